Context: an optimization exercise on an open-source flow, tuned for small area. The choices shown serve that exercise and are no tape-out recipe. The RTL was checked by simulation tests, not by an equivalence proof against the original design. Runs are listed by start time; runs that overlapped did not see each other's results, and the first one shown may already differ from the original design. The series may have gaps, and a smaller design here may also do less where the tests do not look. Power is estimated from default activity; no workload was simulated.

--- flow/config.mk ---
export PLATFORM = sky130hd
export DESIGN_NAME = video_frontend
export DESIGN_NICKNAME = video_frontend
export VERILOG_FILES = /design/flow/design.v
export SDC_FILE = /design/flow/constraint.sdc
export NUM_CORES = 4
export LEC_CHECK = 0
export CAP_MARGIN = 20
export CORE_MARGIN = 2
export CORE_UTILIZATION = 40
export SLEW_MARGIN = 20
--- flow/constraint.sdc ---
create_clock -name core_clock -period 7.0 [get_ports {PCLK_i}]
set_input_delay 1.4000 -clock core_clock [delete_from_list [all_inputs] [get_ports {PCLK_i}]]
set_output_delay 1.4000 -clock core_clock [all_outputs]
set_load 0.01 [all_outputs]
--- flow/design.v ---
`timescale 1ns/10ps
`default_nettype none
module sync_regen (
    input  wire        PCLK_i,
    input  wire        rst_i,
    input  wire        hs_i,
    input  wire        vs_i,
    input  wire        hs_pol_i,
    input  wire        vs_pol_i,
    input  wire [63:0] timing_cfg_i,
    output wire [25:0] sync_o
);
    localparam HW = 12;
    localparam VW = 11;
    localparam SYNC_W = 3 + 2*VW + 1;
    wire [7:0]    cfg_h_synclen   = timing_cfg_i[63:56];
    wire [8:0]    cfg_h_backporch = timing_cfg_i[55:47];
    wire [HW-1:0] cfg_h_active    = timing_cfg_i[46:35];
    wire [3:0]    cfg_v_synclen   = timing_cfg_i[34:31];
    wire [8:0]    cfg_v_backporch = timing_cfg_i[30:22];
    wire [VW-1:0] cfg_v_active    = timing_cfg_i[21:11];
    wire [VW-1:0] cfg_v_sof_line  = timing_cfg_i[10:0];
    wire          hs_act;
    wire          vs_act;
    reg           hs_act_q;
    reg           vs_act_q;
    wire          h_edge;
    wire          v_edge;
    reg           line_pend;
    reg  [HW-1:0] h_cnt;
    reg  [VW-1:0] v_cnt;
    wire [VW-1:0] v_next;
    wire [HW-1:0] h_start;
    wire [HW:0]   h_end;
    wire [VW-1:0] v_start;
    wire [VW:0]   v_end;
    wire [HW-1:0] x_full;
    wire [VW-1:0] y_full;
    reg           hsync_q;
    reg           vsync_q;
    reg           de_q;
    reg           sof_q;
    reg  [VW-1:0] xpos_q;
    reg  [VW-1:0] ypos_q;
    wire [SYNC_W-1:0] stage1;
    reg  [SYNC_W-1:0] dly_q [0:5-2];
    integer i;
    assign hs_act = hs_i ~^ hs_pol_i;
    assign vs_act = vs_i ~^ vs_pol_i;
    assign h_edge = hs_act_q & ~hs_act;
    assign v_edge = vs_act_q & ~vs_act;
    assign h_start = {{(HW-8){1'b0}}, cfg_h_synclen} + {{(HW-9){1'b0}}, cfg_h_backporch};
    assign h_end   = {1'b0, h_start} + {1'b0, cfg_h_active};
    assign v_start = {{(VW-4){1'b0}}, cfg_v_synclen} + {{(VW-9){1'b0}}, cfg_v_backporch};
    assign v_end   = {1'b0, v_start} + {1'b0, cfg_v_active};
    assign x_full = h_cnt - h_start;
    assign y_full = v_cnt - v_start;
    assign v_next = line_pend ? {{(VW-1){1'b0}}, 1'b1} : v_cnt + 1'b1;
    always @(posedge PCLK_i) begin
        if (rst_i) begin
            hs_act_q  <= 1'b0;
            vs_act_q  <= 1'b0;
            h_cnt     <= {HW{1'b0}};
            v_cnt     <= {VW{1'b0}};
            line_pend <= 1'b0;
            hsync_q   <= 1'b0;
            vsync_q   <= 1'b0;
            de_q      <= 1'b0;
            sof_q     <= 1'b0;
        end else begin
            hs_act_q <= hs_act;
            vs_act_q <= vs_act;
            de_q <= (h_cnt >= h_start) && ({1'b0, h_cnt} < h_end)
                 && (v_cnt >= v_start) && ({1'b0, v_cnt} < v_end);
            if (h_edge) begin
                h_cnt   <= {HW{1'b0}};
                hsync_q <= 1'b0;
                v_cnt   <= v_next;
                sof_q   <= (v_next == cfg_v_sof_line);
                if (line_pend) begin
                    vsync_q <= 1'b0;
                end else if (v_cnt == {{(VW-4){1'b0}}, cfg_v_synclen} - 1'b1) begin
                    vsync_q <= 1'b1;
                end
            end else begin
                h_cnt <= h_cnt + 1'b1;
                if (h_cnt == {{(HW-8){1'b0}}, cfg_h_synclen} - 1'b1) begin
                    hsync_q <= 1'b1;
                end
            end
            if (v_edge) begin
                line_pend <= 1'b1;
            end else if (h_edge) begin
                line_pend <= 1'b0;
            end
        end
    end
    always @(posedge PCLK_i) begin
        xpos_q <= x_full[VW-1:0];
        ypos_q <= y_full;
    end
    assign stage1 = {hsync_q, vsync_q, de_q, xpos_q, ypos_q, sof_q};
    always @(posedge PCLK_i) begin
        if (rst_i) begin
            for (i = 0; i < 5-1; i = i + 1) begin
                dly_q[i] <= {SYNC_W{1'b0}};
            end
        end else begin
            dly_q[0] <= stage1;
            for (i = 1; i < 5-1; i = i + 1) begin
                dly_q[i] <= dly_q[i-1];
            end
        end
    end
    assign sync_o = dly_q[5-2];
endmodule
`default_nettype wire
`timescale 1ns/10ps
`default_nettype none
module csc_ycbcr_rgb (
    input  wire        PCLK_i,
    input  wire        rst_i,
    input  wire        csc_en_i,
    input  wire        csc_mode_i,
    input  wire [23:0] video_i,
    output reg  [23:0] video_o
);
    localparam SUM_W  = 8 + 3;
    localparam PROD_W = SUM_W + 18;
    localparam FRAC_W = 15;
    localparam PW     = 8;
    reg         [3*PW-1:0]       byp_q [0:5-2];
    reg  signed [SUM_W-1:0]      y2_q;
    reg  signed [SUM_W-1:0]      cb2_q;
    reg  signed [SUM_W-1:0]      cr2_q;
    reg  signed [18-1:0] rcr_coef_q;
    reg  signed [18-1:0] gcb_coef_q;
    reg  signed [18-1:0] gcr_coef_q;
    reg  signed [18-1:0] bcb_coef_q;
    wire signed [PROD_W-1:0]     rcr_prod;
    wire signed [PROD_W-1:0]     gcb_prod;
    wire signed [PROD_W-1:0]     gcr_prod;
    wire signed [PROD_W-1:0]     bcb_prod;
    reg  signed [SUM_W-1:0]      y3_q;
    reg  signed [SUM_W-1:0]      rcr3_q;
    reg  signed [SUM_W-1:0]      gcb3_q;
    reg  signed [SUM_W-1:0]      gcr3_q;
    reg  signed [SUM_W-1:0]      bcb3_q;
    wire signed [SUM_W-1:0]      r_sum;
    wire signed [SUM_W-1:0]      g_sum;
    wire signed [SUM_W-1:0]      b_sum;
    reg         [3*PW-1:0]       rgb4_q;
    integer i;
    function [PW-1:0] clamp_pix;
        input signed [SUM_W-1:0] s;
        begin
            if (s < 0) begin
                clamp_pix = 0;
            end else if (s > 255) begin
                clamp_pix = 255;
            end else begin
                clamp_pix = s[PW-1:0];
            end
        end
    endfunction
    always @(posedge PCLK_i) begin
        byp_q[0] <= video_i;
        for (i = 1; i < 5-1; i = i + 1) begin
            byp_q[i] <= byp_q[i-1];
        end
    end
    assign rcr_prod = cr2_q * rcr_coef_q;
    assign gcb_prod = cb2_q * gcb_coef_q;
    assign gcr_prod = cr2_q * gcr_coef_q;
    assign bcb_prod = cb2_q * bcb_coef_q;
    assign r_sum = y3_q + rcr3_q;
    assign g_sum = y3_q - gcb3_q - gcr3_q;
    assign b_sum = y3_q + bcb3_q;
    always @(posedge PCLK_i) begin
        if (csc_en_i) begin
            y2_q  <= $signed({3'b000, byp_q[0][2*PW-1:PW]});
            cb2_q <= $signed({3'b000, byp_q[0][PW-1:0]}) - 128;
            cr2_q <= $signed({3'b000, byp_q[0][3*PW-1:2*PW]}) - 128;
            if (csc_mode_i) begin
                rcr_coef_q <= 18'h0C8F9;
                gcb_coef_q <= 18'h017EF;
                gcr_coef_q <= 18'h03BB2;
                bcb_coef_q <= 18'h0ED84;
            end else begin
                rcr_coef_q <= 18'h0B395;
                gcb_coef_q <= 18'h02C08;
                gcr_coef_q <= 18'h05B64;
                bcb_coef_q <= 18'h0E2F1;
            end
            y3_q   <= y2_q;
            rcr3_q <= rcr_prod[FRAC_W+SUM_W-1:FRAC_W];
            gcb3_q <= gcb_prod[FRAC_W+SUM_W-1:FRAC_W];
            gcr3_q <= gcr_prod[FRAC_W+SUM_W-1:FRAC_W];
            bcb3_q <= bcb_prod[FRAC_W+SUM_W-1:FRAC_W];
            rgb4_q[3*PW-1:2*PW] <= clamp_pix(r_sum);
            rgb4_q[2*PW-1:PW]   <= clamp_pix(g_sum);
            rgb4_q[PW-1:0]      <= clamp_pix(b_sum);
        end
    end
    always @(posedge PCLK_i) begin
        if (rst_i) begin
            video_o <= {3*PW{1'b0}};
        end else if (csc_en_i) begin
            video_o <= rgb4_q;
        end else begin
            video_o <= byp_q[5-2];
        end
    end
endmodule
`default_nettype wire
`timescale 1ns/10ps
`default_nettype none
module video_frontend (
    input  wire        PCLK_i,
    input  wire        rst_i,
    input  wire [23:0] video_i,
    input  wire        hs_i,
    input  wire        vs_i,
    input  wire        hs_pol_i,
    input  wire        vs_pol_i,
    input  wire [63:0] timing_cfg_i,
    input  wire        csc_en_i,
    input  wire        csc_mode_i,
    output wire [23:0] video_o,
    output wire [25:0] sync_o
);
    sync_regen u_sync_regen (
        .PCLK_i       (PCLK_i),
        .rst_i        (rst_i),
        .hs_i         (hs_i),
        .vs_i         (vs_i),
        .hs_pol_i     (hs_pol_i),
        .vs_pol_i     (vs_pol_i),
        .timing_cfg_i (timing_cfg_i),
        .sync_o       (sync_o)
    );
    csc_ycbcr_rgb u_csc (
        .PCLK_i     (PCLK_i),
        .rst_i      (rst_i),
        .csc_en_i   (csc_en_i),
        .csc_mode_i (csc_mode_i),
        .video_i    (video_i),
        .video_o    (video_o)
    );
endmodule
`default_nettype wire
--- flow/run.sh ---
#!/bin/bash
# synth_recipe.tcl (not shown) runs the flow's synth.tcl, then flattens the netlist and writes it again
# the make line also repeats each setting of config.mk as NAME=value (left out here)
make -C /OpenROAD-flow-scripts/flow DESIGN_CONFIG=/design/flow/config.mk WORK_HOME=/design/flow/orfs CLKGATE_MAP_FILE= SYNTH_SCRIPT=/design/flow/synth_recipe.tcl finish
==> results.tsv, run 1 <==
metric	value	unit
seq_power_share	23.4	%
power	13.1	mW
hp-class	flop to flop	
clockPowerShare	15.7	%
floorplan.initialDensity	40.3	%
cts_resized	0	
wl	64700	um
worstMarginPinSlew	0.881	ns
cts_setup_buffers	0	
syn-cell-area	29300	um^2
p_per_area	394	nW/um^2
clk_path_buf_depth	3	
synth_edf_count	102	
p_comb_share	61.0	%
place.gp.congestion	0.933	
multi_input_area	18400	um^2
critPathKind	flop to flop	
ant_nets	0	
h-tree-depth	2	
final_nets	3807	
clkSinkCount	378	
ys.flop_type	dfxtp_1	
tns	0	ns
wl_per_cell	16.3	um
fin_worst_skew	0.0255	ns
dieArea	75400	um^2
clk_pin_slew	0.07	ns
track_usage	17.7	%
synth_seq_cells	378	
post-route-util	45.7	%
layout-drive-gt1-share	3.50	%
drtPass1Iterations	6	
core-area	72700	um^2
p_switching	5.59	mW
finalMaxSlewViolations	0	
post-route-period-util	92.2	%
route.vias.total	19100	
cp_max_fo	21	
io_pins	146	
drc	0	
cts_root_buffer	clkbuf_16	
area_growth	13.4	%
hold_viol_final	0	
startpoint_type	flop	
irDropWorstVdd	0.222	mV
overflow	0	
ys_types	74	
io_buffer_count	145	
grt_pass1_wl	107000	um
grt_start_max_net_pins	81	
period_needed	6.45	ns
clk_latency	0.54	ns
place_hpwl	54600	um
cp_data_required_time	7.28	ns
syn_avg_cell_area	10.5	um^2
synthCells	2803	
grt_pass1_vias	20600	
antenna_found_initial	1	
ys_seq_area_share	29.3	%
setup_violations	0	
tritoncts	done	
fill_cells	6668	
outcome	finished clean	
timing.slew.headroom	41.1	%
fp-row-count	99	
drt_iter0_markers	800	
postSynth.asyncResetShare	0	%
vias_per_cell	4.84	
regArea	8590	um^2
rsz0062_at_grt	no	
timing.final.ws_setup	0.545	ns
cp-end-kind	flop	
hold_buffers	0	
max_freq	155	MHz
die_h	275	um
syn-num-nets	3642	
dp_slack	0.617	ns
yosys_warnings	4	
arrival	6.73	ns
leakagePower	16.1	nW
p_sw_share	42.6	%
intPower	7.52	mW
drv_cap	0	
fp.dieW	275	um
numCtsBuffers	38	
cell families after synthesis:
kind of cell | Yosys count | synth area share (%)
xor gates and xnor gates | 155 | 4.66
and+or+nand+nor | 521 | 9.13
adders and majority gates | 743 | 40.0
muxes | 29 | 0.995
buffers and inverters | 623 | 8.00
other | 1 | 0.0128
AOI/OAI and AO/OA | 353 | 7.91
DFF | 378 | 29.3
cells in the final DEF (no fill, tap or decap), drive strengths merged, types with 24 or more instances in the layout:
cell,count
nand2b,29
ha,421
dfxtp,276
clkdlybuf4s50,143
nand2,76
o21ai,59
a21o,41
inv,590
nand3,31
a21oi,124
nor3,27
xnor2,97
edfxtp,102
mux2i,28
xor2,58
clkbuf,52
fa,322
o21a,24
nor2,152
nor2b,120
layout make-up:
| class | instances | area share (%) |
|---|---|---|
| antenna | 1 | 0.00753 |
| clock buffer | 52 | 3.29 |
| clock inverter | 18 | 0.602 |
| inverter | 584 | 6.60 |
| multi-input combinational | 1802 | 55.3 |
| sequential | 378 | 25.8 |
| tap | 959 | 3.61 |
| timing repair buffer | 164 | 4.79 |
synth_stat cells (20+ instances only):
cell type,count,area share [%]
o21ai_0,43,0.73
clkbuf_1,32,0.41
edfxtp_1,102,10
nor2_1,151,1.9
a21o_1,41,1.1
mux2i_1,28,0.96
nand2b_1,29,0.62
and2_1,20,0.43
nand2_1,76,0.97
xnor2_1,97,2.9
dfxtp_1,276,19
nand3_1,31,0.53
o21a_1,24,0.61
xor2_1,57,1.7
inv_1,584,7.5
nor2b_1,120,2.6
nor3_1,27,0.46
ha_1,421,18
fa_1,322,22
a21oi_1,121,2.1
path summary, 6_finish.rpt:
| path | slack (ns) | startpoint | cells past startpoint | to |
|---|---|---|---|---|
| worst min-delay path | 0.32 | u_csc.byp_q[1][10] | 0 | u_csc.byp_q[2][10] |
| worst min register to register | 0.32 | u_csc.byp_q[1][10] | 0 | u_csc.byp_q[2][10] |
| worst max-delay path | 0.55 | u_csc.rcr_coef_q[11] | 21 | u_csc.gcr3_q[6] |
| worst max register to register | 0.55 | u_csc.rcr_coef_q[11] | 21 | u_csc.gcr3_q[6] |
layer usage:
layer / share of wire, % / GRT usage [%] / routed length [um] / vias up
met4: 2.1 / 4.05 / 1330 / 0
met5: 0 / 0 / 0 / -
met2: 49 / 31.1 / 31900 / 289
met1: 45 / 23.5 / 29400 / 9386
met3: 3.3 / 1.74 / 2100 / 83
li1: - / - / - / 9390
power by group through the flow:
stage	Sequential (mW)	Clock, mW	Combinational (mW)
floorplan	3.04	0	5.93
global placement	3.11	0	7.76
detailed placement	3.12	0	7.98
CTS	3.07	2.12	8.06
global route	3.10	2.21	9.16
finish	3.07	2.05	7.99
worst max-delay path: stages (launching register included):
cell	delay (ns)
edfxtp_1	0.89
and2_1	0.42
xnor2_1	0.23
inv_1	0.14
ha_1	0.21
nand2b_1	0.17
fa_1	0.48
fa_1	0.53
fa_1	0.51
inv_1	0.05
fa_1	0.48
inv_1	0.04
ha_1	0.28
nand3_1	0.11
o22ai_1	0.08
o21ai_1	0.12
o31ai_1	0.09
buf_4	0.15
a311o_1	0.39
a21o_1	0.24
a2111oi_0	0.47
nor3_1	0.10
registers in the layout, indices dropped and copies added, names as in the netlist, 12 cells and up:
signal,count
u_sync_regen.dly_q,104
u_sync_regen.h_cnt,12
u_csc.video_o,24
u_csc.rgb4_q,24
u_csc.byp_q,96
metrics by stage:
step | cell area, um^2 | hold slack, ns | instances
2_1_floorplan | 29300 | 0.310 | 2803
3_3_place_gp | 31900 | 0.310 | 3887
3_5_place_dp | 31900 | 0.312 | 3887
4_1_cts | 33200 | 0.326 | 3957
5_1_grt | 33200 | 0.330 | 3957
6_report | 33200 | 0.324 | 3958
==> inputs of run 2 (changes only) <==
==> flow/design.v (replaced) <==
`timescale 1ns/10ps
`default_nettype none
module sync_regen (
    input  wire        PCLK_i,
    input  wire        rst_i,
    input  wire        hs_i,
    input  wire        vs_i,
    input  wire        hs_pol_i,
    input  wire        vs_pol_i,
    input  wire [63:0] timing_cfg_i,
    output wire [25:0] sync_o
);
    wire [7:0]  cfg_h_synclen   = timing_cfg_i[63:56];
    wire [8:0]  cfg_h_backporch = timing_cfg_i[55:47];
    wire [11:0] cfg_h_active    = timing_cfg_i[46:35];
    wire [3:0]  cfg_v_synclen   = timing_cfg_i[34:31];
    wire [8:0]  cfg_v_backporch = timing_cfg_i[30:22];
    wire [10:0] cfg_v_active    = timing_cfg_i[21:11];
    wire [10:0] cfg_v_sof_line  = timing_cfg_i[10:0];
    reg         hs_act_q, vs_act_q, line_pend;
    reg  [11:0] h_cnt;
    reg  [10:0] v_cnt;
    reg         hsync_q, vsync_q, de_q, sof_q;
    reg  [10:0] xpos_q, ypos_q;
    wire hs_act = hs_i ~^ hs_pol_i;
    wire vs_act = vs_i ~^ vs_pol_i;
    wire h_edge = hs_act_q & ~hs_act;
    wire v_edge = vs_act_q & ~vs_act;
    wire [12:0] xa = {1'b0, h_cnt};
    wire [12:0] xb = ~{5'd0, cfg_h_synclen};
    wire [12:0] xc = ~{4'd0, cfg_h_backporch};
    wire [12:0] xs = xa ^ xb ^ xc;
    wire [13:0] xk = {(xa & xb) | (xa & xc) | (xb & xc), 1'b1};
    wire [13:0] xr;
    wire [12:0] x_d;
    assign xr[0] = 1'b1;
    genvar gi;
    generate
        for (gi = 0; gi < 13; gi = gi + 1) begin : g_x
            assign x_d[gi]  = xs[gi] ^ xk[gi] ^ xr[gi];
            assign xr[gi+1] = (xs[gi] & xk[gi]) | (xr[gi] & (xs[gi] ^ xk[gi]));
        end
    endgenerate
    wire [11:0] ya = {1'b0, v_cnt};
    wire [11:0] yb = ~{8'd0, cfg_v_synclen};
    wire [11:0] yc = ~{3'd0, cfg_v_backporch};
    wire [11:0] ys = ya ^ yb ^ yc;
    wire [12:0] yk = {(ya & yb) | (ya & yc) | (yb & yc), 1'b1};
    wire [12:0] yr;
    wire [11:0] y_d;
    assign yr[0] = 1'b1;
    generate
        for (gi = 0; gi < 12; gi = gi + 1) begin : g_y
            assign y_d[gi]  = ys[gi] ^ yk[gi] ^ yr[gi];
            assign yr[gi+1] = (ys[gi] & yk[gi]) | (yr[gi] & (ys[gi] ^ yk[gi]));
        end
    endgenerate
    wire [12:0] hb;
    wire [11:0] vb;
    assign hb[0] = 1'b0;
    assign vb[0] = 1'b0;
    generate
        for (gi = 0; gi < 12; gi = gi + 1) begin : g_hc
            assign hb[gi+1] = (~x_d[gi] & cfg_h_active[gi]) | (~(x_d[gi] ^ cfg_h_active[gi]) & hb[gi]);
        end
        for (gi = 0; gi < 11; gi = gi + 1) begin : g_vc
            assign vb[gi+1] = (~y_d[gi] & cfg_v_active[gi]) | (~(y_d[gi] ^ cfg_v_active[gi]) & vb[gi]);
        end
    endgenerate
    wire h_in = ~x_d[12] & hb[12];
    wire v_in = ~y_d[11] & vb[11];
    wire [12:0] hc;
    wire [11:0] vc;
    wire [11:0] h_inc;
    wire [10:0] v_inc;
    assign hc[0] = 1'b1;
    assign vc[0] = 1'b1;
    generate
        for (gi = 0; gi < 12; gi = gi + 1) begin : g_hi
            assign h_inc[gi] = h_cnt[gi] ^ hc[gi];
            assign hc[gi+1]  = h_cnt[gi] & hc[gi];
        end
        for (gi = 0; gi < 11; gi = gi + 1) begin : g_vi
            assign v_inc[gi] = v_cnt[gi] ^ vc[gi];
            assign vc[gi+1]  = v_cnt[gi] & vc[gi];
        end
    endgenerate
    wire [10:0] v_next = line_pend ? 11'd1 : v_inc;
    always @(posedge PCLK_i) begin
        if (rst_i) begin
            hs_act_q  <= 1'b0;
            vs_act_q  <= 1'b0;
            h_cnt     <= 12'd0;
            v_cnt     <= 11'd0;
            line_pend <= 1'b0;
            hsync_q   <= 1'b0;
            vsync_q   <= 1'b0;
            de_q      <= 1'b0;
            sof_q     <= 1'b0;
        end else begin
            hs_act_q <= hs_act;
            vs_act_q <= vs_act;
            de_q     <= h_in & v_in;
            if (h_edge) begin
                h_cnt   <= 12'd0;
                hsync_q <= 1'b0;
                v_cnt   <= v_next;
                sof_q   <= (v_next == cfg_v_sof_line);
                if (line_pend) begin
                    vsync_q <= 1'b0;
                end else if (v_inc == {7'd0, cfg_v_synclen}) begin
                    vsync_q <= 1'b1;
                end
            end else begin
                h_cnt <= h_inc;
                if (h_inc == {4'd0, cfg_h_synclen}) begin
                    hsync_q <= 1'b1;
                end
            end
            if (v_edge) begin
                line_pend <= 1'b1;
            end else if (h_edge) begin
                line_pend <= 1'b0;
            end
        end
    end
    always @(posedge PCLK_i) begin
        xpos_q <= x_d[10:0];
        ypos_q <= y_d[10:0];
    end
    reg [3:0]  c1_q, c2_q, c3_q, c4_q;
    reg [21:0] p1_q, p2_q, p3_q, p4_q;
    always @(posedge PCLK_i) begin
        if (rst_i) begin
            c1_q <= 4'd0;
            c2_q <= 4'd0;
            c3_q <= 4'd0;
            c4_q <= 4'd0;
        end else begin
            c1_q <= {hsync_q, vsync_q, de_q, sof_q};
            c2_q <= c1_q;
            c3_q <= c2_q;
            c4_q <= c3_q;
        end
        p1_q <= {xpos_q, ypos_q};
        p2_q <= p1_q;
        p3_q <= p2_q;
        p4_q <= p3_q;
    end
    assign sync_o = {c4_q[3:1], p4_q, c4_q[0]};
endmodule
`default_nettype wire
`timescale 1ns/10ps
`default_nettype none
module csc_ycbcr_rgb (
    input  wire        PCLK_i,
    input  wire        rst_i,
    input  wire        csc_en_i,
    input  wire        csc_mode_i,
    input  wire [23:0] video_i,
    output reg  [23:0] video_o
);
    reg  [23:0] d1_q, d2_q, d3_q, d4_q;
    reg         mode_q;
    wire [9:0]  r_s, g_s, b_s;
    csc_conv u_conv (
        .p   (d4_q),
        .m   (mode_q),
        .r_s (r_s),
        .g_s (g_s),
        .b_s (b_s)
    );
    function [7:0] clamp8;
        input [9:0] s;
        begin
            clamp8 = s[9] ? 8'd0 : s[8] ? 8'd255 : s[7:0];
        end
    endfunction
    always @(posedge PCLK_i) begin
        d1_q   <= video_i;
        d2_q   <= d1_q;
        d3_q   <= d2_q;
        d4_q   <= d3_q;
        mode_q <= csc_mode_i;
        if (rst_i) begin
            video_o <= 24'd0;
        end else if (csc_en_i) begin
            video_o <= {clamp8(r_s), clamp8(g_s), clamp8(b_s)};
        end else begin
            video_o <= d4_q;
        end
    end
endmodule
module csc_conv (
    input  wire [23:0] p,
    input  wire        m,
    output wire [9:0]  r_s,
    output wire [9:0]  g_s,
    output wire [9:0]  b_s
);
    wire t0 = p[16] & ~m;
    wire t1 = p[17] & ~m;
    wire t2 = p[18] & ~m;
    wire t3 = p[19] & m;
    wire t4 = p[19] & ~m;
    wire t5 = p[19] ^ m;
    wire t6 = p[20] ^ m;
    wire t7 = p[20] & ~m;
    wire t8 = p[21] ^ m;
    wire t9 = p[21] & ~m;
    wire t10 = p[22] & ~m;
    wire t11 = p[22] & m;
    wire t12 = p[22] ^ m;
    wire t13 = p[23] ^ m;
    wire t14 = p[23] & ~m;
    wire t15 = p[23] & m;
    wire t16 = ~p[20];
    wire t17 = t13 ^ m;
    wire t18 = t17 ^ t16;
    wire t19 = (t13 & m) | (t17 & t16);
    wire t20 = t18 & ~p[21];
    wire t21 = t3 ^ t19;
    wire t22 = t21 ^ t20;
    wire t23 = (t3 & t19) | (t21 & t20);
    wire t24 = t22 & ~p[16];
    wire t25 = t14 ^ p[16];
    wire t26 = t25 ^ t23;
    wire t27 = (t14 & p[16]) | (t25 & t23);
    wire t28 = ~t6;
    wire t29 = t24 ^ t26;
    wire t30 = t29 ^ t28;
    wire t31 = (t24 & t26) | (t29 & t28);
    wire t32 = t30 & ~p[17];
    wire t33 = p[18] ^ p[17];
    wire t34 = t33 ^ t27;
    wire t35 = (p[18] & p[17]) | (t33 & t27);
    wire t36 = t31 ^ t32;
    wire t37 = t36 ^ t34;
    wire t38 = (t31 & t32) | (t36 & t34);
    wire t39 = ~t37;
    wire t40 = (t0 & t8) | (t0 & t39) | (t8 & t39);
    wire t41 = t35 ^ t38;
    wire t42 = t41 ^ t1;
    wire t43 = (t35 & t38) | (t41 & t1);
    wire t44 = t4 ^ t10;
    wire t45 = t44 ^ t40;
    wire t46 = (t4 & t10) | (t44 & t40);
    wire t47 = t42 & ~t45;
    wire t48 = p[16] ^ t11;
    wire t49 = t48 ^ m;
    wire t50 = (p[16] & t11) | (t48 & m);
    wire t51 = t2 ^ t5;
    wire t52 = t51 ^ t7;
    wire t53 = (t2 & t5) | (t51 & t7);
    wire t54 = t43 ^ t47;
    wire t55 = t54 ^ t49;
    wire t56 = (t43 & t47) | (t54 & t49);
    wire t57 = t14 ^ t1;
    wire t58 = t57 ^ t46;
    wire t59 = (t14 & t1) | (t57 & t46);
    wire t60 = ~t55;
    wire t61 = (t52 & t58) | (t52 & t60) | (t58 & t60);
    wire t62 = p[16] ^ p[17];
    wire t63 = t62 ^ t15;
    wire t64 = (p[16] & p[17]) | (t62 & t15);
    wire t65 = t6 ^ t9;
    wire t66 = t65 ^ t53;
    wire t67 = (t6 & t9) | (t65 & t53);
    wire t68 = t50 ^ t56;
    wire t69 = t68 ^ t63;
    wire t70 = (t50 & t56) | (t68 & t63);
    wire t71 = t59 ^ t61;
    wire t72 = t71 ^ p[8];
    wire t73 = (t59 & t61) | (t71 & p[8]);
    wire t74 = ~t69;
    wire t75 = t66 ^ t72;
    wire t76 = t75 ^ t74;
    wire t77 = (t66 & t72) | (t75 & t74);
    wire t78 = p[9] ^ p[17];
    wire t79 = t78 ^ p[18];
    wire t80 = (p[9] & p[17]) | (t78 & p[18]);
    wire t81 = t8 ^ t10;
    wire t82 = t81 ^ m;
    wire t83 = (t8 & t10) | (t81 & m);
    wire t84 = p[8] ^ t64;
    wire t85 = t84 ^ t70;
    wire t86 = (p[8] & t64) | (t84 & t70);
    wire t87 = t67 ^ t73;
    wire t88 = t87 ^ t77;
    wire t89 = (t67 & t73) | (t87 & t77);
    wire t90 = ~t82;
    wire t91 = t79 ^ t85;
    wire t92 = t91 ^ t90;
    wire t93 = (t79 & t85) | (t91 & t90);
    wire t94 = t92 & ~t88;
    wire t95 = t92 ^ t88;
    wire t96 = p[10] ^ p[18];
    wire t97 = t96 ^ p[19];
    wire t98 = (p[10] & p[18]) | (t96 & p[19]);
    wire t99 = t12 ^ t14;
    wire t100 = t99 ^ t83;
    wire t101 = (t12 & t14) | (t99 & t83);
    wire t102 = m ^ t80;
    wire t103 = t102 ^ t86;
    wire t104 = (m & t80) | (t102 & t86);
    wire t105 = t93 ^ t94;
    wire t106 = t105 ^ t97;
    wire t107 = (t93 & t94) | (t105 & t97);
    wire t108 = ~t89;
    wire t109 = t103 ^ t106;
    wire t110 = t109 ^ t108;
    wire t111 = (t103 & t106) | (t109 & t108);
    wire t112 = t110 & ~t100;
    wire t113 = t110 ^ t100;
    wire t114 = p[11] ^ p[19];
    wire t115 = t114 ^ p[20];
    wire t116 = (p[11] & p[19]) | (t114 & p[20]);
    wire t117 = m ^ t98;
    wire t118 = t117 ^ t104;
    wire t119 = (m & t98) | (t117 & t104);
    wire t120 = t107 ^ t111;
    wire t121 = t120 ^ t112;
    wire t122 = (t107 & t111) | (t120 & t112);
    wire t123 = t115 ^ t118;
    wire t124 = t123 ^ t121;
    wire t125 = (t115 & t118) | (t123 & t121);
    wire t126 = ~t124;
    wire t127 = t13 ^ t101;
    wire t128 = t127 ^ t126;
    wire t129 = (t13 & t101) | (t127 & t126);
    wire t130 = p[12] ^ p[20];
    wire t131 = t130 ^ p[21];
    wire t132 = (p[12] & p[20]) | (t130 & p[21]);
    wire t133 = t116 ^ t119;
    wire t134 = t133 ^ t122;
    wire t135 = (t116 & t119) | (t133 & t122);
    wire t136 = t125 ^ t131;
    wire t137 = t136 ^ t134;
    wire t138 = (t125 & t131) | (t136 & t134);
    wire t139 = ~t137;
    wire t140 = m ^ t129;
    wire t141 = t140 ^ t139;
    wire t142 = (m & t129) | (t140 & t139);
    wire t143 = p[21] ^ p[22];
    wire t144 = t143 ^ t132;
    wire t145 = (p[21] & p[22]) | (t143 & t132);
    wire t146 = t135 ^ t138;
    wire t147 = t146 ^ t144;
    wire t148 = (t135 & t138) | (t146 & t144);
    wire t149 = ~t147;
    wire t150 = t142 ^ p[13];
    wire t151 = t150 ^ t149;
    wire t152 = (t142 & p[13]) | (t150 & t149);
    wire t153 = p[14] ^ p[22];
    wire t154 = t153 ^ p[23];
    wire t155 = (p[14] & p[22]) | (t153 & p[23]);
    wire t156 = p[13] ^ t145;
    wire t157 = t156 ^ t148;
    wire t158 = (p[13] & t145) | (t156 & t148);
    wire t159 = ~t152;
    wire t160 = t154 ^ t157;
    wire t161 = t160 ^ t159;
    wire t162 = (t154 & t157) | (t160 & t159);
    wire t163 = p[15] ^ p[23];
    wire t164 = t163 ^ t155;
    wire t165 = (p[15] & p[23]) | (t163 & t155);
    wire t166 = t158 ^ t162;
    wire t167 = t166 ^ t164;
    wire t168 = (t158 & t162) | (t166 & t164);
    wire t169 = t168 & ~t165;
    wire t170 = t168 ^ t165;
    wire t171 = t169 & ~t165;
    wire t172 = t169 ^ t165;
    wire t173 = p[0] ^ m;
    wire t174 = p[1] & m;
    wire t175 = p[1] & ~m;
    wire t176 = p[2] ^ m;
    wire t177 = p[3] & ~m;
    wire t178 = p[3] ^ m;
    wire t179 = p[4] & ~m;
    wire t180 = p[4] ^ m;
    wire t181 = p[5] & m;
    wire t182 = p[5] & ~m;
    wire t183 = p[5] ^ m;
    wire t184 = p[6] & m;
    wire t185 = p[6] & ~m;
    wire t186 = p[6] ^ m;
    wire t187 = p[7] & m;
    wire t188 = p[7] & ~m;
    wire t189 = p[7] ^ m;
    wire t190 = p[4] ^ t181;
    wire t191 = t190 ^ t184;
    wire t192 = (p[4] & t181) | (t190 & t184);
    wire t193 = ~t176;
    wire t194 = m ^ t191;
    wire t195 = t194 ^ t193;
    wire t196 = (m & t191) | (t194 & t193);
    wire t197 = t195 & ~p[7];
    wire t198 = m ^ t192;
    wire t199 = t198 ^ t196;
    wire t200 = (m & t192) | (t198 & t196);
    wire t201 = ~t173;
    wire t202 = (t197 & t199) | (t197 & t201) | (t199 & t201);
    wire t203 = t187 ^ m;
    wire t204 = t203 ^ t200;
    wire t205 = (t187 & m) | (t203 & t200);
    wire t206 = ~t174;
    wire t207 = (t202 & t204) | (t202 & t206) | (t204 & t206);
    wire t208 = t205 ^ t207;
    wire t209 = t208 ^ p[0];
    wire t210 = (t205 & t207) | (t208 & p[0]);
    wire t211 = p[1] ^ t176;
    wire t212 = t211 ^ t177;
    wire t213 = (p[1] & t176) | (t211 & t177);
    wire t214 = t209 & ~t212;
    wire t215 = m ^ t210;
    wire t216 = t215 ^ t214;
    wire t217 = (m & t210) | (t215 & t214);
    wire t218 = t175 ^ t178;
    wire t219 = t218 ^ t179;
    wire t220 = (t175 & t178) | (t218 & t179);
    wire t221 = p[0] ^ t213;
    wire t222 = t221 ^ t219;
    wire t223 = (p[0] & t213) | (t221 & t219);
    wire t224 = t216 & ~t222;
    wire t225 = m & ~p[22];
    wire t226 = t225 & ~p[18];
    wire t227 = p[16] ^ p[17];
    wire t228 = t227 ^ p[19];
    wire t229 = (p[16] & p[17]) | (t227 & p[19]);
    wire t230 = p[20] ^ p[21];
    wire t231 = t230 ^ t12;
    wire t232 = (p[20] & p[21]) | (t230 & t12);
    wire t233 = p[18] ^ t226;
    wire t234 = t233 ^ t228;
    wire t235 = (p[18] & t226) | (t233 & t228);
    wire t236 = ~t13;
    wire t237 = t231 ^ t234;
    wire t238 = t237 ^ t236;
    wire t239 = (t231 & t234) | (t237 & t236);
    wire t240 = t238 & ~m;
    wire t241 = p[18] ^ t9;
    wire t242 = t241 ^ t229;
    wire t243 = (p[18] & t9) | (t241 & t229);
    wire t244 = t232 ^ t235;
    wire t245 = t244 ^ t239;
    wire t246 = (t232 & t235) | (t244 & t239);
    wire t247 = t240 ^ t242;
    wire t248 = t247 ^ t245;
    wire t249 = (t240 & t242) | (t247 & t245);
    wire t250 = t248 & ~m;
    wire t251 = p[19] ^ p[22];
    wire t252 = t251 ^ p[23];
    wire t253 = (p[19] & p[22]) | (t251 & p[23]);
    wire t254 = t243 ^ t246;
    wire t255 = t254 ^ t249;
    wire t256 = (t243 & t246) | (t254 & t249);
    wire t257 = t250 ^ t0;
    wire t258 = t257 ^ t252;
    wire t259 = (t250 & t0) | (t257 & t252);
    wire t260 = t255 & t258;
    wire t261 = p[20] ^ t14;
    wire t262 = t261 ^ t253;
    wire t263 = (p[20] & t14) | (t261 & t253);
    wire t264 = p[16] ^ t1;
    wire t265 = t264 ^ m;
    wire t266 = (p[16] & t1) | (t264 & m);
    wire t267 = t256 ^ t259;
    wire t268 = t267 ^ t260;
    wire t269 = (t256 & t259) | (t267 & t260);
    wire t270 = ~t0;
    wire t271 = t262 ^ t268;
    wire t272 = t271 ^ t270;
    wire t273 = (t262 & t268) | (t271 & t270);
    wire t274 = t272 & ~t265;
    wire t275 = t217 ^ t224;
    wire t276 = t275 ^ p[21];
    wire t277 = (t217 & t224) | (t275 & p[21]);
    wire t278 = p[2] ^ t180;
    wire t279 = t278 ^ t182;
    wire t280 = (p[2] & t180) | (t278 & t182);
    wire t281 = t263 ^ t269;
    wire t282 = t281 ^ t273;
    wire t283 = (t263 & t269) | (t281 & t273);
    wire t284 = t220 ^ t223;
    wire t285 = t284 ^ p[17];
    wire t286 = (t220 & t223) | (t284 & p[17]);
    wire t287 = t274 ^ t276;
    wire t288 = t287 ^ t282;
    wire t289 = (t274 & t276) | (t287 & t282);
    wire t290 = t2 ^ t266;
    wire t291 = t290 ^ p[8];
    wire t292 = (t2 & t266) | (t290 & p[8]);
    wire t293 = t279 ^ t285;
    wire t294 = t293 ^ t291;
    wire t295 = (t279 & t285) | (t293 & t291);
    wire t296 = t288 & ~t294;
    wire t297 = t288 ^ t294;
    wire t298 = p[9] ^ p[22];
    wire t299 = t298 ^ p[8];
    wire t300 = (p[9] & p[22]) | (t298 & p[8]);
    wire t301 = p[3] ^ t183;
    wire t302 = t301 ^ t185;
    wire t303 = (p[3] & t183) | (t301 & t185);
    wire t304 = t277 ^ t283;
    wire t305 = t304 ^ t289;
    wire t306 = (t277 & t283) | (t304 & t289);
    wire t307 = p[18] ^ t4;
    wire t308 = t307 ^ t280;
    wire t309 = (p[18] & t4) | (t307 & t280);
    wire t310 = t296 ^ t299;
    wire t311 = t310 ^ t305;
    wire t312 = (t296 & t299) | (t310 & t305);
    wire t313 = t286 ^ t292;
    wire t314 = t313 ^ t295;
    wire t315 = (t286 & t292) | (t313 & t295);
    wire t316 = t302 ^ t308;
    wire t317 = t316 ^ t314;
    wire t318 = (t302 & t308) | (t316 & t314);
    wire t319 = t311 & ~t317;
    wire t320 = t311 ^ t317;
    wire t321 = p[10] ^ p[23];
    wire t322 = t321 ^ m;
    wire t323 = (p[10] & p[23]) | (t321 & m);
    wire t324 = p[4] ^ t186;
    wire t325 = t324 ^ t188;
    wire t326 = (p[4] & t186) | (t324 & t188);
    wire t327 = t300 ^ t306;
    wire t328 = t327 ^ t312;
    wire t329 = (t300 & t306) | (t327 & t312);
    wire t330 = p[19] ^ t7;
    wire t331 = t330 ^ t303;
    wire t332 = (p[19] & t7) | (t330 & t303);
    wire t333 = t319 ^ t322;
    wire t334 = t333 ^ t328;
    wire t335 = (t319 & t322) | (t333 & t328);
    wire t336 = t309 ^ t315;
    wire t337 = t336 ^ t318;
    wire t338 = (t309 & t315) | (t336 & t318);
    wire t339 = t325 ^ t331;
    wire t340 = t339 ^ t337;
    wire t341 = (t325 & t331) | (t339 & t337);
    wire t342 = t334 & ~t340;
    wire t343 = t334 ^ t340;
    wire t344 = p[11] ^ m;
    wire t345 = t344 ^ t323;
    wire t346 = (p[11] & m) | (t344 & t323);
    wire t347 = p[5] ^ t189;
    wire t348 = t347 ^ p[20];
    wire t349 = (p[5] & t189) | (t347 & p[20]);
    wire t350 = t329 ^ t335;
    wire t351 = t350 ^ t342;
    wire t352 = (t329 & t335) | (t350 & t342);
    wire t353 = t9 ^ t326;
    wire t354 = t353 ^ t332;
    wire t355 = (t9 & t326) | (t353 & t332);
    wire t356 = t338 ^ t341;
    wire t357 = t356 ^ t348;
    wire t358 = (t338 & t341) | (t356 & t348);
    wire t359 = ~t354;
    wire t360 = t345 ^ t351;
    wire t361 = t360 ^ t359;
    wire t362 = (t345 & t351) | (t360 & t359);
    wire t363 = t361 & ~t357;
    wire t364 = t361 ^ t357;
    wire t365 = p[12] ^ t346;
    wire t366 = t365 ^ t352;
    wire t367 = (p[12] & t346) | (t365 & t352);
    wire t368 = p[6] ^ p[21];
    wire t369 = t368 ^ t10;
    wire t370 = (p[6] & p[21]) | (t368 & t10);
    wire t371 = t362 ^ t363;
    wire t372 = t371 ^ t366;
    wire t373 = (t362 & t363) | (t371 & t366);
    wire t374 = m ^ t349;
    wire t375 = t374 ^ t355;
    wire t376 = (m & t349) | (t374 & t355);
    wire t377 = t358 ^ t369;
    wire t378 = t377 ^ t375;
    wire t379 = (t358 & t369) | (t377 & t375);
    wire t380 = t372 & ~t378;
    wire t381 = t372 ^ t378;
    wire t382 = p[13] ^ t367;
    wire t383 = t382 ^ t373;
    wire t384 = (p[13] & t367) | (t382 & t373);
    wire t385 = p[7] ^ p[22];
    wire t386 = t385 ^ t14;
    wire t387 = (p[7] & p[22]) | (t385 & t14);
    wire t388 = m ^ t370;
    wire t389 = t388 ^ t376;
    wire t390 = (m & t370) | (t388 & t376);
    wire t391 = t379 ^ t386;
    wire t392 = t391 ^ t389;
    wire t393 = (t379 & t386) | (t391 & t389);
    wire t394 = ~t392;
    wire t395 = t380 ^ t383;
    wire t396 = t395 ^ t394;
    wire t397 = (t380 & t383) | (t395 & t394);
    wire t398 = p[23] ^ t387;
    wire t399 = t398 ^ t390;
    wire t400 = (p[23] & t387) | (t398 & t390);
    wire t401 = t393 ^ p[14];
    wire t402 = t401 ^ t399;
    wire t403 = (t393 & p[14]) | (t401 & t399);
    wire t404 = ~t402;
    wire t405 = t384 ^ t397;
    wire t406 = t405 ^ t404;
    wire t407 = (t384 & t397) | (t405 & t404);
    wire t408 = p[15] ^ p[14];
    wire t409 = t408 ^ t407;
    wire t410 = (p[15] & p[14]) | (t408 & t407);
    wire t411 = ~t409;
    wire t412 = t400 ^ t403;
    wire t413 = t412 ^ t411;
    wire t414 = (t400 & t403) | (t412 & t411);
    wire t415 = t414 | t410;
    wire t416 = t414 ^ t410;
    wire t417 = t415 | t410;
    wire t418 = t415 ^ t410;
    wire t419 = p[0] & m;
    wire t420 = p[2] & m;
    wire t421 = p[3] & m;
    wire t422 = p[4] & m;
    wire t423 = (p[0] & t188) | (p[0] & m) | (t188 & m);
    wire t424 = p[5] ^ t184;
    wire t425 = t424 ^ t423;
    wire t426 = (p[5] & t184) | (t424 & t423);
    wire t427 = t178 & ~t425;
    wire t428 = t185 ^ t426;
    wire t429 = t428 ^ p[1];
    wire t430 = (t185 & t426) | (t428 & p[1]);
    wire t431 = ~t429;
    wire t432 = (t180 & t427) | (t180 & t431) | (t427 & t431);
    wire t433 = t174 ^ p[2];
    wire t434 = t433 ^ t178;
    wire t435 = (t174 & p[2]) | (t433 & t178);
    wire t436 = t181 ^ p[1];
    wire t437 = t436 ^ t432;
    wire t438 = (t181 & p[1]) | (t436 & t432);
    wire t439 = ~t430;
    wire t440 = t434 ^ t437;
    wire t441 = t440 ^ t439;
    wire t442 = (t434 & t437) | (t440 & t439);
    wire t443 = t441 & ~t419;
    wire t444 = t420 ^ t180;
    wire t445 = t444 ^ t184;
    wire t446 = (t420 & t180) | (t444 & t184);
    wire t447 = p[0] ^ t183;
    wire t448 = t447 ^ m;
    wire t449 = (p[0] & t183) | (t447 & m);
    wire t450 = t419 ^ t435;
    wire t451 = t450 ^ t438;
    wire t452 = (t419 & t435) | (t450 & t438);
    wire t453 = t442 ^ t443;
    wire t454 = t453 ^ t445;
    wire t455 = (t442 & t443) | (t453 & t445);
    wire t456 = ~t448;
    wire t457 = (t451 & t454) | (t451 & t456) | (t454 & t456);
    wire t458 = t187 ^ t446;
    wire t459 = t458 ^ t452;
    wire t460 = (t187 & t446) | (t458 & t452);
    wire t461 = p[1] ^ t186;
    wire t462 = t461 ^ t449;
    wire t463 = (p[1] & t186) | (t461 & t449);
    wire t464 = t455 ^ t457;
    wire t465 = t464 ^ t459;
    wire t466 = (t455 & t457) | (t464 & t459);
    wire t467 = t465 & ~t462;
    wire t468 = p[8] ^ t421;
    wire t469 = t468 ^ t460;
    wire t470 = (p[8] & t421) | (t468 & t460);
    wire t471 = p[2] ^ p[5];
    wire t472 = t471 ^ t189;
    wire t473 = (p[2] & p[5]) | (t471 & t189);
    wire t474 = t466 ^ t467;
    wire t475 = t474 ^ m;
    wire t476 = (t466 & t467) | (t474 & m);
    wire t477 = ~t463;
    wire t478 = t469 ^ t475;
    wire t479 = t478 ^ t477;
    wire t480 = (t469 & t475) | (t478 & t477);
    wire t481 = t479 & ~t472;
    wire t482 = t479 ^ t472;
    wire t483 = p[9] ^ p[0];
    wire t484 = t483 ^ t422;
    wire t485 = (p[9] & p[0]) | (t483 & t422);
    wire t486 = p[3] ^ t182;
    wire t487 = t486 ^ p[6];
    wire t488 = (p[3] & t182) | (t486 & p[6]);
    wire t489 = t470 ^ t476;
    wire t490 = t489 ^ t480;
    wire t491 = (t470 & t476) | (t489 & t480);
    wire t492 = m ^ t473;
    wire t493 = t492 ^ t487;
    wire t494 = (m & t473) | (t492 & t487);
    wire t495 = t481 ^ t484;
    wire t496 = t495 ^ t490;
    wire t497 = (t481 & t484) | (t495 & t490);
    wire t498 = t496 & ~t493;
    wire t499 = t496 ^ t493;
    wire t500 = p[10] ^ p[1];
    wire t501 = t500 ^ t485;
    wire t502 = (p[10] & p[1]) | (t500 & t485);
    wire t503 = p[4] ^ p[5];
    wire t504 = t503 ^ t185;
    wire t505 = (p[4] & p[5]) | (t503 & t185);
    wire t506 = t491 ^ t497;
    wire t507 = t506 ^ t498;
    wire t508 = (t491 & t497) | (t506 & t498);
    wire t509 = p[7] ^ t488;
    wire t510 = t509 ^ t494;
    wire t511 = (p[7] & t488) | (t509 & t494);
    wire t512 = ~t504;
    wire t513 = t501 ^ t507;
    wire t514 = t513 ^ t512;
    wire t515 = (t501 & t507) | (t513 & t512);
    wire t516 = t514 & ~t510;
    wire t517 = t514 ^ t510;
    wire t518 = p[11] ^ p[2];
    wire t519 = t518 ^ m;
    wire t520 = (p[11] & p[2]) | (t518 & m);
    wire t521 = p[6] ^ t188;
    wire t522 = t521 ^ t505;
    wire t523 = (p[6] & t188) | (t521 & t505);
    wire t524 = t502 ^ t508;
    wire t525 = t524 ^ t515;
    wire t526 = (t502 & t508) | (t524 & t515);
    wire t527 = t516 ^ t519;
    wire t528 = t527 ^ t525;
    wire t529 = (t516 & t519) | (t527 & t525);
    wire t530 = ~t528;
    wire t531 = t511 ^ t522;
    wire t532 = t531 ^ t530;
    wire t533 = (t511 & t522) | (t531 & t530);
    wire t534 = p[12] ^ p[3];
    wire t535 = t534 ^ m;
    wire t536 = (p[12] & p[3]) | (t534 & m);
    wire t537 = p[7] ^ t523;
    wire t538 = t537 ^ t533;
    wire t539 = (p[7] & t523) | (t537 & t533);
    wire t540 = t520 ^ t526;
    wire t541 = t540 ^ t529;
    wire t542 = (t520 & t526) | (t540 & t529);
    wire t543 = ~t538;
    wire t544 = t535 ^ t541;
    wire t545 = t544 ^ t543;
    wire t546 = (t535 & t541) | (t544 & t543);
    wire t547 = p[13] ^ p[4];
    wire t548 = t547 ^ t536;
    wire t549 = (p[13] & p[4]) | (t547 & t536);
    wire t550 = t542 ^ t546;
    wire t551 = t550 ^ t548;
    wire t552 = (t542 & t546) | (t550 & t548);
    wire t553 = ~t551;
    wire t554 = m ^ t539;
    wire t555 = t554 ^ t553;
    wire t556 = (m & t539) | (t554 & t553);
    wire t557 = p[5] ^ t549;
    wire t558 = t557 ^ t552;
    wire t559 = (p[5] & t549) | (t557 & t552);
    wire t560 = ~t558;
    wire t561 = t556 ^ p[14];
    wire t562 = t561 ^ t560;
    wire t563 = (t556 & p[14]) | (t561 & t560);
    wire t564 = p[6] ^ p[14];
    wire t565 = t564 ^ t559;
    wire t566 = (p[6] & p[14]) | (t564 & t559);
    wire t567 = ~t565;
    wire t568 = t563 ^ p[15];
    wire t569 = t568 ^ t567;
    wire t570 = (t563 & p[15]) | (t568 & t567);
    wire t571 = p[7] ^ p[15];
    wire t572 = t571 ^ t566;
    wire t573 = (p[7] & p[15]) | (t571 & t566);
    wire t574 = t572 & ~t570;
    wire t575 = t572 ^ t570;
    wire t576 = t574 & ~t573;
    wire t577 = t574 ^ t573;
    assign r_s = {~t172, ~t170, t167, t161, ~t151, ~t141, ~t128, ~t113, ~t95, ~t76};
    assign g_s = {t418, t416, ~t413, t406, t396, ~t381, ~t364, ~t343, ~t320, ~t297};
    assign b_s = {~t577, ~t575, ~t569, ~t562, ~t555, t545, ~t532, ~t517, ~t499, ~t482};
endmodule
`default_nettype wire
`timescale 1ns/10ps
`default_nettype none
module video_frontend (
    input  wire        PCLK_i,
    input  wire        rst_i,
    input  wire [23:0] video_i,
    input  wire        hs_i,
    input  wire        vs_i,
    input  wire        hs_pol_i,
    input  wire        vs_pol_i,
    input  wire [63:0] timing_cfg_i,
    input  wire        csc_en_i,
    input  wire        csc_mode_i,
    output wire [23:0] video_o,
    output wire [25:0] sync_o
);
    sync_regen u_sync_regen (
        .PCLK_i       (PCLK_i),
        .rst_i        (rst_i),
        .hs_i         (hs_i),
        .vs_i         (vs_i),
        .hs_pol_i     (hs_pol_i),
        .vs_pol_i     (vs_pol_i),
        .timing_cfg_i (timing_cfg_i),
        .sync_o       (sync_o)
    );
    csc_ycbcr_rgb u_csc (
        .PCLK_i     (PCLK_i),
        .rst_i      (rst_i),
        .csc_en_i   (csc_en_i),
        .csc_mode_i (csc_mode_i),
        .video_i    (video_i),
        .video_o    (video_o)
    );
endmodule
`default_nettype wire
==> results.tsv, run 2 <==
metric	value	unit
drv_cap	0	
synth_seq_cells	277	
place_hpwl	20400	um
reg2reg_depth	41	
stdcell_area	16600	um^2
hold_path_depth	0	
fin_worst_skew	0.0173	ns
worstMarginPinSlew	0.726	ns
startpoint_type	flop	
slowest_delay	0.58	ns
num_antenna_cells	0	
grt_pass1_wl	42300	um
io_buffer_count	145	
syn-cell-area	12800	um^2
synth_most_common_cell	dfxtp_1	
tritoncts	done	
rsz0062_at_grt	yes	
so_faults	setup timing	
ys_seq_area_share	43.4	%
mostFrequentLayoutCells	276 x dfxtp_1, 210 x inv_1, 153 x fa_1	
dp_slack	-5.16	ns
floorplan.initialDensity	40.6	%
yosys-top-cells-area	dfxtp_1 43%, fa_1 27%, ha_1 8.9%	
final_nets	1658	
slowest_stage	fa_1	
track_usage	16.1	%
drt_iter0_markers	240	
hold_buffers	0	
syn_avg_cell_area	12.1	um^2
dieArea	33400	um^2
wl	25300	um
clk_path_buf_depth	3	
timing.slew.headroom	51.6	%
placed_area	15400	um^2
cp-end-kind	flop	
timing.final.ws_setup	-4.90	ns
finalMaxSlewViolations	0	
fp-row-count	65	
clkSinkCount	277	
tns	-107.06	ns
drtPass1Iterations	4	
crit_top_cell	fa_1	
startpoint	u_csc.mode_q	
fp.dieW	183	um
max_freq	84.0	MHz
synthMuxAreaShare	1.58	%
worstHoldStart	u_csc.d2_q[15]	
ys_types	47	
final_common_cell	dfxtp_1	
p_per_area	587	nW/um^2
clk_pin_slew	0.06	ns
period_needed	11.90	ns
postSynth.asyncResetShare	0	%
arrival	12.36	ns
synth_edf_count	0	
leakagePower	7.43	nW
hold_viol_final	0	
route.vias.total	7583	
syn-num-nets	1418	
cts_root_buffer	clkbuf_16	
drc	0	
critPathKind	flop to flop	
synth_xor_area_share	1.71	%
cp_data_required_time	7.46	ns
outcome	complete, but fails checks	
synth_comb_area_leader	adder cells	
h-tree-depth	1	
synth-compound-area-share	4.05	%
clk_latency	0.53	ns
ant_nets	0	
synth_fa_ha_area_share	36.3	%
synthCells	1057	
worstReg2RegStart	u_csc.mode_q	
setup_violations	24	
hp-class	flop to flop	
die_h	183	um
overflow	0	
ys.flop_type	dfxtp_1	
yosys.area_share.simple	5.86	%
place.gp.congestion	0.868	
wl_per_cell	14.7	um
cp_max_fo	7	
antenna_found_initial	1	
layout-drive-gt1-share	16.2	%
grt_start_max_net_pins	62	
vias_per_cell	4.41	
grt_pass1_vias	8319	
yosys.area.top_type	dfxtp_1	
post-route-period-util	170	%
irDropWorstVdd	0.626	mV
yosysTopAreaCellShare	43.4	%
core-area	31500	um^2
yosys_warnings	2	
numCtsBuffers	28	
io_pins	146	
synth_common_cells	277 x dfxtp_1, 218 x inv_1, 174 x fa_1	
area_growth	29.7	%
==> run 2: cell count changes in the layout (fill, tap and decap cells not counted), sizes merged, moves of 54 or more <==
cell    previous run  this run
xnor2             97        18
a21oi            124        38
nor2             152        42
edfxtp           102         0
nand2             76        22
fa               322       174
inv              590       220
ha               421        91
nor2b            120        18
buf               21        87
==> run 2: kinds of logic after synthesis <==
kind of cell | Yosys count
muxes | 20
adders and majority gates | 267
AOI/OAI and AO/OA | 82
xor gates and xnor gates | 25
buffers and inverters | 240
and+or+nand+nor | 146
DFF | 277
==> run 2: area by class of cell <==
class                           count  area [um^2]
Fill cell                        2690        14900
Clock buffer                       35          800
Sequential cell                   277         5550
Tap cell                          402          503
Multi-Input combinational cell    540         6590
Timing Repair Buffer              231         2110
Inverter                          219          826
Clock inverter                     15          201
==> run 2: metrics by stage <==
step	cells	power (mW)	hold WS [ns]	util, %
5_1_grt	1719	10.8	0.323	52.7
3_5_place_dp	1664	7.44	0.312	48.8
3_3_place_gp	1664	7.20	0.310	48.8
2_1_floorplan	1057	5.90	0.310	-
4_1_cts	1718	9.53	0.316	52.5
6_report	1719	9.73	0.318	52.7
==> run 2: routing by layer <==
metal  routed length [um]  part of all wire [%]  vias up  track usage, %
li1                     -                     -     3714               -
met1                10500                    42     3673            19.8
met2                12900                    51      160            28.9
met3                 1370                   5.4       36            3.28
met4                  578                   2.3        0            4.13
met5                    0                     0        -               0
==> run 2: timing repair <==
action / CTS / global route
pin swaps: 42 / 16
endpoints found under the setup margin: 24 / 24
setup buffers: 4 / 1
resized for setup: 38 / 15
==> run 2: final timing paths <==
| check | end | slack, ns |
|---|---|---|
| hold reg to reg | u_csc.d3_q[15] | 0.32 |
| setup reg to reg | u_csc.video_o[5] | -4.90 |
| hold / removal | u_csc.d3_q[15] | 0.32 |
| setup / recovery | u_csc.video_o[5] | -4.90 |
==> run 2: report_power, final <==
part           internal [mW]  leakage, nW  switching [mW]
combinational           3.12         4.62            3.11
sequential              1.84         2.32          0.0793
clock                  0.962        0.496           0.612
==> run 2: critical path: cells and delay by family, from the launching register on <==
family	cells	cell delay, ns
AO/OA/AOI/OAI	3	0.33
XOR/XNOR	1	0.15
adder cells (fa/ha/maj)	25	10.03
buffers and inverters	7	0.49
flip-flops	1	0.38
AND/OR/NAND/NOR	5	0.44
==> inputs of run 3 (changes only) <==
==> flow/design.v (replaced) <==
`timescale 1ns/10ps
`default_nettype none
module sync_regen (
    input  wire        PCLK_i,
    input  wire        rst_i,
    input  wire        hs_i,
    input  wire        vs_i,
    input  wire        hs_pol_i,
    input  wire        vs_pol_i,
    input  wire [63:0] timing_cfg_i,
    output wire [25:0] sync_o
);
    wire [7:0]  cfg_h_synclen   = timing_cfg_i[63:56];
    wire [8:0]  cfg_h_backporch = timing_cfg_i[55:47];
    wire [11:0] cfg_h_active    = timing_cfg_i[46:35];
    wire [3:0]  cfg_v_synclen   = timing_cfg_i[34:31];
    wire [8:0]  cfg_v_backporch = timing_cfg_i[30:22];
    wire [10:0] cfg_v_active    = timing_cfg_i[21:11];
    wire [10:0] cfg_v_sof_line  = timing_cfg_i[10:0];
    reg         hs_act_q, vs_act_q, line_pend;
    reg  [11:0] h_cnt;
    reg  [10:0] v_cnt;
    reg         hsync_q, vsync_q, de_q, sof_q;
    reg  [10:0] xpos_q, ypos_q;
    wire hs_act = hs_i ~^ hs_pol_i;
    wire vs_act = vs_i ~^ vs_pol_i;
    wire h_edge = hs_act_q & ~hs_act;
    wire v_edge = vs_act_q & ~vs_act;
    wire [12:0] xa = {1'b0, h_cnt};
    wire [12:0] xb = ~{5'd0, cfg_h_synclen};
    wire [12:0] xc = ~{4'd0, cfg_h_backporch};
    wire [12:0] xs = xa ^ xb ^ xc;
    wire [13:0] xk = {(xa & xb) | (xa & xc) | (xb & xc), 1'b1};
    wire [13:0] xr;
    wire [12:0] x_d;
    assign xr[0] = 1'b1;
    genvar gi;
    generate
        for (gi = 0; gi < 13; gi = gi + 1) begin : g_x
            assign x_d[gi]  = xs[gi] ^ xk[gi] ^ xr[gi];
            assign xr[gi+1] = (xs[gi] & xk[gi]) | (xr[gi] & (xs[gi] ^ xk[gi]));
        end
    endgenerate
    wire [11:0] ya = {1'b0, v_cnt};
    wire [11:0] yb = ~{8'd0, cfg_v_synclen};
    wire [11:0] yc = ~{3'd0, cfg_v_backporch};
    wire [11:0] ys = ya ^ yb ^ yc;
    wire [12:0] yk = {(ya & yb) | (ya & yc) | (yb & yc), 1'b1};
    wire [12:0] yr;
    wire [11:0] y_d;
    assign yr[0] = 1'b1;
    generate
        for (gi = 0; gi < 12; gi = gi + 1) begin : g_y
            assign y_d[gi]  = ys[gi] ^ yk[gi] ^ yr[gi];
            assign yr[gi+1] = (ys[gi] & yk[gi]) | (yr[gi] & (ys[gi] ^ yk[gi]));
        end
    endgenerate
    wire [12:0] hb;
    wire [11:0] vb;
    assign hb[0] = 1'b0;
    assign vb[0] = 1'b0;
    generate
        for (gi = 0; gi < 12; gi = gi + 1) begin : g_hc
            assign hb[gi+1] = (~x_d[gi] & cfg_h_active[gi]) | (~(x_d[gi] ^ cfg_h_active[gi]) & hb[gi]);
        end
        for (gi = 0; gi < 11; gi = gi + 1) begin : g_vc
            assign vb[gi+1] = (~y_d[gi] & cfg_v_active[gi]) | (~(y_d[gi] ^ cfg_v_active[gi]) & vb[gi]);
        end
    endgenerate
    wire h_in = ~x_d[12] & hb[12];
    wire v_in = ~y_d[11] & vb[11];
    wire [12:0] hc;
    wire [11:0] vc;
    wire [11:0] h_inc;
    wire [10:0] v_inc;
    assign hc[0] = 1'b1;
    assign vc[0] = 1'b1;
    generate
        for (gi = 0; gi < 12; gi = gi + 1) begin : g_hi
            assign h_inc[gi] = h_cnt[gi] ^ hc[gi];
            assign hc[gi+1]  = h_cnt[gi] & hc[gi];
        end
        for (gi = 0; gi < 11; gi = gi + 1) begin : g_vi
            assign v_inc[gi] = v_cnt[gi] ^ vc[gi];
            assign vc[gi+1]  = v_cnt[gi] & vc[gi];
        end
    endgenerate
    wire [10:0] v_next = line_pend ? 11'd1 : v_inc;
    always @(posedge PCLK_i) begin
        if (rst_i) begin
            hs_act_q  <= 1'b0;
            vs_act_q  <= 1'b0;
            h_cnt     <= 12'd0;
            v_cnt     <= 11'd0;
            line_pend <= 1'b0;
            hsync_q   <= 1'b0;
            vsync_q   <= 1'b0;
            de_q      <= 1'b0;
            sof_q     <= 1'b0;
        end else begin
            hs_act_q <= hs_act;
            vs_act_q <= vs_act;
            de_q     <= h_in & v_in;
            if (h_edge) begin
                h_cnt   <= 12'd0;
                hsync_q <= 1'b0;
                v_cnt   <= v_next;
                sof_q   <= (v_next == cfg_v_sof_line);
                if (line_pend) begin
                    vsync_q <= 1'b0;
                end else if (v_inc == {7'd0, cfg_v_synclen}) begin
                    vsync_q <= 1'b1;
                end
            end else begin
                h_cnt <= h_inc;
                if (h_inc == {4'd0, cfg_h_synclen}) begin
                    hsync_q <= 1'b1;
                end
            end
            if (v_edge) begin
                line_pend <= 1'b1;
            end else if (h_edge) begin
                line_pend <= 1'b0;
            end
        end
    end
    always @(posedge PCLK_i) begin
        xpos_q <= x_d[10:0];
        ypos_q <= y_d[10:0];
    end
    reg [3:0]  c1_q, c2_q, c3_q, c4_q;
    reg [21:0] p1_q, p2_q, p3_q, p4_q;
    always @(posedge PCLK_i) begin
        if (rst_i) begin
            c1_q <= 4'd0;
            c2_q <= 4'd0;
            c3_q <= 4'd0;
            c4_q <= 4'd0;
        end else begin
            c1_q <= {hsync_q, vsync_q, de_q, sof_q};
            c2_q <= c1_q;
            c3_q <= c2_q;
            c4_q <= c3_q;
        end
        p1_q <= {xpos_q, ypos_q};
        p2_q <= p1_q;
        p3_q <= p2_q;
        p4_q <= p3_q;
    end
    assign sync_o = {c4_q[3:1], p4_q, c4_q[0]};
endmodule
`default_nettype wire
`timescale 1ns/10ps
`default_nettype none
module csc_ycbcr_rgb (
    input  wire        PCLK_i,
    input  wire        rst_i,
    input  wire        csc_en_i,
    input  wire        csc_mode_i,
    input  wire [23:0] video_i,
    output reg  [23:0] video_o
);
    reg  [23:0] d1_q, d2_q, d3_q, d4_q;
    reg         mode_q;
    wire [9:0]  r_s, g_s, b_s;
    wire [10:0] lc;
    reg  [10:0] lc_q;
    csc_lowc u_lowc (
        .p  (d3_q),
        .m  (mode_q),
        .lc (lc)
    );
    csc_conv u_conv (
        .p   (d4_q),
        .m   (mode_q),
        .lc  (lc_q),
        .r_s (r_s),
        .g_s (g_s),
        .b_s (b_s)
    );
    function [7:0] clamp8;
        input [9:0] s;
        begin
            clamp8 = s[9] ? 8'd0 : s[8] ? 8'd255 : s[7:0];
        end
    endfunction
    always @(posedge PCLK_i) begin
        d1_q   <= video_i;
        d2_q   <= d1_q;
        d3_q   <= d2_q;
        d4_q   <= d3_q;
        mode_q <= csc_mode_i;
        lc_q   <= lc;
        if (rst_i) begin
            video_o <= 24'd0;
        end else if (csc_en_i) begin
            video_o <= {clamp8(r_s), clamp8(g_s), clamp8(b_s)};
        end else begin
            video_o <= d4_q;
        end
    end
endmodule
module csc_lowc (
    input  wire [23:0] p,
    input  wire        m,
    output wire [10:0]  lc
);
    wire t0 = p[16] & ~m;
    wire t1 = p[17] & ~m;
    wire t2 = p[18] & ~m;
    wire t3 = p[19] & m;
    wire t4 = p[19] & ~m;
    wire t5 = p[19] ^ m;
    wire t6 = p[20] ^ m;
    wire t7 = p[20] & ~m;
    wire t8 = p[21] ^ m;
    wire t9 = p[21] & ~m;
    wire t10 = p[22] & ~m;
    wire t11 = p[22] & m;
    wire t12 = p[22] ^ m;
    wire t13 = p[23] ^ m;
    wire t14 = p[23] & ~m;
    wire t15 = p[23] & m;
    wire t16 = ~m;
    wire t17 = p[20] ^ p[21];
    wire t18 = t17 ^ t16;
    wire t19 = (p[20] & p[21]) | (t17 & t16);
    wire t20 = t13 & ~t18;
    wire t21 = ~t19;
    wire t22 = p[16] ^ t3;
    wire t23 = t22 ^ t21;
    wire t24 = (p[16] & t3) | (t22 & t21);
    wire t25 = t23 & ~t20;
    wire t26 = ~t6;
    wire t27 = p[17] ^ t26;
    wire t28 = t27 ^ t14;
    wire t29 = (p[17] & t26) | (t27 & t14);
    wire t30 = t28 ^ t20;
    wire t31 = t30 ^ t24;
    wire t32 = (t28 & t20) | (t30 & t24);
    wire t33 = t31 & ~t25;
    wire t34 = ~p[18];
    wire t35 = t34 ^ t0;
    wire t36 = t35 ^ t8;
    wire t37 = (t34 & t0) | (t35 & t8);
    wire t38 = ~t36;
    wire t39 = t29 ^ t38;
    wire t40 = t39 ^ t25;
    wire t41 = (t29 & t38) | (t39 & t25);
    wire t42 = (t32 & t33) | (t32 & t40) | (t33 & t40);
    wire t43 = t1 ^ t4;
    wire t44 = t43 ^ t10;
    wire t45 = (t1 & t4) | (t43 & t10);
    wire t46 = ~t41;
    wire t47 = t37 ^ t44;
    wire t48 = t47 ^ t46;
    wire t49 = (t37 & t44) | (t47 & t46);
    wire t50 = t42 | t48;
    wire t51 = t2 ^ t5;
    wire t52 = t51 ^ t7;
    wire t53 = (t2 & t5) | (t51 & t7);
    wire t54 = p[16] ^ m;
    wire t55 = t54 ^ t11;
    wire t56 = (p[16] & m) | (t54 & t11);
    wire t57 = t14 ^ t45;
    wire t58 = t57 ^ t52;
    wire t59 = (t14 & t45) | (t57 & t52);
    wire t60 = ~t58;
    wire t61 = t55 ^ t60;
    wire t62 = t61 ^ t42;
    wire t63 = (t55 & t60) | (t61 & t42);
    wire t64 = ~t62;
    wire t65 = (t49 & t50) | (t49 & t64) | (t50 & t64);
    wire t66 = ~t56;
    wire t67 = t53 ^ t66;
    wire t68 = t67 ^ t59;
    wire t69 = (t53 & t66) | (t67 & t59);
    wire t70 = ~t63;
    wire t71 = t68 ^ t70;
    wire t72 = t71 ^ t65;
    wire t73 = (t68 & t70) | (t71 & t65);
    wire t74 = t69 | t73;
    wire t75 = t69 ^ t73;
    wire t76 = p[0] ^ m;
    wire t77 = p[1] & m;
    wire t78 = p[1] & ~m;
    wire t79 = p[2] ^ m;
    wire t80 = p[3] & ~m;
    wire t81 = p[3] ^ m;
    wire t82 = p[4] & ~m;
    wire t83 = p[4] ^ m;
    wire t84 = p[5] & m;
    wire t85 = p[5] & ~m;
    wire t86 = p[5] ^ m;
    wire t87 = p[6] & m;
    wire t88 = p[6] & ~m;
    wire t89 = p[6] ^ m;
    wire t90 = p[7] & m;
    wire t91 = p[7] & ~m;
    wire t92 = p[7] ^ m;
    wire t93 = ~p[7];
    wire t94 = p[4] ^ t93;
    wire t95 = t94 ^ m;
    wire t96 = (p[4] & t93) | (t94 & m);
    wire t97 = ~t79;
    wire t98 = t97 ^ t84;
    wire t99 = t98 ^ t87;
    wire t100 = (t97 & t84) | (t98 & t87);
    wire t101 = t95 & t99;
    wire t102 = ~t76;
    wire t103 = m ^ t102;
    wire t104 = t103 ^ t96;
    wire t105 = (m & t102) | (t103 & t96);
    wire t106 = (t100 & t101) | (t100 & t104) | (t101 & t104);
    wire t107 = ~t77;
    wire t108 = m ^ t107;
    wire t109 = t108 ^ t90;
    wire t110 = (m & t107) | (t108 & t90);
    wire t111 = (t109 & t105) | (t109 & t106) | (t105 & t106);
    wire t112 = p[0] ^ p[1];
    wire t113 = t112 ^ t79;
    wire t114 = (p[0] & p[1]) | (t112 & t79);
    wire t115 = ~t110;
    wire t116 = t80 ^ t115;
    wire t117 = t116 ^ t113;
    wire t118 = (t80 & t115) | (t116 & t113);
    wire t119 = t117 | t111;
    wire t120 = t78 ^ t81;
    wire t121 = t120 ^ t82;
    wire t122 = (t78 & t81) | (t120 & t82);
    wire t123 = ~m;
    wire t124 = t123 ^ t114;
    wire t125 = t124 ^ t121;
    wire t126 = (t123 & t114) | (t124 & t121);
    wire t127 = ~t111;
    wire t128 = t118 ^ t125;
    wire t129 = t128 ^ t127;
    wire t130 = (t118 & t125) | (t128 & t127);
    wire t131 = t119 | t129;
    wire t132 = t122 ^ t126;
    wire t133 = t132 ^ t130;
    wire t134 = (t122 & t126) | (t132 & t130);
    wire t135 = t131 | t133;
    wire t136 = t131 ^ t133;
    wire t137 = t134 | t135;
    wire t138 = t134 ^ t135;
    wire t139 = m & ~p[22];
    wire t140 = p[18] & ~t139;
    wire t141 = p[16] ^ p[17];
    wire t142 = t141 ^ p[19];
    wire t143 = (p[16] & p[17]) | (t141 & p[19]);
    wire t144 = ~m;
    wire t145 = p[20] ^ p[21];
    wire t146 = t145 ^ t144;
    wire t147 = (p[20] & p[21]) | (t145 & t144);
    wire t148 = ~t13;
    wire t149 = t12 ^ t148;
    wire t150 = t149 ^ t139;
    wire t151 = (t12 & t148) | (t149 & t139);
    wire t152 = t140 ^ t142;
    wire t153 = t152 ^ t146;
    wire t154 = (t140 & t142) | (t152 & t146);
    wire t155 = t150 & t153;
    wire t156 = ~m;
    wire t157 = p[18] ^ t156;
    wire t158 = t157 ^ t9;
    wire t159 = (p[18] & t156) | (t157 & t9);
    wire t160 = t143 ^ t147;
    wire t161 = t160 ^ t151;
    wire t162 = (t143 & t147) | (t160 & t151);
    wire t163 = t158 ^ t154;
    wire t164 = t163 ^ t161;
    wire t165 = (t158 & t154) | (t163 & t161);
    wire t166 = t155 & t164;
    wire t167 = p[19] ^ p[22];
    wire t168 = t167 ^ p[23];
    wire t169 = (p[19] & p[22]) | (t167 & p[23]);
    wire t170 = ~t0;
    wire t171 = t170 ^ t168;
    wire t172 = t171 ^ t159;
    wire t173 = (t170 & t168) | (t171 & t159);
    wire t174 = t162 ^ t172;
    wire t175 = t174 ^ t165;
    wire t176 = (t162 & t172) | (t174 & t165);
    wire t177 = t175 & ~t166;
    wire t178 = ~p[20];
    wire t179 = p[16] ^ t178;
    wire t180 = t179 ^ m;
    wire t181 = (p[16] & t178) | (t179 & m);
    wire t182 = ~t1;
    wire t183 = t182 ^ t14;
    wire t184 = t183 ^ t169;
    wire t185 = (t182 & t14) | (t183 & t169);
    wire t186 = ~t180;
    wire t187 = t186 ^ t184;
    wire t188 = t187 ^ t173;
    wire t189 = (t186 & t184) | (t187 & t173);
    wire t190 = t188 ^ t166;
    wire t191 = t190 ^ t176;
    wire t192 = (t188 & t166) | (t190 & t176);
    wire t193 = t177 & t191;
    wire t194 = ~t181;
    wire t195 = t194 ^ t185;
    wire t196 = t195 ^ t189;
    wire t197 = (t194 & t185) | (t195 & t189);
    wire t198 = t196 ^ t192;
    wire t199 = t198 ^ t193;
    wire t200 = (t196 & t192) | (t198 & t193);
    wire t201 = t197 & t200;
    wire t202 = t197 ^ t200;
    wire t203 = p[0] & m;
    wire t204 = p[2] & m;
    wire t205 = p[3] & m;
    wire t206 = p[4] & m;
    wire t207 = (p[0] & m) | (p[0] & t91) | (m & t91);
    wire t208 = ~t81;
    wire t209 = p[5] ^ t208;
    wire t210 = t209 ^ t87;
    wire t211 = (p[5] & t208) | (t209 & t87);
    wire t212 = t207 | t210;
    wire t213 = ~t88;
    wire t214 = p[1] ^ t83;
    wire t215 = t214 ^ t213;
    wire t216 = (p[1] & t83) | (t214 & t213);
    wire t217 = ~t211;
    wire t218 = (t217 & t215) | (t217 & t212) | (t215 & t212);
    wire t219 = p[2] ^ t203;
    wire t220 = t219 ^ t77;
    wire t221 = (p[2] & t203) | (t219 & t77);
    wire t222 = t81 ^ t84;
    wire t223 = t222 ^ t216;
    wire t224 = (t81 & t84) | (t222 & t216);
    wire t225 = ~t212;
    wire t226 = t220 ^ t225;
    wire t227 = t226 ^ t223;
    wire t228 = (t220 & t225) | (t226 & t223);
    wire t229 = t227 & ~t218;
    wire t230 = p[0] ^ m;
    wire t231 = t230 ^ t86;
    wire t232 = (p[0] & m) | (t230 & t86);
    wire t233 = t204 ^ t83;
    wire t234 = t233 ^ t87;
    wire t235 = (t204 & t83) | (t233 & t87);
    wire t236 = ~t231;
    wire t237 = t221 ^ t236;
    wire t238 = t237 ^ t234;
    wire t239 = (t221 & t236) | (t237 & t234);
    wire t240 = t224 ^ t238;
    wire t241 = t240 ^ t218;
    wire t242 = (t224 & t238) | (t240 & t218);
    wire t243 = (t228 & t241) | (t228 & t229) | (t241 & t229);
    wire t244 = ~t90;
    wire t245 = p[1] ^ t89;
    wire t246 = t245 ^ t244;
    wire t247 = (p[1] & t89) | (t245 & t244);
    wire t248 = ~t235;
    wire t249 = t232 ^ t248;
    wire t250 = t249 ^ t246;
    wire t251 = (t232 & t248) | (t249 & t246);
    wire t252 = ~t250;
    wire t253 = t239 ^ t252;
    wire t254 = t253 ^ t242;
    wire t255 = (t239 & t252) | (t253 & t242);
    wire t256 = t243 & t254;
    wire t257 = ~t255;
    wire t258 = t247 ^ t251;
    wire t259 = t258 ^ t257;
    wire t260 = (t247 & t251) | (t258 & t257);
    wire t261 = t256 & ~t259;
    wire t262 = t256 ^ t259;
    wire t263 = t261 & ~t260;
    wire t264 = t261 ^ t260;
    assign lc = {t263, t264, t262, t201, t202, t199, t138, t136, t74, t75, t72};
endmodule
module csc_conv (
    input  wire [23:0] p,
    input  wire        m,
    input  wire [10:0]  lc,
    output wire [9:0]  r_s,
    output wire [9:0]  g_s,
    output wire [9:0]  b_s
);
    wire t0 = p[20] ^ m;
    wire t1 = p[21] & ~m;
    wire t2 = p[21] ^ m;
    wire t3 = p[22] & ~m;
    wire t4 = p[22] ^ m;
    wire t5 = p[23] & m;
    wire t6 = p[23] & ~m;
    wire t7 = p[23] ^ m;
    wire t8 = p[8] ^ p[16];
    wire t9 = t8 ^ p[17];
    wire t10 = (p[8] & p[16]) | (t8 & p[17]);
    wire t11 = ~t5;
    wire t12 = lc[0] ^ t1;
    wire t13 = t12 ^ t11;
    wire t14 = (lc[0] & t1) | (t12 & t11);
    wire t15 = ~t13;
    wire t16 = t0 ^ t9;
    wire t17 = t16 ^ t15;
    wire t18 = (t0 & t9) | (t16 & t15);
    wire t19 = p[9] ^ p[17];
    wire t20 = t19 ^ p[18];
    wire t21 = (p[9] & p[17]) | (t19 & p[18]);
    wire t22 = m ^ t2;
    wire t23 = t22 ^ t3;
    wire t24 = (m & t2) | (t22 & t3);
    wire t25 = ~t0;
    wire t26 = lc[1] ^ t25;
    wire t27 = t26 ^ t10;
    wire t28 = (lc[1] & t25) | (t26 & t10);
    wire t29 = ~t20;
    wire t30 = t29 ^ t14;
    wire t31 = t30 ^ t23;
    wire t32 = (t29 & t14) | (t30 & t23);
    wire t33 = ~t31;
    wire t34 = t27 ^ t18;
    wire t35 = t34 ^ t33;
    wire t36 = (t27 & t18) | (t34 & t33);
    wire t37 = p[10] ^ p[18];
    wire t38 = t37 ^ p[19];
    wire t39 = (p[10] & p[18]) | (t37 & p[19]);
    wire t40 = lc[2] ^ t4;
    wire t41 = t40 ^ t6;
    wire t42 = (lc[2] & t4) | (t40 & t6);
    wire t43 = m ^ t21;
    wire t44 = t43 ^ t38;
    wire t45 = (m & t21) | (t43 & t38);
    wire t46 = ~t28;
    wire t47 = t24 ^ t41;
    wire t48 = t47 ^ t46;
    wire t49 = (t24 & t41) | (t47 & t46);
    wire t50 = ~t44;
    wire t51 = t50 ^ t32;
    wire t52 = t51 ^ t48;
    wire t53 = (t50 & t32) | (t51 & t48);
    wire t54 = t36 & ~t52;
    wire t55 = t36 ^ t52;
    wire t56 = p[11] ^ p[19];
    wire t57 = t56 ^ p[20];
    wire t58 = (p[11] & p[19]) | (t56 & p[20]);
    wire t59 = ~t7;
    wire t60 = m ^ t59;
    wire t61 = t60 ^ t39;
    wire t62 = (m & t59) | (t60 & t39);
    wire t63 = t57 ^ t45;
    wire t64 = t63 ^ t61;
    wire t65 = (t57 & t45) | (t63 & t61);
    wire t66 = ~t64;
    wire t67 = t42 ^ t49;
    wire t68 = t67 ^ t66;
    wire t69 = (t42 & t49) | (t67 & t66);
    wire t70 = ~t54;
    wire t71 = t53 ^ t68;
    wire t72 = t71 ^ t70;
    wire t73 = (t53 & t68) | (t71 & t70);
    wire t74 = p[12] ^ p[20];
    wire t75 = t74 ^ p[21];
    wire t76 = (p[12] & p[20]) | (t74 & p[21]);
    wire t77 = ~m;
    wire t78 = t77 ^ t58;
    wire t79 = t78 ^ t75;
    wire t80 = (t77 & t58) | (t78 & t75);
    wire t81 = t62 ^ t79;
    wire t82 = t81 ^ t65;
    wire t83 = (t62 & t79) | (t81 & t65);
    wire t84 = ~t82;
    wire t85 = t84 ^ t69;
    wire t86 = t85 ^ t73;
    wire t87 = (t84 & t69) | (t85 & t73);
    wire t88 = p[13] ^ p[21];
    wire t89 = t88 ^ p[22];
    wire t90 = (p[13] & p[21]) | (t88 & p[22]);
    wire t91 = t76 ^ t89;
    wire t92 = t91 ^ t80;
    wire t93 = (t76 & t89) | (t91 & t80);
    wire t94 = t92 ^ t83;
    wire t95 = t94 ^ t87;
    wire t96 = (t92 & t83) | (t94 & t87);
    wire t97 = p[14] ^ p[22];
    wire t98 = t97 ^ p[23];
    wire t99 = (p[14] & p[22]) | (t97 & p[23]);
    wire t100 = t90 ^ t98;
    wire t101 = t100 ^ t93;
    wire t102 = (t90 & t98) | (t100 & t93);
    wire t103 = ~t87;
    wire t104 = t101 ^ t103;
    wire t105 = t104 ^ t96;
    wire t106 = (t101 & t103) | (t104 & t96);
    wire t107 = p[15] ^ p[23];
    wire t108 = t107 ^ t99;
    wire t109 = (p[15] & p[23]) | (t107 & t99);
    wire t110 = t108 ^ t102;
    wire t111 = t110 ^ t106;
    wire t112 = (t108 & t102) | (t110 & t106);
    wire t113 = t109 & ~t112;
    wire t114 = t109 ^ t112;
    wire t115 = t112 & ~t113;
    wire t116 = t112 ^ t113;
    wire t117 = p[4] ^ m;
    wire t118 = p[5] & ~m;
    wire t119 = p[5] ^ m;
    wire t120 = p[6] & ~m;
    wire t121 = p[6] ^ m;
    wire t122 = p[7] & ~m;
    wire t123 = p[7] ^ m;
    wire t124 = p[18] & ~m;
    wire t125 = p[19] & ~m;
    wire t126 = p[20] & ~m;
    wire t127 = p[8] ^ lc[3];
    wire t128 = t127 ^ p[21];
    wire t129 = (p[8] & lc[3]) | (t127 & p[21]);
    wire t130 = ~lc[5];
    wire t131 = p[2] ^ p[17];
    wire t132 = t131 ^ t130;
    wire t133 = (p[2] & p[17]) | (t131 & t130);
    wire t134 = ~t117;
    wire t135 = t118 ^ t124;
    wire t136 = t135 ^ t134;
    wire t137 = (t118 & t124) | (t135 & t134);
    wire t138 = ~t128;
    wire t139 = t138 ^ t132;
    wire t140 = t139 ^ t136;
    wire t141 = (t138 & t132) | (t139 & t136);
    wire t142 = p[9] ^ lc[4];
    wire t143 = t142 ^ p[22];
    wire t144 = (p[9] & lc[4]) | (t142 & p[22]);
    wire t145 = ~lc[6];
    wire t146 = p[3] ^ p[18];
    wire t147 = t146 ^ t145;
    wire t148 = (p[3] & p[18]) | (t146 & t145);
    wire t149 = t119 ^ t120;
    wire t150 = t149 ^ t125;
    wire t151 = (t119 & t120) | (t149 & t125);
    wire t152 = ~t129;
    wire t153 = t117 ^ t152;
    wire t154 = t153 ^ t133;
    wire t155 = (t117 & t152) | (t153 & t133);
    wire t156 = t147 ^ t137;
    wire t157 = t156 ^ t150;
    wire t158 = (t147 & t137) | (t156 & t150);
    wire t159 = t154 ^ t157;
    wire t160 = t159 ^ t141;
    wire t161 = (t154 & t157) | (t159 & t141);
    wire t162 = t143 & ~t160;
    wire t163 = t143 ^ t160;
    wire t164 = p[10] ^ p[23];
    wire t165 = t164 ^ lc[7];
    wire t166 = (p[10] & p[23]) | (t164 & lc[7]);
    wire t167 = ~m;
    wire t168 = p[4] ^ p[19];
    wire t169 = t168 ^ t167;
    wire t170 = (p[4] & p[19]) | (t168 & t167);
    wire t171 = t121 ^ t122;
    wire t172 = t171 ^ t126;
    wire t173 = (t121 & t122) | (t171 & t126);
    wire t174 = ~t148;
    wire t175 = t144 ^ t174;
    wire t176 = t175 ^ t165;
    wire t177 = (t144 & t174) | (t175 & t165);
    wire t178 = t169 ^ t151;
    wire t179 = t178 ^ t172;
    wire t180 = (t169 & t151) | (t178 & t172);
    wire t181 = ~t176;
    wire t182 = t155 ^ t181;
    wire t183 = t182 ^ t158;
    wire t184 = (t155 & t181) | (t182 & t158);
    wire t185 = t179 ^ t161;
    wire t186 = t185 ^ t183;
    wire t187 = (t179 & t161) | (t185 & t183);
    wire t188 = t162 & ~t186;
    wire t189 = t162 ^ t186;
    wire t190 = ~p[11];
    wire t191 = t190 ^ p[5];
    wire t192 = t191 ^ p[20];
    wire t193 = (t190 & p[5]) | (t191 & p[20]);
    wire t194 = ~m;
    wire t195 = t194 ^ t123;
    wire t196 = t195 ^ t1;
    wire t197 = (t194 & t123) | (t195 & t1);
    wire t198 = t170 ^ t192;
    wire t199 = t198 ^ t173;
    wire t200 = (t170 & t192) | (t198 & t173);
    wire t201 = ~t196;
    wire t202 = t166 ^ t201;
    wire t203 = t202 ^ t177;
    wire t204 = (t166 & t201) | (t202 & t177);
    wire t205 = t180 ^ t199;
    wire t206 = t205 ^ t184;
    wire t207 = (t180 & t199) | (t205 & t184);
    wire t208 = ~t203;
    wire t209 = t208 ^ t206;
    wire t210 = t209 ^ t187;
    wire t211 = (t208 & t206) | (t209 & t187);
    wire t212 = t188 & ~t210;
    wire t213 = t188 ^ t210;
    wire t214 = p[6] ^ p[21];
    wire t215 = t214 ^ m;
    wire t216 = (p[6] & p[21]) | (t214 & m);
    wire t217 = t3 ^ t193;
    wire t218 = t217 ^ t215;
    wire t219 = (t3 & t193) | (t217 & t215);
    wire t220 = t197 ^ t218;
    wire t221 = t220 ^ t200;
    wire t222 = (t197 & t218) | (t220 & t200);
    wire t223 = ~t221;
    wire t224 = p[12] ^ t204;
    wire t225 = t224 ^ t223;
    wire t226 = (p[12] & t204) | (t224 & t223);
    wire t227 = ~t225;
    wire t228 = t207 ^ t227;
    wire t229 = t228 ^ t211;
    wire t230 = (t207 & t227) | (t228 & t211);
    wire t231 = t212 & ~t229;
    wire t232 = t212 ^ t229;
    wire t233 = p[7] ^ p[22];
    wire t234 = t233 ^ m;
    wire t235 = (p[7] & p[22]) | (t233 & m);
    wire t236 = ~p[13];
    wire t237 = t236 ^ t6;
    wire t238 = t237 ^ t216;
    wire t239 = (t236 & t6) | (t237 & t216);
    wire t240 = t234 ^ t219;
    wire t241 = t240 ^ t238;
    wire t242 = (t234 & t219) | (t240 & t238);
    wire t243 = ~t226;
    wire t244 = t222 ^ t241;
    wire t245 = t244 ^ t243;
    wire t246 = (t222 & t241) | (t244 & t243);
    wire t247 = ~t231;
    wire t248 = t245 ^ t230;
    wire t249 = t248 ^ t247;
    wire t250 = (t245 & t230) | (t248 & t247);
    wire t251 = ~p[14];
    wire t252 = t251 ^ p[23];
    wire t253 = t252 ^ t235;
    wire t254 = (t251 & p[23]) | (t252 & t235);
    wire t255 = t239 ^ t253;
    wire t256 = t255 ^ t242;
    wire t257 = (t239 & t253) | (t255 & t242);
    wire t258 = ~t250;
    wire t259 = t256 ^ t246;
    wire t260 = t259 ^ t258;
    wire t261 = (t256 & t246) | (t259 & t258);
    wire t262 = ~p[15];
    wire t263 = t262 ^ t254;
    wire t264 = t263 ^ t257;
    wire t265 = (t262 & t254) | (t263 & t257);
    wire t266 = t264 ^ t250;
    wire t267 = t266 ^ t261;
    wire t268 = (t264 & t250) | (t266 & t261);
    wire t269 = t268 & ~t265;
    wire t270 = t268 ^ t265;
    wire t271 = t268 | t269;
    wire t272 = t268 ^ t269;
    wire t273 = p[3] & m;
    wire t274 = p[4] & m;
    wire t275 = p[2] ^ p[5];
    wire t276 = t275 ^ lc[8];
    wire t277 = (p[2] & p[5]) | (t275 & lc[8]);
    wire t278 = p[8] ^ m;
    wire t279 = t278 ^ t273;
    wire t280 = (p[8] & m) | (t278 & t273);
    wire t281 = ~t279;
    wire t282 = t123 ^ t276;
    wire t283 = t282 ^ t281;
    wire t284 = (t123 & t276) | (t282 & t281);
    wire t285 = p[3] ^ p[6];
    wire t286 = t285 ^ lc[9];
    wire t287 = (p[3] & p[6]) | (t285 & lc[9]);
    wire t288 = ~m;
    wire t289 = p[9] ^ p[0];
    wire t290 = t289 ^ t288;
    wire t291 = (p[9] & p[0]) | (t289 & t288);
    wire t292 = ~t274;
    wire t293 = t292 ^ t118;
    wire t294 = t293 ^ t277;
    wire t295 = (t292 & t118) | (t293 & t277);
    wire t296 = ~t286;
    wire t297 = t296 ^ t290;
    wire t298 = t297 ^ t280;
    wire t299 = (t296 & t290) | (t297 & t280);
    wire t300 = ~t298;
    wire t301 = t294 ^ t284;
    wire t302 = t301 ^ t300;
    wire t303 = (t294 & t284) | (t301 & t300);
    wire t304 = p[4] ^ p[5];
    wire t305 = t304 ^ p[7];
    wire t306 = (p[4] & p[5]) | (t304 & p[7]);
    wire t307 = p[10] ^ p[1];
    wire t308 = t307 ^ lc[10];
    wire t309 = (p[10] & p[1]) | (t307 & lc[10]);
    wire t310 = t120 ^ t287;
    wire t311 = t310 ^ t305;
    wire t312 = (t120 & t287) | (t310 & t305);
    wire t313 = ~t295;
    wire t314 = t291 ^ t308;
    wire t315 = t314 ^ t313;
    wire t316 = (t291 & t308) | (t314 & t313);
    wire t317 = ~t311;
    wire t318 = t317 ^ t299;
    wire t319 = t318 ^ t315;
    wire t320 = (t317 & t299) | (t318 & t315);
    wire t321 = t319 & ~t303;
    wire t322 = t319 ^ t303;
    wire t323 = p[11] ^ p[2];
    wire t324 = t323 ^ m;
    wire t325 = (p[11] & p[2]) | (t323 & m);
    wire t326 = p[6] ^ t122;
    wire t327 = t326 ^ t306;
    wire t328 = (p[6] & t122) | (t326 & t306);
    wire t329 = ~t312;
    wire t330 = t309 ^ t324;
    wire t331 = t330 ^ t329;
    wire t332 = (t309 & t324) | (t330 & t329);
    wire t333 = ~t327;
    wire t334 = t333 ^ t316;
    wire t335 = t334 ^ t331;
    wire t336 = (t333 & t316) | (t334 & t331);
    wire t337 = t320 ^ t335;
    wire t338 = t337 ^ t321;
    wire t339 = (t320 & t335) | (t337 & t321);
    wire t340 = p[12] ^ p[3];
    wire t341 = t340 ^ m;
    wire t342 = (p[12] & p[3]) | (t340 & m);
    wire t343 = ~p[7];
    wire t344 = t343 ^ t325;
    wire t345 = t344 ^ t341;
    wire t346 = (t343 & t325) | (t344 & t341);
    wire t347 = ~t328;
    wire t348 = t347 ^ t345;
    wire t349 = t348 ^ t332;
    wire t350 = (t347 & t345) | (t348 & t332);
    wire t351 = t349 ^ t336;
    wire t352 = t351 ^ t339;
    wire t353 = (t349 & t336) | (t351 & t339);
    wire t354 = ~m;
    wire t355 = p[13] ^ p[4];
    wire t356 = t355 ^ t354;
    wire t357 = (p[13] & p[4]) | (t355 & t354);
    wire t358 = t342 ^ t356;
    wire t359 = t358 ^ t346;
    wire t360 = (t342 & t356) | (t358 & t346);
    wire t361 = t359 ^ t350;
    wire t362 = t361 ^ t353;
    wire t363 = (t359 & t350) | (t361 & t353);
    wire t364 = p[14] ^ p[5];
    wire t365 = t364 ^ t357;
    wire t366 = (p[14] & p[5]) | (t364 & t357);
    wire t367 = ~t363;
    wire t368 = t365 ^ t360;
    wire t369 = t368 ^ t367;
    wire t370 = (t365 & t360) | (t368 & t367);
    wire t371 = p[15] ^ p[6];
    wire t372 = t371 ^ t366;
    wire t373 = (p[15] & p[6]) | (t371 & t366);
    wire t374 = ~t370;
    wire t375 = t372 ^ t363;
    wire t376 = t375 ^ t374;
    wire t377 = (t372 & t363) | (t375 & t374);
    wire t378 = p[7] ^ t373;
    wire t379 = t378 ^ t370;
    wire t380 = (p[7] & t373) | (t378 & t370);
    wire t381 = t377 & t379;
    wire t382 = t377 ^ t379;
    wire t383 = t380 & ~t381;
    wire t384 = t380 ^ t381;
    assign r_s = {~t116, ~t114, t111, t105, t95, ~t86, ~t72, ~t55, t35, t17};
    assign g_s = {t272, ~t270, ~t267, ~t260, ~t249, ~t232, ~t213, ~t189, ~t163, ~t140};
    assign b_s = {~t384, t382, t376, t369, t362, t352, t338, ~t322, ~t302, ~t283};
endmodule
`default_nettype wire
`timescale 1ns/10ps
`default_nettype none
module video_frontend (
    input  wire        PCLK_i,
    input  wire        rst_i,
    input  wire [23:0] video_i,
    input  wire        hs_i,
    input  wire        vs_i,
    input  wire        hs_pol_i,
    input  wire        vs_pol_i,
    input  wire [63:0] timing_cfg_i,
    input  wire        csc_en_i,
    input  wire        csc_mode_i,
    output wire [23:0] video_o,
    output wire [25:0] sync_o
);
    sync_regen u_sync_regen (
        .PCLK_i       (PCLK_i),
        .rst_i        (rst_i),
        .hs_i         (hs_i),
        .vs_i         (vs_i),
        .hs_pol_i     (hs_pol_i),
        .vs_pol_i     (vs_pol_i),
        .timing_cfg_i (timing_cfg_i),
        .sync_o       (sync_o)
    );
    csc_ycbcr_rgb u_csc (
        .PCLK_i     (PCLK_i),
        .rst_i      (rst_i),
        .csc_en_i   (csc_en_i),
        .csc_mode_i (csc_mode_i),
        .video_i    (video_i),
        .video_o    (video_o)
    );
endmodule
`default_nettype wire
==> results.tsv, run 3 <==
metric	value	unit
worstReg2RegStart	u_csc.mode_q	
ys_types	50	
placed_area	15200	um^2
crit_top_cell	fa_1	
synth_most_common_cell	dfxtp_1	
place.gp.congestion	0.816	
post-route-util	50.2	%
cts_setup_buffers	0	
cp_data_required_time	7.38	ns
tritoncts	done	
clk_latency	0.51	ns
startpoint_type	primary input	
intPower	4.03	mW
syn_avg_cell_area	11.8	um^2
startpoint	timing_cfg_i[48]	
timing.final.ws_setup	0.463	ns
wl	25000	um
route.vias.total	7609	
post-route-period-util	93.4	%
clk_path_buf_depth	3	
clockPowerShare	29.4	%
cts_resized	0	
outcome	finished clean	
layout-drive-gt1-share	5.04	%
fill_cells	2946	
p_sw_share	32.6	%
irDropWorstVdd	0.164	mV
final_common_cell	dfxtp_1	
fin_worst_skew	0.0198	ns
final_nets	1648	
p_comb_share	36.8	%
die_h	186	um
ys.flop_type	dfxtp_1	
yosys.area.top_type	dfxtp_1	
clk_pin_slew	0.06	ns
hp-class	flop to flop	
yosysTopAreaCellShare	43.6	%
ys_seq_area_share	43.6	%
finalMaxSlewViolations	0	
p_per_area	366	nW/um^2
stdcell_area	16300	um^2
yosys_warnings	2	
synth_seq_cells	288	
slowest_stage	fa_1	
clkSinkCount	288	
overflow	0	
drtPass1Iterations	4	
critPathKind	primary input to flop	
rsz0062_at_grt	no	
max_freq	153	MHz
fp-row-count	66	
p_switching	1.95	mW
synth_common_cells	288 x dfxtp_1, 263 x inv_1, 170 x fa_1	
fin_hold_ws	0.314	ns
seq_power_share	33.9	%
wl_per_cell	14.3	um
grt_pass1_wl	41300	um
cp_max_fo	2	
syn-num-nets	1483	
yosys-top-cells-area	dfxtp_1 44%, fa_1 26%, ha_1 9.1%	
timing.slew.headroom	44.0	%
drc	0	
mostFrequentLayoutCells	288 x dfxtp_1, 263 x inv_1, 170 x fa_1	
place_hpwl	19400	um
vias_per_cell	4.35	
drt_iter0_markers	202	
io_buffer_count	145	
h-tree-depth	2	
antenna_found_initial	0	
dieArea	34500	um^2
synthCells	1121	
hold_viol_final	0	
num_antenna_cells	0	
worstReg2RegEnd	u_csc.video_o[10]	
synth_edf_count	0	
cp-end-kind	flop	
dp_slack	-0.102	ns
core-area	32500	um^2
drv_cap	0	
area_growth	23.4	%
leakagePower	7.48	nW
floorplan.initialDensity	40.7	%
grt_pass1_vias	7980	
postSynth.asyncResetShare	0	%
syn-cell-area	13200	um^2
numCtsBuffers	34	
reg2reg_depth	22	
hold_buffers	0	
grt_start_max_net_pins	62	
ant_nets	0	
io_pins	146	
period_needed	6.54	ns
track_usage	15.5	%
setup_violations	0	
cp_cell_sequence	clkdlybuf4s50_1, inv_1, fa_1, inv_1, ha_1, inv_1, fa_1, inv_1, fa_1, fa_1, fa_1, fa_1, fa_1, fa_1, fa_1, ha_1, ha_1, ha_1, nand4_1, a221oi_1, o311a_1	
power	5.98	mW
fp.dieW	186	um
slowest_delay	0.53	ns
crit_end	u_sync_regen.de_q	
arrival	6.92	ns
worstMarginPinSlew	0.837	ns
r2r_slack	0.87	ns
cts_root_buffer	clkbuf_16	
-- run 3: changes by cell type after synthesis, sizes merged, moves of 3 or more --
cell,previous run,this run
ha,91,96
nor3,5,8
nor2b,18,21
nor2,42,33
dfxtp,277,288
fa,174,170
inv,218,264
xor2,7,14
nand3,12,5
a21oi,38,45
o22ai,4,1
or2,6,2
nand3b,1,8
-- run 3: routing by layer --
layer	GRT usage, %	up-vias	wire, um
met3	3.27	28	1270
met5	0	-	0
met1	20.9	3691	11600
met2	25.2	144	11700
met4	4.35	0	455
li1	-	3746	-
-- run 3: cell families (layout without fill, tap and decap cells) --
family / Yosys count / in the layout / synth area share [%]
compound gates: 88 / 88 / 4.10
xor+xnor: 31 / 31 / 2.05
fa+ha+maj: 267 / 267 / 34.9
buf+inv: 286 / 474 / 8.14
flops: 288 / 288 / 43.6
mux: 20 / 20 / 1.51
simple gates: 141 / 141 / 5.73
-- run 3: worst min-delay path by stage --
stage / cells past startpoint / slack, ns / start / endpoint
after floorplan: 0 / 0.31 / u_csc.d1_q[0] / u_csc.d2_q[0]
after global placement: 0 / 0.31 / u_csc.d1_q[20] / u_csc.d2_q[20]
after detailed placement: 0 / 0.31 / u_csc.d1_q[12] / u_csc.d2_q[12]
after CTS: 0 / 0.32 / u_sync_regen.p2_q[19] / u_sync_regen.p3_q[19]
after global routing: 0 / 0.32 / u_sync_regen.p1_q[2] / u_sync_regen.p2_q[2]
final: 0 / 0.31 / u_sync_regen.p2_q[19] / u_sync_regen.p3_q[19]
-- run 3: power by group through the flow --
stage	Combinational (mW)	Clock [mW]	Sequential, mW
after detailed placement	2.23	0	2.06
after floorplan	1.52	0	2.08
final	2.20	1.76	2.02
after global placement	2.19	0	2.06
after global routing	2.60	1.89	2.06
after CTS	2.25	1.82	2.03
-- run 3: final cells by class --
type,count,area (um^2),share of cell area (%)
Sequential cell,288,5770,35.3
Inverter,264,991,6.07
Multi-Input combinational cell,547,6390,39.1
Clock inverter,16,198,1.21
Clock buffer,43,936,5.73
Tap cell,442,553,3.39
Timing Repair Buffer,151,1490,9.14
-- run 3: critical path: cells and delay by family --
kind / cells / cell delay [ns]
buffers and inverters: 5 / 0.65
AO/OA/AOI/OAI: 2 / 0.40
adder cells (fa/ha/maj): 13 / 4.37
AND/OR/NAND/NOR: 1 / 0.10
-- run 3: per-stage QoR --
stage	setup TNS [ns]	cells
global route	0	1751
floorplan	0	1121
finish	0	1751
global placement	-0.0414	1692
CTS	0	1751
detailed placement	-0.102	1692
==> inputs of run 4 (changes only) <==
--- a/flow/config.mk
+++ b/flow/config.mk
@@ -7,5 +7,5 @@
 export LEC_CHECK = 0
 export CAP_MARGIN = 20
 export CORE_MARGIN = 2
-export CORE_UTILIZATION = 40
+export CORE_UTILIZATION = 65
 export SLEW_MARGIN = 20
==> results.tsv, run 4 <==
metric	value	unit
syn-num-nets	1483	
timing.final.ws_setup	0.315	ns
ys_types	50	
grt_start_max_net_pins	62	
tns	0	ns
final_nets	1642	
finalMaxSlewViolations	0	
cp_max_fo	2	
area_growth	21.1	%
reg2reg_depth	20	
mostFrequentLayoutCells	288 x dfxtp_1, 263 x inv_1, 170 x fa_1	
yosys.area.top_type	dfxtp_1	
instances_no_fill	1573	
cp-end-kind	flop	
wl	24100	um
core-area	20100	um^2
fin_worst_skew	0.0139	ns
postSynth.asyncResetShare	0	%
r2r_slack	0.79	ns
worstHoldStart	u_sync_regen.p2_q[11]	
final_common_cell	dfxtp_1	
path_buf_inv	5	
worstReg2RegStart	u_csc.mode_q	
io_pins	146	
post-route-period-util	95.5	%
wl_per_cell	15.3	um
vias_per_cell	4.93	
num_antenna_cells	0	
numCtsBuffers	29	
cts_resized	0	
timing.slew.headroom	50.7	%
period_needed	6.68	ns
synth_seq_cells	288	
min_to	u_sync_regen.p3_q[11]	
grt_pass1_wl	41200	um
yosys_warnings	2	
drc	0	
hold_path_depth	0	
drtPass1Iterations	5	
cp_cell_sequence	clkdlybuf4s50_1, inv_1, fa_1, inv_1, ha_1, inv_1, fa_1, inv_1, fa_1, fa_1, fa_1, fa_1, fa_1, fa_1, fa_1, ha_1, ha_1, ha_1, nand4_1, a221oi_1, o311a_1	
dieArea	21500	um^2
dp_cells	1519	
dp_slack	-0.164	ns
clk_path_buf_depth	3	
layout-drive-gt1-share	4.83	%
p_comb_share	37.9	%
hp-class	flop to flop	
power	5.94	mW
outcome	finished clean	
hold_buffers	0	
synthCells	1121	
max_freq	150	MHz
irDropWorstVdd	0.250	mV
ys.flop_type	dfxtp_1	
synth_common_cells	288 x dfxtp_1, 263 x inv_1, 170 x fa_1	
clkSinkCount	288	
floorplan.initialDensity	65.8	%
yosys-top-cells-area	dfxtp_1 44%, fa_1 26%, ha_1 9.1%	
fill_cells	1218	
place_hpwl	17700	um
ys_seq_area_share	43.6	%
cp_data_required_time	7.49	ns
cts_root_buffer	clkbuf_16	
post-route-util	79.7	%
p_switching	1.95	mW
cp_top_family	adder cells	
synth_most_common_cell	dfxtp_1	
yosysTopAreaCellShare	43.6	%
rsz0062_at_grt	no	
syn-cell-area	13200	um^2
drt_iter0_markers	251	
clk_pin_slew	0.06	ns
startpoint_type	primary input	
leakagePower	7.44	nW
track_usage	24.1	%
place.gp.congestion	0.832	
critPathKind	primary input to flop	
slowest_delay	0.49	ns
p_sw_share	32.9	%
cts_setup_buffers	0	
ant_nets	0	
route.vias.total	7751	
hold_viol_final	0	
p_per_area	370	nW/um^2
fp-row-count	52	
syn_avg_cell_area	11.8	um^2
antenna_found_initial	0	
setup_violations	0	
synth_edf_count	0	
crit_top_cell	fa_1	
h-tree-depth	1	
overflow	0	
io_buffer_count	145	
die_h	147	um
seq_power_share	34.2	%
arrival	7.18	ns
worstReg2RegEnd	u_csc.video_o[9]	
worstMarginPinSlew	0.737	ns
fp.dieW	147	um
clk_latency	0.55	ns
slowest_stage	fa_1	
tritoncts	done	
intPower	3.98	mW
drv_cap	0	
clockPowerShare	27.9	%
grt_pass1_vias	8446	
==> run 4: cell counts after synthesis <==
No cell type changed its count.
==> run 4: area by class of cell <==
class | count | area [um^2] | area share [%]
clock buffer | 36 | 802 | 5.00
clock inverter | 18 | 258 | 1.61
inverter | 264 | 991 | 6.18
multi-input combinational | 547 | 6390 | 39.9
sequential | 288 | 5770 | 36.0
tap | 270 | 338 | 2.11
timing repair buffer | 150 | 1480 | 9.26
==> run 4: kinds of logic after synthesis <==
family                   count (synthesis)  share of synthesized area [%]
flip-flops                             288                           43.6
buffers and inverters                  286                           8.14
multiplexers                            20                           1.51
adder cells (fa/ha/maj)                267                           34.9
AO/OA/AOI/OAI                           88                           4.10
AND/OR/NAND/NOR                        141                           5.73
XOR/XNOR                                31                           2.05
==> run 4: power by group through the flow <==
stage / Combinational (mW) / Sequential (mW) / Clock (mW)
floorplan: 1.52 / 2.08 / 0
global placement: 2.13 / 2.05 / 0
detailed placement: 2.21 / 2.06 / 0
CTS: 2.26 / 2.04 / 1.69
global route: 2.61 / 2.06 / 1.76
finish: 2.25 / 2.03 / 1.66
==> run 4: worst max-delay path by stage <==
stage                           from                 to  slack [ns]  cells after the start
finish              timing_cfg_i[57]  u_sync_regen.de_q        0.32                     21
global route        timing_cfg_i[57]  u_sync_regen.de_q        0.06                     21
CTS                 timing_cfg_i[57]  u_sync_regen.de_q        0.32                     21
detailed placement  timing_cfg_i[57]  u_sync_regen.de_q       -0.16                     21
global placement    timing_cfg_i[48]  u_sync_regen.de_q       -0.06                     21
floorplan               u_csc.mode_q  u_csc.video_o[10]        0.40                     24
==> run 4: worst reg2reg max path, cell delays in order, from the launching register on <==
cell and delay [ns]:
dfxtp_1 0.34, buf_4 0.42, ha_1 0.35, fa_1 0.45, fa_1 0.41, fa_1 0.38, inv_1 0.09, fa_1 0.41
inv_1 0.09, fa_1 0.17, inv_1 0.05, fa_1 0.48, inv_1 0.05, ha_1 0.19, fa_1 0.41, fa_1 0.45
fa_1 0.38, ha_1 0.48, a21oi_1 0.13, mux2i_1 0.24, nor2_1 0.08
==> run 4: per-stage QoR <==
| step | area (um^2) | hold slack, ns |
|---|---|---|
| 3_3_place_gp | 15000 | 0.310 |
| 2_1_floorplan | 13200 | 0.310 |
| 4_1_cts | 16000 | 0.324 |
| 3_5_place_dp | 15000 | 0.312 |
| 5_1_grt | 16000 | 0.327 |
| 6_report | 16000 | 0.321 |
==> run 4: routing by layer <==
layer	wire length (um)	GRT usage, %	up-vias
met1	10900	33.2	3810
met4	349	4.95	0
met5	0	0	-
li1	-	-	3739
met2	11800	40.8	175
met3	1130	3.84	27
==> inputs of run 5 (changes only) <==
--- a/flow/config.mk
+++ b/flow/config.mk
@@ -8,4 +8,5 @@
 export CAP_MARGIN = 20
 export CORE_MARGIN = 2
 export CORE_UTILIZATION = 65
+export CTS_BUF_LIST = sky130_fd_sc_hd__clkbuf_4
 export SLEW_MARGIN = 20
==> results.tsv, run 5 <==
metric	value	unit
outcome	finished clean	
overflow	0	
startpoint_type	primary input	
clk_path_buf_depth	3	
hold_viol_final	0	
dp_cells	1519	
die_h	147	um
cp_top_family	adder cells	
instances_no_fill	1647	
h-tree-depth	3	
cp_data_required_time	7.59	ns
clk_pin_slew	0.06	ns
setup_violations	0	
power	5.65	mW
arrival	7.15	ns
synth_seq_cells	288	
wl	23200	um
synth_most_common_cell	dfxtp_1	
dr_wl_met3	1390	um
post-route-period-util	93.8	%
timing.slew.headroom	51.5	%
syn-num-nets	1483	
core-area	20100	um^2
slowest_stage	fa_1	
yosys_warnings	2	
place.gp.congestion	0.832	
critPathKind	primary input to flop	
dp_slack	-0.164	ns
wl_per_cell	14.1	um
grt_start_max_net_pins	62	
mostFrequentLayoutCells	288 x dfxtp_1, 263 x inv_1, 170 x fa_1	
yosys.area.top_type	dfxtp_1	
grt_pass1_wl	40200	um
reg2reg_depth	20	
place_hpwl	17700	um
drt_iter0_markers	241	
worstReg2RegStart	u_csc.mode_q	
syn_avg_cell_area	11.8	um^2
cts_root_buffer	clkbuf_4	
r2r_slack	0.87	ns
route.vias.total	7915	
synthCells	1121	
floorplan.initialDensity	65.8	%
io_pins	146	
drv_cap	0	
yosysTopAreaCellShare	43.6	%
layout-drive-gt1-share	8.73	%
antenna_found_initial	1	
yosys-top-cells-area	dfxtp_1 44%, fa_1 26%, ha_1 9.1%	
leakagePower	7.48	nW
p_per_area	355	nW/um^2
hp-class	flop to flop	
max_freq	152	MHz
fp.dieW	147	um
cp_cell_sequence	clkdlybuf4s50_1, inv_1, fa_1, inv_1, ha_1, inv_1, fa_1, inv_1, fa_1, fa_1, fa_1, fa_1, fa_1, fa_1, fa_1, ha_1, ha_1, ha_1, nand4_1, a221oi_1, o311a_1	
vias_per_cell	4.81	
final_common_cell	dfxtp_1	
io_buffer_count	145	
dieArea	21500	um^2
worstReg2RegEnd	u_csc.video_o[10]	
drc	0	
highest_layer	met4	
tritoncts	done	
wl_met2	10800	um
syn-cell-area	13200	um^2
period_needed	6.56	ns
synth_edf_count	0	
worstMarginPinSlew	0.725	ns
drt-met1-wl	10500	um
clk_latency	0.68	ns
irDropWorstVdd	0.303	mV
path_buf_inv	5	
area_growth	20.3	%
worstHoldStart	u_csc.d2_q[6]	
cts_setup_buffers	0	
cp-end-kind	flop	
drtPass1Iterations	4	
min_to	u_csc.d3_q[6]	
hold_path_depth	0	
clkSinkCount	288	
timing.final.ws_setup	0.436	ns
slowest_delay	0.49	ns
fill_cells	1267	
track_usage	23.6	%
final_nets	1685	
postSynth.asyncResetShare	0	%
ys.flop_type	dfxtp_1	
crit_top_cell	fa_1	
grt_pass1_vias	8676	
ys_types	50	
fin_worst_skew	0.0656	ns
ant_nets	0	
cp_max_fo	2	
cts_resized	0	
hold_buffers	0	
finalMaxSlewViolations	0	
ys_seq_area_share	43.6	%
synth_common_cells	288 x dfxtp_1, 263 x inv_1, 170 x fa_1	
rsz0062_at_grt	no	
fp-row-count	52	
numCtsBuffers	72	
-- run 5: cell counts after synthesis --
Identical to the previous run, type by type.
-- run 5: worst register-to-register path, cell delays in order, from the launching register on --
cell	delay, ns
dfxtp_1	0.35
buf_4	0.43
ha_1	0.35
fa_1	0.45
fa_1	0.41
fa_1	0.37
inv_1	0.09
fa_1	0.42
inv_1	0.10
fa_1	0.17
inv_1	0.05
fa_1	0.48
inv_1	0.04
ha_1	0.18
fa_1	0.41
fa_1	0.45
fa_1	0.38
ha_1	0.48
a21oi_1	0.11
mux2i_1	0.23
nor2_1	0.07
-- run 5: worst max-delay path by stage --
stage / to / slack, ns / from / cells after the start
after floorplan: u_csc.video_o[10] / 0.40 / u_csc.mode_q / 24
after global placement: u_sync_regen.de_q / -0.06 / timing_cfg_i[48] / 21
after detailed placement: u_sync_regen.de_q / -0.16 / timing_cfg_i[57] / 21
after CTS: u_sync_regen.de_q / 0.49 / timing_cfg_i[57] / 21
after global routing: u_sync_regen.de_q / 0.23 / timing_cfg_i[57] / 21
final: u_sync_regen.de_q / 0.44 / timing_cfg_i[57] / 21
-- run 5: cells by family after synthesis --
logic type	synth area share, %
buffers and inverters	8.14
AO/OA/AOI/OAI	4.10
XOR/XNOR	2.05
AND/OR/NAND/NOR	5.73
multiplexers	1.51
flip-flops	43.6
adder cells (fa/ha/maj)	34.9
-- run 5: per-layer routing --
metal  vias to the layer above  GRT usage, %
li1                       3872             -
met1                      3816          31.6
met2                       183          37.8
met3                        44          6.41
met4                         0          7.91
met5                         -             0
-- run 5: stage by stage --
step / instance area (um^2) / hold WS (ns) / setup TNS (ns) / util, %
finish: 15900 / 0.278 / 0 / 79.2
CTS: 15900 / 0.279 / 0 / 79.2
floorplan: 13200 / 0.310 / 0 / -
global placement: 15000 / 0.310 / -0.0577 / 74.4
global route: 15900 / 0.289 / 0 / 79.2
detailed placement: 15000 / 0.312 / -0.164 / 74.4
-- run 5: cell type report --
class	count	area, um^2	share of cell area, %
Sequential cell	288	5770	36.2
Tap cell	270	338	2.12
Clock inverter	24	181	1.14
Inverter	264	991	6.22
Timing Repair Buffer	150	1480	9.32
Antenna cell	2	5.00	0.0314
Multi-Input combinational cell	547	6390	40.1
Clock buffer	102	766	4.81
-- run 5: report_power, final --
group	total (mW)	switching (mW)	internal, mW	leakage, nW
sequential	2.03	0.0958	1.93	2.41
combinational	2.21	1.17	1.04	4.52
clock	1.41	0.630	0.785	0.554
==> inputs of run 6 (changes only) <==
--- a/flow/config.mk
+++ b/flow/config.mk
@@ -8,5 +8,5 @@
 export CAP_MARGIN = 20
 export CORE_MARGIN = 2
 export CORE_UTILIZATION = 65
-export CTS_BUF_LIST = sky130_fd_sc_hd__clkbuf_4
+export CTS_BUF_LIST = sky130_fd_sc_hd__clkbuf_2 sky130_fd_sc_hd__clkbuf_8
 export SLEW_MARGIN = 20
==> results.tsv, run 6 <==
metric	value	unit
io_pins	146	
ys_seq_area_share	43.6	%
clk_path_buf_depth	3	
floorplan.initialDensity	65.8	%
worstHoldStart	u_sync_regen.p2_q[12]	
p_per_area	365	nW/um^2
drv_cap	0	
ys.flop_type	dfxtp_1	
dieArea	21500	um^2
cp_data_required_time	7.50	ns
tns	0	ns
fin_hold_ws	0.320	ns
postSynth.asyncResetShare	0	%
finalMaxSlewViolations	0	
min_to	u_sync_regen.p3_q[12]	
reg2reg_depth	20	
fill_cells	1227	
layout-drive-gt1-share	7.20	%
multi_input_area	6390	um^2
io_buffer_count	145	
synth_seq_cells	288	
fp-row-count	52	
ys_types	50	
post-route-period-util	95.1	%
die_h	147	um
final_common_cell	dfxtp_1	
drt_iter0_markers	263	
mostFrequentLayoutCells	288 x dfxtp_1, 263 x inv_1, 170 x fa_1	
grt_pass1_vias	8510	
fp.dieW	147	um
overflow	0	
placed_area	15000	um^2
cts_setup_buffers	0	
drtPass1Iterations	6	
ant_nets	0	
syn_avg_cell_area	11.8	um^2
hold_path_depth	0	
hp-class	flop to flop	
wl_per_cell	14.8	um
fin_worst_skew	0.0203	ns
setup_violations	0	
hold_buffers	0	
regArea	5770	um^2
max_freq	150	MHz
tritoncts	done	
worstReg2RegStart	u_csc.mode_q	
synth_common_cells	288 x dfxtp_1, 263 x inv_1, 170 x fa_1	
yosysTopAreaCellShare	43.6	%
synth_most_common_cell	dfxtp_1	
area_growth	21.1	%
rsz0062_at_grt	no	
stdcell_area	16000	um^2
final_nets	1659	
synthCells	1121	
yosys_warnings	2	
r2r_slack	0.84	ns
core-area	20100	um^2
period_needed	6.66	ns
vias_per_cell	4.88	
place_hpwl	17700	um
cts_root_buffer	clkbuf_8	
num_antenna_cells	0	
critPathKind	primary input to flop	
grt_pass1_wl	40800	um
numCtsBuffers	46	
wl	23700	um
worstReg2RegEnd	u_csc.video_o[10]	
route.vias.total	7828	
clk_latency	0.57	ns
worstMarginPinSlew	0.726	ns
startpoint_type	primary input	
track_usage	24.0	%
syn-num-nets	1483	
grt_start_max_net_pins	62	
outcome	finished clean	
syn-cell-area	13200	um^2
cp-end-kind	flop	
cts_resized	0	
timing.slew.headroom	51.5	%
antenna_found_initial	2	
cp_max_fo	2	
leakagePower	7.50	nW
clk_pin_slew	0.06	ns
drc	0	
h-tree-depth	2	
arrival	7.16	ns
yosys-top-cells-area	dfxtp_1 44%, fa_1 26%, ha_1 9.1%	
hold_viol_final	0	
synth_edf_count	0	
place.gp.congestion	0.832	
post-route-util	79.7	%
clkSinkCount	288	
yosys.area.top_type	dfxtp_1	
irDropWorstVdd	0.294	mV
## run 6: worst max-delay path by stage
stage                             end        startpoint  slack (ns)  cells past startpoint
finish              u_sync_regen.de_q  timing_cfg_i[57]        0.34                     21
global route        u_sync_regen.de_q  timing_cfg_i[57]        0.11                     21
CTS                 u_sync_regen.de_q  timing_cfg_i[57]        0.39                     21
detailed placement  u_sync_regen.de_q  timing_cfg_i[57]       -0.16                     21
global placement    u_sync_regen.de_q  timing_cfg_i[48]       -0.06                     21
floorplan           u_csc.video_o[10]      u_csc.mode_q        0.40                     24
## run 6: layout make-up
class / count / area share [%]
inverter: 264 / 6.18
clock inverter: 18 / 1.46
tap: 270 / 2.11
sequential: 288 / 36.0
clock buffer: 67 / 5.15
multi-input combinational: 547 / 39.9
timing repair buffer: 150 / 9.26
## run 6: cells by family after synthesis
kind of cell	after synthesis	synth area share (%)
AOI/OAI and AO/OA	88	4.10
adders and majority gates	267	34.9
xor gates and xnor gates	31	2.05
DFF	288	43.6
buffers and inverters	286	8.14
muxes	20	1.51
and+or+nand+nor	141	5.73
## run 6: report_power, final
group	leakage (nW)	switching, mW	total [mW]	internal [mW]
combinational	4.52	1.19	2.23	1.04
clock	0.574	0.651	1.60	0.950
sequential	2.41	0.0977	2.03	1.93
total	7.50	1.93	5.86	3.92
## run 6: layer usage
metal / GRT usage, % / share of wire [%]
met3: 5.69 / 6.1
met5: 0 / 0.034
met4: 6.89 / 2.1
met1: 32.3 / 45
met2: 39.3 / 47
## run 6: stage by stage
stage | power (mW) | setup slack (ns) | cells
after floorplan | 3.60 | 0.398 | 1121
after global placement | 4.19 | -0.0577 | 1519
after detailed placement | 4.27 | -0.164 | 1519
after CTS | 5.92 | 0.388 | 1604
after global routing | 6.38 | 0.110 | 1604
final | 5.86 | 0.341 | 1604
## run 6: critical path, stage by stage
cell,delay [ns]
clkdlybuf4s50_1,0.48
inv_1,0.06
fa_1,0.49
inv_1,0.04
ha_1,0.18
inv_1,0.07
fa_1,0.16
inv_1,0.05
fa_1,0.37
fa_1,0.40
fa_1,0.41
fa_1,0.39
fa_1,0.40
fa_1,0.42
fa_1,0.44
ha_1,0.22
ha_1,0.29
ha_1,0.29
nand4_1,0.11
a221oi_1,0.29
o311a_1,0.21
==> inputs of run 7 (changes only) <==
==> flow/flow/run.sh (new file) <==
#!/bin/bash
# Layout flow: the standard ORFS flow with three changes
#  1. after the standard synthesis, flow/flipfa.py removes inverters around full-adder
#     cells (a full adder is self-dual, so complemented inputs give complemented outputs);
#     registers and their names are untouched
#  2. the port buffers use the smallest buffer cell
#  3. clock tree synthesis arguments from flow/cts_args (if present)
set -euo pipefail
export BUFFER_PORTS_ARGS="-buffer_cell sky130_fd_sc_hd__buf_1"
if [[ -f flow/cts_args ]]; then
  export CTS_ARGS="$(cat flow/cts_args)"
fi
R=orfs/results/$FLOW_PLATFORM/video_frontend/base
bash standard.sh synth > synth.log 2>&1
cp $R/1_2_yosys.v $R/1_2_yosys_std.v
python3 flow/flipfa.py $R/1_2_yosys_std.v $R/1_2_yosys.v > flipfa.log 2>&1
rm -f $R/1_synth.odb $R/1_synth.sdc
bash standard.sh > layout.log 2>&1
==> flow/flow/flipfa.py (new file) <==
#!/usr/bin/env python3
"""Remove inverters around full-adder cells in a Yosys-written sky130 netlist.

A full adder is self-dual: FA(~a,~b,~c) = (~sum, ~carry).  Each fa cell may be
"flipped" (fed complemented inputs, its outputs then carry complemented values);
this script chooses the flips that minimise the number of inverters, removes all
inverters and rebuilds one inverter per signal that still needs its complement.
usage: flipfa.py IN.v OUT.v
"""
import re, sys, random

INV = re.compile(r'^sky130_fd_sc_hd__(inv|clkinv)_\d+$')
FA = re.compile(r'^sky130_fd_sc_hd__fa_\d+$')
OUTPINS = {'X', 'Y', 'Q', 'Q_N', 'SUM', 'COUT', 'HI', 'LO'}

def esc(net):
    return net + ' ' if net.startswith('\\') else net

def parse(text):
    # split into header (up to first cell), cells, trailer (assigns, endmodule)
    cells = []
    pat = re.compile(r'\n(\s*)(sky130_fd_sc_hd__\w+)\s+(\S+)\s*\((.*?)\);', re.S)
    pos = 0; pieces = []
    for m in pat.finditer(text):
        pieces.append(text[pos:m.start()])
        pins = []
        for pm in re.finditer(r'\.(\w+)\s*\(\s*(.*?)\s*\)\s*(?:,|$)', m.group(4).strip(), re.S):
            pins.append([pm.group(1), pm.group(2)])
        cells.append({'type': m.group(2), 'name': m.group(3), 'pins': pins, 'idx': len(pieces)})
        pieces.append(None)
        pos = m.end()
    pieces.append(text[pos:])
    return pieces, cells

def main(inp, out):
    text = open(inp).read()
    pieces, cells = parse(text)
    ports = set()
    for m in re.finditer(r'^\s*(input|output|inout)\s+(\[[^\]]*\]\s*)?(\S+?)\s*;', text, re.M):
        ports.add(m.group(3))
    def is_port(net):
        base = net.split('[')[0].strip()
        return base in ports or net in ports
    # also nets used in assign statements are kept untouched
    assign_nets = set()
    for m in re.finditer(r'^\s*assign\s+(.*?);', pieces[-1] + ''.join(p for p in pieces if p), re.M | re.S):
        for t in re.findall(r'(\\\S+|[A-Za-z_][\w$]*(?:\s*\[\d+\])?)', m.group(1)):
            assign_nets.add(t.strip())
    inv_of = {}      # inverter output net -> input net
    inv_cells = []
    for c in cells:
        if INV.match(c['type']):
            d = dict(c['pins'])
            a, y = d['A'], d['Y']
            if is_port(y) or y in assign_nets or a.startswith("1'"):
                continue
            inv_of[y] = a; inv_cells.append(c)
    removed = {c['name'] for c in inv_cells}
    def root(net):
        p = 0
        while net in inv_of:
            net = inv_of[net]; p ^= 1
        return net, p
    fa_cells = [c for c in cells if FA.match(c['type'])]
    fa_out = {}      # net -> fa index (driver)
    for i, c in enumerate(fa_cells):
        for pn, net in c['pins']:
            if pn in ('SUM', 'COUT'):
                fa_out[net] = i
    # consumer pins: (cell, pin index, signal root, polarity, fa index or None)
    uses = []
    for c in cells:
        if c['name'] in removed:
            continue
        fi = fa_cells.index(c) if FA.match(c['type']) else None
        for k, (pn, net) in enumerate(c['pins']):
            if pn in OUTPINS:
                continue
            r, p = root(net)
            uses.append((c, k, r, p, fi))
    # nets referenced by kept inverters / ports / assigns that are inverter outputs must survive
    keep_nets = set()
    for net in list(inv_of):
        if is_port(net) or net in assign_nets:
            keep_nets.add(net)
    nfa = len(fa_cells)
    flip = [0] * nfa
    by_sig = {}
    for u in uses:
        by_sig.setdefault(u[2], []).append(u)
    fa_sigs = [[] for _ in range(nfa)]
    for s, us in by_sig.items():
        if s in fa_out:
            fa_sigs[fa_out[s]].append(s)
        for u in us:
            if u[4] is not None:
                fa_sigs[u[4]].append(s)
    def need_inv(s):
        fs = flip[fa_out[s]] if s in fa_out else 0
        for (_, _, _, p, fi) in by_sig[s]:
            fc = flip[fi] if fi is not None else 0
            if p ^ fc ^ fs:
                return 1
        return 0
    def cost_of(sigs):
        return sum(need_inv(s) for s in set(sigs))
    total = sum(need_inv(s) for s in by_sig)
    start = total
    random.seed(1)
    improved = True
    it = 0
    while improved and it < 50:
        improved = False; it += 1
        order = list(range(nfa)); random.shuffle(order)
        for i in order:
            sig = set(fa_sigs[i])
            before = cost_of(sig)
            flip[i] ^= 1
            after = cost_of(sig)
            if after < before:
                total += after - before; improved = True
            else:
                flip[i] ^= 1
    # rebuild: assign physical nets
    newinv = {}
    lines_new = []
    cnt = [0]
    def inv_net(s):
        if s not in newinv:
            cnt[0] += 1
            n = f"_flipinv_{cnt[0]}_"
            newinv[s] = n
            lines_new.append(f"  sky130_fd_sc_hd__inv_1 _flipinvc_{cnt[0]}_ (\n    .A({esc(s)}),\n    .Y({n})\n  );")
        return newinv[s]
    for (c, k, s, p, fi) in uses:
        fs = flip[fa_out[s]] if s in fa_out else 0
        fc = flip[fi] if fi is not None else 0
        c['pins'][k][1] = inv_net(s) if (p ^ fc ^ fs) else s
    # a flipped FA's outputs keep their net names but now carry complemented values:
    # every use was rewritten above with that in mind.
    # rename the outputs of flipped adders (they now carry complemented values)
    ren = {}
    for i, c in enumerate(fa_cells):
        if flip[i]:
            for pn, net in c['pins']:
                if pn in ('SUM', 'COUT'):
                    ren[net] = (net + '_fl') if net.startswith('\\') else ('\\' + net + '_fl' if '[' in net else net + '_fl')
    for i, c in enumerate(fa_cells):
        if flip[i]:
            c['name'] = (c['name'] + '_fl ') if c['name'].startswith('\\') else c['name'].rstrip('_') + '_fl_'
    for c in cells:
        for pin in c['pins']:
            if pin[1] in ren:
                pin[1] = ren[pin[1]]
    lines_new = [re.sub(r'\.A\((.*?) ?\),', lambda m: '.A(' + esc(ren.get(m.group(1), m.group(1))) + '),', l) for l in lines_new]
    newdecl = list(set(ren.values()))
    # emit
    outp = []
    for pc in pieces:
        if pc is not None:
            outp.append(pc)
    res = []
    ci = {c['idx']: c for c in cells}
    for i, pc in enumerate(pieces):
        if pc is not None:
            res.append(pc)
        else:
            c = ci[i]
            if c['name'] in removed:
                continue
            pins = ",\n".join(f"    .{pn}({esc(net)})" for pn, net in c['pins'])
            res.append(f"\n  {c['type']} {c['name']} (\n{pins}\n  );")
    body = ''.join(res)
    # declare new wires and add new cells before endmodule
    decl = ''.join(f"  wire {n};\n" for n in newinv.values()) + ''.join(f"  wire {esc(n)};\n" for n in newdecl)
    k = body.rfind('endmodule')
    body = body[:k] + decl + "\n".join(lines_new) + "\n" + body[k:]
    open(out, 'w').write(body)
    sys.stderr.write(f"flipfa: {len(inv_cells)} inverters removed, {len(newinv)} added, "
                     f"{sum(flip)} of {nfa} full adders flipped (model {start} -> {total})\n")

if __name__ == '__main__':
    main(sys.argv[1], sys.argv[2])
==> flow/standard.sh (new file) <==
#!/bin/bash
# synth_recipe.tcl (not shown) runs the flow's synth.tcl, then flattens the netlist and writes it again
# the make line also repeats each setting of config.mk as NAME=value (left out here)
make -C /OpenROAD-flow-scripts/flow DESIGN_CONFIG=/design/flow/config.mk WORK_HOME=/design/flow/orfs CLKGATE_MAP_FILE= SYNTH_SCRIPT=/design/flow/synth_recipe.tcl "${@:-finish}"
--- a/flow/config.mk
+++ b/flow/config.mk
@@ -8,5 +8,4 @@
 export CAP_MARGIN = 20
 export CORE_MARGIN = 2
 export CORE_UTILIZATION = 65
-export CTS_BUF_LIST = sky130_fd_sc_hd__clkbuf_2 sky130_fd_sc_hd__clkbuf_8
 export SLEW_MARGIN = 20
removed: flow/run.sh
==> results.tsv, run 7 <==
metric	value	unit
cts_resized	0	
final_common_cell	dfxtp_1	
clk_pin_slew	0.06	ns
overflow	0	
cp_cell_sequence	buf_1, fa_1, ha_1, fa_1, fa_1, fa_1, fa_1, fa_1, fa_1, fa_1, fa_1, ha_1, ha_1, ha_1, nand4_1, a221oi_1, o311a_1	
num_antenna_cells	0	
startpoint_type	primary input	
cp_data_required_time	7.50	ns
outcome	finished clean	
layout-drive-gt1-share	4.74	%
synthCells	1025	
io_pins	146	
timing.slew.headroom	52.1	%
crit_top_cell	fa_1	
p_per_area	378	nW/um^2
mostFrequentLayoutCells	288 x dfxtp_1, 170 x fa_1, 168 x inv_1	
cts_setup_buffers	0	
post-route-period-util	88.7	%
met2_usage	38.7	%
top_usage_layer	met2	
cp_max_fo	2	
clk_path_buf_depth	3	
cp_top_family	adder cells	
route.vias.total	7270	
finalMaxSlewViolations	0	
leakagePower	6.47	nW
tns	0	ns
irDropWorstVdd	0.261	mV
p_sw_share	33.5	%
dp_slack	0.221	ns
final_nets	1545	
timing.final.ws_setup	0.794	ns
path_buf_inv	1	
dieArea	20900	um^2
yosys_warnings	2	
h-tree-depth	1	
intPower	3.68	mW
drtPass1Iterations	4	
track_usage	23.6	%
fp.dieW	145	um
wl_per_cell	15.7	um
fin_hold_ws	0.312	ns
fp-row-count	51	
slowest_stage	fa_1	
max_freq	161	MHz
area_growth	13.7	%
grt_start_max_net_pins	62	
clockPowerShare	26.9	%
grt_pass1_vias	7803	
fin_worst_skew	0.0184	ns
slowest_delay	0.44	ns
syn-cell-area	12900	um^2
p_switching	1.85	mW
setup_violations	0	
core-area	19500	um^2
grt_pass1_wl	38000	um
die_h	145	um
place.gp.congestion	0.818	
rsz0062_at_grt	no	
critPathKind	primary input to flop	
drt_iter0_markers	308	
drc	0	
worstMarginPinSlew	0.717	ns
io_buffer_count	145	
hold_buffers	0	
floorplan.initialDensity	66.1	%
hp-class	flop to flop	
syn_avg_cell_area	12.6	um^2
cp-end-kind	flop	
ant_nets	0	
period_needed	6.21	ns
tritoncts	done	
clkSinkCount	288	
place_hpwl	17500	um
grtUsageMet3	3.78	%
seq_power_share	36.8	%
vias_per_cell	4.96	
hold_viol_final	0	
syn-num-nets	1387	
drv_cap	0	
grtUsageMet1	33.5	%
numCtsBuffers	28	
p_comb_share	36.4	%
cts_root_buffer	clkbuf_16	
antenna_found_initial	0	
wl	23000	um
arrival	6.71	ns
clk_latency	0.56	ns
==> run 7: cell count changes in the layout (fill, tap and decap cells not counted), sizes merged <==
cell	previous run	this run
buf	6	149
bufinv	5	2
clkbuf	67	34
clkdlybuf4s50	144	0
clkinv	11	8
clkinvlp	0	4
inv	266	170
==> run 7: worst paths after layout <==
| kind | end | slack, ns | depth (start not counted) | from |
|---|---|---|---|---|
| worst max-delay path | u_sync_regen.de_q | 0.79 | 17 | timing_cfg_i[57] |
| worst min-delay path | u_sync_regen.p4_q[1] | 0.31 | 0 | u_sync_regen.p3_q[1] |
| worst max register to register | u_csc.video_o[10] | 0.92 | 19 | u_csc.mode_q |
| worst min register to register | u_sync_regen.p4_q[1] | 0.31 | 0 | u_sync_regen.p3_q[1] |
==> run 7: worst register-to-register path: cells and delay by family (launching register included) <==
kind | cells | cell delay [ns]
simple gates | 2 | 0.21
buf+inv | 4 | 0.93
compound gates | 1 | 0.11
flops | 1 | 0.31
mux | 1 | 0.21
fa+ha+maj | 11 | 4.16
==> run 7: power groups by stage <==
stage | clock network (mW) | logic, mW | registers (mW)
2_1_floorplan | 0 | 1.47 | 2.09
3_3_place_gp | 0 | 1.95 | 2.06
3_5_place_dp | 0 | 2.02 | 2.07
4_1_cts | 1.52 | 2.04 | 2.04
5_1_grt | 1.59 | 2.38 | 2.06
6_report | 1.49 | 2.01 | 2.03
==> run 7: cell type report <==
cell class                      count  area (um^2)
Sequential cell                   288         5770
Inverter                          168          631
Clock inverter                     16          186
Multi-Input combinational cell    547         6390
Clock buffer                       33          749
Fill cell                        1347         4830
Timing Repair Buffer              150          583
Tap cell                          265          332
==> run 7: per-stage QoR <==
step	instance area (um^2)	power [mW]	utilization [%]	instances
6_report	14600	5.53	75.2	1467
2_1_floorplan	12900	3.55	-	1025
3_5_place_dp	13700	4.09	70.4	1418
3_3_place_gp	13700	4.01	70.4	1418
4_1_cts	14600	5.60	75.2	1467
5_1_grt	14600	6.03	75.2	1467
==> run 7: layer usage <==
metal  vias up  part of all wire (%)
li1       3540                     -
met1      3524                    47
met2       167                    47
met3        39                   5.0
met4         0                   1.5
met5         -                     0
==> inputs of run 8 (changes only) <==
==> flow/flow/cts_args (new file) <==
-sink_clustering_enable -repair_clock_nets -buf_list {sky130_fd_sc_hd__clkbuf_8 sky130_fd_sc_hd__clkbuf_16} -sink_clustering_size 24 -sink_clustering_max_diameter 60
==> results.tsv, run 8 <==
metric	value	unit
outcome	finished clean	
worstMarginPinSlew	0.739	ns
clk_pin_slew	0.08	ns
h-tree-depth	1	
fin_worst_skew	0.0283	ns
worstReg2RegEnd	u_csc.video_o[10]	
synthCells	1025	
tns	0	ns
p_sw_share	34.7	%
wl	22400	um
area_growth	12.2	%
startpoint	timing_cfg_i[57]	
floorplan.initialDensity	66.1	%
route.vias.total	7157	
p_per_area	365	nW/um^2
max_freq	161	MHz
ant_nets	0	
post-route-util	74.2	%
cp_max_fo	2	
numCtsBuffers	21	
irDropWorstVdd	0.342	mV
r2r_slack	0.92	ns
io_buffer_count	145	
leakagePower	6.37	nW
syn-cell-area	12900	um^2
worstReg2RegStart	u_csc.mode_q	
cp-end-kind	flop	
period_needed	6.23	ns
clockPowerShare	23.5	%
p_comb_share	38.0	%
seq_power_share	38.5	%
cp_cell_sequence	buf_1, fa_1, ha_1, fa_1, fa_1, fa_1, fa_1, fa_1, fa_1, fa_1, fa_1, ha_1, ha_1, ha_1, nand4_1, a221oi_1, o311a_1	
critPathKind	primary input to flop	
slowest_stage	fa_1	
final_common_cell	dfxtp_1	
crit_end	u_sync_regen.de_q	
finalMaxSlewViolations	0	
syn_avg_cell_area	12.6	um^2
post-route-period-util	89.0	%
dp_cells	1418	
hp-class	flop to flop	
place_hpwl	17500	um
cts_setup_buffers	0	
timing.slew.headroom	50.6	%
intPower	3.44	mW
overflow	0	
fill_cells	1355	
drc	0	
final_nets	1538	
yosys_warnings	2	
grt_pass1_vias	7685	
p_switching	1.83	mW
drtPass1Iterations	5	
drv_cap	0	
hold_viol_final	0	
place.gp.congestion	0.818	
instances_no_fill	1453	
dieArea	20900	um^2
slowest_delay	0.44	ns
grt_pass1_wl	37000	um
hold_buffers	0	
clk_path_buf_depth	3	
rsz0062_at_grt	no	
reg2reg_depth	19	
startpoint_type	primary input	
cts_resized	0	
antenna_found_initial	0	
setup_violations	0	
hold_path_depth	0	
mostFrequentLayoutCells	288 x dfxtp_1, 170 x fa_1, 168 x inv_1	
crit_top_cell	fa_1	
fp.dieW	145	um
fp-row-count	51	
drt_iter0_markers	270	
syn-num-nets	1387	
die_h	145	um
vias_per_cell	4.93	
cp_data_required_time	7.41	ns
tritoncts	done	
num_antenna_cells	0	
io_pins	146	
clk_latency	0.52	ns
arrival	6.64	ns
cts_root_buffer	clkbuf_16	
grt_start_max_net_pins	62	
wl_per_cell	15.4	um
track_usage	22.9	%
core-area	19500	um^2
clkSinkCount	288	
layout-drive-gt1-share	3.79	%
-- run 8: stage by stage --
stage               hold slack [ns]  power (mW)  cell area, um^2  worst slack [ns]
floorplan                     0.310        3.55            12900             0.268
global placement              0.310        4.01            13700             0.279
detailed placement            0.312        4.09            13700             0.221
CTS                           0.316        5.35            14400             0.756
global route                  0.321        5.77            14400             0.526
finish                        0.315        5.27            14400             0.771
-- run 8: worst min path at each step --
stage	from	endpoint	slack, ns
3_3_place_gp	u_csc.d2_q[21]	u_csc.d3_q[21]	0.31
2_1_floorplan	u_csc.d1_q[0]	u_csc.d2_q[0]	0.31
6_report	u_csc.d1_q[7]	u_csc.d2_q[7]	0.31
4_1_cts	u_csc.d1_q[7]	u_csc.d2_q[7]	0.32
5_1_grt	u_csc.d1_q[7]	u_csc.d2_q[7]	0.32
3_5_place_dp	u_csc.d1_q[13]	u_csc.d2_q[13]	0.31
-- run 8: metal layers --
metal	vias to the layer above	GRT usage (%)	share of wire [%]
li1	3523	-	-
met5	-	0	0
met1	3481	32.8	47
met2	135	38.2	47
met3	18	3.16	4.5
met4	0	4.24	1.1
-- run 8: layout make-up --
| type | count | area, um^2 | area share, % |
|---|---|---|---|
| multi-input cells | 547 | 6390 | 44.2 |
| inverters | 168 | 631 | 4.37 |
| well taps | 265 | 332 | 2.30 |
| repair buffers | 150 | 583 | 4.04 |
| clock buffers | 23 | 553 | 3.83 |
| flip-flops and latches | 288 | 5770 | 39.9 |
| clock inverters | 12 | 185 | 1.28 |
-- run 8: power by group through the flow --
stage,Combinational (mW),Clock (mW),Sequential [mW]
2_1_floorplan,1.47,0,2.09
3_3_place_gp,1.95,0,2.06
3_5_place_dp,2.02,0,2.07
4_1_cts,2.04,1.27,2.03
5_1_grt,2.37,1.34,2.06
6_report,2.00,1.24,2.03
-- run 8: worst max-delay path: cells and delay by family --
kind	cells	cell delay (ns)
compound gates	2	0.41
fa+ha+maj	13	4.57
buf+inv	1	0.14
simple gates	1	0.10
==> inputs of run 9 (changes only) <==
==> flow/flow/cts_args (replaced) <==
-sink_clustering_enable -repair_clock_nets -buf_list {sky130_fd_sc_hd__clkbuf_4 sky130_fd_sc_hd__clkbuf_8} -sink_clustering_size 16 -sink_clustering_max_diameter 50 -dont_use_dummy_load
==> results.tsv, run 9 <==
metric	value	unit
grt_start_max_net_pins	62	
place.gp.congestion	0.818	
syn_avg_cell_area	12.6	um^2
post-route-period-util	87.8	%
vias_per_cell	4.94	
irDropWorstVdd	0.248	mV
area_growth	9.54	%
timing.slew.headroom	51.9	%
drv_cap	0	
core-area	19500	um^2
fp.dieW	145	um
setup_violations	0	
grt_pass1_vias	7688	
grt_pass1_wl	36800	um
route.vias.total	7143	
syn-cell-area	12900	um^2
mostFrequentLayoutCells	288 x dfxtp_1, 170 x fa_1, 168 x inv_1	
cp-end-kind	flop	
cp_data_required_time	7.49	ns
arrival	6.63	ns
ant_nets	0	
worstMarginPinSlew	0.721	ns
final_nets	1546	
crit_top_cell	fa_1	
wl_per_cell	15.4	um
numCtsBuffers	29	
rsz0062_at_grt	no	
fill_cells	1435	
fin_worst_skew	0.0839	ns
antenna_found_initial	0	
outcome	finished clean	
yosys_warnings	2	
die_h	145	um
worstHoldStart	u_csc.d3_q[13]	
wl	22200	um
syn-num-nets	1387	
cts_resized	0	
p_per_area	347	nW/um^2
hp-class	flop to flop	
place_hpwl	17500	um
floorplan.initialDensity	66.1	%
leakagePower	6.23	nW
hold_viol_final	0	
cp_max_fo	2	
h-tree-depth	1	
startpoint_type	primary input	
critPathKind	primary input to flop	
tns	0	ns
drc	0	
drtPass1Iterations	7	
cts_setup_buffers	0	
cts_root_buffer	clkbuf_8	
max_freq	163	MHz
clk_latency	0.58	ns
tritoncts	done	
io_pins	146	
drt_iter0_markers	263	
clk_pin_slew	0.10	ns
io_buffer_count	145	
slowest_stage	fa_1	
track_usage	22.7	%
period_needed	6.15	ns
stdcell_area	14100	um^2
overflow	0	
placed_area	13700	um^2
clk_path_buf_depth	3	
multi_input_area	6390	um^2
layout-drive-gt1-share	3.30	%
hold_buffers	0	
num_antenna_cells	0	
synthCells	1025	
fp-row-count	51	
worstReg2RegStart	u_csc.mode_q	
cp_cell_sequence	buf_1, fa_1, ha_1, fa_1, fa_1, fa_1, fa_1, fa_1, fa_1, fa_1, fa_1, ha_1, ha_1, ha_1, nand4_1, a221oi_1, o311a_1	
regArea	5770	um^2
slowest_delay	0.44	ns
final_common_cell	dfxtp_1	
dieArea	20900	um^2
startpoint	timing_cfg_i[57]	
clkSinkCount	288	
finalMaxSlewViolations	0	
[run 9: per-layer routing]
metal  GRT usage [%]  part of all wire [%]  vias up
li1                -                     -     3521
met1            32.8                    48     3450
met2            37.3                    46      147
met3            3.03                   4.2       25
met4            4.80                   1.3        0
met5               0                     0        -
[run 9: final timing paths]
path | depth (start not counted) | to | slack (ns)
max | 17 | u_sync_regen.de_q | 0.85
min | 0 | u_csc.d4_q[13] | 0.26
max reg2reg | 19 | u_csc.video_o[10] | 0.95
min reg2reg | 0 | u_csc.d4_q[13] | 0.26
[run 9: stage by stage]
step	cells	worst slack, ns	hold slack (ns)	utilization (%)	total power [mW]
after floorplan	1025	0.268	0.310	-	3.55
after global placement	1418	0.279	0.310	70.4	4.01
after detailed placement	1418	0.221	0.312	70.4	4.09
after CTS	1447	0.850	0.261	72.4	4.96
after global routing	1447	0.600	0.279	72.4	5.38
final	1447	0.852	0.264	72.4	4.89
[run 9: power breakdown]
part / switching [mW] / internal (mW) / total, mW / leakage [nW]
Sequential: 0.101 / 1.93 / 2.03 / 2.41
Combinational: 1.11 / 0.898 / 2.00 / 3.61
Clock: 0.491 / 0.366 / 0.856 / 0.209
Total: 1.70 / 3.19 / 4.89 / 6.23
[run 9: critical path, delay by kind of cell]
kind                       cells  cell delay [ns]
buffers and inverters          1             0.14
and+or+nand+nor                1             0.10
AOI/OAI and AO/OA              2             0.41
adders and majority gates     13             4.57
[run 9: final cells by class]
class                           instances  share of cell area (%)
Inverter                              168                    4.47
Multi-Input combinational cell        547                    45.3
Timing Repair Buffer                  150                    4.14
Tap cell                              265                    2.35
Sequential cell                       288                    40.9
Clock buffer                           29                    2.83
==> inputs of run 10 (changes only) <==
--- a/flow/design.v
+++ b/flow/design.v
@@ -26,49 +26,53 @@
     wire vs_act = vs_i ~^ vs_pol_i;
     wire h_edge = hs_act_q & ~hs_act;
     wire v_edge = vs_act_q & ~vs_act;
-    wire [12:0] xa = {1'b0, h_cnt};
-    wire [12:0] xb = ~{5'd0, cfg_h_synclen};
-    wire [12:0] xc = ~{4'd0, cfg_h_backporch};
-    wire [12:0] xs = xa ^ xb ^ xc;
-    wire [13:0] xk = {(xa & xb) | (xa & xc) | (xb & xc), 1'b1};
-    wire [13:0] xr;
-    wire [12:0] x_d;
-    assign xr[0] = 1'b1;
-    genvar gi;
-    generate
-        for (gi = 0; gi < 13; gi = gi + 1) begin : g_x
-            assign x_d[gi]  = xs[gi] ^ xk[gi] ^ xr[gi];
-            assign xr[gi+1] = (xs[gi] & xk[gi]) | (xr[gi] & (xs[gi] ^ xk[gi]));
-        end
-    endgenerate
-    wire [11:0] ya = {1'b0, v_cnt};
-    wire [11:0] yb = ~{8'd0, cfg_v_synclen};
-    wire [11:0] yc = ~{3'd0, cfg_v_backporch};
-    wire [11:0] ys = ya ^ yb ^ yc;
-    wire [12:0] yk = {(ya & yb) | (ya & yc) | (yb & yc), 1'b1};
-    wire [12:0] yr;
-    wire [11:0] y_d;
-    assign yr[0] = 1'b1;
-    generate
-        for (gi = 0; gi < 12; gi = gi + 1) begin : g_y
-            assign y_d[gi]  = ys[gi] ^ yk[gi] ^ yr[gi];
-            assign yr[gi+1] = (ys[gi] & yk[gi]) | (yr[gi] & (ys[gi] ^ yk[gi]));
+    function [12:0] rsub;    
+        input [12:0] a;
+        input [12:0] b;
+        integer k;
+        reg br;
+        begin
+            br = 1'b0;
+            for (k = 0; k < 13; k = k + 1) begin
+                rsub[k] = a[k] ^ b[k] ^ br;
+                br = (~a[k] & b[k]) | (~(a[k] ^ b[k]) & br);
+            end
         end
-    endgenerate
-    wire [12:0] hb;
-    wire [11:0] vb;
-    assign hb[0] = 1'b0;
-    assign vb[0] = 1'b0;
-    generate
-        for (gi = 0; gi < 12; gi = gi + 1) begin : g_hc
-            assign hb[gi+1] = (~x_d[gi] & cfg_h_active[gi]) | (~(x_d[gi] ^ cfg_h_active[gi]) & hb[gi]);
+    endfunction
+    function [12:0] radd;    
+        input [12:0] a;
+        input [12:0] b;
+        integer k;
+        reg cy;
+        begin
+            cy = 1'b0;
+            for (k = 0; k < 13; k = k + 1) begin
+                radd[k] = a[k] ^ b[k] ^ cy;
+                cy = (a[k] & b[k]) | ((a[k] ^ b[k]) & cy);
+            end
         end
-        for (gi = 0; gi < 11; gi = gi + 1) begin : g_vc
-            assign vb[gi+1] = (~y_d[gi] & cfg_v_active[gi]) | (~(y_d[gi] ^ cfg_v_active[gi]) & vb[gi]);
+    endfunction
+    wire [12:0] h_start = radd({5'd0, cfg_h_synclen}, {4'd0, cfg_h_backporch});
+    wire [12:0] v_start = radd({9'd0, cfg_v_synclen}, {4'd0, cfg_v_backporch});
+    wire [12:0] x_d = rsub({1'b0, h_cnt}, h_start);
+    wire [12:0] y_full = rsub({2'b0, v_cnt}, v_start);
+    wire [11:0] y_d = {y_full[12], y_full[10:0]};
+    function lt_maj;
+        input [11:0] a;
+        input [11:0] b;
+        integer k;
+        reg br;
+        begin
+            br = 1'b0;
+            for (k = 0; k < 12; k = k + 1) begin
+                br = (~a[k] & b[k]) | (~a[k] & br) | (b[k] & br);
+            end
+            lt_maj = br;
         end
-    endgenerate
-    wire h_in = ~x_d[12] & hb[12];
-    wire v_in = ~y_d[11] & vb[11];
+    endfunction
+    wire h_in = ~x_d[12] & lt_maj(x_d[11:0], cfg_h_active);
+    wire v_in = ~y_d[11] & lt_maj({1'b0, y_d[10:0]}, {1'b0, cfg_v_active});
+    genvar gi;
     wire [12:0] hc;
     wire [11:0] vc;
     wire [11:0] h_inc;
--- a/flow/flow/flipfa.py
+++ b/flow/flow/flipfa.py
@@ -106,13 +106,32 @@
         return sum(need_inv(s) for s in set(sigs))
     total = sum(need_inv(s) for s in by_sig)
     start = total
+    import math
     random.seed(1)
+    best_total = total; best_flip = flip[:]
+    T = 2.0
+    steps = int(__import__("os").environ.get("FLIP_STEPS", "3000")) * max(nfa, 1)
+    for step in range(steps):
+        i = random.randrange(nfa) if nfa else 0
+        if not nfa:
+            break
+        sig = set(fa_sigs[i])
+        before = cost_of(sig)
+        flip[i] ^= 1
+        after = cost_of(sig)
+        d = after - before
+        if d <= 0 or random.random() < math.exp(-d / T):
+            total += d
+            if total < best_total:
+                best_total = total; best_flip = flip[:]
+        else:
+            flip[i] ^= 1
+        T = max(0.02, 2.0 * (1 - step / steps))
+    flip[:] = best_flip; total = best_total
     improved = True
-    it = 0
-    while improved and it < 50:
-        improved = False; it += 1
-        order = list(range(nfa)); random.shuffle(order)
-        for i in order:
+    while improved:
+        improved = False
+        for i in range(nfa):
             sig = set(fa_sigs[i])
             before = cost_of(sig)
             flip[i] ^= 1
==> results.tsv, run 10 <==
metric	value	unit
synthCells	1013	
overflow	0	
leakagePower	6.15	nW
power	4.78	mW
worstMarginPinSlew	0.835	ns
track_usage	22.8	%
core-area	19400	um^2
num_antenna_cells	0	
rsz0062_at_grt	no	
outcome	finished clean	
area_growth	9.97	%
syn-cell-area	12800	um^2
floorplan.initialDensity	65.8	%
io_pins	146	
numCtsBuffers	26	
mostFrequentLayoutCells	288 x dfxtp_1, 165 x fa_1, 154 x inv_1	
max_freq	147	MHz
instances_no_fill	1438	
io_buffer_count	145	
layout-drive-gt1-share	4.77	%
cp-end-kind	flop	
syn-num-nets	1354	
fp.dieW	144	um
yosys_warnings	2	
clk_path_buf_depth	3	
cts_setup_buffers	0	
grt_pass1_wl	37000	um
period_needed	6.79	ns
slowest_stage	fa_1	
timing.slew.headroom	44.3	%
wl	22300	um
cts_root_buffer	clkbuf_8	
finalMaxSlewViolations	0	
post-route-period-util	97.0	%
cp_max_fo	2	
hold_buffers	0	
drtPass1Iterations	4	
fin_hold_ws	0.296	ns
fin_worst_skew	0.0541	ns
dieArea	20800	um^2
drc	0	
die_h	144	um
clkSinkCount	288	
cts_resized	0	
critPathKind	primary input to flop	
drv_cap	0	
final_common_cell	dfxtp_1	
drt_iter0_markers	318	
fp-row-count	51	
tritoncts	done	
clk_latency	0.56	ns
ant_nets	0	
grt_start_max_net_pins	61	
p_per_area	340	nW/um^2
dp_cells	1412	
arrival	7.21	ns
clk_pin_slew	0.08	ns
tns	0	ns
setup_violations	0	
cp_cell_sequence	buf_1, ha_1, fa_1, inv_1, fa_1, fa_2, fa_1, fa_1, fa_2, fa_2, fa_2, fa_2, fa_1, inv_1, ha_1, ha_1, a221oi_4, o221ai_2, o311ai_2, nor4_2	
hp-class	flop to flop	
place_hpwl	17700	um
place.gp.congestion	0.845	
cp_data_required_time	7.42	ns
wl_per_cell	15.5	um
syn_avg_cell_area	12.6	um^2
h-tree-depth	1	
irDropWorstVdd	0.242	mV
slowest_delay	0.50	ns
vias_per_cell	5.04	
startpoint_type	primary input	
route.vias.total	7250	
grt_pass1_vias	7579	
antenna_found_initial	0	
final_nets	1516	
hold_viol_final	0	
run 10: worst max-delay path, delay by kind of cell:
family / cells / cell delay [ns]
adder cells (fa/ha/maj): 13 / 4.74
buffers and inverters: 3 / 0.22
AND/OR/NAND/NOR: 1 / 0.08
AO/OA/AOI/OAI: 3 / 0.78
run 10: metal layers:
metal | track usage, % | routed length [um]
met1 | 33.7 | 10500
met2 | 36.2 | 10100
met3 | 3.41 | 1280
met4 | 5.57 | 495
met5 | 0 | 0
run 10: layout make-up:
class                      count  area (um^2)
inverter                     154          578
multi-input combinational    550         6390
sequential                   288         5770
fill                        1421         5360
tap                          265          332
timing repair buffer         155          622
clock buffer                  26          358
run 10: power by group:
part           switching (mW)  total, mW  internal [mW]
logic                    1.08       1.97          0.882
clock network           0.475      0.805          0.330
registers              0.0995       2.01           1.91
run 10: worst paths after layout:
path	startpoint	to	slack, ns	cells after the start
worst max register to register	u_csc.mode_q	u_csc.video_o[12]	0.86	18
worst min-delay path	u_csc.d1_q[5]	u_csc.d2_q[5]	0.30	0
worst min register to register	u_csc.d1_q[5]	u_csc.d2_q[5]	0.30	0
worst max-delay path	timing_cfg_i[56]	u_sync_regen.de_q	0.21	20
run 10: metrics by stage:
stage | util (%) | area, um^2 | setup slack (ns)
after floorplan | - | 12800 | 0.00494
after global placement | 70.4 | 13600 | -0.270
after detailed placement | 70.4 | 13600 | -0.398
after CTS | 72.2 | 14000 | 0.152
after global routing | 72.4 | 14000 | 0.0279
final | 72.4 | 14000 | 0.213
==> inputs of run 11 (changes only) <==
==> flow/flow/cts_args (replaced) <==
-sink_clustering_enable -repair_clock_nets -buf_list {sky130_fd_sc_hd__clkbuf_4 sky130_fd_sc_hd__clkbuf_8} -sink_clustering_size 22 -sink_clustering_max_diameter 60 -dont_use_dummy_load
==> results.tsv, run 11 <==
metric	value	unit
outcome	finished clean	
die_h	144	um
fin_worst_skew	0.0587	ns
path_buf_inv	3	
clk_path_buf_depth	3	
slowest_delay	0.50	ns
fp.dieW	144	um
drt_iter0_markers	331	
overflow	0	
top_usage_layer	met2	
cp_data_required_time	7.40	ns
met2_usage	36.2	%
hold_viol_final	0	
h-tree-depth	1	
syn-cell-area	12800	um^2
dieArea	20800	um^2
p_switching	1.65	mW
drv_cap	0	
area_growth	9.32	%
hp-class	flop to flop	
cts_root_buffer	clkbuf_8	
arrival	7.19	ns
cp_cell_sequence	buf_1, ha_1, fa_1, inv_1, fa_1, fa_2, fa_1, fa_1, fa_2, fa_2, fa_2, fa_2, fa_1, inv_1, ha_1, ha_1, a221oi_4, o221ai_2, o311ai_2, nor4_2	
drtPass1Iterations	4	
final_nets	1510	
wl_per_cell	15.5	um
post-route-util	72.0	%
clk_latency	0.55	ns
mostFrequentLayoutCells	288 x dfxtp_1, 165 x fa_1, 154 x inv_1	
p_comb_share	41.9	%
cts_resized	0	
fill_cells	1421	
place_hpwl	17700	um
cp_top_family	adder cells	
startpoint_type	primary input	
clk_pin_slew	0.11	ns
critPathKind	primary input to flop	
grtUsageMet3	3.18	%
grt_pass1_wl	36900	um
floorplan.initialDensity	65.8	%
hold_buffers	0	
p_per_area	336	nW/um^2
max_freq	147	MHz
vias_per_cell	5.03	
cp_max_fo	2	
p_sw_share	35.1	%
grt_start_max_net_pins	61	
antenna_found_initial	0	
finalMaxSlewViolations	0	
syn_avg_cell_area	12.6	um^2
tritoncts	done	
setup_violations	0	
numCtsBuffers	20	
synthCells	1013	
leakagePower	6.11	nW
intPower	3.05	mW
io_pins	146	
grtUsageMet1	34.1	%
final_common_cell	dfxtp_1	
irDropWorstVdd	0.359	mV
syn-num-nets	1354	
seq_power_share	42.7	%
place.gp.congestion	0.845	
grt_pass1_vias	7469	
ant_nets	0	
wl	22200	um
io_buffer_count	145	
cp-end-kind	flop	
slowest_stage	fa_1	
num_antenna_cells	0	
timing.slew.headroom	44.6	%
core-area	19400	um^2
post-route-period-util	97.0	%
clockPowerShare	15.4	%
cts_setup_buffers	0	
drc	0	
yosys_warnings	2	
track_usage	22.8	%
timing.final.ws_setup	0.207	ns
period_needed	6.79	ns
clkSinkCount	288	
fp-row-count	51	
fin_hold_ws	0.272	ns
dp_slack	-0.398	ns
route.vias.total	7208	
layout-drive-gt1-share	4.28	%
worstMarginPinSlew	0.832	ns
rsz0062_at_grt	no	
==> run 11: cell types whose count changed in the layout (fill, tap and decap cells not counted) <==
cell / change
clkbuf_8: -6
==> run 11: final timing paths <==
| check | start | slack, ns | end | depth (start not counted) |
|---|---|---|---|---|
| setup / recovery | timing_cfg_i[56] | 0.21 | u_sync_regen.de_q | 20 |
| hold / removal | u_sync_regen.p3_q[15] | 0.27 | u_sync_regen.p4_q[15] | 0 |
| setup reg to reg | u_csc.mode_q | 0.84 | u_csc.video_o[13] | 18 |
| hold reg to reg | u_sync_regen.p3_q[15] | 0.27 | u_sync_regen.p4_q[15] | 0 |
==> run 11: power by group through the flow <==
stage	Combinational (mW)	Clock [mW]	Sequential (mW)
final	1.97	0.725	2.01
after global placement	1.91	0	2.04
after CTS	1.99	0.752	2.01
after floorplan	1.46	0	2.06
after global routing	2.35	0.809	2.03
after detailed placement	1.97	0	2.05
==> run 11: final cells by class <==
type                       count  area (um^2)  share of cell area [%]
inverter                     154          578                    4.14
timing repair buffer         155          622                    4.45
multi-input combinational    550         6390                    45.8
sequential                   288         5770                    41.3
tap                          265          332                    2.38
clock buffer                  20          275                    1.97
==> run 11: per-layer routing <==
| layer | wire length, um | share of wire [%] |
|---|---|---|
| met1 | 10700 | 48 |
| met2 | 10100 | 45 |
| met3 | 1070 | 4.8 |
| met4 | 414 | 1.9 |
| met5 | 0 | 0 |
==> run 11: through the flow <==
stage / std cells / power, mW / TNS (ns) / instance area [um^2]
floorplan: 1013 / 3.51 / 0 / 12800
CTS: 1432 / 4.75 / 0 / 13900
finish: 1432 / 4.70 / 0 / 14000
detailed placement: 1412 / 4.01 / -0.398 / 13600
global placement: 1412 / 3.95 / -0.270 / 13600
global route: 1432 / 5.19 / 0 / 14000
==> inputs of run 12 (changes only) <==
==> flow/flow/cts_args (replaced) <==
-sink_clustering_enable -repair_clock_nets -buf_list {sky130_fd_sc_hd__clkbuf_4 sky130_fd_sc_hd__clkbuf_8} -sink_clustering_size 16 -sink_clustering_max_diameter 50 -dont_use_dummy_load
--- a/flow/config.mk
+++ b/flow/config.mk
@@ -5,6 +5,7 @@
 export SDC_FILE = /design/flow/constraint.sdc
 export NUM_CORES = 4
 export LEC_CHECK = 0
+export ABC_AREA = 1
 export CAP_MARGIN = 20
 export CORE_MARGIN = 2
 export CORE_UTILIZATION = 65
==> results.tsv, run 12 <==
metric	value	unit
hp-class	flop to flop	
mostFrequentLayoutCells	288 x dfxtp_1, 208 x inv_1, 170 x fa_1	
synthCells	1082	
post-route-period-util	90.3	%
tritoncts	done	
fin_worst_skew	0.0673	ns
crit_top_cell	fa_1	
rsz0062_at_grt	no	
drc	0	
hold_viol_final	0	
outcome	finished clean	
tns	0	ns
period_needed	6.32	ns
syn-cell-area	12600	um^2
slowest_stage	fa_1	
cp_cell_sequence	buf_1, ha_1, fa_1, fa_1, fa_1, inv_1, fa_1, fa_1, fa_1, fa_1, fa_1, fa_1, inv_1, fa_1, ha_1, ha_1, inv_1, a2111oi_0, nand2_1, nor2_1	
clk_pin_slew	0.09	ns
fp.dieW	143	um
place.gp.congestion	0.878	
layout-drive-gt1-share	2.97	%
antenna_found_initial	0	
slowest_delay	0.48	ns
timing.slew.headroom	58.3	%
track_usage	22.3	%
cp_data_required_time	7.51	ns
grt_pass1_vias	7489	
setup_violations	0	
h-tree-depth	1	
clkSinkCount	288	
power	4.67	mW
floorplan.initialDensity	66.8	%
io_pins	146	
drtPass1Iterations	4	
stdcell_area	13800	um^2
reg2reg_depth	20	
cp-end-kind	flop	
dieArea	20500	um^2
ant_nets	0	
fill_cells	1410	
drt_iter0_markers	290	
p_per_area	339	nW/um^2
cts_resized	0	
core-area	18800	um^2
startpoint_type	primary input	
place_hpwl	16900	um
placed_area	13400	um^2
leakagePower	6.20	nW
fp-row-count	50	
route.vias.total	7234	
wl_per_cell	14.0	um
arrival	6.83	ns
hold_path_depth	0	
regArea	5770	um^2
numCtsBuffers	28	
cts_setup_buffers	0	
irDropWorstVdd	0.276	mV
multi_input_area	5970	um^2
num_antenna_cells	0	
dp_cells	1479	
finalMaxSlewViolations	0	
final_common_cell	dfxtp_1	
syn-num-nets	1423	
max_freq	158	MHz
cts_root_buffer	clkbuf_8	
clk_latency	0.56	ns
critPathKind	primary input to flop	
grt_pass1_wl	35600	um
yosys_warnings	2	
die_h	143	um
drv_cap	0	
clk_path_buf_depth	3	
overflow	0	
instances_no_fill	1507	
area_growth	9.81	%
worstMarginPinSlew	0.625	ns
io_buffer_count	145	
hold_buffers	0	
wl	21100	um
vias_per_cell	4.80	
cp_max_fo	2	
grt_start_max_net_pins	40	
final_nets	1590	
syn_avg_cell_area	11.6	um^2
## run 12: cell types whose count changed in the layout (fill, tap and decap cells not counted), sizes merged, moves of 16 or more
cell | previous run | this run
nand2 | 17 | 112
inv | 154 | 208
o21ai | 5 | 56
nand2b | 24 | 0
nor2b | 24 | 0
mux2i | 21 | 0
nor2 | 37 | 53
## run 12: cell type report
class,instances,area share [%]
Multi-Input combinational cell,574,43.3
Timing Repair Buffer,149,4.16
Sequential cell,288,41.8
Tap cell,260,2.36
Clock buffer,28,2.79
Inverter,208,5.66
## run 12: power by group
part / switching [mW] / total (mW) / internal (mW) / leakage [nW]
sequential: 0.107 / 2.05 / 1.94 / 2.41
combinational: 1.02 / 1.79 / 0.771 / 3.59
clock: 0.479 / 0.833 / 0.354 / 0.201
## run 12: final timing paths
check / slack (ns) / start / to
max: 0.68 / timing_cfg_i[56] / u_sync_regen.de_q
max reg2reg: 1.08 / u_csc.mode_q / u_csc.video_o[12]
min: 0.29 / u_csc.d1_q[18] / u_csc.d2_q[18]
min reg2reg: 0.29 / u_csc.d1_q[18] / u_csc.d2_q[18]
## run 12: stage by stage
| step | hold WS (ns) | worst slack (ns) | util, % |
|---|---|---|---|
| after floorplan | 0.310 | 0.446 | - |
| after global placement | 0.310 | 0.238 | 71.2 |
| after detailed placement | 0.312 | 0.0746 | 71.2 |
| after CTS | 0.294 | 0.658 | 73.3 |
| after global routing | 0.298 | 0.421 | 73.3 |
| final | 0.294 | 0.679 | 73.3 |
## run 12: critical path: cells and delay by family
family	cells	cell delay [ns]
adders and majority gates	13	4.53
AOI/OAI and AO/OA	1	0.43
buffers and inverters	4	0.29
and+or+nand+nor	2	0.17
## run 12: layer usage
metal  up-vias  track usage (%)  wire, um
met5         -                0         0
met4         0             6.46       439
met3        39             4.66      1470
met2       199             35.4      9570
met1      3385             31.5      9660
li1       3611                -         -
==> inputs of run 13 (changes only) <==
--- a/flow/design.v
+++ b/flow/design.v
@@ -167,8 +167,8 @@
     reg  [23:0] d1_q, d2_q, d3_q, d4_q;
     reg         mode_q;
     wire [9:0]  r_s, g_s, b_s;
-    wire [10:0] lc;
-    reg  [10:0] lc_q;
+    wire [9:0] lc;
+    reg  [9:0] lc_q;
     csc_lowc u_lowc (
         .p  (d3_q),
         .m  (mode_q),
@@ -207,7 +207,7 @@
 module csc_lowc (
     input  wire [23:0] p,
     input  wire        m,
-    output wire [10:0]  lc
+    output wire [9:0]  lc
 );
     wire t0 = p[16] & ~m;
     wire t1 = p[17] & ~m;
@@ -256,9 +256,9 @@
     wire t44 = t43 ^ t10;
     wire t45 = (t1 & t4) | (t43 & t10);
     wire t46 = ~t41;
-    wire t47 = t37 ^ t44;
+    wire t47 = t44 ^ t37;
     wire t48 = t47 ^ t46;
-    wire t49 = (t37 & t44) | (t47 & t46);
+    wire t49 = (t44 & t37) | (t47 & t46);
     wire t50 = t42 | t48;
     wire t51 = t2 ^ t5;
     wire t52 = t51 ^ t7;
@@ -325,9 +325,9 @@
     wire t113 = t112 ^ t79;
     wire t114 = (p[0] & p[1]) | (t112 & t79);
     wire t115 = ~t110;
-    wire t116 = t80 ^ t115;
-    wire t117 = t116 ^ t113;
-    wire t118 = (t80 & t115) | (t116 & t113);
+    wire t116 = t80 ^ t113;
+    wire t117 = t116 ^ t115;
+    wire t118 = (t80 & t113) | (t116 & t115);
     wire t119 = t117 | t111;
     wire t120 = t78 ^ t81;
     wire t121 = t120 ^ t82;
@@ -370,11 +370,11 @@
     wire t158 = t157 ^ t9;
     wire t159 = (p[18] & t156) | (t157 & t9);
     wire t160 = t143 ^ t147;
-    wire t161 = t160 ^ t151;
-    wire t162 = (t143 & t147) | (t160 & t151);
-    wire t163 = t158 ^ t154;
+    wire t161 = t160 ^ t158;
+    wire t162 = (t143 & t147) | (t160 & t158);
+    wire t163 = t151 ^ t154;
     wire t164 = t163 ^ t161;
-    wire t165 = (t158 & t154) | (t163 & t161);
+    wire t165 = (t151 & t154) | (t163 & t161);
     wire t166 = t155 & t164;
     wire t167 = p[19] ^ p[22];
     wire t168 = t167 ^ p[23];
@@ -432,12 +432,12 @@
     wire t220 = t219 ^ t77;
     wire t221 = (p[2] & t203) | (t219 & t77);
     wire t222 = t81 ^ t84;
-    wire t223 = t222 ^ t216;
-    wire t224 = (t81 & t84) | (t222 & t216);
+    wire t223 = t222 ^ t220;
+    wire t224 = (t81 & t84) | (t222 & t220);
     wire t225 = ~t212;
-    wire t226 = t220 ^ t225;
+    wire t226 = t216 ^ t225;
     wire t227 = t226 ^ t223;
-    wire t228 = (t220 & t225) | (t226 & t223);
+    wire t228 = (t216 & t225) | (t226 & t223);
     wire t229 = t227 & ~t218;
     wire t230 = p[0] ^ m;
     wire t231 = t230 ^ t86;
@@ -474,12 +474,12 @@
     wire t262 = t256 ^ t259;
     wire t263 = t261 & ~t260;
     wire t264 = t261 ^ t260;
-    assign lc = {t263, t264, t262, t201, t202, t199, t138, t136, t74, t75, t72};
+    assign lc = {t264, t262, t201, t202, t199, t138, t136, t74, t75, t72};
 endmodule
 module csc_conv (
     input  wire [23:0] p,
     input  wire        m,
-    input  wire [10:0]  lc,
+    input  wire [9:0]  lc,
     output wire [9:0]  r_s,
     output wire [9:0]  g_s,
     output wire [9:0]  b_s
@@ -509,201 +509,201 @@
     wire t22 = m ^ t2;
     wire t23 = t22 ^ t3;
     wire t24 = (m & t2) | (t22 & t3);
-    wire t25 = ~t0;
-    wire t26 = lc[1] ^ t25;
-    wire t27 = t26 ^ t10;
-    wire t28 = (lc[1] & t25) | (t26 & t10);
-    wire t29 = ~t20;
-    wire t30 = t29 ^ t14;
-    wire t31 = t30 ^ t23;
-    wire t32 = (t29 & t14) | (t30 & t23);
-    wire t33 = ~t31;
-    wire t34 = t27 ^ t18;
-    wire t35 = t34 ^ t33;
-    wire t36 = (t27 & t18) | (t34 & t33);
-    wire t37 = p[10] ^ p[18];
-    wire t38 = t37 ^ p[19];
-    wire t39 = (p[10] & p[18]) | (t37 & p[19]);
-    wire t40 = lc[2] ^ t4;
-    wire t41 = t40 ^ t6;
-    wire t42 = (lc[2] & t4) | (t40 & t6);
-    wire t43 = m ^ t21;
-    wire t44 = t43 ^ t38;
-    wire t45 = (m & t21) | (t43 & t38);
-    wire t46 = ~t28;
-    wire t47 = t24 ^ t41;
-    wire t48 = t47 ^ t46;
-    wire t49 = (t24 & t41) | (t47 & t46);
-    wire t50 = ~t44;
-    wire t51 = t50 ^ t32;
-    wire t52 = t51 ^ t48;
-    wire t53 = (t50 & t32) | (t51 & t48);
-    wire t54 = t36 & ~t52;
-    wire t55 = t36 ^ t52;
-    wire t56 = p[11] ^ p[19];
-    wire t57 = t56 ^ p[20];
-    wire t58 = (p[11] & p[19]) | (t56 & p[20]);
-    wire t59 = ~t7;
-    wire t60 = m ^ t59;
-    wire t61 = t60 ^ t39;
-    wire t62 = (m & t59) | (t60 & t39);
-    wire t63 = t57 ^ t45;
-    wire t64 = t63 ^ t61;
-    wire t65 = (t57 & t45) | (t63 & t61);
-    wire t66 = ~t64;
-    wire t67 = t42 ^ t49;
-    wire t68 = t67 ^ t66;
-    wire t69 = (t42 & t49) | (t67 & t66);
-    wire t70 = ~t54;
-    wire t71 = t53 ^ t68;
-    wire t72 = t71 ^ t70;
-    wire t73 = (t53 & t68) | (t71 & t70);
-    wire t74 = p[12] ^ p[20];
-    wire t75 = t74 ^ p[21];
-    wire t76 = (p[12] & p[20]) | (t74 & p[21]);
-    wire t77 = ~m;
-    wire t78 = t77 ^ t58;
-    wire t79 = t78 ^ t75;
-    wire t80 = (t77 & t58) | (t78 & t75);
-    wire t81 = t62 ^ t79;
-    wire t82 = t81 ^ t65;
-    wire t83 = (t62 & t79) | (t81 & t65);
-    wire t84 = ~t82;
-    wire t85 = t84 ^ t69;
-    wire t86 = t85 ^ t73;
-    wire t87 = (t84 & t69) | (t85 & t73);
-    wire t88 = p[13] ^ p[21];
-    wire t89 = t88 ^ p[22];
-    wire t90 = (p[13] & p[21]) | (t88 & p[22]);
-    wire t91 = t76 ^ t89;
-    wire t92 = t91 ^ t80;
-    wire t93 = (t76 & t89) | (t91 & t80);
-    wire t94 = t92 ^ t83;
-    wire t95 = t94 ^ t87;
-    wire t96 = (t92 & t83) | (t94 & t87);
-    wire t97 = p[14] ^ p[22];
-    wire t98 = t97 ^ p[23];
-    wire t99 = (p[14] & p[22]) | (t97 & p[23]);
-    wire t100 = t90 ^ t98;
-    wire t101 = t100 ^ t93;
-    wire t102 = (t90 & t98) | (t100 & t93);
-    wire t103 = ~t87;
-    wire t104 = t101 ^ t103;
-    wire t105 = t104 ^ t96;
-    wire t106 = (t101 & t103) | (t104 & t96);
-    wire t107 = p[15] ^ p[23];
-    wire t108 = t107 ^ t99;
-    wire t109 = (p[15] & p[23]) | (t107 & t99);
-    wire t110 = t108 ^ t102;
-    wire t111 = t110 ^ t106;
-    wire t112 = (t108 & t102) | (t110 & t106);
-    wire t113 = t109 & ~t112;
-    wire t114 = t109 ^ t112;
-    wire t115 = t112 & ~t113;
-    wire t116 = t112 ^ t113;
-    wire t117 = p[4] ^ m;
-    wire t118 = p[5] & ~m;
-    wire t119 = p[5] ^ m;
-    wire t120 = p[6] & ~m;
-    wire t121 = p[6] ^ m;
-    wire t122 = p[7] & ~m;
-    wire t123 = p[7] ^ m;
-    wire t124 = p[18] & ~m;
-    wire t125 = p[19] & ~m;
-    wire t126 = p[20] & ~m;
-    wire t127 = p[8] ^ lc[3];
-    wire t128 = t127 ^ p[21];
-    wire t129 = (p[8] & lc[3]) | (t127 & p[21]);
-    wire t130 = ~lc[5];
-    wire t131 = p[2] ^ p[17];
-    wire t132 = t131 ^ t130;
-    wire t133 = (p[2] & p[17]) | (t131 & t130);
-    wire t134 = ~t117;
-    wire t135 = t118 ^ t124;
-    wire t136 = t135 ^ t134;
-    wire t137 = (t118 & t124) | (t135 & t134);
-    wire t138 = ~t128;
-    wire t139 = t138 ^ t132;
-    wire t140 = t139 ^ t136;
-    wire t141 = (t138 & t132) | (t139 & t136);
-    wire t142 = p[9] ^ lc[4];
-    wire t143 = t142 ^ p[22];
-    wire t144 = (p[9] & lc[4]) | (t142 & p[22]);
-    wire t145 = ~lc[6];
-    wire t146 = p[3] ^ p[18];
-    wire t147 = t146 ^ t145;
-    wire t148 = (p[3] & p[18]) | (t146 & t145);
-    wire t149 = t119 ^ t120;
-    wire t150 = t149 ^ t125;
-    wire t151 = (t119 & t120) | (t149 & t125);
-    wire t152 = ~t129;
-    wire t153 = t117 ^ t152;
-    wire t154 = t153 ^ t133;
-    wire t155 = (t117 & t152) | (t153 & t133);
-    wire t156 = t147 ^ t137;
-    wire t157 = t156 ^ t150;
-    wire t158 = (t147 & t137) | (t156 & t150);
-    wire t159 = t154 ^ t157;
-    wire t160 = t159 ^ t141;
-    wire t161 = (t154 & t157) | (t159 & t141);
-    wire t162 = t143 & ~t160;
-    wire t163 = t143 ^ t160;
-    wire t164 = p[10] ^ p[23];
-    wire t165 = t164 ^ lc[7];
-    wire t166 = (p[10] & p[23]) | (t164 & lc[7]);
-    wire t167 = ~m;
-    wire t168 = p[4] ^ p[19];
-    wire t169 = t168 ^ t167;
-    wire t170 = (p[4] & p[19]) | (t168 & t167);
-    wire t171 = t121 ^ t122;
-    wire t172 = t171 ^ t126;
-    wire t173 = (t121 & t122) | (t171 & t126);
-    wire t174 = ~t148;
-    wire t175 = t144 ^ t174;
-    wire t176 = t175 ^ t165;
-    wire t177 = (t144 & t174) | (t175 & t165);
-    wire t178 = t169 ^ t151;
-    wire t179 = t178 ^ t172;
-    wire t180 = (t169 & t151) | (t178 & t172);
-    wire t181 = ~t176;
-    wire t182 = t155 ^ t181;
-    wire t183 = t182 ^ t158;
-    wire t184 = (t155 & t181) | (t182 & t158);
-    wire t185 = t179 ^ t161;
-    wire t186 = t185 ^ t183;
-    wire t187 = (t179 & t161) | (t185 & t183);
-    wire t188 = t162 & ~t186;
-    wire t189 = t162 ^ t186;
+    wire t25 = lc[1] ^ t10;
+    wire t26 = t25 ^ t20;
+    wire t27 = (lc[1] & t10) | (t25 & t20);
+    wire t28 = t0 ^ t23;
+    wire t29 = t28 ^ t14;
+    wire t30 = (t0 & t23) | (t28 & t14);
+    wire t31 = ~t29;
+    wire t32 = t26 ^ t31;
+    wire t33 = t32 ^ t18;
+    wire t34 = (t26 & t31) | (t32 & t18);
+    wire t35 = p[10] ^ p[18];
+    wire t36 = t35 ^ p[19];
+    wire t37 = (p[10] & p[18]) | (t35 & p[19]);
+    wire t38 = lc[2] ^ t4;
+    wire t39 = t38 ^ t6;
+    wire t40 = (lc[2] & t4) | (t38 & t6);
+    wire t41 = m ^ t21;
+    wire t42 = t41 ^ t36;
+    wire t43 = (m & t21) | (t41 & t36);
+    wire t44 = ~t27;
+    wire t45 = t24 ^ t39;
+    wire t46 = t45 ^ t44;
+    wire t47 = (t24 & t39) | (t45 & t44);
+    wire t48 = ~t42;
+    wire t49 = t48 ^ t30;
+    wire t50 = t49 ^ t46;
+    wire t51 = (t48 & t30) | (t49 & t46);
+    wire t52 = t34 & ~t50;
+    wire t53 = t34 ^ t50;
+    wire t54 = p[11] ^ p[19];
+    wire t55 = t54 ^ p[20];
+    wire t56 = (p[11] & p[19]) | (t54 & p[20]);
+    wire t57 = m ^ t37;
+    wire t58 = t57 ^ t55;
+    wire t59 = (m & t37) | (t57 & t55);
+    wire t60 = ~t43;
+    wire t61 = t7 ^ t40;
+    wire t62 = t61 ^ t60;
+    wire t63 = (t7 & t40) | (t61 & t60);
+    wire t64 = ~t58;
+    wire t65 = t64 ^ t47;
+    wire t66 = t65 ^ t62;
+    wire t67 = (t64 & t47) | (t65 & t62);
+    wire t68 = ~t52;
+    wire t69 = t51 ^ t66;
+    wire t70 = t69 ^ t68;
+    wire t71 = (t51 & t66) | (t69 & t68);
+    wire t72 = p[12] ^ p[20];
+    wire t73 = t72 ^ p[21];
+    wire t74 = (p[12] & p[20]) | (t72 & p[21]);
+    wire t75 = ~m;
+    wire t76 = t75 ^ t56;
+    wire t77 = t76 ^ t73;
+    wire t78 = (t75 & t56) | (t76 & t73);
+    wire t79 = ~t63;
+    wire t80 = t59 ^ t77;
+    wire t81 = t80 ^ t79;
+    wire t82 = (t59 & t77) | (t80 & t79);
+    wire t83 = ~t81;
+    wire t84 = t83 ^ t67;
+    wire t85 = t84 ^ t71;
+    wire t86 = (t83 & t67) | (t84 & t71);
+    wire t87 = p[13] ^ p[21];
+    wire t88 = t87 ^ p[22];
+    wire t89 = (p[13] & p[21]) | (t87 & p[22]);
+    wire t90 = t74 ^ t88;
+    wire t91 = t90 ^ t78;
+    wire t92 = (t74 & t88) | (t90 & t78);
+    wire t93 = t91 ^ t82;
+    wire t94 = t93 ^ t86;
+    wire t95 = (t91 & t82) | (t93 & t86);
+    wire t96 = p[14] ^ p[22];
+    wire t97 = t96 ^ p[23];
+    wire t98 = (p[14] & p[22]) | (t96 & p[23]);
+    wire t99 = t89 ^ t97;
+    wire t100 = t99 ^ t92;
+    wire t101 = (t89 & t97) | (t99 & t92);
+    wire t102 = ~t86;
+    wire t103 = t100 ^ t102;
+    wire t104 = t103 ^ t95;
+    wire t105 = (t100 & t102) | (t103 & t95);
+    wire t106 = p[15] ^ p[23];
+    wire t107 = t106 ^ t98;
+    wire t108 = (p[15] & p[23]) | (t106 & t98);
+    wire t109 = t107 ^ t101;
+    wire t110 = t109 ^ t105;
+    wire t111 = (t107 & t101) | (t109 & t105);
+    wire t112 = t108 & ~t111;
+    wire t113 = t108 ^ t111;
+    wire t114 = t111 & ~t112;
+    wire t115 = t111 ^ t112;
+    wire t116 = p[4] ^ m;
+    wire t117 = p[5] & ~m;
+    wire t118 = p[5] ^ m;
+    wire t119 = p[6] & ~m;
+    wire t120 = p[6] ^ m;
+    wire t121 = p[7] & ~m;
+    wire t122 = p[7] ^ m;
+    wire t123 = p[18] & ~m;
+    wire t124 = p[19] & ~m;
+    wire t125 = p[20] & ~m;
+    wire t126 = p[8] ^ lc[3];
+    wire t127 = t126 ^ p[21];
+    wire t128 = (p[8] & lc[3]) | (t126 & p[21]);
+    wire t129 = ~lc[5];
+    wire t130 = p[2] ^ p[17];
+    wire t131 = t130 ^ t129;
+    wire t132 = (p[2] & p[17]) | (t130 & t129);
+    wire t133 = ~t116;
+    wire t134 = t117 ^ t123;
+    wire t135 = t134 ^ t133;
+    wire t136 = (t117 & t123) | (t134 & t133);
+    wire t137 = ~t127;
+    wire t138 = t137 ^ t131;
+    wire t139 = t138 ^ t135;
+    wire t140 = (t137 & t131) | (t138 & t135);
+    wire t141 = p[9] ^ lc[4];
+    wire t142 = t141 ^ p[22];
+    wire t143 = (p[9] & lc[4]) | (t141 & p[22]);
+    wire t144 = ~lc[6];
+    wire t145 = p[3] ^ p[18];
+    wire t146 = t145 ^ t144;
+    wire t147 = (p[3] & p[18]) | (t145 & t144);
+    wire t148 = t118 ^ t119;
+    wire t149 = t148 ^ t124;
+    wire t150 = (t118 & t119) | (t148 & t124);
+    wire t151 = t116 ^ t132;
+    wire t152 = t151 ^ t146;
+    wire t153 = (t116 & t132) | (t151 & t146);
+    wire t154 = ~t149;
+    wire t155 = t128 ^ t142;
+    wire t156 = t155 ^ t154;
+    wire t157 = (t128 & t142) | (t155 & t154);
+    wire t158 = t136 ^ t152;
+    wire t159 = t158 ^ t140;
+    wire t160 = (t136 & t152) | (t158 & t140);
+    wire t161 = t156 & ~t159;
+    wire t162 = t156 ^ t159;
+    wire t163 = p[10] ^ p[23];
+    wire t164 = t163 ^ lc[7];
+    wire t165 = (p[10] & p[23]) | (t163 & lc[7]);
+    wire t166 = ~m;
+    wire t167 = p[4] ^ p[19];
+    wire t168 = t167 ^ t166;
+    wire t169 = (p[4] & p[19]) | (t167 & t166);
+    wire t170 = t120 ^ t121;
+    wire t171 = t170 ^ t125;
+    wire t172 = (t120 & t121) | (t170 & t125);
+    wire t173 = ~t147;
+    wire t174 = t143 ^ t164;
+    wire t175 = t174 ^ t173;
+    wire t176 = (t143 & t164) | (t174 & t173);
+    wire t177 = t168 ^ t150;
+    wire t178 = t177 ^ t171;
+    wire t179 = (t168 & t150) | (t177 & t171);
+    wire t180 = ~t175;
+    wire t181 = t153 ^ t180;
+    wire t182 = t181 ^ t178;
+    wire t183 = (t153 & t180) | (t181 & t178);
+    wire t184 = ~t157;
+    wire t185 = t184 ^ t160;
+    wire t186 = t185 ^ t182;
+    wire t187 = (t184 & t160) | (t185 & t182);
+    wire t188 = t161 & ~t186;
+    wire t189 = t161 ^ t186;
     wire t190 = ~p[11];
     wire t191 = t190 ^ p[5];
     wire t192 = t191 ^ p[20];
     wire t193 = (t190 & p[5]) | (t191 & p[20]);
     wire t194 = ~m;
-    wire t195 = t194 ^ t123;
+    wire t195 = t194 ^ t122;
     wire t196 = t195 ^ t1;
-    wire t197 = (t194 & t123) | (t195 & t1);
-    wire t198 = t170 ^ t192;
-    wire t199 = t198 ^ t173;
-    wire t200 = (t170 & t192) | (t198 & t173);
+    wire t197 = (t194 & t122) | (t195 & t1);
+    wire t198 = t169 ^ t192;
+    wire t199 = t198 ^ t172;
+    wire t200 = (t169 & t192) | (t198 & t172);
     wire t201 = ~t196;
-    wire t202 = t166 ^ t201;
-    wire t203 = t202 ^ t177;
-    wire t204 = (t166 & t201) | (t202 & t177);
-    wire t205 = t180 ^ t199;
-    wire t206 = t205 ^ t184;
-    wire t207 = (t180 & t199) | (t205 & t184);
-    wire t208 = ~t203;
-    wire t209 = t208 ^ t206;
+    wire t202 = t165 ^ t201;
+    wire t203 = t202 ^ t176;
+    wire t204 = (t165 & t201) | (t202 & t176);
+    wire t205 = ~t203;
+    wire t206 = t179 ^ t199;
+    wire t207 = t206 ^ t205;
+    wire t208 = (t179 & t199) | (t206 & t205);
+    wire t209 = t183 ^ t207;
     wire t210 = t209 ^ t187;
-    wire t211 = (t208 & t206) | (t209 & t187);
+    wire t211 = (t183 & t207) | (t209 & t187);
     wire t212 = t188 & ~t210;
     wire t213 = t188 ^ t210;
     wire t214 = p[6] ^ p[21];
     wire t215 = t214 ^ m;
     wire t216 = (p[6] & p[21]) | (t214 & m);
-    wire t217 = t3 ^ t193;
-    wire t218 = t217 ^ t215;
-    wire t219 = (t3 & t193) | (t217 & t215);
+    wire t217 = t3 ^ t215;
+    wire t218 = t217 ^ t193;
+    wire t219 = (t3 & t215) | (t217 & t193);
     wire t220 = t197 ^ t218;
     wire t221 = t220 ^ t200;
     wire t222 = (t197 & t218) | (t220 & t200);
@@ -712,21 +712,21 @@
     wire t225 = t224 ^ t223;
     wire t226 = (p[12] & t204) | (t224 & t223);
     wire t227 = ~t225;
-    wire t228 = t207 ^ t227;
+    wire t228 = t208 ^ t227;
     wire t229 = t228 ^ t211;
-    wire t230 = (t207 & t227) | (t228 & t211);
+    wire t230 = (t208 & t227) | (t228 & t211);
     wire t231 = t212 & ~t229;
     wire t232 = t212 ^ t229;
     wire t233 = p[7] ^ p[22];
     wire t234 = t233 ^ m;
     wire t235 = (p[7] & p[22]) | (t233 & m);
-    wire t236 = ~p[13];
-    wire t237 = t236 ^ t6;
-    wire t238 = t237 ^ t216;
-    wire t239 = (t236 & t6) | (t237 & t216);
-    wire t240 = t234 ^ t219;
-    wire t241 = t240 ^ t238;
-    wire t242 = (t234 & t219) | (t240 & t238);
+    wire t236 = t6 ^ t216;
+    wire t237 = t236 ^ t234;
+    wire t238 = (t6 & t216) | (t236 & t234);
+    wire t239 = ~p[13];
+    wire t240 = t239 ^ t219;
+    wire t241 = t240 ^ t237;
+    wire t242 = (t239 & t219) | (t240 & t237);
     wire t243 = ~t226;
     wire t244 = t222 ^ t241;
     wire t245 = t244 ^ t243;
@@ -739,9 +739,9 @@
     wire t252 = t251 ^ p[23];
     wire t253 = t252 ^ t235;
     wire t254 = (t251 & p[23]) | (t252 & t235);
-    wire t255 = t239 ^ t253;
+    wire t255 = t238 ^ t253;
     wire t256 = t255 ^ t242;
-    wire t257 = (t239 & t253) | (t255 & t242);
+    wire t257 = (t238 & t253) | (t255 & t242);
     wire t258 = ~t250;
     wire t259 = t256 ^ t246;
     wire t260 = t259 ^ t258;
@@ -766,9 +766,9 @@
     wire t279 = t278 ^ t273;
     wire t280 = (p[8] & m) | (t278 & t273);
     wire t281 = ~t279;
-    wire t282 = t123 ^ t276;
+    wire t282 = t122 ^ t276;
     wire t283 = t282 ^ t281;
-    wire t284 = (t123 & t276) | (t282 & t281);
+    wire t284 = (t122 & t276) | (t282 & t281);
     wire t285 = p[3] ^ p[6];
     wire t286 = t285 ^ lc[9];
     wire t287 = (p[3] & p[6]) | (t285 & lc[9]);
@@ -776,102 +776,99 @@
     wire t289 = p[9] ^ p[0];
     wire t290 = t289 ^ t288;
     wire t291 = (p[9] & p[0]) | (t289 & t288);
-    wire t292 = ~t274;
-    wire t293 = t292 ^ t118;
-    wire t294 = t293 ^ t277;
-    wire t295 = (t292 & t118) | (t293 & t277);
-    wire t296 = ~t286;
-    wire t297 = t296 ^ t290;
-    wire t298 = t297 ^ t280;
-    wire t299 = (t296 & t290) | (t297 & t280);
-    wire t300 = ~t298;
-    wire t301 = t294 ^ t284;
-    wire t302 = t301 ^ t300;
-    wire t303 = (t294 & t284) | (t301 & t300);
-    wire t304 = p[4] ^ p[5];
-    wire t305 = t304 ^ p[7];
-    wire t306 = (p[4] & p[5]) | (t304 & p[7]);
-    wire t307 = p[10] ^ p[1];
-    wire t308 = t307 ^ lc[10];
-    wire t309 = (p[10] & p[1]) | (t307 & lc[10]);
-    wire t310 = t120 ^ t287;
-    wire t311 = t310 ^ t305;
-    wire t312 = (t120 & t287) | (t310 & t305);
-    wire t313 = ~t295;
-    wire t314 = t291 ^ t308;
-    wire t315 = t314 ^ t313;
-    wire t316 = (t291 & t308) | (t314 & t313);
-    wire t317 = ~t311;
-    wire t318 = t317 ^ t299;
-    wire t319 = t318 ^ t315;
-    wire t320 = (t317 & t299) | (t318 & t315);
-    wire t321 = t319 & ~t303;
-    wire t322 = t319 ^ t303;
-    wire t323 = p[11] ^ p[2];
-    wire t324 = t323 ^ m;
-    wire t325 = (p[11] & p[2]) | (t323 & m);
-    wire t326 = p[6] ^ t122;
-    wire t327 = t326 ^ t306;
-    wire t328 = (p[6] & t122) | (t326 & t306);
-    wire t329 = ~t312;
-    wire t330 = t309 ^ t324;
-    wire t331 = t330 ^ t329;
-    wire t332 = (t309 & t324) | (t330 & t329);
-    wire t333 = ~t327;
-    wire t334 = t333 ^ t316;
-    wire t335 = t334 ^ t331;
-    wire t336 = (t333 & t316) | (t334 & t331);
-    wire t337 = t320 ^ t335;
-    wire t338 = t337 ^ t321;
-    wire t339 = (t320 & t335) | (t337 & t321);
-    wire t340 = p[12] ^ p[3];
-    wire t341 = t340 ^ m;
-    wire t342 = (p[12] & p[3]) | (t340 & m);
-    wire t343 = ~p[7];
-    wire t344 = t343 ^ t325;
-    wire t345 = t344 ^ t341;
-    wire t346 = (t343 & t325) | (t344 & t341);
-    wire t347 = ~t328;
-    wire t348 = t347 ^ t345;
-    wire t349 = t348 ^ t332;
-    wire t350 = (t347 & t345) | (t348 & t332);
-    wire t351 = t349 ^ t336;
-    wire t352 = t351 ^ t339;
-    wire t353 = (t349 & t336) | (t351 & t339);
-    wire t354 = ~m;
-    wire t355 = p[13] ^ p[4];
-    wire t356 = t355 ^ t354;
-    wire t357 = (p[13] & p[4]) | (t355 & t354);
-    wire t358 = t342 ^ t356;
-    wire t359 = t358 ^ t346;
-    wire t360 = (t342 & t356) | (t358 & t346);
-    wire t361 = t359 ^ t350;
-    wire t362 = t361 ^ t353;
-    wire t363 = (t359 & t350) | (t361 & t353);
-    wire t364 = p[14] ^ p[5];
-    wire t365 = t364 ^ t357;
-    wire t366 = (p[14] & p[5]) | (t364 & t357);
-    wire t367 = ~t363;
-    wire t368 = t365 ^ t360;
-    wire t369 = t368 ^ t367;
-    wire t370 = (t365 & t360) | (t368 & t367);
-    wire t371 = p[15] ^ p[6];
-    wire t372 = t371 ^ t366;
-    wire t373 = (p[15] & p[6]) | (t371 & t366);
-    wire t374 = ~t370;
-    wire t375 = t372 ^ t363;
-    wire t376 = t375 ^ t374;
-    wire t377 = (t372 & t363) | (t375 & t374);
-    wire t378 = p[7] ^ t373;
-    wire t379 = t378 ^ t370;
-    wire t380 = (p[7] & t373) | (t378 & t370);
-    wire t381 = t377 & t379;
-    wire t382 = t377 ^ t379;
-    wire t383 = t380 & ~t381;
-    wire t384 = t380 ^ t381;
-    assign r_s = {~t116, ~t114, t111, t105, t95, ~t86, ~t72, ~t55, t35, t17};
-    assign g_s = {t272, ~t270, ~t267, ~t260, ~t249, ~t232, ~t213, ~t189, ~t163, ~t140};
-    assign b_s = {~t384, t382, t376, t369, t362, t352, t338, ~t322, ~t302, ~t283};
+    wire t292 = t117 ^ t277;
+    wire t293 = t292 ^ t286;
+    wire t294 = (t117 & t277) | (t292 & t286);
+    wire t295 = t274 ^ t290;
+    wire t296 = t295 ^ t280;
+    wire t297 = (t274 & t290) | (t295 & t280);
+    wire t298 = ~t296;
+    wire t299 = t293 ^ t298;
+    wire t300 = t299 ^ t284;
+    wire t301 = (t293 & t298) | (t299 & t284);
+    wire t302 = p[4] ^ p[5];
+    wire t303 = t302 ^ p[7];
+    wire t304 = (p[4] & p[5]) | (t302 & p[7]);
+    wire t305 = ~t119;
+    wire t306 = p[10] ^ p[1];
+    wire t307 = t306 ^ t305;
+    wire t308 = (p[10] & p[1]) | (t306 & t305);
+    wire t309 = ~t291;
+    wire t310 = t287 ^ t303;
+    wire t311 = t310 ^ t309;
+    wire t312 = (t287 & t303) | (t310 & t309);
+    wire t313 = ~t294;
+    wire t314 = t307 ^ t313;
+    wire t315 = t314 ^ t297;
+    wire t316 = (t307 & t313) | (t314 & t297);
+    wire t317 = ~t315;
+    wire t318 = t311 ^ t317;
+    wire t319 = t318 ^ t301;
+    wire t320 = (t311 & t317) | (t318 & t301);
+    wire t321 = p[11] ^ p[2];
+    wire t322 = t321 ^ m;
+    wire t323 = (p[11] & p[2]) | (t321 & m);
+    wire t324 = p[6] ^ t121;
+    wire t325 = t324 ^ t304;
+    wire t326 = (p[6] & t121) | (t324 & t304);
+    wire t327 = ~t325;
+    wire t328 = t322 ^ t308;
+    wire t329 = t328 ^ t327;
+    wire t330 = (t322 & t308) | (t328 & t327);
+    wire t331 = ~t312;
+    wire t332 = t331 ^ t329;
+    wire t333 = t332 ^ t316;
+    wire t334 = (t331 & t329) | (t332 & t316);
+    wire t335 = t333 & ~t320;
+    wire t336 = t333 ^ t320;
+    wire t337 = p[12] ^ p[3];
+    wire t338 = t337 ^ m;
+    wire t339 = (p[12] & p[3]) | (t337 & m);
+    wire t340 = ~p[7];
+    wire t341 = t340 ^ t323;
+    wire t342 = t341 ^ t338;
+    wire t343 = (t340 & t323) | (t341 & t338);
+    wire t344 = ~t326;
+    wire t345 = t344 ^ t342;
+    wire t346 = t345 ^ t330;
+    wire t347 = (t344 & t342) | (t345 & t330);
+    wire t348 = t346 ^ t334;
+    wire t349 = t348 ^ t335;
+    wire t350 = (t346 & t334) | (t348 & t335);
+    wire t351 = ~m;
+    wire t352 = p[13] ^ p[4];
+    wire t353 = t352 ^ t351;
+    wire t354 = (p[13] & p[4]) | (t352 & t351);
+    wire t355 = t339 ^ t353;
+    wire t356 = t355 ^ t343;
+    wire t357 = (t339 & t353) | (t355 & t343);
+    wire t358 = t356 ^ t347;
+    wire t359 = t358 ^ t350;
+    wire t360 = (t356 & t347) | (t358 & t350);
+    wire t361 = p[14] ^ p[5];
+    wire t362 = t361 ^ t354;
+    wire t363 = (p[14] & p[5]) | (t361 & t354);
+    wire t364 = ~t360;
+    wire t365 = t362 ^ t357;
+    wire t366 = t365 ^ t364;
+    wire t367 = (t362 & t357) | (t365 & t364);
+    wire t368 = p[15] ^ p[6];
+    wire t369 = t368 ^ t363;
+    wire t370 = (p[15] & p[6]) | (t368 & t363);
+    wire t371 = ~t367;
+    wire t372 = t369 ^ t360;
+    wire t373 = t372 ^ t371;
+    wire t374 = (t369 & t360) | (t372 & t371);
+    wire t375 = p[7] ^ t370;
+    wire t376 = t375 ^ t367;
+    wire t377 = (p[7] & t370) | (t375 & t367);
+    wire t378 = t376 & t374;
+    wire t379 = t376 ^ t374;
+    wire t380 = t377 & ~t378;
+    wire t381 = t377 ^ t378;
+    assign r_s = {~t115, ~t113, t110, t104, t94, ~t85, ~t70, ~t53, t33, t17};
+    assign g_s = {t272, ~t270, ~t267, ~t260, ~t249, ~t232, ~t213, ~t189, ~t162, ~t139};
+    assign b_s = {~t381, t379, t373, t366, t359, t349, ~t336, ~t319, ~t300, ~t283};
 endmodule
 `default_nettype wire
 `timescale 1ns/10ps
==> results.tsv, run 13 <==
metric	value	unit
fin_worst_skew	0.0491	ns
outcome	finished clean	
drt_iter0_markers	369	
dieArea	20400	um^2
antenna_found_initial	0	
floorplan.initialDensity	66.6	%
synthCells	1069	
cts_root_buffer	clkbuf_8	
cp_data_required_time	7.51	ns
clk_pin_slew	0.09	ns
place.gp.congestion	0.876	
worstMarginPinSlew	0.939	ns
ant_nets	0	
hp-class	flop to flop	
drtPass1Iterations	4	
syn-cell-area	12500	um^2
post-route-period-util	89.3	%
track_usage	22.3	%
yosys_warnings	2	
drv_cap	0	
drc	0	
h-tree-depth	1	
overflow	0	
highest_layer	met4	
fin_hold_ws	0.293	ns
layout-drive-gt1-share	2.92	%
startpoint_type	primary input	
max_freq	160	MHz
finalMaxSlewViolations	0	
p_per_area	334	nW/um^2
area_growth	9.36	%
wl_per_cell	14.4	um
fp.dieW	143	um
dr_wl_met3	1260	um
cp-end-kind	flop	
mostFrequentLayoutCells	287 x dfxtp_1, 197 x inv_1, 172 x fa_1	
num_antenna_cells	0	
drt-met1-wl	9680	um
grt_pass1_wl	35600	um
syn_avg_cell_area	11.7	um^2
numCtsBuffers	28	
wl_met2	9670	um
io_buffer_count	145	
io_pins	146	
fp-row-count	50	
cts_resized	0	
wl	21100	um
hold_viol_final	0	
period_needed	6.25	ns
cts_setup_buffers	0	
leakagePower	6.12	nW
route.vias.total	7276	
timing.final.ws_setup	0.751	ns
clkSinkCount	287	
clk_latency	0.55	ns
timing.slew.headroom	37.4	%
place_hpwl	16800	um
core-area	18800	um^2
die_h	143	um
grt_start_max_net_pins	46	
tritoncts	done	
dp_slack	0.134	ns
grt_pass1_vias	7408	
syn-num-nets	1409	
final_common_cell	dfxtp_1	
clk_path_buf_depth	3	
cp_max_fo	2	
rsz0062_at_grt	no	
critPathKind	primary input to flop	
setup_violations	0	
hold_buffers	0	
vias_per_cell	4.97	
tns	0	ns
irDropWorstVdd	0.220	mV
final_nets	1573	
arrival	6.76	ns
[run 13: area by class of cell]
type,count,area (um^2)
multi-input combinational,572,5950
sequential,287,5750
fill,1371,5090
inverter,197,739
timing repair buffer,147,561
clock buffer,28,385
tap,234,293
[run 13: metrics by stage]
stage                     total power, mW  area (um^2)  cells  util (%)
final                                4.57        13700   1465      72.9
after global routing                 5.02        13700   1465      72.9
after CTS                            4.63        13700   1465      72.9
after detailed placement             3.79        13300   1437      70.8
after global placement               3.72        13300   1437      70.8
after floorplan                      3.32        12500   1069         -
[run 13: final timing paths]
path / from / endpoint / slack, ns / cells past startpoint
max: timing_cfg_i[56] / u_sync_regen.de_q / 0.75 / 20
min: u_sync_regen.p2_q[13] / u_sync_regen.p3_q[13] / 0.29 / 0
max reg2reg: u_csc.mode_q / u_csc.video_o[10] / 0.84 / 18
min reg2reg: u_sync_regen.p2_q[13] / u_sync_regen.p3_q[13] / 0.29 / 0
[run 13: worst max-delay path: stages]
cell and delay [ns]:
buf_1 0.10, ha_1 0.19, fa_1 0.38, fa_1 0.39, fa_1 0.49, inv_1 0.05
fa_1 0.44, fa_1 0.43, fa_1 0.43, fa_1 0.45, fa_1 0.44, fa_1 0.40
inv_1 0.08, fa_1 0.18, ha_1 0.16, ha_1 0.13, inv_1 0.05, a2111oi_0 0.39
nand2_1 0.09, nor2_1 0.08
[run 13: per-layer routing]
layer | vias up | track usage, %
met3 | 34 | 4.26
li1 | 3567 | -
met1 | 3490 | 31.4
met5 | - | 0
met2 | 185 | 36.1
met4 | 0 | 5.52
[run 13: power breakdown]
part           internal [mW]  total [mW]  switching, mW
Sequential              1.91        2.00         0.0954
Clock                  0.354       0.839          0.484
Combinational          0.747        1.72          0.978
Total                   3.01        4.57           1.56
==> inputs of run 14 (changes only) <==
==> flow/flow/cts_args (replaced) <==
-sink_clustering_enable -repair_clock_nets -buf_list {sky130_fd_sc_hd__clkbuf_4 sky130_fd_sc_hd__clkbuf_8} -sink_clustering_size 20 -sink_clustering_max_diameter 45 -dont_use_dummy_load
==> results.tsv, run 14 <==
metric	value	unit
cp-end-kind	flop	
overflow	0	
syn_avg_cell_area	11.7	um^2
drc	0	
antenna_found_initial	0	
syn-cell-area	12500	um^2
grt_pass1_vias	7437	
irDropWorstVdd	0.246	mV
tns	0	ns
fill_cells	1373	
grt_pass1_wl	35600	um
wl	21100	um
io_pins	146	
critPathKind	primary input to flop	
slowest_delay	0.49	ns
final_common_cell	dfxtp_1	
final_nets	1575	
dieArea	20400	um^2
setup_violations	0	
route.vias.total	7286	
worstReg2RegEnd	u_csc.video_o[11]	
yosys_warnings	2	
mostFrequentLayoutCells	287 x dfxtp_1, 197 x inv_1, 172 x fa_1	
cp_cell_sequence	buf_1, ha_1, fa_1, fa_1, fa_1, inv_1, fa_1, fa_1, fa_1, fa_1, fa_1, fa_1, inv_1, fa_1, ha_1, ha_1, inv_1, a2111oi_0, nand2_1, nor2_1	
layout-drive-gt1-share	3.08	%
die_h	143	um
worstReg2RegStart	u_csc.mode_q	
finalMaxSlewViolations	0	
worstMarginPinSlew	0.935	ns
cts_resized	0	
fp-row-count	50	
h-tree-depth	1	
top_usage_layer	met2	
place.gp.congestion	0.876	
drv_cap	0	
min_to	u_sync_regen.p2_q[11]	
syn-num-nets	1409	
slowest_stage	fa_1	
p_per_area	335	nW/um^2
vias_per_cell	4.97	
rsz0062_at_grt	no	
place_hpwl	16800	um
cp_data_required_time	7.52	ns
r2r_slack	0.85	ns
cts_root_buffer	clkbuf_8	
core-area	18800	um^2
post-route-period-util	89.1	%
track_usage	22.3	%
arrival	6.76	ns
wl_per_cell	14.4	um
floorplan.initialDensity	66.6	%
drt_iter0_markers	395	
synthCells	1069	
leakagePower	6.14	nW
clk_pin_slew	0.11	ns
fin_worst_skew	0.0715	ns
crit_top_cell	fa_1	
clk_path_buf_depth	3	
drtPass1Iterations	4	
cp_max_fo	2	
period_needed	6.24	ns
hold_viol_final	0	
numCtsBuffers	30	
clkSinkCount	287	
max_freq	160	MHz
fp.dieW	143	um
cts_setup_buffers	0	
hold_buffers	0	
clk_latency	0.60	ns
placed_area	13300	um^2
num_antenna_cells	0	
stdcell_area	13700	um^2
hp-class	flop to flop	
io_buffer_count	145	
met2_usage	35.9	%
power	4.59	mW
grtUsageMet1	31.7	%
reg2reg_depth	18	
hold_path_depth	0	
worstHoldStart	u_sync_regen.p1_q[11]	
tritoncts	done	
timing.slew.headroom	37.7	%
area_growth	9.58	%
outcome	finished clean	
grt_start_max_net_pins	46	
post-route-util	73.0	%
ant_nets	0	
grtUsageMet3	3.99	%
startpoint_type	primary input	
run 14: area by class of cell:
cell class / count / area, um^2 / area share, %
tap: 234 / 293 / 2.14
sequential: 287 / 5750 / 41.9
clock buffer: 30 / 413 / 3.01
multi-input combinational: 572 / 5950 / 43.4
inverter: 197 / 739 / 5.40
timing repair buffer: 147 / 561 / 4.09
run 14: where the power goes:
group | internal (mW) | leakage [nW] | switching (mW) | total (mW)
registers | 1.91 | 2.40 | 0.0956 | 2.01
logic | 0.746 | 3.52 | 0.978 | 1.72
clock network | 0.377 | 0.216 | 0.487 | 0.864
total | 3.03 | 6.14 | 1.56 | 4.59
run 14: how the worst max path moves through the flow:
stage                           from                 to  slack [ns]  cells after the start
floorplan           timing_cfg_i[47]  u_sync_regen.de_q        0.56                     19
global placement    timing_cfg_i[56]  u_sync_regen.de_q        0.24                     20
detailed placement  timing_cfg_i[56]  u_sync_regen.de_q        0.13                     20
CTS                 timing_cfg_i[56]  u_sync_regen.de_q        0.72                     20
global route        timing_cfg_i[56]  u_sync_regen.de_q        0.52                     20
finish              timing_cfg_i[56]  u_sync_regen.de_q        0.76                     20
run 14: layer usage:
metal / wire length (um) / up-vias
met4: 424 / 0
li1: - / 3566
met2: 9650 / 184
met5: 0 / -
met3: 1320 / 35
met1: 9750 / 3501
run 14: worst max-delay path, delay by kind of cell:
family / cells / cell delay, ns
and+or+nand+nor: 2 / 0.17
buffers and inverters: 4 / 0.28
adders and majority gates: 13 / 4.50
AOI/OAI and AO/OA: 1 / 0.39
run 14: through the flow:
stage / cells / hold WS [ns] / worst slack [ns]
final: 1467 / 0.280 / 0.762
after global routing: 1467 / 0.277 / 0.516
after CTS: 1467 / 0.276 / 0.716
after detailed placement: 1437 / 0.312 / 0.134
after global placement: 1437 / 0.310 / 0.237
after floorplan: 1069 / 0.310 / 0.556
==> inputs of run 15 (changes only) <==
==> flow/flow/cts_args (replaced) <==
-sink_clustering_enable -repair_clock_nets -buf_list {sky130_fd_sc_hd__clkbuf_2 sky130_fd_sc_hd__clkbuf_8} -sink_clustering_size 10 -sink_clustering_max_diameter 40 -dont_use_dummy_load
==> results.tsv, run 15 <==
metric	value	unit
outcome	finished clean	
placed_area	13300	um^2
syn-num-nets	1409	
regArea	5750	um^2
area_growth	10.7	%
irDropWorstVdd	0.229	mV
fin_hold_ws	0.289	ns
grt_start_max_net_pins	46	
route.vias.total	7356	
tritoncts	done	
cp_max_fo	2	
worstMarginPinSlew	0.924	ns
cts_root_buffer	clkbuf_8	
cp-end-kind	flop	
rsz0062_at_grt	no	
syn_avg_cell_area	11.7	um^2
drc	0	
clk_latency	0.55	ns
post-route-util	73.8	%
wl_per_cell	14.5	um
place.gp.congestion	0.876	
drv_cap	0	
wl	21500	um
worstHoldStart	u_sync_regen.p3_q[0]	
vias_per_cell	4.98	
dp_cells	1437	
synthCells	1069	
fp-row-count	50	
drtPass1Iterations	5	
numCtsBuffers	40	
mostFrequentLayoutCells	287 x dfxtp_1, 197 x inv_1, 172 x fa_1	
yosys_warnings	2	
worstReg2RegEnd	u_csc.video_o[9]	
leakagePower	6.21	nW
hold_viol_final	0	
antenna_found_initial	0	
instances_no_fill	1477	
grt_pass1_wl	36200	um
finalMaxSlewViolations	0	
layout-drive-gt1-share	3.86	%
clkSinkCount	287	
r2r_slack	0.83	ns
syn-cell-area	12500	um^2
io_pins	146	
place_hpwl	16800	um
period_needed	6.31	ns
max_freq	159	MHz
grt_pass1_vias	7629	
cts_resized	0	
timing.final.ws_setup	0.694	ns
power	4.77	mW
dieArea	20400	um^2
fin_worst_skew	0.0650	ns
clk_path_buf_depth	3	
fill_cells	1364	
core-area	18800	um^2
reg2reg_depth	18	
clk_pin_slew	0.07	ns
floorplan.initialDensity	66.6	%
startpoint_type	primary input	
critPathKind	primary input to flop	
hold_buffers	0	
worstReg2RegStart	u_csc.mode_q	
setup_violations	0	
hold_path_depth	0	
post-route-period-util	90.1	%
multi_input_area	5950	um^2
final_nets	1585	
stdcell_area	13800	um^2
ant_nets	0	
p_per_area	344	nW/um^2
track_usage	22.8	%
hp-class	flop to flop	
fp.dieW	143	um
cts_setup_buffers	0	
overflow	0	
min_to	u_sync_regen.p4_q[0]	
num_antenna_cells	0	
dp_slack	0.134	ns
h-tree-depth	2	
cp_data_required_time	7.46	ns
final_common_cell	dfxtp_1	
tns	0	ns
die_h	143	um
io_buffer_count	145	
arrival	6.76	ns
timing.slew.headroom	38.4	%
drt_iter0_markers	375	
[run 15: cell count changes in the layout (fill, tap and decap cells not counted), sizes merged]
cell | before | now
clkbuf | 31 | 41
[run 15: worst max-delay path, stage by stage]
cell and delay (ns):
buf_1 0.10, ha_1 0.19, fa_1 0.38, fa_1 0.39, fa_1 0.49, inv_1 0.05, fa_1 0.44, fa_1 0.43
fa_1 0.43, fa_1 0.45, fa_1 0.44, fa_1 0.40, inv_1 0.09, fa_1 0.18, ha_1 0.16, ha_1 0.13
inv_1 0.05, a2111oi_0 0.39, nand2_1 0.09, nor2_1 0.08
[run 15: report_power, final]
| group | internal [mW] | switching, mW |
|---|---|---|
| sequential | 1.91 | 0.0955 |
| combinational | 0.750 | 0.986 |
| clock | 0.504 | 0.518 |
| total | 3.17 | 1.60 |
[run 15: worst max-delay path by stage]
stage | start | endpoint | slack [ns] | cells past startpoint
finish | timing_cfg_i[56] | u_sync_regen.de_q | 0.69 | 20
global route | timing_cfg_i[56] | u_sync_regen.de_q | 0.44 | 20
CTS | timing_cfg_i[56] | u_sync_regen.de_q | 0.64 | 20
detailed placement | timing_cfg_i[56] | u_sync_regen.de_q | 0.13 | 20
global placement | timing_cfg_i[56] | u_sync_regen.de_q | 0.24 | 20
floorplan | timing_cfg_i[47] | u_sync_regen.de_q | 0.56 | 19
[run 15: metal layers]
layer	track usage [%]	up-vias	routed length, um
met5	0	-	0
met3	5.33	42	1340
met2	36.1	203	9810
met1	31.4	3524	9820
met4	8.03	0	490
li1	-	3587	-
[run 15: final cells by class]
cell class              count  area share, %
repair buffers            147           4.05
flip-flops and latches    287           41.5
clock buffers              40           3.98
multi-input cells         572           43.0
inverters                 197           5.34
well taps                 234           2.11
==> inputs of run 16 (changes only) <==
==> flow/flow/run.sh (replaced) <==
#!/bin/bash
# Layout flow: the standard ORFS flow with these changes
#  1. after the standard synthesis, flow/flipfa.py removes inverters around full-adder
#     cells (a full adder is self-dual, so complemented inputs give complemented outputs),
#     then flow/resyn.py re-maps the plain gates with the same ABC script, keeping the
#     adders and all flip-flops (registers and their names are untouched)
#  2. the port buffers use the smallest buffer cell
#  3. clock tree synthesis arguments from flow/cts_args (if present)
set -euo pipefail
export BUFFER_PORTS_ARGS="-buffer_cell sky130_fd_sc_hd__buf_1"
if [[ -f flow/cts_args ]]; then
  export CTS_ARGS="$(cat flow/cts_args)"
fi
R=orfs/results/$FLOW_PLATFORM/video_frontend/base
LG=orfs/logs/$FLOW_PLATFORM/video_frontend/base
bash standard.sh synth > synth.log 2>&1
cp $R/1_2_yosys.v $R/1_2_yosys_std.v
python3 flow/flipfa.py $R/1_2_yosys_std.v $R/1_2_yosys_flip.v > flipfa.log 2>&1
LIB=$(ls $FLOW_HOME/platforms/$FLOW_PLATFORM/lib/sky130_fd_sc_hd__tt_025C_1v80.lib)
SCRIPT=$(grep -o "abc -script [^ ]*" $LG/1_2_yosys.log | head -1 | awk '{print $3}')
DU=$(grep -o "\-dont_use [A-Za-z0-9_]*" $LG/1_2_yosys.log | awk '{print $2}' | sort -u | tr '\n' ' ')
if python3 flow/resyn.py $R/1_2_yosys_flip.v $R/1_2_yosys.v $LIB $SCRIPT resyn_work $DU > resyn.log 2>&1; then
  echo "resyn ok" >> resyn.log
else
  echo "resyn failed, using flipped netlist" >> resyn.log
  cp $R/1_2_yosys_flip.v $R/1_2_yosys.v
fi
rm -f $R/1_synth.odb $R/1_synth.sdc
bash standard.sh > layout.log 2>&1
==> flow/flow/cts_args (replaced) <==
-sink_clustering_enable -repair_clock_nets -buf_list {sky130_fd_sc_hd__clkbuf_4 sky130_fd_sc_hd__clkbuf_8} -sink_clustering_size 16 -sink_clustering_max_diameter 50 -dont_use_dummy_load
==> flow/flow/libfuncs.py (new file) <==
#!/usr/bin/env python3
"""Write a Yosys techmap file giving the boolean function of each single-output
combinational sky130 cell named on the command line (read from the liberty file)."""
import re, sys
lib = open(sys.argv[1]).read()
cells = set(sys.argv[3:])
out = []
parts = re.split(r'\n\s*cell\s*\(\s*"?(\w+)"?\s*\)', lib)
for i in range(1, len(parts), 2):
    name, body = parts[i], parts[i + 1]
    if name not in cells:
        continue
    pins = re.findall(r'pin\s*\(\s*"?(\w+)"?\s*\)\s*\{(.*?)\n\s*\}', body, re.S)
    ins, outs = [], []
    for pn, pb in pins:
        d = re.search(r'direction\s*:\s*"?(\w+)"?', pb)
        if not d:
            continue
        if d.group(1) == 'input':
            ins.append(pn)
        elif d.group(1) == 'output':
            f = re.search(r'function\s*:\s*"([^"]*)"', pb)
            outs.append((pn, f.group(1) if f else None))
    if len(outs) != 1 or outs[0][1] is None:
        continue
    o, f = outs[0]
    e = f.replace('!', '~').replace('*', '&').replace('+', '|')
    e = re.sub(r'\)\s*\(', ') & (', e)
    e = re.sub(r'(\w)\s+(\w)', r'\1 & \2', e)
    e = re.sub(r'(\w)\s+(\w)', r'\1 & \2', e)
    e = re.sub(r'(\w)\s*\(', r'\1 & (', e)
    e = re.sub(r'\)\s*(\w)', r') & \1', e)
    out.append(f"module {name} ({', '.join(ins + [o])});\n" +
               ''.join(f"  input {x};\n" for x in ins) + f"  output {o};\n  assign {o} = {e};\nendmodule\n")
open(sys.argv[2], 'w').write('\n'.join(out))
==> flow/flow/resyn.py (new file) <==
#!/usr/bin/env python3
"""Re-map the simple gates of a mapped sky130 netlist with ABC, keeping full adders,
half adders, flip-flops, tie cells and buffers as they are.
usage: resyn.py IN.v OUT.v LIBERTY ABC_SCRIPT WORKDIR [dont_use cells...]"""
import re, subprocess, sys, os
inp, out, lib, script, wd = sys.argv[1:6]
dont = sys.argv[6:]
here = os.path.dirname(os.path.abspath(__file__))
text = open(inp).read()
types = sorted(set(re.findall(r'^\s*(sky130_fd_sc_hd__\w+)\s+\S+\s*\(', text, re.M)))
keep = re.compile(r'sky130_fd_sc_hd__(fa|ha|df|edf|sdf|conb|buf|clkbuf|dlx|dlygate|clkdly|sdlclk)')
soft = [t for t in types if not keep.match(t)]
os.makedirs(wd, exist_ok=True)
fmap = os.path.join(wd, 'cellfuncs.v')
subprocess.run([sys.executable, os.path.join(here, 'libfuncs.py'), lib, fmap] + soft, check=True)
constr = os.path.join(wd, 'abc.constr')
open(constr, 'w').write("set_driving_cell sky130_fd_sc_hd__buf_1\nset_load 5\n")
du = ' '.join(f'-dont_use {c}' for c in dont)
ys = f"""
read_liberty -lib {lib}
read_verilog {inp}
hierarchy -top video_frontend
techmap -map {fmap}
techmap
opt -fast
abc -script {script} -liberty {lib} {du} -constr {constr} -D 7000
opt_clean -purge
hilomap -singleton -hicell sky130_fd_sc_hd__conb_1 HI -locell sky130_fd_sc_hd__conb_1 LO
splitnets
opt_clean -purge
write_verilog -noattr -nohex -nodec {out}
"""
open(os.path.join(wd, 'resyn.ys'), 'w').write(ys)
r = subprocess.run(['yosys', '-q', '-l', os.path.join(wd, 'resyn.log'), '-s', os.path.join(wd, 'resyn.ys')],
                   stdout=subprocess.DEVNULL, stderr=subprocess.STDOUT)
sys.exit(r.returncode)
==> results.tsv, run 16 <==
metric	value	unit
outcome	finished clean	
tritoncts	done	
slowest_delay	0.49	ns
floorplan.initialDensity	66.6	%
reg2reg_depth	18	
arrival	6.94	ns
hold_viol_final	0	
ant_nets	0	
die_h	143	um
slowest_stage	fa_1	
startpoint_type	primary input	
wl	21400	um
tns	0	ns
dieArea	20400	um^2
period_needed	6.44	ns
drc	0	
fp-row-count	50	
drt_iter0_markers	358	
critPathKind	primary input to flop	
cts_setup_buffers	0	
syn-num-nets	1398	
h-tree-depth	1	
place_hpwl	17100	um
io_pins	146	
fp.dieW	143	um
irDropWorstVdd	0.221	mV
setup_violations	0	
final_nets	1551	
final_common_cell	dfxtp_1	
p_per_area	329	nW/um^2
clk_path_buf_depth	3	
grt_pass1_vias	7717	
power	4.48	mW
dp_cells	1416	
path_buf_inv	4	
area_growth	8.90	%
num_antenna_cells	0	
place.gp.congestion	0.865	
worstMarginPinSlew	0.644	ns
cp-end-kind	flop	
antenna_found_initial	0	
track_usage	22.8	%
cp_data_required_time	7.51	ns
syn_avg_cell_area	11.8	um^2
fin_worst_skew	0.0521	ns
mostFrequentLayoutCells	287 x dfxtp_1, 178 x inv_1, 172 x fa_1	
cp_max_fo	2	
hold_path_depth	0	
hp-class	flop to flop	
layout-drive-gt1-share	3.72	%
post-route-period-util	91.9	%
clk_latency	0.56	ns
clkSinkCount	287	
post-route-util	72.5	%
rsz0062_at_grt	no	
instances_no_fill	1443	
io_buffer_count	145	
overflow	0	
cts_resized	0	
timing.slew.headroom	57.0	%
yosys_warnings	2	
crit_top_cell	fa_1	
cp_top_family	adder cells	
syn-cell-area	12500	um^2
wl_per_cell	14.9	um
drtPass1Iterations	4	
numCtsBuffers	27	
route.vias.total	7177	
core-area	18800	um^2
cp.depth	20	
vias_per_cell	4.97	
cts_root_buffer	clkbuf_8	
clk_pin_slew	0.09	ns
grt_start_max_net_pins	46	
cp_cell_sequence	buf_1, ha_1, fa_1, fa_1, fa_1, inv_1, fa_1, fa_1, fa_1, fa_1, fa_1, fa_1, inv_1, fa_1, ha_1, ha_1, inv_1, a2111oi_0, nand3_1, nor2_1	
hold_buffers	0	
leakagePower	6.02	nW
grt_pass1_wl	36200	um
synthCells	1058	
max_freq	155	MHz
drv_cap	0	
finalMaxSlewViolations	0	
-- run 16: area by class of cell --
class	count	area (um^2)
well taps	234	293
inverters	183	688
repair buffers	148	568
flip-flops and latches	287	5750
clock buffers	27	372
fillers	1402	5160
multi-input cells	564	5950
-- run 16: path summary, 6_finish.rpt --
check                    startpoint                     to  slack (ns)
max                timing_cfg_i[56]      u_sync_regen.de_q        0.56
min          u_sync_regen.xpos_q[4]  u_sync_regen.p1_q[15]        0.31
max reg2reg            u_csc.mode_q      u_csc.video_o[12]        1.07
min reg2reg  u_sync_regen.xpos_q[4]  u_sync_regen.p1_q[15]        0.31
-- run 16: power by group --
group	internal, mW	switching [mW]	total (mW)
clock	0.342	0.479	0.820
combinational	0.721	0.936	1.66
sequential	1.91	0.0961	2.01
-- run 16: per-layer routing --
layer | share of wire, % | GRT usage [%] | wire (um)
met5 | 0 | 0 | 0
met4 | 1.5 | 4.59 | 319
met3 | 6.6 | 5.33 | 1420
met2 | 47 | 38.4 | 10100
met1 | 45 | 30.6 | 9550
-- run 16: metrics by stage --
step / hold WS [ns] / setup WS, ns / instance area (um^2)
after floorplan: 0.310 / 0.508 / 12500
after global placement: 0.310 / 0.181 / 13200
after detailed placement: 0.312 / -0.0287 / 13200
after CTS: 0.304 / 0.547 / 13600
after global routing: 0.308 / 0.248 / 13600
final: 0.308 / 0.564 / 13600
-- run 16: worst reg2reg max path, cell delays in order, from the launching register on --
cell and delay [ns]:
dfxtp_1 0.35, buf_4 0.39, ha_1 0.35, fa_1 0.50, fa_1 0.39, fa_1 0.40
fa_1 0.43, fa_1 0.39, fa_1 0.50, ha_1 0.17, fa_1 0.23, inv_1 0.08
fa_1 0.43, fa_1 0.36, inv_1 0.06, ha_1 0.22, inv_1 0.18, o21ai_0 0.13
a21oi_1 0.25
==> inputs of run 17 (changes only) <==
--- a/flow/config.mk
+++ b/flow/config.mk
@@ -8,5 +8,5 @@
 export ABC_AREA = 1
 export CAP_MARGIN = 20
 export CORE_MARGIN = 2
-export CORE_UTILIZATION = 65
+export CORE_UTILIZATION = 80
 export SLEW_MARGIN = 20
==> results.tsv, run 17 <==
metric	value	unit
place_hpwl	19700	um
cts_setup_buffers	0	
hold_buffers	0	
area_growth	8.56	%
drv_cap	0	
h-tree-depth	1	
syn-cell-area	12500	um^2
floorplan.initialDensity	81.9	%
io_buffer_count	145	
worstReg2RegStart	u_csc.mode_q	
grt_start_max_net_pins	46	
critPathKind	primary input to flop	
core-area	15300	um^2
slowest_stage	fa_1	
grt_pass1_vias	8633	
startpoint_type	primary input	
final_nets	1550	
clkSinkCount	287	
irDropWorstVdd	0.270	mV
timing.slew.headroom	57.8	%
fp.dieW	129	um
reg2reg_depth	18	
max_freq	151	MHz
cp-end-kind	flop	
grt_pass1_wl	42100	um
fp-row-count	45	
cp_data_required_time	7.51	ns
worstMarginPinSlew	0.634	ns
drt_iter0_markers	542	
crit_top_cell	fa_1	
vias_per_cell	5.49	
outcome	finished clean	
setup_violations	0	
cts_resized	0	
cts_root_buffer	clkbuf_8	
leakagePower	6.01	nW
syn_avg_cell_area	11.8	um^2
num_antenna_cells	0	
antenna_found_initial	0	
clk_pin_slew	0.10	ns
ant_nets	0	
syn-num-nets	1398	
instances_no_fill	1419	
mostFrequentLayoutCells	287 x dfxtp_1, 178 x inv_1, 172 x fa_1	
worstReg2RegEnd	u_csc.video_o[13]	
placed_area	13200	um^2
arrival	7.14	ns
p_per_area	339	nW/um^2
synthCells	1058	
clk_path_buf_depth	3	
dp_cells	1393	
route.vias.total	7793	
hold_path_depth	0	
layout-drive-gt1-share	3.64	%
finalMaxSlewViolations	0	
place.gp.congestion	0.905	
slowest_delay	0.53	ns
period_needed	6.63	ns
hp-class	flop to flop	
post-route-period-util	94.6	%
io_pins	146	
clk_latency	0.57	ns
min_to	u_csc.d2_q[4]	
tritoncts	done	
drtPass1Iterations	6	
worstHoldStart	u_csc.d1_q[4]	
post-route-util	88.9	%
wl_per_cell	18.3	um
dieArea	16600	um^2
rsz0062_at_grt	no	
track_usage	33.4	%
cp_cell_sequence	buf_1, ha_1, fa_1, fa_1, fa_1, fa_1, inv_1, fa_1, fa_1, fa_1, fa_1, fa_1, inv_1, fa_1, ha_1, ha_1, inv_1, a2111oi_0, nand3_1, nor2_1	
fin_worst_skew	0.0872	ns
die_h	129	um
r2r_slack	0.83	ns
numCtsBuffers	26	
hold_viol_final	0	
drc	0	
wl	25900	um
cp_max_fo	2	
yosys_warnings	2	
stdcell_area	13600	um^2
final_common_cell	dfxtp_1	
overflow	0	
-- run 17: how the worst max path moves through the flow --
stage | startpoint | end | slack [ns] | depth (start not counted)
3_3_place_gp | timing_cfg_i[56] | u_sync_regen.de_q | 0.19 | 20
6_report | timing_cfg_i[56] | u_sync_regen.de_q | 0.37 | 20
4_1_cts | timing_cfg_i[56] | u_sync_regen.de_q | 0.38 | 20
5_1_grt | timing_cfg_i[56] | u_sync_regen.de_q | 0.09 | 20
2_1_floorplan | timing_cfg_i[47] | u_sync_regen.de_q | 0.51 | 19
3_5_place_dp | timing_cfg_i[56] | u_sync_regen.de_q | -0.10 | 20
-- run 17: critical path, delay by kind of cell --
| family | cells | cell delay (ns) |
|---|---|---|
| AO/OA/AOI/OAI | 1 | 0.49 |
| adder cells (fa/ha/maj) | 13 | 4.64 |
| AND/OR/NAND/NOR | 2 | 0.29 |
| buffers and inverters | 4 | 0.33 |
-- run 17: report_power, final --
part | switching (mW) | leakage, nW | internal, mW | total, mW
Sequential | 0.0999 | 2.40 | 1.91 | 2.01
Combinational | 1.03 | 3.43 | 0.748 | 1.77
Clock | 0.491 | 0.187 | 0.330 | 0.822
-- run 17: metal layers --
layer  routed length, um  share of wire [%]  vias to the layer above  GRT usage, %
met4                 953                3.7                        0          13.1
met2               13400                 52                      363          59.0
met1                9670                 37                     3829          40.8
met5                   0                  0                        -             0
li1                    -                  -                     3510             -
met3                1840                7.1                       91          6.57
-- run 17: cell type report --
cell class	count	area, um^2
repair buffers	148	568
inverters	183	688
flip-flops and latches	287	5750
clock buffers	26	358
well taps	211	264
fillers	668	1690
multi-input cells	564	5950
-- run 17: metrics by stage --
stage	setup WS, ns	TNS [ns]	total power [mW]	hold slack, ns
5_1_grt	0.0942	0	4.99	0.291
6_report	0.375	0	4.61	0.292
4_1_cts	0.382	0	4.63	0.299
3_3_place_gp	0.190	0	3.60	0.310
3_5_place_dp	-0.102	-0.102	3.80	0.312
2_1_floorplan	0.508	0	3.24	0.310
==> inputs of run 18 (changes only) <==
==> flow/flow/run.sh (replaced) <==
#!/bin/bash
# Layout flow: the standard ORFS flow with these changes
#  1. after the standard synthesis, flow/flipfa.py removes inverters around full-adder
#     cells (a full adder is self-dual, so complemented inputs give complemented outputs),
#     then flow/resyn.py re-maps the plain gates with ABC (flow/area_map.abc, area-only
#     mapping), keeping the adders and all flip-flops; flow/iterate.py alternates the two
#     for five rounds and keeps the smallest netlist (registers and names are untouched)
#     the result is used only if flow/eqcheck.sh proves it equal to the standard netlist
#  2. the port buffers use the smallest buffer cell
#  3. clock tree synthesis arguments from flow/cts_args (if present)
set -euo pipefail
export BUFFER_PORTS_ARGS="-buffer_cell sky130_fd_sc_hd__buf_1"
if [[ -f flow/cts_args ]]; then
  export CTS_ARGS="$(cat flow/cts_args)"
fi
R=orfs/results/$FLOW_PLATFORM/video_frontend/base
LG=orfs/logs/$FLOW_PLATFORM/video_frontend/base
bash standard.sh synth > synth.log 2>&1
cp $R/1_2_yosys.v $R/1_2_yosys_std.v
LIB=$(ls $FLOW_HOME/platforms/$FLOW_PLATFORM/lib/sky130_fd_sc_hd__tt_025C_1v80.lib)
SCRIPT=$PWD/flow/area_map.abc
DU=$(grep -o "\-dont_use [A-Za-z0-9_]*" $LG/1_2_yosys.log | awk '{print $2}' | sort -u | tr '\n' ' ')
python3 flow/iterate.py $R/1_2_yosys_std.v $R/1_2_yosys_new.v $LIB $SCRIPT resyn_work 5 $DU > iterate.log 2>&1
# keep the new netlist only if it is proven equal to the standard one (flip-flops paired)
if bash flow/eqcheck.sh $R/1_2_yosys_std.v $R/1_2_yosys_new.v eqcheck_work $LIB; then
  echo "equivalence proven, using the re-mapped netlist" > eqcheck.log
  cp $R/1_2_yosys_new.v $R/1_2_yosys.v
else
  echo "equivalence not proven, using the standard netlist" > eqcheck.log
fi
rm -f $R/1_synth.odb $R/1_synth.sdc
bash standard.sh > layout.log 2>&1
==> flow/flow/area_map.abc (new file) <==
strash; dch -f; map -a; topo; strash; dch -f; map -a; topo
==> flow/flow/cut.py (new file) <==
import re, sys
s = re.sub(r"\(\*.*?\*\)", "", open(sys.argv[1]).read())
ren = {}; dnets = {}
ffs = list(re.finditer(r'\n\s*(sky130_fd_sc_hd__df\w+)\s+(\S+)\s*\((.*?)\);', s, re.S))
for m in ffs:
    inst = re.sub(r'[^A-Za-z0-9_]', '_', m.group(2).lstrip('\\'))
    pins = dict((a, b.strip()) for a, b in re.findall(r'\.(\w+)\(\s*(.*?)\s*\)', m.group(3)))
    ren[pins['Q']] = 'ffq_' + inst
    dnets['ffd_' + inst] = pins['D']
for m in reversed(ffs):
    s = s[:m.start()] + s[m.end():]
s = re.sub(r'\(\s*(\\\S+\s|[\w$]+(?:\s*\[\d+\])?)\s*\)', lambda mm: ('(' + ren[mm.group(1).strip()] + ')') if mm.group(1).strip() in ren else mm.group(0), s)
def fixd(n): return ren.get(n, n)
# module header: add ports
hdr = re.search(r'module\s+video_frontend\s*\((.*?)\);', s, re.S)
newports = list(ren.values()) + list(dnets)
s = s[:hdr.end(1)] + ', ' + ', '.join(newports) + s[hdr.end(1):]
k = s.find(');', s.find('module')) + 2
decl = ''.join(f'  input {v};\n' for v in ren.values()) + ''.join(f'  output {d};\n' for d in dnets)
s = s[:k] + '\n' + decl + s[k:]
e = s.rfind('endmodule')
s = s[:e] + ''.join(f'  assign {d} = {fixd(n)}{" " if fixd(n).startswith(chr(92)) else ""};\n' for d, n in dnets.items()) + s[e:]
open(sys.argv[2], 'w').write(s)
==> flow/flow/eqcheck.sh (new file) <==
#!/bin/bash
# eqcheck.sh A.v B.v WORKDIR LIBERTY : combinational equivalence of two mapped netlists with
# the flip-flops cut (paired by instance name); exit 0 only when proven
A=$1; B=$2; T=$3; L=$4
mkdir -p $T
python3 flow/cut.py $A $T/a.v && python3 flow/cut.py $B $T/b.v || exit 2
cat > $T/e.ys <<EOS
read_liberty -ignore_miss_func $L
read_verilog $T/a.v
hierarchy -top video_frontend
flatten
rename video_frontend gold
design -stash g
read_liberty -ignore_miss_func $L
read_verilog $T/b.v
hierarchy -top video_frontend
flatten
rename video_frontend gate
design -copy-from g -as gold gold
miter -equiv -flatten -make_outputs gold gate m
hierarchy -top m
flatten
sat -verify -prove trigger 0 m
EOS
yosys -q -s $T/e.ys -l $T/e.log > /dev/null 2>&1
--- a/flow/flow/flipfa.py
+++ b/flow/flow/flipfa.py
@@ -144,12 +144,16 @@
     newinv = {}
     lines_new = []
     cnt = [0]
+    tag = 0
+    while f"_fi{tag}_" in text:
+        tag += 1
+    tag = f"_fi{tag}_"
     def inv_net(s):
         if s not in newinv:
             cnt[0] += 1
-            n = f"_flipinv_{cnt[0]}_"
+            n = f"{tag}n{cnt[0]}_"
             newinv[s] = n
-            lines_new.append(f"  sky130_fd_sc_hd__inv_1 _flipinvc_{cnt[0]}_ (\n    .A({esc(s)}),\n    .Y({n})\n  );")
+            lines_new.append(f"  sky130_fd_sc_hd__inv_1 {tag}c{cnt[0]}_ (\n    .A({esc(s)}),\n    .Y({n})\n  );")
         return newinv[s]
     for (c, k, s, p, fi) in uses:
         fs = flip[fa_out[s]] if s in fa_out else 0
@@ -163,10 +167,10 @@
         if flip[i]:
             for pn, net in c['pins']:
                 if pn in ('SUM', 'COUT'):
-                    ren[net] = (net + '_fl') if net.startswith('\\') else ('\\' + net + '_fl' if '[' in net else net + '_fl')
+                    ren[net] = (net + tag + 'f') if net.startswith('\\') else ('\\' + net + tag + 'f' if '[' in net else net + tag + 'f')
     for i, c in enumerate(fa_cells):
         if flip[i]:
-            c['name'] = (c['name'] + '_fl ') if c['name'].startswith('\\') else c['name'].rstrip('_') + '_fl_'
+            c['name'] = (c['name'] + tag + 'f') if c['name'].startswith('\\') else c['name'].rstrip('_') + tag + 'f_'
     for c in cells:
         for pin in c['pins']:
             if pin[1] in ren:
==> flow/flow/iterate.py (new file) <==
#!/usr/bin/env python3
"""Alternate flipfa.py (inverters around full adders) and resyn.py (ABC re-mapping of the
plain gates) for a few rounds and keep the smallest netlist.
usage: iterate.py IN.v OUT.v LIBERTY ABC_SCRIPT WORKDIR ROUNDS [dont_use cells...]"""
import re, subprocess, sys, os, shutil
inp, out, lib, script, wd, rounds = sys.argv[1:7]
dont = sys.argv[7:]
here = os.path.dirname(os.path.abspath(__file__))
os.makedirs(wd, exist_ok=True)
text = open(lib).read()
area = {}
parts = re.split(r'\n\s*cell\s*\(\s*"?(\w+)"?\s*\)', text)
for i in range(1, len(parts), 2):
    a = re.search(r'area\s*:\s*([\d.]+)', parts[i + 1])
    if a:
        area[parts[i]] = float(a.group(1))
def cell_area(f):
    s = open(f).read()
    return sum(area.get(c, 0.0) for c in re.findall(r'^\s*(sky130_\w+)\s+\S+\s*\(', s, re.M))
cur = os.path.join(wd, 'r0.v')
subprocess.run([sys.executable, os.path.join(here, 'flipfa.py'), inp, cur], check=True)
best, best_area = cur, cell_area(cur)
print(f"round 0 (flip): area {best_area:.1f}", flush=True)
for k in range(1, int(rounds) + 1):
    rs = os.path.join(wd, f'rs{k}.v')
    r = subprocess.run([sys.executable, os.path.join(here, 'resyn.py'), cur, rs, lib, script,
                        os.path.join(wd, f'w{k}')] + dont)
    if r.returncode != 0:
        print(f"round {k}: resyn failed ({r.returncode}), stopping", flush=True)
        break
    fl = os.path.join(wd, f'r{k}.v')
    subprocess.run([sys.executable, os.path.join(here, 'flipfa.py'), rs, fl], check=True)
    a = cell_area(fl)
    print(f"round {k}: area {a:.1f}", flush=True)
    if a < best_area:
        best, best_area = fl, a
    cur = fl
shutil.copy(best, out)
print(f"kept {best} area {best_area:.1f}")
--- a/flow/flow/resyn.py
+++ b/flow/flow/resyn.py
@@ -33,4 +33,7 @@
 open(os.path.join(wd, 'resyn.ys'), 'w').write(ys)
 r = subprocess.run(['yosys', '-q', '-l', os.path.join(wd, 'resyn.log'), '-s', os.path.join(wd, 'resyn.ys')],
                    stdout=subprocess.DEVNULL, stderr=subprocess.STDOUT)
+if r.returncode == 0 and re.search(r'^\s*assign\b', open(out).read(), re.M):
+    sys.stderr.write('resyn: output not fully mapped\n')
+    sys.exit(3)
 sys.exit(r.returncode)
--- a/flow/config.mk
+++ b/flow/config.mk
@@ -8,5 +8,5 @@
 export ABC_AREA = 1
 export CAP_MARGIN = 20
 export CORE_MARGIN = 2
-export CORE_UTILIZATION = 80
+export CORE_UTILIZATION = 65
 export SLEW_MARGIN = 20
==> results.tsv, run 18 <==
metric	value	unit
stdcell_area	13400	um^2
p_per_area	329	nW/um^2
cts_resized	0	
intPower	2.94	mW
p_sw_share	32.9	%
clk_pin_slew	0.09	ns
outcome	finished clean	
grt_start_max_net_pins	47	
timing.final.ws_setup	0.642	ns
period_needed	6.36	ns
p_switching	1.44	mW
p_comb_share	36.1	%
reg2reg_depth	19	
drt_iter0_markers	252	
wl	20800	um
drc	0	
irDropWorstVdd	0.247	mV
worstMarginPinSlew	0.814	ns
post-route-util	71.9	%
fin_worst_skew	0.0474	ns
final_nets	1476	
multi_input_area	5790	um^2
cts_root_buffer	clkbuf_8	
layout-drive-gt1-share	3.09	%
hold_path_depth	0	
post-route-period-util	90.8	%
synthCells	973	
core-area	18600	um^2
startpoint_type	primary input	
ant_nets	0	
dieArea	19900	um^2
hold_buffers	0	
clkSinkCount	287	
final_common_cell	dfxtp_1	
track_usage	22.7	%
cp_max_fo	3	
fp-row-count	50	
timing.slew.headroom	45.2	%
io_pins	146	
leakagePower	5.79	nW
clk_latency	0.55	ns
numCtsBuffers	26	
cp-end-kind	flop	
place.gp.congestion	0.873	
max_freq	157	MHz
cts_setup_buffers	0	
overflow	0	
worstReg2RegStart	u_csc.mode_q	
floorplan.initialDensity	65.7	%
hp-class	flop to flop	
placed_area	13000	um^2
tns	0	ns
syn-num-nets	1313	
vias_per_cell	5.07	
hold_viol_final	0	
fill_cells	1410	
drv_cap	0	
syn-cell-area	12200	um^2
seq_power_share	45.6	%
grt_pass1_vias	7434	
rsz0062_at_grt	no	
yosys_warnings	2	
clk_path_buf_depth	3	
syn_avg_cell_area	12.5	um^2
finalMaxSlewViolations	0	
cp_data_required_time	7.42	ns
arrival	6.77	ns
grt_pass1_wl	35700	um
drtPass1Iterations	4	
worstReg2RegEnd	u_csc.video_o[11]	
critPathKind	primary input to flop	
place_hpwl	16600	um
setup_violations	0	
antenna_found_initial	0	
dp_slack	0.0546	ns
clockPowerShare	18.3	%
wl_per_cell	15.2	um
worstHoldStart	u_csc.d1_q[19]	
num_antenna_cells	0	
die_h	141	um
h-tree-depth	1	
route.vias.total	6933	
r2r_slack	1.05	ns
regArea	5750	um^2
area_growth	9.44	%
mostFrequentLayoutCells	287 x dfxtp_1, 172 x fa_1, 159 x inv_1	
min_to	u_csc.d2_q[19]	
fp.dieW	141	um
io_buffer_count	145	
tritoncts	done	
[run 18: cell count changes in the layout (fill, tap and decap cells not counted), moves of 3 or more]
cell	change
nand2_1	-54
inv_1	-19
nor2_1	+19
o21ai_0	-16
a21oi_1	-9
o22ai_1	+9
a22oi_1	+8
nand3_1	-8
o221ai_1	+7
xnor2_1	-6
a221oi_1	+5
inv_2	-4
o21ai_1	-4
a211oi_1	+3
[run 18: area by class of cell]
cell class / count / share of cell area [%]
well taps: 234 / 2.19
inverters: 159 / 4.47
multi-input cells: 514 / 43.4
clock buffers: 26 / 2.68
flip-flops and latches: 287 / 43.0
repair buffers: 148 / 4.25
[run 18: layer usage]
layer | global-route usage [%] | share of wire (%) | vias up | routed length (um)
met1 | 30.3 | 44 | 3375 | 9180
li1 | - | - | 3359 | -
met5 | 0 | 0 | - | 0
met2 | 37.4 | 48 | 157 | 9900
met4 | 6.89 | 2.6 | 0 | 537
met3 | 5.20 | 5.8 | 42 | 1220
[run 18: worst max path at each step]
stage,startpoint,to,slack (ns),depth (start not counted)
finish,timing_cfg_i[56],u_sync_regen.de_q,0.64,18
global route,timing_cfg_i[56],u_sync_regen.de_q,0.40,18
CTS,timing_cfg_i[56],u_sync_regen.de_q,0.64,18
detailed placement,timing_cfg_i[56],u_sync_regen.de_q,0.05,18
global placement,timing_cfg_i[56],u_sync_regen.de_q,0.15,18
floorplan,timing_cfg_i[47],u_sync_regen.de_q,0.43,17
[run 18: worst max-delay path, stage by stage]
cell	delay, ns
buf_1	0.11
ha_1	0.20
fa_1	0.38
fa_1	0.40
fa_1	0.49
inv_1	0.05
fa_1	0.45
fa_1	0.43
fa_1	0.43
fa_1	0.43
fa_1	0.43
fa_1	0.43
fa_1	0.40
inv_1	0.07
ha_1	0.15
ha_1	0.23
a22oi_1	0.19
a211oi_1	0.11
[run 18: through the flow]
stage | hold WS, ns | instances | power, mW
after floorplan | 0.310 | 973 | 3.21
after global placement | 0.310 | 1342 | 3.61
after detailed placement | 0.312 | 1342 | 3.65
after CTS | 0.294 | 1368 | 4.47
after global routing | 0.302 | 1368 | 4.84
final | 0.292 | 1368 | 4.39
[run 18: power by group through the flow]
stage                     Clock (mW)  Sequential, mW  Combinational, mW
final                          0.803            2.00               1.58
after global routing           0.898            2.03               1.92
after CTS                      0.838            2.01               1.62
after detailed placement           0            2.04               1.61
after global placement             0            2.03               1.57
after floorplan                    0            2.06               1.15

-- separate check: timing with driven ports --
In the flow no input, the clock included, has a driving cell. The finished layouts below were timed again as built, in two steps. Step 1, drivers: a clkbuf_16 drives PCLK_i and a buf_2 each remaining input, both assumed. Step 2 times the ports against the registers' clock, not the clock port: input delays grow and output delays shrink by t, the midpoint of the rising clock arrivals with the driver on. a / b / c = no drivers / after step 1 / after step 2; a / b = the first two.
run | shift t [ns] | slack for setup (ns) | worst setup path after step 2 | latest minus earliest clock arrival (ns) | worst data-port slew with drivers (ns)
run 1 | 0.585 | 0.545 / 0.545 / 0.498 | input to register | 0.026 / 0.026 | 0.09
run 2 | 0.568 | -4.901 / -4.901 / -4.901 | register to register | 0.019 / 0.018 | 0.06
run 3 | 0.552 | 0.463 / 0.485 / -0.066 | input to register | 0.020 / 0.021 | 0.07
run 4 | 0.593 | 0.315 / 0.334 / -0.258 | input to register | 0.015 / 0.015 | 0.06
run 5 | 0.685 | 0.436 / 0.449 / -0.237 | input to register | 0.069 / 0.069 | 0.06
run 6 | 0.602 | 0.341 / 0.356 / -0.246 | input to register | 0.020 / 0.020 | 0.06
run 7 | 0.593 | 0.794 / 0.819 / 0.226 | input to register | 0.020 / 0.020 | 0.06
run 8 | 0.549 | 0.771 / 0.798 / 0.249 | input to register | 0.030 / 0.030 | 0.06
run 9 | 0.578 | 0.852 / 0.868 / 0.291 | input to register | 0.093 / 0.093 | 0.06
run 10 | 0.570 | 0.213 / 0.231 / -0.339 | input to register | 0.065 / 0.065 | 0.06
run 11 | 0.557 | 0.207 / 0.222 / -0.335 | input to register | 0.061 / 0.061 | 0.06
run 12 | 0.569 | 0.679 / 0.697 / 0.128 | input to register | 0.072 / 0.072 | 0.05
run 13 | 0.575 | 0.751 / 0.769 / 0.194 | input to register | 0.060 / 0.061 | 0.05
run 14 | 0.598 | 0.762 / 0.781 / 0.183 | input to register | 0.078 / 0.078 | 0.06
run 15 | 0.553 | 0.694 / 0.712 / 0.159 | input to register | 0.067 / 0.067 | 0.05
run 16 | 0.567 | 0.564 / 0.586 / 0.020 | input to register | 0.071 / 0.071 | 0.06
run 17 | 0.563 | 0.375 / 0.394 / -0.169 | input to register | 0.088 / 0.088 | 0.06
run 18 | 0.563 | 0.642 / 0.662 / 0.099 | input to register | 0.048 / 0.048 | 0.06
With both steps, setup timing fails in 7 of these runs, where it was met with ideal ports. The setup slack of run 5, which loses most, moves by +0.013 ns with the drivers and by -0.673 ns with both steps.
